From an optimization exercise on the open Yosys and OpenROAD flow, aimed at small area and a short achievable clock period; shortcuts taken in it are not production practice. Function was checked by simulation only, so behaviour that the tests miss may differ from the original. Runs are listed by start time; runs that overlapped did not see each other's results, and the first one shown may already differ from the original design. Some runs may be left out. An edit can pass the tests and still lose a function that they never use. Power and IR drop assume default switching activity.

### design/flow/run.sh
#!/bin/bash
# synth_recipe.tcl (not shown) runs the flow's synth.tcl, then flattens the netlist and writes it again
# the make line also repeats each setting of config.mk as NAME=value (left out here)
make -C /OpenROAD-flow-scripts/flow DESIGN_CONFIG=/design/flow/config.mk WORK_HOME=/design/flow/orfs CLKGATE_MAP_FILE= SYNTH_SCRIPT=/design/flow/synth_recipe.tcl finish
### design/flow/config.mk
export PLATFORM = sky130hd
export DESIGN_NAME = alu_top
export DESIGN_NICKNAME = alu_top
export VERILOG_FILES = /design/flow/design.v
export SDC_FILE = /design/flow/constraint.sdc
export NUM_CORES = 4
export LEC_CHECK = 0
export CAP_MARGIN = 20
export CORE_MARGIN = 2
export CORE_UTILIZATION = 40
export SLEW_MARGIN = 20
### design/flow/constraint.sdc
create_clock -name core_clock -period 11.5 [get_ports {clk}]
set_input_delay 2.3000 -clock core_clock [delete_from_list [all_inputs] [get_ports {clk}]]
set_output_delay 2.3000 -clock core_clock [all_outputs]
set_load 0.01 [all_outputs]
### design/flow/design.v
`default_nettype none
package alu_pkg;
  localparam int DATA_W  = 16;
  localparam int SHAMT_W = 4;   
  localparam int OP_W    = 6;
  typedef enum logic [OP_W-1:0] {
    OP_ADD = 6'd13,
    OP_SUB = 6'd14,
    OP_LSR = 6'd15,
    OP_LSL = 6'd16,
    OP_MUL = 6'd17,
    OP_CMP = 6'd20,   
    OP_INC = 6'd21,
    OP_DEC = 6'd22,
    OP_AND = 6'd23,
    OP_OR  = 6'd24,
    OP_XOR = 6'd25,
    OP_NOT = 6'd26,
    OP_RSR = 6'd27,   
    OP_RSL = 6'd28    
  } opcode_e;
  typedef logic signed [DATA_W-1:0] data_t;
  typedef struct packed {
    logic zero;
    logic neg;
    logic carry;
    logic ovf;
  } flags_t;
  typedef struct packed {
    opcode_e opcode;
    data_t   acc;
    data_t   x;
    data_t   y;
    data_t   imm;
    logic    ra;   
  } alu_req_t;
  typedef struct packed {
    data_t a;
    data_t b;
  } operands_t;
  typedef struct packed {
    logic  hit;         
    logic  write_res;   
    data_t value;
    logic  carry;
    logic  ovf;
  } unit_result_t;
endpackage
`default_nettype wire
`default_nettype none
module operand_select (
  input  alu_pkg::alu_req_t  req,
  output alu_pkg::operands_t ops
);
  alu_pkg::data_t reg_word;
  logic  imm_zero;
  logic  unary_op;
  assign reg_word = req.ra ? req.y : req.x;
  assign imm_zero = (req.imm == '0);
  always_comb begin
    case (req.opcode)
      alu_pkg::OP_INC,
      alu_pkg::OP_DEC,
      alu_pkg::OP_NOT:  unary_op = 1'b1;
      default: unary_op = 1'b0;
    endcase
  end
  always_comb begin
    if (unary_op) begin
      ops.a = reg_word;
      ops.b = alu_pkg::data_t'(1);
    end else if (imm_zero) begin
      ops.a = req.acc;   
      ops.b = reg_word;
    end else begin
      ops.a = reg_word;   
      ops.b = req.imm;
    end
  end
endmodule
`default_nettype wire
`default_nettype none
module arith_unit (
  input  alu_pkg::opcode_e      opcode,
  input  alu_pkg::operands_t    ops,
  output alu_pkg::unit_result_t arith
);
  alu_pkg::data_t                      op_a;
  alu_pkg::data_t                      op_b;
  logic                       is_add;
  logic                       is_sub;
  logic                       is_mul;
  logic [alu_pkg::DATA_W-1:0]          b_path;
  logic [alu_pkg::DATA_W:0]            sum;
  logic                       add_ovf;
  logic signed [2*alu_pkg::DATA_W-1:0] prod;
  logic                       mul_ovf;
  assign op_a = ops.a;
  assign op_b = ops.b;
  always_comb begin
    is_add = 1'b0;
    is_sub = 1'b0;
    is_mul = 1'b0;
    case (opcode)
      alu_pkg::OP_ADD,
      alu_pkg::OP_INC:  is_add = 1'b1;
      alu_pkg::OP_SUB,
      alu_pkg::OP_CMP,
      alu_pkg::OP_DEC:  is_sub = 1'b1;
      alu_pkg::OP_MUL:  is_mul = 1'b1;
      default: ;
    endcase
  end
  assign b_path = is_sub ? ~op_b : op_b;
  assign sum = {1'b0, op_a} + {1'b0, b_path} + {{alu_pkg::DATA_W{1'b0}}, is_sub};
  assign add_ovf = (op_a[alu_pkg::DATA_W-1] == b_path[alu_pkg::DATA_W-1]) &&
                   (sum[alu_pkg::DATA_W-1] != op_a[alu_pkg::DATA_W-1]);
  assign prod = op_a * op_b;
  assign mul_ovf = (prod[2*alu_pkg::DATA_W-1:alu_pkg::DATA_W-1] != '0) &&
                   (prod[2*alu_pkg::DATA_W-1:alu_pkg::DATA_W-1] != '1);
  always_comb begin
    arith.hit       = is_add | is_sub | is_mul;
    arith.write_res = arith.hit && (opcode != alu_pkg::OP_CMP);
    arith.value     = '0;
    arith.carry     = 1'b0;
    arith.ovf       = 1'b0;
    if (is_mul) begin
      arith.value = prod[alu_pkg::DATA_W-1:0];
      arith.ovf   = mul_ovf;   
    end else if (is_add || is_sub) begin
      arith.value = sum[alu_pkg::DATA_W-1:0];
      arith.carry = is_sub ? ~sum[alu_pkg::DATA_W] : sum[alu_pkg::DATA_W];   
      arith.ovf   = add_ovf;
    end
  end
endmodule
`default_nettype wire
`default_nettype none
module bitwise_unit (
  input  alu_pkg::opcode_e      opcode,
  input  alu_pkg::operands_t    ops,
  output alu_pkg::unit_result_t bits
);
  logic [alu_pkg::DATA_W-1:0]   a_bits;
  logic [alu_pkg::DATA_W-1:0]   b_bits;
  logic                shift_big;
  logic [alu_pkg::SHAMT_W-1:0]  amt;
  logic [alu_pkg::DATA_W-1:0]   shl;
  logic [alu_pkg::DATA_W-1:0]   shr;
  logic [2*alu_pkg::DATA_W-1:0] rot_dbl;
  logic [2*alu_pkg::DATA_W-1:0] rot_r;
  logic [2*alu_pkg::DATA_W-1:0] rot_l;
  assign a_bits = ops.a;
  assign b_bits = ops.b;
  assign amt    = b_bits[alu_pkg::SHAMT_W-1:0];
  assign shift_big = (b_bits[alu_pkg::DATA_W-1:alu_pkg::SHAMT_W] != '0);
  assign shl = shift_big ? '0 : (a_bits << amt);
  assign shr = shift_big ? '0 : (a_bits >> amt);
  assign rot_dbl = {a_bits, a_bits};
  assign rot_r   = rot_dbl >> amt;
  assign rot_l   = rot_dbl << amt;
  always_comb begin
    bits.hit       = 1'b1;
    bits.write_res = 1'b1;
    bits.carry     = 1'b0;
    bits.ovf       = 1'b0;
    case (opcode)
      alu_pkg::OP_AND:  bits.value = a_bits & b_bits;
      alu_pkg::OP_OR:   bits.value = a_bits | b_bits;
      alu_pkg::OP_XOR:  bits.value = a_bits ^ b_bits;
      alu_pkg::OP_NOT:  bits.value = ~a_bits;
      alu_pkg::OP_LSL:  bits.value = shl;
      alu_pkg::OP_LSR:  bits.value = shr;
      alu_pkg::OP_RSR:  bits.value = rot_r[alu_pkg::DATA_W-1:0];
      alu_pkg::OP_RSL:  bits.value = rot_l[2*alu_pkg::DATA_W-1:alu_pkg::DATA_W];
      default: begin
        bits.hit       = 1'b0;   
        bits.write_res = 1'b0;
        bits.value     = '0;
      end
    endcase
  end
endmodule
`default_nettype wire
`default_nettype none
module result_register (
  input  logic         clk,
  input  logic         rst,
  input  logic         en,
  input  alu_pkg::unit_result_t arith,
  input  alu_pkg::unit_result_t bits,
  output alu_pkg::data_t        res,
  output alu_pkg::flags_t       flags,
  output logic         done
);
  alu_pkg::unit_result_t sel;
  logic         any_hit;
  alu_pkg::flags_t       next_flags;
  logic         flag_we;
  logic         res_we;
  assign sel     = arith.hit ? arith : bits;
  assign any_hit = arith.hit | bits.hit;
  always_comb begin
    next_flags.zero  = (sel.value == '0);
    next_flags.neg   = sel.value[alu_pkg::DATA_W-1];
    next_flags.carry = sel.carry;
    next_flags.ovf   = sel.ovf;
  end
  assign flag_we = en && any_hit;   
  assign res_we  = flag_we && sel.write_res;
  always_ff @(posedge clk) begin
    if (!rst) begin
      res   <= '0;
      flags <= '0;
      done  <= 1'b0;
    end else begin
      done <= en;   
      if (flag_we) begin
        flags <= next_flags;
      end
      if (res_we) begin
        res <= sel.value;
      end
    end
  end
endmodule
`default_nettype wire
`default_nettype none
module alu_top (
  input  logic     clk,
  input  logic     rst,
  input  logic     en,
  input  alu_pkg::alu_req_t req,
  output alu_pkg::data_t    res,
  output alu_pkg::flags_t   flags,
  output logic     done
);
  alu_pkg::operands_t    ops;
  alu_pkg::unit_result_t arith;
  alu_pkg::unit_result_t bits;
  operand_select operand_select_inst (
    .req (req),
    .ops (ops)
  );
  arith_unit arith_unit_inst (
    .opcode (req.opcode),
    .ops    (ops),
    .arith  (arith)
  );
  bitwise_unit bitwise_unit_inst (
    .opcode (req.opcode),
    .ops    (ops),
    .bits   (bits)
  );
  result_register result_register_inst (
    .clk   (clk),
    .rst   (rst),
    .en    (en),
    .arith (arith),
    .bits  (bits),
    .res   (res),
    .flags (flags),
    .done  (done)
  );
endmodule
`default_nettype wire
==> impl_metrics.csv, run 1 <==
group,metric,value,unit
timing,maxSlewHeadroom,30.5,%
grt,pin_count_of_the_biggest_net_entering_global_routing,51,
setup_path,critPathArrivalTime,11.27,ns
place,detailedPlacementHpwl,60.9,mm
final_layout,multiInputGateArea,0.0143,mm²
grt,first_global_vias,16400,
setup_path,setup.worst_path.start_class,"input pin",
synth,synthCells,2048,
setup_path,crit_path_max_fanout,10,
timing,setup_violations,0,
place,place_area,0.0182,mm²
grt,first_pass_grt_wire_length,108,mm
routing,detailedRoute.firstPassIterationCount,6,
clock_network,tritoncts.num_buffers,3,
synth,synthArstFlopShare,0,%
place,post_placement_cell_count,2665,
routing,drc,0,
place,buffer_ports.inserted,94,
routing,drtAntennaViolNets,0,
flow_run,drv_cap,0,
place,place_congestion,1.02,
synth,number_of_enable_flip_flop_cells_after_synthesis,0,
synth,synth_area_leader_cell,"sky130_fd_sc_hd__fa_1",
routing,dr.first_iter.drc_count,2048,
grt,met2_global_route_usage,51.6,%
timing,skew,0,ns
timing,tightestPinTransition,1.04,ns
synth,ys_warn_count,4,
grt,fraction_of_met1_tracks_used_by_global_routing,48.7,%
timing,final_period_minus_worst_setup_slack,11.14,ns
setup_path,criticalPathCategory,"in2reg",
final_layout,final_cell_area,0.0183,mm²
grt,gr-max-usage-layer,"met2",
synth,synth_seq_area_share,2.57,%
final_layout,finalNonFillerCells,2670,
min_path,min_path_type,"reg2reg",
clock_network,cts.htree.levels,1,
synth,yosys_register_bits,21,
timing,fmax,89.8,MHz
synth,mean_area_per_synthesized_cell,7.97,µm²
setup_path,worst-endpoint-required,11.63,ns
routing,avgRoutedWirePerCell,27.2,µm
setup_path,crit_path_top_delay_cell,"sky130_fd_sc_hd__o221ai_1",
timing,max_slew_violations,0,
grt,gr-total-overflow,0,
clock_network,cts_num_sinks,21,
die,io-pin-count,95,
die,start_util,40.3,%
synth,netlist_area,0.0163,mm²
die,core_area,0.0406,mm²
timing,finalHoldViolations,0,
final_layout,layout.nets,2606,
outcome,status,"complete, no violations",
die,die_width,206,µm
final_layout,syn_to_final_growth,12.3,%
final_layout,final_core_util,45.2,%
timing,finalCritPeriodShare,96.9,%
die,num_rows,74,
synth,yosysUniqueCellTypes,90,
clock_network,clk-insertion-delay-late,0.27,ns
synth,synth.top_cell.area_share,32.2,%
clock_network,clockBufferDepth,2,
routing,postRouteWirelength,72.7,mm
clock_network,root_buffer,"sky130_fd_sc_hd__clkbuf_16",
die,floorplan.die_area,0.0424,mm²
clock_network,clk_pin_slew,0.07,ns
synth,syn-num-nets,2516,
setup_path,endpoint_kind,"register",
final_layout,register_area,420,µm²
die,die-height,206,µm
routing,vias_per_instance,6.15,
synth,ys_dominant_reg_cell,"sky130_fd_sc_hd__dfxtp_1",
grt,grt_antenna_before_repair,3,
setup_path,cpPeakStageDelay,0.73,ns
grt,grt_util_met3,8.51,%
clock_network,tritoncts,"done",
final_layout,layout_common_cells,"sky130_fd_sc_hd__inv_1, sky130_fd_sc_hd__fa_1, sky130_fd_sc_hd__nand2_1, sky130_fd_sc_hd__nor2_1, sky130_fd_sc_hd__ha_1",
routing,vias,16400,
final_layout,drive_gt1_share,7.21,%
synth,synth.top_cells.by_area,"sky130_fd_sc_hd__fa_1, sky130_fd_sc_hd__ha_1, sky130_fd_sc_hd__inv_1",
final_layout,filler_cell_count,4097,
setup_path,critical-path-top-cell-by-count,"sky130_fd_sc_hd__fa_1",
final_layout,most_common_cell_after_layout_fill_and_taps_aside,"sky130_fd_sc_hd__inv_1",
grt,total_routing_usage_reported_by_global_routing,34.7,%
==> cells in the mapped netlist (8+ instances only) <==
cell and n:
sky130_fd_sc_hd__a211oi_1 30, sky130_fd_sc_hd__a21o_1 16, sky130_fd_sc_hd__a21oi_1 90, sky130_fd_sc_hd__a221oi_1 15, sky130_fd_sc_hd__a22oi_1 23, sky130_fd_sc_hd__a31oi_1 14
sky130_fd_sc_hd__a32oi_1 10, sky130_fd_sc_hd__buf_1 11, sky130_fd_sc_hd__buf_2 19, sky130_fd_sc_hd__clkbuf_1 69, sky130_fd_sc_hd__clkinv_1 9, sky130_fd_sc_hd__dfxtp_1 21
sky130_fd_sc_hd__fa_1 263, sky130_fd_sc_hd__ha_1 131, sky130_fd_sc_hd__inv_1 297, sky130_fd_sc_hd__mux2_2 16, sky130_fd_sc_hd__mux2i_1 77, sky130_fd_sc_hd__nand2_1 244
sky130_fd_sc_hd__nand2b_1 12, sky130_fd_sc_hd__nand3_1 45, sky130_fd_sc_hd__nand4_1 19, sky130_fd_sc_hd__nor2_1 218, sky130_fd_sc_hd__nor3_1 32, sky130_fd_sc_hd__nor4_1 13
sky130_fd_sc_hd__o2111ai_1 8, sky130_fd_sc_hd__o211ai_1 23, sky130_fd_sc_hd__o21a_1 27, sky130_fd_sc_hd__o21ai_0 65, sky130_fd_sc_hd__o21bai_1 8, sky130_fd_sc_hd__o221ai_1 11
sky130_fd_sc_hd__o22ai_1 17, sky130_fd_sc_hd__xnor2_1 46, sky130_fd_sc_hd__xor2_1 16
==> state kept, by name, indices dropped and copies added (netlist names) <==
signal                      count
result_register_inst.done       1
result_register_inst.flags      4
result_register_inst.res       16
==> final timing paths <==
check	slack, ns	to	start	cells past startpoint
worst max-delay path	0.36	result_register_inst.flags[0]	req[70]	27
worst min-delay path	0.50	result_register_inst.flags[1]	result_register_inst.flags[1]	2
worst max register to register	10.75	result_register_inst.flags[0]	result_register_inst.flags[0]	2
worst min register to register	0.50	result_register_inst.flags[1]	result_register_inst.flags[1]	2
==> kinds of logic (layout without fill, tap and decap cells) <==
kind of cell / count (synthesis) / count (layout) / synth area share (%)
mux: 95 / 95 / 6.10
xor+xnor: 62 / 62 / 3.33
flops: 21 / 21 / 2.57
compound gates: 426 / 426 / 18.4
other cells: 0 / 1 / 0
fa+ha+maj: 394 / 394 / 42.3
simple gates: 634 / 634 / 17.3
buf+inv: 416 / 505 / 10.1
==> repair_timing <==
action | 4_1_cts | 5_1_grt
endpoints found under the setup margin | 0 | 1
resized for setup | 0 | 6
setup buffers | 0 | 0
hold buffers | 0 | 0
==> layer usage <==
| layer | vias up | share of wire (%) |
|---|---|---|
| met5 | - | 0.018 |
| met2 | 1049 | 42 |
| met1 | 8071 | 42 |
| met4 | 2 | 4.4 |
| met3 | 187 | 12 |
| li1 | 7103 | - |
==> worst max-delay path, delay by kind of cell <==
| family | cells | cell delay, ns |
|---|---|---|
| adders and majority gates | 7 | 3.60 |
| xor gates and xnor gates | 1 | 0.14 |
| and+or+nand+nor | 8 | 2.04 |
| buffers and inverters | 5 | 1.07 |
| AOI/OAI and AO/OA | 6 | 2.10 |
==> cell type report <==
type                    count  area share (%)
well taps                 532            3.63
multi-input cells        1611            78.0
inverters                 308            6.32
flip-flops and latches     21            2.29
diodes                      1          0.0136
clock inverters             1          0.0409
repair buffers            193            9.34
clock buffers               3           0.409
==> per-stage QoR <==
step,setup slack (ns),hold slack (ns),TNS (ns)
2_1_floorplan,1.09,0.491,0
3_3_place_gp,0.351,0.476,0
3_5_place_dp,0.205,0.483,0
4_1_cts,0.442,0.501,0
5_1_grt,-0.0177,0.520,-0.0177
6_report,0.359,0.497,0
Power of run 1 is not shown: the default activity estimate is doubtful for this run.
==> inputs of run 2 (changes only) <==
==> design/flow/design.v (replaced) <==
`default_nettype none
package alu_pkg;
  localparam int DATA_W = 16;
  localparam int OP_W   = 6;
  localparam logic [OP_W-1:0] OP_ADD = 6'd13;
  localparam logic [OP_W-1:0] OP_SUB = 6'd14;
  localparam logic [OP_W-1:0] OP_LSR = 6'd15;
  localparam logic [OP_W-1:0] OP_LSL = 6'd16;
  localparam logic [OP_W-1:0] OP_MUL = 6'd17;
  localparam logic [OP_W-1:0] OP_CMP = 6'd20;   
  localparam logic [OP_W-1:0] OP_INC = 6'd21;
  localparam logic [OP_W-1:0] OP_DEC = 6'd22;
  localparam logic [OP_W-1:0] OP_AND = 6'd23;
  localparam logic [OP_W-1:0] OP_OR  = 6'd24;
  localparam logic [OP_W-1:0] OP_XOR = 6'd25;
  localparam logic [OP_W-1:0] OP_NOT = 6'd26;
  localparam logic [OP_W-1:0] OP_RSR = 6'd27;   
  localparam logic [OP_W-1:0] OP_RSL = 6'd28;   
endpackage
`default_nettype wire
`default_nettype none
module operand_select (
  input  wire [5:0]  opcode,
  input  wire [15:0] acc,
  input  wire [15:0] x,
  input  wire [15:0] y,
  input  wire [15:0] imm,
  input  wire        ra,
  output wire [15:0] reg_word,
  output wire [15:0] m2,
  output wire [15:0] a,
  output wire [15:0] b
);
  wire imm_zero = ~|imm;
  wire unary = (opcode == 6'd21) | (opcode == 6'd22) | (opcode == 6'd26);
  assign reg_word = ra ? y : x;
  assign m2       = imm | ({16{imm_zero}} & acc);
  assign a        = (imm_zero & ~unary) ? acc : reg_word;
  assign b        = unary ? 16'd1 : (imm | ({16{imm_zero}} & reg_word));
endmodule
`default_nettype wire
`default_nettype none
module arith_unit (
  input  wire [5:0]  opcode,
  input  wire [15:0] a,
  input  wire [15:0] b,
  input  wire [15:0] reg_word,
  input  wire [15:0] m2,
  output wire [15:0] sum,
  output wire        add_carry,
  output wire        add_ovf,
  output wire [15:0] prod,
  output wire        mul_ovf
);
  wire        is_sub = (opcode == 6'd14) | (opcode == 6'd20) | (opcode == 6'd22);
  wire [15:0] bx     = is_sub ? ~b : b;
  wire [16:0] s17    = {1'b0, a} + {1'b0, bx} + {16'd0, is_sub};
  assign sum       = s17[15:0];
  assign add_carry = s17[16] ^ is_sub;   
  assign add_ovf   = (a[15] == bx[15]) & (s17[15] != a[15]);
  wire [16:0] r0, r1;
  wire [16:0] p;
  mul_lo17 mul_lo17_inst (
    .a  (reg_word),
    .b  (m2),
    .r0 (r0),
    .r1 (r1)
  );
  assign p    = r0 + r1;
  assign prod = p[15:0];
  logic [18:0] ta, tb;
  logic        ge15, ge16, ge18;   
  always_comb begin
    ta = '0;
    tb = '0;
    ta[0] = 1'b1;
    tb[0] = 1'b1;
    ta[1] = 1'b1;
    tb[1] = 1'b1;
    for (int j = 2; j <= 16; j++) begin
      ta[j] = ta[j-1] & (reg_word[16-j] == reg_word[15]);
      tb[j] = tb[j-1] & (m2[16-j] == m2[15]);
    end
    ge15 = 1'b0;
    ge16 = 1'b0;
    ge18 = 1'b0;
    for (int j = 1; j <= 16; j++) begin
      ge15 = ge15 | (ta[j] & ((j >= 14) ? 1'b1 : tb[15 - j]));
      ge16 = ge16 | (ta[j] & ((j >= 15) ? 1'b1 : tb[16 - j]));
      ge18 = ge18 | (ta[j] & ((j >= 17) ? 1'b1 : tb[18 - j]));
    end
  end
  wire neg_exact = p[16] & p[15] & ~|p[14:0] & (reg_word[15] ^ m2[15]);
  assign mul_ovf = ~ge18 & (~ge15 | (ge16 ? (p[16] ^ p[15]) : ~neg_exact));
endmodule
module mul_lo17 (
  input  wire [15:0] a,
  input  wire [15:0] b,
  output wire [16:0] r0,
  output wire [16:0] r1
);
  wire pp_0_0;
  wire pp_0_1;
  wire pp_0_2;
  wire pp_0_3;
  wire pp_0_4;
  wire pp_0_5;
  wire pp_0_6;
  wire pp_0_7;
  wire pp_0_8;
  wire pp_0_9;
  wire pp_0_10;
  wire pp_0_11;
  wire pp_0_12;
  wire pp_0_13;
  wire pp_0_14;
  wire pp_0_15;
  wire pp_1_0;
  wire pp_1_1;
  wire pp_1_2;
  wire pp_1_3;
  wire pp_1_4;
  wire pp_1_5;
  wire pp_1_6;
  wire pp_1_7;
  wire pp_1_8;
  wire pp_1_9;
  wire pp_1_10;
  wire pp_1_11;
  wire pp_1_12;
  wire pp_1_13;
  wire pp_1_14;
  wire pp_1_15;
  wire pp_2_0;
  wire pp_2_1;
  wire pp_2_2;
  wire pp_2_3;
  wire pp_2_4;
  wire pp_2_5;
  wire pp_2_6;
  wire pp_2_7;
  wire pp_2_8;
  wire pp_2_9;
  wire pp_2_10;
  wire pp_2_11;
  wire pp_2_12;
  wire pp_2_13;
  wire pp_2_14;
  wire pp_3_0;
  wire pp_3_1;
  wire pp_3_2;
  wire pp_3_3;
  wire pp_3_4;
  wire pp_3_5;
  wire pp_3_6;
  wire pp_3_7;
  wire pp_3_8;
  wire pp_3_9;
  wire pp_3_10;
  wire pp_3_11;
  wire pp_3_12;
  wire pp_3_13;
  wire pp_4_0;
  wire pp_4_1;
  wire pp_4_2;
  wire pp_4_3;
  wire pp_4_4;
  wire pp_4_5;
  wire pp_4_6;
  wire pp_4_7;
  wire pp_4_8;
  wire pp_4_9;
  wire pp_4_10;
  wire pp_4_11;
  wire pp_4_12;
  wire pp_5_0;
  wire pp_5_1;
  wire pp_5_2;
  wire pp_5_3;
  wire pp_5_4;
  wire pp_5_5;
  wire pp_5_6;
  wire pp_5_7;
  wire pp_5_8;
  wire pp_5_9;
  wire pp_5_10;
  wire pp_5_11;
  wire pp_6_0;
  wire pp_6_1;
  wire pp_6_2;
  wire pp_6_3;
  wire pp_6_4;
  wire pp_6_5;
  wire pp_6_6;
  wire pp_6_7;
  wire pp_6_8;
  wire pp_6_9;
  wire pp_6_10;
  wire pp_7_0;
  wire pp_7_1;
  wire pp_7_2;
  wire pp_7_3;
  wire pp_7_4;
  wire pp_7_5;
  wire pp_7_6;
  wire pp_7_7;
  wire pp_7_8;
  wire pp_7_9;
  wire pp_8_0;
  wire pp_8_1;
  wire pp_8_2;
  wire pp_8_3;
  wire pp_8_4;
  wire pp_8_5;
  wire pp_8_6;
  wire pp_8_7;
  wire pp_8_8;
  wire pp_9_0;
  wire pp_9_1;
  wire pp_9_2;
  wire pp_9_3;
  wire pp_9_4;
  wire pp_9_5;
  wire pp_9_6;
  wire pp_9_7;
  wire pp_10_0;
  wire pp_10_1;
  wire pp_10_2;
  wire pp_10_3;
  wire pp_10_4;
  wire pp_10_5;
  wire pp_10_6;
  wire pp_11_0;
  wire pp_11_1;
  wire pp_11_2;
  wire pp_11_3;
  wire pp_11_4;
  wire pp_11_5;
  wire pp_12_0;
  wire pp_12_1;
  wire pp_12_2;
  wire pp_12_3;
  wire pp_12_4;
  wire pp_13_0;
  wire pp_13_1;
  wire pp_13_2;
  wire pp_13_3;
  wire pp_14_0;
  wire pp_14_1;
  wire pp_14_2;
  wire pp_15_0;
  wire pp_15_1;
  wire hs_0;
  wire hc_0;
  wire fs_0;
  wire fc_0;
  wire hs_1;
  wire hc_1;
  wire fs_1;
  wire fc_1;
  wire fs_2;
  wire fc_2;
  wire hs_2;
  wire hc_2;
  wire fs_3;
  wire fc_3;
  wire fs_4;
  wire fc_4;
  wire fs_5;
  wire fc_5;
  wire hs_3;
  wire hc_3;
  wire fs_6;
  wire fc_6;
  wire hs_4;
  wire hc_4;
  wire fs_7;
  wire fc_7;
  wire fs_8;
  wire fc_8;
  wire hs_5;
  wire hc_5;
  wire fs_9;
  wire fc_9;
  wire fs_10;
  wire fc_10;
  wire fs_11;
  wire fc_11;
  wire hs_6;
  wire hc_6;
  wire fs_12;
  wire fc_12;
  wire fs_13;
  wire fc_13;
  wire fs_14;
  wire fc_14;
  wire fs_15;
  wire fc_15;
  wire fs_16;
  wire fc_16;
  wire fs_17;
  wire fc_17;
  wire fs_18;
  wire fc_18;
  wire fs_19;
  wire fc_19;
  wire fs_20;
  wire fc_20;
  wire fs_21;
  wire fc_21;
  wire fs_22;
  wire fc_22;
  wire fs_23;
  wire fc_23;
  wire fs_24;
  wire fc_24;
  wire fs_25;
  wire fc_25;
  wire fs_26;
  wire fc_26;
  wire fs_27;
  wire fc_27;
  wire hs_7;
  wire hc_7;
  wire fs_28;
  wire fc_28;
  wire hs_8;
  wire hc_8;
  wire fs_29;
  wire fc_29;
  wire fs_30;
  wire fc_30;
  wire hs_9;
  wire hc_9;
  wire fs_31;
  wire fc_31;
  wire fs_32;
  wire fc_32;
  wire fs_33;
  wire fc_33;
  wire fs_34;
  wire fc_34;
  wire fs_35;
  wire fc_35;
  wire fs_36;
  wire fc_36;
  wire fs_37;
  wire fc_37;
  wire fs_38;
  wire fc_38;
  wire fs_39;
  wire fc_39;
  wire fs_40;
  wire fc_40;
  wire fs_41;
  wire fc_41;
  wire fs_42;
  wire fc_42;
  wire fs_43;
  wire fc_43;
  wire fs_44;
  wire fc_44;
  wire fs_45;
  wire fc_45;
  wire fs_46;
  wire fc_46;
  wire fs_47;
  wire fc_47;
  wire fs_48;
  wire fc_48;
  wire fs_49;
  wire fc_49;
  wire fs_50;
  wire fc_50;
  wire fs_51;
  wire fc_51;
  wire fs_52;
  wire fc_52;
  wire fs_53;
  wire fc_53;
  wire fs_54;
  wire fc_54;
  wire hs_10;
  wire hc_10;
  wire fs_55;
  wire fc_55;
  wire hs_11;
  wire hc_11;
  wire fs_56;
  wire fc_56;
  wire fs_57;
  wire fc_57;
  wire fs_58;
  wire fc_58;
  wire fs_59;
  wire fc_59;
  wire fs_60;
  wire fc_60;
  wire fs_61;
  wire fc_61;
  wire fs_62;
  wire fc_62;
  wire fs_63;
  wire fc_63;
  wire fs_64;
  wire fc_64;
  wire fs_65;
  wire fc_65;
  wire fs_66;
  wire fc_66;
  wire fs_67;
  wire fc_67;
  wire fs_68;
  wire fc_68;
  wire fs_69;
  wire fc_69;
  wire fs_70;
  wire fc_70;
  wire fs_71;
  wire fc_71;
  wire fs_72;
  wire fc_72;
  wire fs_73;
  wire fc_73;
  wire fs_74;
  wire fc_74;
  wire fs_75;
  wire fc_75;
  wire fs_76;
  wire fc_76;
  wire fs_77;
  wire fc_77;
  wire hs_12;
  wire hc_12;
  wire fs_78;
  wire fc_78;
  wire fs_79;
  wire fc_79;
  wire fs_80;
  wire fc_80;
  wire fs_81;
  wire fc_81;
  wire fs_82;
  wire fc_82;
  wire fs_83;
  wire fc_83;
  wire fs_84;
  wire fc_84;
  wire fs_85;
  wire fc_85;
  wire fs_86;
  wire fc_86;
  wire fs_87;
  wire fc_87;
  wire fs_88;
  wire fc_88;
  wire fs_89;
  wire fc_89;
  wire fs_90;
  wire fc_90;
  wire hs_13;
  wire hc_13;
  wire fs_91;
  wire fc_91;
  wire fs_92;
  wire fc_92;
  wire fs_93;
  wire fc_93;
  wire fs_94;
  wire fc_94;
  wire fs_95;
  wire fc_95;
  wire fs_96;
  wire fc_96;
  wire fs_97;
  wire fc_97;
  wire fs_98;
  wire fc_98;
  wire fs_99;
  wire fc_99;
  wire fs_100;
  wire fc_100;
  wire fs_101;
  wire fc_101;
  wire fs_102;
  wire fc_102;
  wire fs_103;
  wire fc_103;
  wire fs_104;
  wire fc_104;
  assign pp_0_0 = a[0] & b[0];
  assign pp_0_1 = a[0] & b[1];
  assign pp_0_2 = a[0] & b[2];
  assign pp_0_3 = a[0] & b[3];
  assign pp_0_4 = a[0] & b[4];
  assign pp_0_5 = a[0] & b[5];
  assign pp_0_6 = a[0] & b[6];
  assign pp_0_7 = a[0] & b[7];
  assign pp_0_8 = a[0] & b[8];
  assign pp_0_9 = a[0] & b[9];
  assign pp_0_10 = a[0] & b[10];
  assign pp_0_11 = a[0] & b[11];
  assign pp_0_12 = a[0] & b[12];
  assign pp_0_13 = a[0] & b[13];
  assign pp_0_14 = a[0] & b[14];
  assign pp_0_15 = ~(a[0] & b[15]);
  assign pp_1_0 = a[1] & b[0];
  assign pp_1_1 = a[1] & b[1];
  assign pp_1_2 = a[1] & b[2];
  assign pp_1_3 = a[1] & b[3];
  assign pp_1_4 = a[1] & b[4];
  assign pp_1_5 = a[1] & b[5];
  assign pp_1_6 = a[1] & b[6];
  assign pp_1_7 = a[1] & b[7];
  assign pp_1_8 = a[1] & b[8];
  assign pp_1_9 = a[1] & b[9];
  assign pp_1_10 = a[1] & b[10];
  assign pp_1_11 = a[1] & b[11];
  assign pp_1_12 = a[1] & b[12];
  assign pp_1_13 = a[1] & b[13];
  assign pp_1_14 = a[1] & b[14];
  assign pp_1_15 = ~(a[1] & b[15]);
  assign pp_2_0 = a[2] & b[0];
  assign pp_2_1 = a[2] & b[1];
  assign pp_2_2 = a[2] & b[2];
  assign pp_2_3 = a[2] & b[3];
  assign pp_2_4 = a[2] & b[4];
  assign pp_2_5 = a[2] & b[5];
  assign pp_2_6 = a[2] & b[6];
  assign pp_2_7 = a[2] & b[7];
  assign pp_2_8 = a[2] & b[8];
  assign pp_2_9 = a[2] & b[9];
  assign pp_2_10 = a[2] & b[10];
  assign pp_2_11 = a[2] & b[11];
  assign pp_2_12 = a[2] & b[12];
  assign pp_2_13 = a[2] & b[13];
  assign pp_2_14 = a[2] & b[14];
  assign pp_3_0 = a[3] & b[0];
  assign pp_3_1 = a[3] & b[1];
  assign pp_3_2 = a[3] & b[2];
  assign pp_3_3 = a[3] & b[3];
  assign pp_3_4 = a[3] & b[4];
  assign pp_3_5 = a[3] & b[5];
  assign pp_3_6 = a[3] & b[6];
  assign pp_3_7 = a[3] & b[7];
  assign pp_3_8 = a[3] & b[8];
  assign pp_3_9 = a[3] & b[9];
  assign pp_3_10 = a[3] & b[10];
  assign pp_3_11 = a[3] & b[11];
  assign pp_3_12 = a[3] & b[12];
  assign pp_3_13 = a[3] & b[13];
  assign pp_4_0 = a[4] & b[0];
  assign pp_4_1 = a[4] & b[1];
  assign pp_4_2 = a[4] & b[2];
  assign pp_4_3 = a[4] & b[3];
  assign pp_4_4 = a[4] & b[4];
  assign pp_4_5 = a[4] & b[5];
  assign pp_4_6 = a[4] & b[6];
  assign pp_4_7 = a[4] & b[7];
  assign pp_4_8 = a[4] & b[8];
  assign pp_4_9 = a[4] & b[9];
  assign pp_4_10 = a[4] & b[10];
  assign pp_4_11 = a[4] & b[11];
  assign pp_4_12 = a[4] & b[12];
  assign pp_5_0 = a[5] & b[0];
  assign pp_5_1 = a[5] & b[1];
  assign pp_5_2 = a[5] & b[2];
  assign pp_5_3 = a[5] & b[3];
  assign pp_5_4 = a[5] & b[4];
  assign pp_5_5 = a[5] & b[5];
  assign pp_5_6 = a[5] & b[6];
  assign pp_5_7 = a[5] & b[7];
  assign pp_5_8 = a[5] & b[8];
  assign pp_5_9 = a[5] & b[9];
  assign pp_5_10 = a[5] & b[10];
  assign pp_5_11 = a[5] & b[11];
  assign pp_6_0 = a[6] & b[0];
  assign pp_6_1 = a[6] & b[1];
  assign pp_6_2 = a[6] & b[2];
  assign pp_6_3 = a[6] & b[3];
  assign pp_6_4 = a[6] & b[4];
  assign pp_6_5 = a[6] & b[5];
  assign pp_6_6 = a[6] & b[6];
  assign pp_6_7 = a[6] & b[7];
  assign pp_6_8 = a[6] & b[8];
  assign pp_6_9 = a[6] & b[9];
  assign pp_6_10 = a[6] & b[10];
  assign pp_7_0 = a[7] & b[0];
  assign pp_7_1 = a[7] & b[1];
  assign pp_7_2 = a[7] & b[2];
  assign pp_7_3 = a[7] & b[3];
  assign pp_7_4 = a[7] & b[4];
  assign pp_7_5 = a[7] & b[5];
  assign pp_7_6 = a[7] & b[6];
  assign pp_7_7 = a[7] & b[7];
  assign pp_7_8 = a[7] & b[8];
  assign pp_7_9 = a[7] & b[9];
  assign pp_8_0 = a[8] & b[0];
  assign pp_8_1 = a[8] & b[1];
  assign pp_8_2 = a[8] & b[2];
  assign pp_8_3 = a[8] & b[3];
  assign pp_8_4 = a[8] & b[4];
  assign pp_8_5 = a[8] & b[5];
  assign pp_8_6 = a[8] & b[6];
  assign pp_8_7 = a[8] & b[7];
  assign pp_8_8 = a[8] & b[8];
  assign pp_9_0 = a[9] & b[0];
  assign pp_9_1 = a[9] & b[1];
  assign pp_9_2 = a[9] & b[2];
  assign pp_9_3 = a[9] & b[3];
  assign pp_9_4 = a[9] & b[4];
  assign pp_9_5 = a[9] & b[5];
  assign pp_9_6 = a[9] & b[6];
  assign pp_9_7 = a[9] & b[7];
  assign pp_10_0 = a[10] & b[0];
  assign pp_10_1 = a[10] & b[1];
  assign pp_10_2 = a[10] & b[2];
  assign pp_10_3 = a[10] & b[3];
  assign pp_10_4 = a[10] & b[4];
  assign pp_10_5 = a[10] & b[5];
  assign pp_10_6 = a[10] & b[6];
  assign pp_11_0 = a[11] & b[0];
  assign pp_11_1 = a[11] & b[1];
  assign pp_11_2 = a[11] & b[2];
  assign pp_11_3 = a[11] & b[3];
  assign pp_11_4 = a[11] & b[4];
  assign pp_11_5 = a[11] & b[5];
  assign pp_12_0 = a[12] & b[0];
  assign pp_12_1 = a[12] & b[1];
  assign pp_12_2 = a[12] & b[2];
  assign pp_12_3 = a[12] & b[3];
  assign pp_12_4 = a[12] & b[4];
  assign pp_13_0 = a[13] & b[0];
  assign pp_13_1 = a[13] & b[1];
  assign pp_13_2 = a[13] & b[2];
  assign pp_13_3 = a[13] & b[3];
  assign pp_14_0 = a[14] & b[0];
  assign pp_14_1 = a[14] & b[1];
  assign pp_14_2 = a[14] & b[2];
  assign pp_15_0 = ~(a[15] & b[0]);
  assign pp_15_1 = ~(a[15] & b[1]);
  assign hs_0 = pp_0_13 ^ pp_1_12;
  assign hc_0 = pp_0_13 & pp_1_12;
  assign fs_0 = pp_0_14 ^ pp_1_13 ^ pp_2_12;
  assign fc_0 = (pp_0_14 & pp_1_13) | (pp_0_14 & pp_2_12) | (pp_1_13 & pp_2_12);
  assign hs_1 = pp_3_11 ^ pp_4_10;
  assign hc_1 = pp_3_11 & pp_4_10;
  assign fs_1 = pp_0_15 ^ pp_1_14 ^ pp_2_13;
  assign fc_1 = (pp_0_15 & pp_1_14) | (pp_0_15 & pp_2_13) | (pp_1_14 & pp_2_13);
  assign fs_2 = pp_3_12 ^ pp_4_11 ^ pp_5_10;
  assign fc_2 = (pp_3_12 & pp_4_11) | (pp_3_12 & pp_5_10) | (pp_4_11 & pp_5_10);
  assign hs_2 = pp_6_9 ^ pp_7_8;
  assign hc_2 = pp_6_9 & pp_7_8;
  assign fs_3 = pp_1_15 ^ pp_2_14 ^ pp_3_13;
  assign fc_3 = (pp_1_15 & pp_2_14) | (pp_1_15 & pp_3_13) | (pp_2_14 & pp_3_13);
  assign fs_4 = pp_4_12 ^ pp_5_11 ^ pp_6_10;
  assign fc_4 = (pp_4_12 & pp_5_11) | (pp_4_12 & pp_6_10) | (pp_5_11 & pp_6_10);
  assign fs_5 = pp_7_9 ^ pp_8_8 ^ pp_9_7;
  assign fc_5 = (pp_7_9 & pp_8_8) | (pp_7_9 & pp_9_7) | (pp_8_8 & pp_9_7);
  assign hs_3 = pp_0_9 ^ pp_1_8;
  assign hc_3 = pp_0_9 & pp_1_8;
  assign fs_6 = pp_0_10 ^ pp_1_9 ^ pp_2_8;
  assign fc_6 = (pp_0_10 & pp_1_9) | (pp_0_10 & pp_2_8) | (pp_1_9 & pp_2_8);
  assign hs_4 = pp_3_7 ^ pp_4_6;
  assign hc_4 = pp_3_7 & pp_4_6;
  assign fs_7 = pp_0_11 ^ pp_1_10 ^ pp_2_9;
  assign fc_7 = (pp_0_11 & pp_1_10) | (pp_0_11 & pp_2_9) | (pp_1_10 & pp_2_9);
  assign fs_8 = pp_3_8 ^ pp_4_7 ^ pp_5_6;
  assign fc_8 = (pp_3_8 & pp_4_7) | (pp_3_8 & pp_5_6) | (pp_4_7 & pp_5_6);
  assign hs_5 = pp_6_5 ^ pp_7_4;
  assign hc_5 = pp_6_5 & pp_7_4;
  assign fs_9 = pp_0_12 ^ pp_1_11 ^ pp_2_10;
  assign fc_9 = (pp_0_12 & pp_1_11) | (pp_0_12 & pp_2_10) | (pp_1_11 & pp_2_10);
  assign fs_10 = pp_3_9 ^ pp_4_8 ^ pp_5_7;
  assign fc_10 = (pp_3_9 & pp_4_8) | (pp_3_9 & pp_5_7) | (pp_4_8 & pp_5_7);
  assign fs_11 = pp_6_6 ^ pp_7_5 ^ pp_8_4;
  assign fc_11 = (pp_6_6 & pp_7_5) | (pp_6_6 & pp_8_4) | (pp_7_5 & pp_8_4);
  assign hs_6 = pp_9_3 ^ pp_10_2;
  assign hc_6 = pp_9_3 & pp_10_2;
  assign fs_12 = pp_2_11 ^ pp_3_10 ^ pp_4_9;
  assign fc_12 = (pp_2_11 & pp_3_10) | (pp_2_11 & pp_4_9) | (pp_3_10 & pp_4_9);
  assign fs_13 = pp_5_8 ^ pp_6_7 ^ pp_7_6;
  assign fc_13 = (pp_5_8 & pp_6_7) | (pp_5_8 & pp_7_6) | (pp_6_7 & pp_7_6);
  assign fs_14 = pp_8_5 ^ pp_9_4 ^ pp_10_3;
  assign fc_14 = (pp_8_5 & pp_9_4) | (pp_8_5 & pp_10_3) | (pp_9_4 & pp_10_3);
  assign fs_15 = pp_11_2 ^ pp_12_1 ^ pp_13_0;
  assign fc_15 = (pp_11_2 & pp_12_1) | (pp_11_2 & pp_13_0) | (pp_12_1 & pp_13_0);
  assign fs_16 = pp_5_9 ^ pp_6_8 ^ pp_7_7;
  assign fc_16 = (pp_5_9 & pp_6_8) | (pp_5_9 & pp_7_7) | (pp_6_8 & pp_7_7);
  assign fs_17 = pp_8_6 ^ pp_9_5 ^ pp_10_4;
  assign fc_17 = (pp_8_6 & pp_9_5) | (pp_8_6 & pp_10_4) | (pp_9_5 & pp_10_4);
  assign fs_18 = pp_11_3 ^ pp_12_2 ^ pp_13_1;
  assign fc_18 = (pp_11_3 & pp_12_2) | (pp_11_3 & pp_13_1) | (pp_12_2 & pp_13_1);
  assign fs_19 = pp_14_0 ^ hc_0 ^ fs_0;
  assign fc_19 = (pp_14_0 & hc_0) | (pp_14_0 & fs_0) | (hc_0 & fs_0);
  assign fs_20 = pp_8_7 ^ pp_9_6 ^ pp_10_5;
  assign fc_20 = (pp_8_7 & pp_9_6) | (pp_8_7 & pp_10_5) | (pp_9_6 & pp_10_5);
  assign fs_21 = pp_11_4 ^ pp_12_3 ^ pp_13_2;
  assign fc_21 = (pp_11_4 & pp_12_3) | (pp_11_4 & pp_13_2) | (pp_12_3 & pp_13_2);
  assign fs_22 = pp_14_1 ^ pp_15_0 ^ fc_0;
  assign fc_22 = (pp_14_1 & pp_15_0) | (pp_14_1 & fc_0) | (pp_15_0 & fc_0);
  assign fs_23 = hc_1 ^ fs_1 ^ fs_2;
  assign fc_23 = (hc_1 & fs_1) | (hc_1 & fs_2) | (fs_1 & fs_2);
  assign fs_24 = pp_10_6 ^ pp_11_5 ^ pp_12_4;
  assign fc_24 = (pp_10_6 & pp_11_5) | (pp_10_6 & pp_12_4) | (pp_11_5 & pp_12_4);
  assign fs_25 = pp_13_3 ^ pp_14_2 ^ pp_15_1;
  assign fc_25 = (pp_13_3 & pp_14_2) | (pp_13_3 & pp_15_1) | (pp_14_2 & pp_15_1);
  assign fs_26 = 1'b1 ^ fc_1 ^ fc_2;
  assign fc_26 = (1'b1 & fc_1) | (1'b1 & fc_2) | (fc_1 & fc_2);
  assign fs_27 = hc_2 ^ fs_3 ^ fs_4;
  assign fc_27 = (hc_2 & fs_3) | (hc_2 & fs_4) | (fs_3 & fs_4);
  assign hs_7 = pp_0_6 ^ pp_1_5;
  assign hc_7 = pp_0_6 & pp_1_5;
  assign fs_28 = pp_0_7 ^ pp_1_6 ^ pp_2_5;
  assign fc_28 = (pp_0_7 & pp_1_6) | (pp_0_7 & pp_2_5) | (pp_1_6 & pp_2_5);
  assign hs_8 = pp_3_4 ^ pp_4_3;
  assign hc_8 = pp_3_4 & pp_4_3;
  assign fs_29 = pp_0_8 ^ pp_1_7 ^ pp_2_6;
  assign fc_29 = (pp_0_8 & pp_1_7) | (pp_0_8 & pp_2_6) | (pp_1_7 & pp_2_6);
  assign fs_30 = pp_3_5 ^ pp_4_4 ^ pp_5_3;
  assign fc_30 = (pp_3_5 & pp_4_4) | (pp_3_5 & pp_5_3) | (pp_4_4 & pp_5_3);
  assign hs_9 = pp_6_2 ^ pp_7_1;
  assign hc_9 = pp_6_2 & pp_7_1;
  assign fs_31 = pp_2_7 ^ pp_3_6 ^ pp_4_5;
  assign fc_31 = (pp_2_7 & pp_3_6) | (pp_2_7 & pp_4_5) | (pp_3_6 & pp_4_5);
  assign fs_32 = pp_5_4 ^ pp_6_3 ^ pp_7_2;
  assign fc_32 = (pp_5_4 & pp_6_3) | (pp_5_4 & pp_7_2) | (pp_6_3 & pp_7_2);
  assign fs_33 = pp_8_1 ^ pp_9_0 ^ hs_3;
  assign fc_33 = (pp_8_1 & pp_9_0) | (pp_8_1 & hs_3) | (pp_9_0 & hs_3);
  assign fs_34 = pp_5_5 ^ pp_6_4 ^ pp_7_3;
  assign fc_34 = (pp_5_5 & pp_6_4) | (pp_5_5 & pp_7_3) | (pp_6_4 & pp_7_3);
  assign fs_35 = pp_8_2 ^ pp_9_1 ^ pp_10_0;
  assign fc_35 = (pp_8_2 & pp_9_1) | (pp_8_2 & pp_10_0) | (pp_9_1 & pp_10_0);
  assign fs_36 = hc_3 ^ fs_6 ^ hs_4;
  assign fc_36 = (hc_3 & fs_6) | (hc_3 & hs_4) | (fs_6 & hs_4);
  assign fs_37 = pp_8_3 ^ pp_9_2 ^ pp_10_1;
  assign fc_37 = (pp_8_3 & pp_9_2) | (pp_8_3 & pp_10_1) | (pp_9_2 & pp_10_1);
  assign fs_38 = pp_11_0 ^ fc_6 ^ hc_4;
  assign fc_38 = (pp_11_0 & fc_6) | (pp_11_0 & hc_4) | (fc_6 & hc_4);
  assign fs_39 = fs_7 ^ fs_8 ^ hs_5;
  assign fc_39 = (fs_7 & fs_8) | (fs_7 & hs_5) | (fs_8 & hs_5);
  assign fs_40 = pp_11_1 ^ pp_12_0 ^ fc_7;
  assign fc_40 = (pp_11_1 & pp_12_0) | (pp_11_1 & fc_7) | (pp_12_0 & fc_7);
  assign fs_41 = fc_8 ^ hc_5 ^ fs_9;
  assign fc_41 = (fc_8 & hc_5) | (fc_8 & fs_9) | (hc_5 & fs_9);
  assign fs_42 = fs_10 ^ fs_11 ^ hs_6;
  assign fc_42 = (fs_10 & fs_11) | (fs_10 & hs_6) | (fs_11 & hs_6);
  assign fs_43 = fc_9 ^ fc_10 ^ fc_11;
  assign fc_43 = (fc_9 & fc_10) | (fc_9 & fc_11) | (fc_10 & fc_11);
  assign fs_44 = hc_6 ^ fs_12 ^ fs_13;
  assign fc_44 = (hc_6 & fs_12) | (hc_6 & fs_13) | (fs_12 & fs_13);
  assign fs_45 = fs_14 ^ fs_15 ^ hs_0;
  assign fc_45 = (fs_14 & fs_15) | (fs_14 & hs_0) | (fs_15 & hs_0);
  assign fs_46 = fc_12 ^ fc_13 ^ fc_14;
  assign fc_46 = (fc_12 & fc_13) | (fc_12 & fc_14) | (fc_13 & fc_14);
  assign fs_47 = fc_15 ^ fs_16 ^ fs_17;
  assign fc_47 = (fc_15 & fs_16) | (fc_15 & fs_17) | (fs_16 & fs_17);
  assign fs_48 = fs_18 ^ hs_1 ^ fs_19;
  assign fc_48 = (fs_18 & hs_1) | (fs_18 & fs_19) | (hs_1 & fs_19);
  assign fs_49 = fc_16 ^ fc_17 ^ fc_18;
  assign fc_49 = (fc_16 & fc_17) | (fc_16 & fc_18) | (fc_17 & fc_18);
  assign fs_50 = fs_20 ^ fs_21 ^ hs_2;
  assign fc_50 = (fs_20 & fs_21) | (fs_20 & hs_2) | (fs_21 & hs_2);
  assign fs_51 = fc_19 ^ fs_22 ^ fs_23;
  assign fc_51 = (fc_19 & fs_22) | (fc_19 & fs_23) | (fs_22 & fs_23);
  assign fs_52 = fc_20 ^ fc_21 ^ fs_24;
  assign fc_52 = (fc_20 & fc_21) | (fc_20 & fs_24) | (fc_21 & fs_24);
  assign fs_53 = fs_25 ^ fs_5 ^ fc_22;
  assign fc_53 = (fs_25 & fs_5) | (fs_25 & fc_22) | (fs_5 & fc_22);
  assign fs_54 = fc_23 ^ fs_26 ^ fs_27;
  assign fc_54 = (fc_23 & fs_26) | (fc_23 & fs_27) | (fs_26 & fs_27);
  assign hs_10 = pp_0_4 ^ pp_1_3;
  assign hc_10 = pp_0_4 & pp_1_3;
  assign fs_55 = pp_0_5 ^ pp_1_4 ^ pp_2_3;
  assign fc_55 = (pp_0_5 & pp_1_4) | (pp_0_5 & pp_2_3) | (pp_1_4 & pp_2_3);
  assign hs_11 = pp_3_2 ^ pp_4_1;
  assign hc_11 = pp_3_2 & pp_4_1;
  assign fs_56 = pp_2_4 ^ pp_3_3 ^ pp_4_2;
  assign fc_56 = (pp_2_4 & pp_3_3) | (pp_2_4 & pp_4_2) | (pp_3_3 & pp_4_2);
  assign fs_57 = pp_5_1 ^ pp_6_0 ^ hs_7;
  assign fc_57 = (pp_5_1 & pp_6_0) | (pp_5_1 & hs_7) | (pp_6_0 & hs_7);
  assign fs_58 = pp_5_2 ^ pp_6_1 ^ pp_7_0;
  assign fc_58 = (pp_5_2 & pp_6_1) | (pp_5_2 & pp_7_0) | (pp_6_1 & pp_7_0);
  assign fs_59 = hc_7 ^ fs_28 ^ hs_8;
  assign fc_59 = (hc_7 & fs_28) | (hc_7 & hs_8) | (fs_28 & hs_8);
  assign fs_60 = pp_8_0 ^ fc_28 ^ hc_8;
  assign fc_60 = (pp_8_0 & fc_28) | (pp_8_0 & hc_8) | (fc_28 & hc_8);
  assign fs_61 = fs_29 ^ fs_30 ^ hs_9;
  assign fc_61 = (fs_29 & fs_30) | (fs_29 & hs_9) | (fs_30 & hs_9);
  assign fs_62 = fc_29 ^ fc_30 ^ hc_9;
  assign fc_62 = (fc_29 & fc_30) | (fc_29 & hc_9) | (fc_30 & hc_9);
  assign fs_63 = fs_31 ^ fs_32 ^ fs_33;
  assign fc_63 = (fs_31 & fs_32) | (fs_31 & fs_33) | (fs_32 & fs_33);
  assign fs_64 = fc_31 ^ fc_32 ^ fs_34;
  assign fc_64 = (fc_31 & fc_32) | (fc_31 & fs_34) | (fc_32 & fs_34);
  assign fs_65 = fs_35 ^ fc_33 ^ fs_36;
  assign fc_65 = (fs_35 & fc_33) | (fs_35 & fs_36) | (fc_33 & fs_36);
  assign fs_66 = fc_34 ^ fc_35 ^ fs_37;
  assign fc_66 = (fc_34 & fc_35) | (fc_34 & fs_37) | (fc_35 & fs_37);
  assign fs_67 = fc_36 ^ fs_38 ^ fs_39;
  assign fc_67 = (fc_36 & fs_38) | (fc_36 & fs_39) | (fs_38 & fs_39);
  assign fs_68 = fc_37 ^ fc_38 ^ fc_39;
  assign fc_68 = (fc_37 & fc_38) | (fc_37 & fc_39) | (fc_38 & fc_39);
  assign fs_69 = fs_40 ^ fs_41 ^ fs_42;
  assign fc_69 = (fs_40 & fs_41) | (fs_40 & fs_42) | (fs_41 & fs_42);
  assign fs_70 = fc_40 ^ fc_41 ^ fc_42;
  assign fc_70 = (fc_40 & fc_41) | (fc_40 & fc_42) | (fc_41 & fc_42);
  assign fs_71 = fs_43 ^ fs_44 ^ fs_45;
  assign fc_71 = (fs_43 & fs_44) | (fs_43 & fs_45) | (fs_44 & fs_45);
  assign fs_72 = fc_43 ^ fc_44 ^ fc_45;
  assign fc_72 = (fc_43 & fc_44) | (fc_43 & fc_45) | (fc_44 & fc_45);
  assign fs_73 = fs_46 ^ fs_47 ^ fs_48;
  assign fc_73 = (fs_46 & fs_47) | (fs_46 & fs_48) | (fs_47 & fs_48);
  assign fs_74 = fc_46 ^ fc_47 ^ fs_49;
  assign fc_74 = (fc_46 & fc_47) | (fc_46 & fs_49) | (fc_47 & fs_49);
  assign fs_75 = fs_50 ^ fc_48 ^ fs_51;
  assign fc_75 = (fs_50 & fc_48) | (fs_50 & fs_51) | (fc_48 & fs_51);
  assign fs_76 = fc_49 ^ fc_50 ^ fs_52;
  assign fc_76 = (fc_49 & fc_50) | (fc_49 & fs_52) | (fc_50 & fs_52);
  assign fs_77 = fs_53 ^ fc_51 ^ fs_54;
  assign fc_77 = (fs_53 & fc_51) | (fs_53 & fs_54) | (fc_51 & fs_54);
  assign hs_12 = pp_0_3 ^ pp_1_2;
  assign hc_12 = pp_0_3 & pp_1_2;
  assign fs_78 = pp_2_2 ^ pp_3_1 ^ pp_4_0;
  assign fc_78 = (pp_2_2 & pp_3_1) | (pp_2_2 & pp_4_0) | (pp_3_1 & pp_4_0);
  assign fs_79 = pp_5_0 ^ hc_10 ^ fs_55;
  assign fc_79 = (pp_5_0 & hc_10) | (pp_5_0 & fs_55) | (hc_10 & fs_55);
  assign fs_80 = fc_55 ^ hc_11 ^ fs_56;
  assign fc_80 = (fc_55 & hc_11) | (fc_55 & fs_56) | (hc_11 & fs_56);
  assign fs_81 = fc_56 ^ fs_58 ^ fc_57;
  assign fc_81 = (fc_56 & fs_58) | (fc_56 & fc_57) | (fs_58 & fc_57);
  assign fs_82 = fc_58 ^ fc_59 ^ fs_60;
  assign fc_82 = (fc_58 & fc_59) | (fc_58 & fs_60) | (fc_59 & fs_60);
  assign fs_83 = fc_60 ^ fc_61 ^ fs_62;
  assign fc_83 = (fc_60 & fc_61) | (fc_60 & fs_62) | (fc_61 & fs_62);
  assign fs_84 = fc_62 ^ fs_64 ^ fc_63;
  assign fc_84 = (fc_62 & fs_64) | (fc_62 & fc_63) | (fs_64 & fc_63);
  assign fs_85 = fc_64 ^ fs_66 ^ fc_65;
  assign fc_85 = (fc_64 & fs_66) | (fc_64 & fc_65) | (fs_66 & fc_65);
  assign fs_86 = fc_66 ^ fc_67 ^ fs_68;
  assign fc_86 = (fc_66 & fc_67) | (fc_66 & fs_68) | (fc_67 & fs_68);
  assign fs_87 = fc_68 ^ fc_69 ^ fs_70;
  assign fc_87 = (fc_68 & fc_69) | (fc_68 & fs_70) | (fc_69 & fs_70);
  assign fs_88 = fc_70 ^ fc_71 ^ fs_72;
  assign fc_88 = (fc_70 & fc_71) | (fc_70 & fs_72) | (fc_71 & fs_72);
  assign fs_89 = fc_72 ^ fs_74 ^ fc_73;
  assign fc_89 = (fc_72 & fs_74) | (fc_72 & fc_73) | (fs_74 & fc_73);
  assign fs_90 = fc_74 ^ fs_76 ^ fc_75;
  assign fc_90 = (fc_74 & fs_76) | (fc_74 & fc_75) | (fs_76 & fc_75);
  assign hs_13 = pp_0_2 ^ pp_1_1;
  assign hc_13 = pp_0_2 & pp_1_1;
  assign fs_91 = pp_2_1 ^ pp_3_0 ^ hs_12;
  assign fc_91 = (pp_2_1 & pp_3_0) | (pp_2_1 & hs_12) | (pp_3_0 & hs_12);
  assign fs_92 = hc_12 ^ fs_78 ^ hs_10;
  assign fc_92 = (hc_12 & fs_78) | (hc_12 & hs_10) | (fs_78 & hs_10);
  assign fs_93 = fc_78 ^ hs_11 ^ fs_79;
  assign fc_93 = (fc_78 & hs_11) | (fc_78 & fs_79) | (hs_11 & fs_79);
  assign fs_94 = fc_79 ^ fs_80 ^ fs_57;
  assign fc_94 = (fc_79 & fs_80) | (fc_79 & fs_57) | (fs_80 & fs_57);
  assign fs_95 = fc_80 ^ fs_59 ^ fs_81;
  assign fc_95 = (fc_80 & fs_59) | (fc_80 & fs_81) | (fs_59 & fs_81);
  assign fs_96 = fs_61 ^ fc_81 ^ fs_82;
  assign fc_96 = (fs_61 & fc_81) | (fs_61 & fs_82) | (fc_81 & fs_82);
  assign fs_97 = fc_82 ^ fs_83 ^ fs_63;
  assign fc_97 = (fc_82 & fs_83) | (fc_82 & fs_63) | (fs_83 & fs_63);
  assign fs_98 = fc_83 ^ fs_65 ^ fs_84;
  assign fc_98 = (fc_83 & fs_65) | (fc_83 & fs_84) | (fs_65 & fs_84);
  assign fs_99 = fs_67 ^ fc_84 ^ fs_85;
  assign fc_99 = (fs_67 & fc_84) | (fs_67 & fs_85) | (fc_84 & fs_85);
  assign fs_100 = fs_69 ^ fc_85 ^ fs_86;
  assign fc_100 = (fs_69 & fc_85) | (fs_69 & fs_86) | (fc_85 & fs_86);
  assign fs_101 = fs_71 ^ fc_86 ^ fs_87;
  assign fc_101 = (fs_71 & fc_86) | (fs_71 & fs_87) | (fc_86 & fs_87);
  assign fs_102 = fc_87 ^ fs_88 ^ fs_73;
  assign fc_102 = (fc_87 & fs_88) | (fc_87 & fs_73) | (fs_88 & fs_73);
  assign fs_103 = fc_88 ^ fs_75 ^ fs_89;
  assign fc_103 = (fc_88 & fs_75) | (fc_88 & fs_89) | (fs_75 & fs_89);
  assign fs_104 = fs_77 ^ fc_89 ^ fs_90;
  assign fc_104 = (fs_77 & fc_89) | (fs_77 & fs_90) | (fc_89 & fs_90);
  assign r0[0] = pp_0_0;
  assign r1[0] = 1'b0;
  assign r0[1] = pp_0_1;
  assign r1[1] = pp_1_0;
  assign r0[2] = pp_2_0;
  assign r1[2] = hs_13;
  assign r0[3] = hc_13;
  assign r1[3] = fs_91;
  assign r0[4] = fc_91;
  assign r1[4] = fs_92;
  assign r0[5] = fc_92;
  assign r1[5] = fs_93;
  assign r0[6] = fc_93;
  assign r1[6] = fs_94;
  assign r0[7] = fc_94;
  assign r1[7] = fs_95;
  assign r0[8] = fc_95;
  assign r1[8] = fs_96;
  assign r0[9] = fc_96;
  assign r1[9] = fs_97;
  assign r0[10] = fc_97;
  assign r1[10] = fs_98;
  assign r0[11] = fc_98;
  assign r1[11] = fs_99;
  assign r0[12] = fc_99;
  assign r1[12] = fs_100;
  assign r0[13] = fc_100;
  assign r1[13] = fs_101;
  assign r0[14] = fc_101;
  assign r1[14] = fs_102;
  assign r0[15] = fc_102;
  assign r1[15] = fs_103;
  assign r0[16] = fc_103;
  assign r1[16] = fs_104;
endmodule
`default_nettype wire
`default_nettype none
module bitwise_unit (
  input  wire [5:0]  opcode,
  input  wire [15:0] a,
  input  wire [15:0] b,
  output wire [15:0] logic_val,
  output wire [15:0] shift_val
);
  wire op_and = (opcode == 6'd23);
  wire op_or  = (opcode == 6'd24);
  wire op_xor = (opcode == 6'd25);
  assign logic_val = op_and ? (a & b) :
                     op_or  ? (a | b) :
                     op_xor ? (a ^ b) : ~a;
  wire right = (opcode == 6'd15) | (opcode == 6'd27);   
  wire lsh   = (opcode == 6'd15) | (opcode == 6'd16);   
  wire big   = |b[15:4];
  wire [15:0] src = right ? {a[14:0], a[15]} : a;
  wire [3:0]  k   = right ? ~b[3:0] : b[3:0];
  logic [15:0] rot;
  logic [15:0] keep;
  always_comb begin
    rot = src;
    for (int s = 0; s < 4; s++) begin
      if (k[s]) rot = (rot << (1 << s)) | (rot >> (16 - (1 << s)));
    end
    for (int i = 0; i < 16; i++) begin
      keep[i] = right ? (4'(15 - i) >= b[3:0]) : (4'(i) >= b[3:0]);
    end
  end
  assign shift_val = lsh ? (rot & keep & {16{~big}}) : rot;
endmodule
`default_nettype wire
`default_nettype none
module result_register (
  input  wire        clk,
  input  wire        rst,
  input  wire        en,
  input  wire [5:0]  opcode,
  input  wire [15:0] sum,
  input  wire        add_carry,
  input  wire        add_ovf,
  input  wire [15:0] prod,
  input  wire        mul_ovf,
  input  wire [15:0] logic_val,
  input  wire [15:0] shift_val,
  output logic [15:0] res,
  output logic [3:0]  flags,
  output logic        done
);
  logic sel_add, sel_mul, sel_logic, sel_shift;
  always_comb begin
    sel_add   = 1'b0;
    sel_mul   = 1'b0;
    sel_logic = 1'b0;
    sel_shift = 1'b0;
    case (opcode)
      6'd13, 6'd14, 6'd20, 6'd21, 6'd22: sel_add   = 1'b1;
      6'd17:                             sel_mul   = 1'b1;
      6'd23, 6'd24, 6'd25, 6'd26:        sel_logic = 1'b1;
      6'd15, 6'd16, 6'd27, 6'd28:        sel_shift = 1'b1;
      default: ;
    endcase
  end
  wire [15:0] value = ({16{sel_add}}   & sum)       |
                      ({16{sel_mul}}   & prod)      |
                      ({16{sel_logic}} & logic_val) |
                      ({16{sel_shift}} & shift_val);
  wire hit     = sel_add | sel_mul | sel_logic | sel_shift;
  wire flag_we = en & hit;                    
  wire res_we  = flag_we & (opcode != 6'd20);   
  wire [3:0] next_flags = {~|value, value[15], sel_add & add_carry,
                           (sel_add & add_ovf) | (sel_mul & mul_ovf)};
  always_ff @(posedge clk) begin
    if (!rst) begin
      res   <= '0;
      flags <= '0;
      done  <= 1'b0;
    end else begin
      done <= en;
      if (flag_we) flags <= next_flags;
      if (res_we)  res   <= value;
    end
  end
endmodule
`default_nettype wire
`default_nettype none
module alu_top (
  input  wire        clk,
  input  wire        rst,
  input  wire        en,
  input  wire [70:0] req,
  output wire [15:0] res,
  output wire [3:0]  flags,
  output wire        done
);
  wire [5:0]  opcode = req[70:65];
  wire [15:0] acc    = req[64:49];
  wire [15:0] x      = req[48:33];
  wire [15:0] y      = req[32:17];
  wire [15:0] imm    = req[16:1];
  wire        ra     = req[0];
  wire [15:0] reg_word, m2, a, b;
  wire [15:0] sum, prod, logic_val, shift_val;
  wire        add_carry, add_ovf, mul_ovf;
  operand_select operand_select_inst (
    .opcode   (opcode),
    .acc      (acc),
    .x        (x),
    .y        (y),
    .imm      (imm),
    .ra       (ra),
    .reg_word (reg_word),
    .m2       (m2),
    .a        (a),
    .b        (b)
  );
  arith_unit arith_unit_inst (
    .opcode    (opcode),
    .a         (a),
    .b         (b),
    .reg_word  (reg_word),
    .m2        (m2),
    .sum       (sum),
    .add_carry (add_carry),
    .add_ovf   (add_ovf),
    .prod      (prod),
    .mul_ovf   (mul_ovf)
  );
  bitwise_unit bitwise_unit_inst (
    .opcode    (opcode),
    .a         (a),
    .b         (b),
    .logic_val (logic_val),
    .shift_val (shift_val)
  );
  result_register result_register_inst (
    .clk       (clk),
    .rst       (rst),
    .en        (en),
    .opcode    (opcode),
    .sum       (sum),
    .add_carry (add_carry),
    .add_ovf   (add_ovf),
    .prod      (prod),
    .mul_ovf   (mul_ovf),
    .logic_val (logic_val),
    .shift_val (shift_val),
    .res       (res),
    .flags     (flags),
    .done      (done)
  );
endmodule
`default_nettype wire
==> run 2 against run 1 <==
Critical path depth is 5 higher. Hold slack worse by 0.015 ns. Still clean on timing, DRC and antenna. Critical endpoint unchanged. Global-route usage down 4.8 points.
==> impl_metrics.csv, run 2 <==
group,metric,value,unit
final_layout,drive_gt1_share,6.77,%
synth,yosys_register_bits,21,
final_layout,final_core_util,46.0,%
timing,rsz0062_at_grt,"no",
synth,ys_dominant_reg_cell,"sky130_fd_sc_hd__dfxtp_1",
power_and_ir_drop,fin_total_pwr,1.82,mW
setup_path,timing.rr.start,"result_register_inst.flags[0]",
clock_network,clk-insertion-delay-late,0.25,ns
clock_network,clk_pin_slew,0.06,ns
final_layout,final_cell_area,0.0124,mm²
synth,yosysUniqueCellTypes,82,
synth,synthCells,1500,
die,io-pin-count,95,
timing,maxSlewHeadroom,26.2,%
timing,tightestPinTransition,1.08,ns
setup_path,cpPeakStageDelay,0.78,ns
final_layout,max_flop_register,"result_register_inst.res",
final_layout,most_common_cell_after_layout_fill_and_taps_aside,"sky130_fd_sc_hd__nor2_1",
min_path,hp-start,"result_register_inst.res[9]",
setup_path,worst-endpoint-required,11.64,ns
die,core_area,0.0270,mm²
clock_network,tritoncts.num_buffers,3,
timing,finalHoldViolations,0,
final_layout,layout_top_registers,"result_register_inst.res x16, result_register_inst.flags x4, result_register_inst.done x1",
place,detailedPlacementHpwl,35.4,mm
synth,synth.top_cell.area_share,17.0,%
grt,first_pass_grt_wire_length,66.0,mm
final_layout,antenna-diode-count,0,
routing,drc,0,
setup_path,reg2reg_slack,10.08,ns
place,pre_cts_slack,0.320,ns
place,buffer_ports.inserted,94,
routing,dr.first_iter.drc_count,1183,
final_layout,syn_to_final_growth,13.2,%
min_path,min_path_type,"reg2reg",
timing,fmax,90.7,MHz
routing,vias_per_instance,6.02,
synth,synthArstFlopShare,0,%
routing,avgRoutedWirePerCell,22.7,µm
synth,syn-num-nets,1749,
die,die_width,170,µm
synth,synth.top_cells.by_area,"sky130_fd_sc_hd__fa_1, sky130_fd_sc_hd__ha_1, sky130_fd_sc_hd__mux2i_1",
final_layout,largest_register_ff_count,16,
die,floorplan.die_area,0.0287,mm²
timing,finalCritPeriodShare,95.9,%
timing,skew,0,ns
synth,number_of_enable_flip_flop_cells_after_synthesis,0,
clock_network,root_buffer,"sky130_fd_sc_hd__clkbuf_16",
grt,gr-total-overflow,0,
synth,synth_top_cells_by_count,"sky130_fd_sc_hd__nor2_1, sky130_fd_sc_hd__inv_1, sky130_fd_sc_hd__nand2_1",
clock_network,ctsResizeCount,0,
clock_network,cts.htree.levels,1,
clock_network,tritoncts,"done",
final_layout,finalNonFillerCells,1906,
setup_path,criticalPathCategory,"in2reg",
routing,vias,11500,
setup_path,worst-r2r-cell-count,3,
flow_run,drv_cap,0,
synth,netlist_area,0.0110,mm²
setup_path,critPathArrivalTime,11.17,ns
grt,fraction_of_met1_tracks_used_by_global_routing,40.5,%
final_layout,layout.nets,1815,
power_and_ir_drop,p_leak,5.65,nW
die,num_rows,60,
die,start_util,40.7,%
final_layout,filler_cell_count,2780,
power_and_ir_drop,worst_ir_drop_vdd,0.000216,V
timing,setup_tns,0,ns
clock_network,cts_setup_buffers,0,
synth,mean_area_per_synthesized_cell,7.31,µm²
setup_path,critical-path-top-cell-by-count,"sky130_fd_sc_hd__fa_1",
grt,met2_global_route_usage,48.7,%
clock_network,cts_num_sinks,21,
grt,gr-max-usage-layer,"met2",
setup_path,r2r_path_end,"result_register_inst.flags[0]",
grt,grt_util_met3,2.40,%
routing,postRouteWirelength,43.2,mm
clock_network,cts-hold-fix-buffers,0,
synth,synthMostInstantiatedCell,"sky130_fd_sc_hd__nor2_1",
clock_network,clockBufferDepth,2,
min_path,worst_hold_path_stage_count,2,
min_path,worstHoldEndpoint,"result_register_inst.res[9]",
routing,drtAntennaViolNets,0,
setup_path,setup.worst_path.start_class,"input pin",
die,die-height,170,µm
outcome,status,"complete, no violations",
grt,grt_antenna_before_repair,1,
timing,setup_violations,0,
place,post_placement_cell_count,1902,
setup_path,endpoint_kind,"register",
timing,max_slew_violations,0,
grt,pin_count_of_the_biggest_net_entering_global_routing,44,
timing,final_period_minus_worst_setup_slack,11.03,ns
synth,synth_seq_area_share,3.84,%
setup_path,crit_path_top_delay_cell,"sky130_fd_sc_hd__a21oi_1",
final_layout,layout_common_cells,"sky130_fd_sc_hd__nor2_1, sky130_fd_sc_hd__inv_1, sky130_fd_sc_hd__nand2_1, sky130_fd_sc_hd__a21oi_1, sky130_fd_sc_hd__mux2i_1",
synth,ys_warn_count,3,
place,place_congestion,1.01,
synth,synth_area_leader_cell,"sky130_fd_sc_hd__fa_1",
power_and_ir_drop,power_per_cell_area,147,mW/mm²
grt,total_routing_usage_reported_by_global_routing,29.9,%
grt,first_global_vias,11000,
place,place_area,0.0123,mm²
timing,hold-worst-slack,0.482,ns
routing,detailedRoute.firstPassIterationCount,6,
setup_path,crit_path_max_fanout,15,
timing,fin_ws,0.469,ns
run 2: cell count changes in the layout (fill, tap and decap cells not counted), moves of 22 or more:
cell	change
sky130_fd_sc_hd__buf_4	-48
sky130_fd_sc_hd__xnor2_1	+22
sky130_fd_sc_hd__nand2_1	-130
sky130_fd_sc_hd__mux2i_1	+23
sky130_fd_sc_hd__fa_1	-170
sky130_fd_sc_hd__inv_1	-142
sky130_fd_sc_hd__o21a_1	-23
sky130_fd_sc_hd__ha_1	-49
run 2: worst max-delay path by stage:
stage          slack, ns                             to   start
2_1_floorplan       1.38  result_register_inst.flags[0]  req[0]
3_3_place_gp        0.65  result_register_inst.flags[0]  req[3]
3_5_place_dp        0.32  result_register_inst.flags[0]  req[3]
4_1_cts             0.57  result_register_inst.flags[0]  req[3]
5_1_grt             0.02  result_register_inst.flags[0]  req[3]
6_report            0.47  result_register_inst.flags[0]  req[3]
run 2: layout make-up:
cell class	count	area [µm²]	area share, %
clock buffer	4	78.8	0.635
inverter	159	612	4.93
multi-input combinational	1239	9570	77.2
sequential	21	420	3.39
tap	341	427	3.44
timing repair buffer	142	1300	10.4
run 2: per-layer routing:
| layer | routed length, µm | part of all wire (%) | vias to the layer above |
|---|---|---|---|
| met3 | 2790 | 6.5 | 98 |
| li1 | - | - | 5331 |
| met1 | 18900 | 44 | 5539 |
| met5 | 0 | 0 | - |
| met2 | 19300 | 45 | 513 |
| met4 | 2280 | 5.3 | 0 |
run 2: worst max-delay path, delay by kind of cell:
family | cells | cell delay [ns]
AOI/OAI and AO/OA | 7 | 2.10
xor gates and xnor gates | 1 | 0.15
adders and majority gates | 7 | 2.86
buffers and inverters | 6 | 1.04
muxes | 1 | 0.21
and+or+nand+nor | 10 | 2.49
run 2: kinds of logic (layout without fill, tap and decap cells):
kind of cell	after synthesis	count (layout)	synth area share (%)
AO/OA/AOI/OAI	359	359	20.7
XOR/XNOR	86	86	7.28
adder cells (fa/ha/maj)	175	175	26.4
buffers and inverters	240	305	8.91
flip-flops	21	21	3.84
multiplexers	123	123	11.7
AND/OR/NAND/NOR	496	496	21.2
run 2: report_power, final:
group / leakage [nW] / internal [mW] / total, mW / switching, mW
Clock: 0.0382 / 0.0472 / 0.0723 / 0.0252
Combinational: 5.44 / 0.675 / 1.67 / 0.996
Sequential: 0.171 / 0.0763 / 0.0778 / 0.00152
Total: 5.65 / 0.799 / 1.82 / 1.02
==> inputs of run 3 (changes only) <==
--- a/design/flow/design.v
+++ b/design/flow/design.v
@@ -50,6 +50,8 @@
   output wire        add_carry,
   output wire        add_ovf,
   output wire [15:0] prod,
+  output wire        prod_zero,
+  output wire        sum_zero,
   output wire        mul_ovf
 );
   wire        is_sub = (opcode == 6'd14) | (opcode == 6'd20) | (opcode == 6'd22);
@@ -58,16 +60,40 @@
   assign sum       = s17[15:0];
   assign add_carry = s17[16] ^ is_sub;   
   assign add_ovf   = (a[15] == bx[15]) & (s17[15] != a[15]);
+  wire [15:0] az = (a ^ bx) ^ {(a[14:0] | bx[14:0]), is_sub};
+  assign sum_zero = ~|az;
   wire [16:0] r0, r1;
-  wire [16:0] p;
+  logic [16:0] p;
   mul_lo17 mul_lo17_inst (
     .a  (reg_word),
     .b  (m2),
     .r0 (r0),
     .r1 (r1)
   );
-  assign p    = r0 + r1;
+  logic [16:0] g0, p0;
+  logic [16:0] gg [0:5];
+  logic [16:0] pg [0:5];
+  always_comb begin
+    g0 = r0 & r1;
+    p0 = r0 ^ r1;
+    gg[0] = g0;
+    pg[0] = p0;
+    for (int l = 0; l < 5; l++) begin
+      gg[l+1] = gg[l];
+      pg[l+1] = pg[l];
+      for (int i = 0; i < 17; i++) begin
+        if (((i >> l) & 1) == 1) begin
+          gg[l+1][i] = gg[l][i] | (pg[l][i] & gg[l][((i >> l) << l) - 1]);
+          pg[l+1][i] = pg[l][i] & pg[l][((i >> l) << l) - 1];
+        end
+      end
+    end
+    p = p0 ^ {gg[5][15:0], 1'b0};
+  end
   assign prod = p[15:0];
+  wire [16:0] zc = p0 ^ {(r0[15:0] | r1[15:0]), 1'b0};
+  assign prod_zero = ~|zc[15:0];
+  wire   lo15_zero = ~|zc[14:0];
   logic [18:0] ta, tb;
   logic        ge15, ge16, ge18;   
   always_comb begin
@@ -90,7 +116,7 @@
       ge18 = ge18 | (ta[j] & ((j >= 17) ? 1'b1 : tb[18 - j]));
     end
   end
-  wire neg_exact = p[16] & p[15] & ~|p[14:0] & (reg_word[15] ^ m2[15]);
+  wire neg_exact = p[16] & p[15] & lo15_zero & (reg_word[15] ^ m2[15]);
   assign mul_ovf = ~ge18 & (~ge15 | (ge16 ? (p[16] ^ p[15]) : ~neg_exact));
 endmodule
 module mul_lo17 (
@@ -932,6 +958,7 @@
   wire big   = |b[15:4];
   wire [15:0] src = right ? {a[14:0], a[15]} : a;
   wire [3:0]  k   = right ? ~b[3:0] : b[3:0];
+  wire [15:0] th = 16'hffff << b[3:0];
   logic [15:0] rot;
   logic [15:0] keep;
   always_comb begin
@@ -940,7 +967,7 @@
       if (k[s]) rot = (rot << (1 << s)) | (rot >> (16 - (1 << s)));
     end
     for (int i = 0; i < 16; i++) begin
-      keep[i] = right ? (4'(15 - i) >= b[3:0]) : (4'(i) >= b[3:0]);
+      keep[i] = right ? th[15 - i] : th[i];
     end
   end
   assign shift_val = lsh ? (rot & keep & {16{~big}}) : rot;
@@ -956,6 +983,8 @@
   input  wire        add_carry,
   input  wire        add_ovf,
   input  wire [15:0] prod,
+  input  wire        prod_zero,
+  input  wire        sum_zero,
   input  wire        mul_ovf,
   input  wire [15:0] logic_val,
   input  wire [15:0] shift_val,
@@ -981,10 +1010,12 @@
                       ({16{sel_mul}}   & prod)      |
                       ({16{sel_logic}} & logic_val) |
                       ({16{sel_shift}} & shift_val);
+  wire [15:0] other = ({16{sel_logic}} & logic_val) | ({16{sel_shift}} & shift_val);
+  wire zero = sel_add ? sum_zero : sel_mul ? prod_zero : ~|other;
   wire hit     = sel_add | sel_mul | sel_logic | sel_shift;
   wire flag_we = en & hit;                    
   wire res_we  = flag_we & (opcode != 6'd20);   
-  wire [3:0] next_flags = {~|value, value[15], sel_add & add_carry,
+  wire [3:0] next_flags = {zero, value[15], sel_add & add_carry,
                            (sel_add & add_ovf) | (sel_mul & mul_ovf)};
   always_ff @(posedge clk) begin
     if (!rst) begin
@@ -1017,7 +1048,7 @@
   wire        ra     = req[0];
   wire [15:0] reg_word, m2, a, b;
   wire [15:0] sum, prod, logic_val, shift_val;
-  wire        add_carry, add_ovf, mul_ovf;
+  wire        add_carry, add_ovf, mul_ovf, prod_zero, sum_zero;
   operand_select operand_select_inst (
     .opcode   (opcode),
     .acc      (acc),
@@ -1040,6 +1071,8 @@
     .add_carry (add_carry),
     .add_ovf   (add_ovf),
     .prod      (prod),
+    .prod_zero (prod_zero),
+    .sum_zero  (sum_zero),
     .mul_ovf   (mul_ovf)
   );
   bitwise_unit bitwise_unit_inst (
@@ -1058,6 +1091,8 @@
     .add_carry (add_carry),
     .add_ovf   (add_ovf),
     .prod      (prod),
+    .prod_zero (prod_zero),
+    .sum_zero  (sum_zero),
     .mul_ovf   (mul_ovf),
     .logic_val (logic_val),
     .shift_val (shift_val),
--- a/design/flow/config.mk
+++ b/design/flow/config.mk
@@ -5,6 +5,7 @@
 export SDC_FILE = /design/flow/constraint.sdc
 export NUM_CORES = 4
 export LEC_CHECK = 0
+export ABC_AREA = 1
 export CAP_MARGIN = 20
 export CORE_MARGIN = 2
 export CORE_UTILIZATION = 40
==> run 3 against run 2 <==
Register-to-register slack improved by 0.61 ns. Power fell by 1.1%. First-iteration DRC count rose by 13%. Final cell count rose by 16%. Routed wire length fell by 4.0%. Critical path type unchanged. Largest power group unchanged.
==> impl_metrics.csv, run 3 <==
group,metric,value,unit
outcome,status,"complete, no violations",
routing,detailedRoute.firstPassIterationCount,6,
setup_path,critPathArrivalTime,9.06,ns
setup_path,critical-path-top-cell-by-count,"sky130_fd_sc_hd__nand2_1",
power_and_ir_drop,p_comb_share,91.3,%
synth,synthArstFlopShare,0,%
clock_network,clk_pin_slew,0.07,ns
place,place_congestion,0.995,
setup_path,timing.rr.start,"result_register_inst.flags[0]",
clock_network,ctsResizeCount,0,
final_layout,most_common_cell_after_layout_fill_and_taps_aside,"sky130_fd_sc_hd__nand2_1",
grt,total_routing_usage_reported_by_global_routing,28.5,%
clock_network,clk-insertion-delay-late,0.26,ns
timing,final_period_minus_worst_setup_slack,8.86,ns
die,die-height,171,µm
final_layout,largest_register_ff_count,16,
final_layout,layout_top_registers,"result_register_inst.res x16, result_register_inst.flags x4, result_register_inst.done x1",
min_path,worstHoldEndpoint,"result_register_inst.flags[1]",
power_and_ir_drop,worst_ir_drop_vdd,0.000164,V
power_and_ir_drop,p_int,774,µW
die,die_width,171,µm
die,num_rows,61,
clock_network,tritoncts,"done",
synth,ys_dominant_reg_cell,"sky130_fd_sc_hd__dfxtp_1",
final_layout,layout.nets,2114,
setup_path,setup.worst_path.start_class,"input pin",
timing,fmax,113,MHz
setup_path,cpPeakStageDelay,0.51,ns
power_and_ir_drop,power_per_cell_area,144,mW/mm²
synth,synth_area_leader_cell,"sky130_fd_sc_hd__fa_1",
setup_path,crit_path_max_fanout,22,
timing,finalCritPeriodShare,77.1,%
timing,maxSlewHeadroom,31.4,%
final_layout,antenna-diode-count,0,
place,place_area,0.0124,mm²
power_and_ir_drop,sw_frac_of_total,57.0,%
routing,vias,12000,
timing,setup_violations,0,
min_path,worst_hold_path_stage_count,2,
setup_path,crit_path_top_delay_cell,"sky130_fd_sc_hd__fa_1",
routing,drc,0,
routing,vias_per_instance,5.44,
final_layout,max_flop_register,"result_register_inst.res",
synth,yosysUniqueCellTypes,54,
timing,rsz0062_at_grt,"no",
clock_network,cts.htree.levels,1,
grt,grt_antenna_before_repair,1,
routing,postRouteWirelength,41.5,mm
min_path,hp-start,"result_register_inst.flags[1]",
clock_network,clockBufferDepth,2,
final_layout,layout_common_cells,"sky130_fd_sc_hd__nand2_1, sky130_fd_sc_hd__inv_1, sky130_fd_sc_hd__nand3_1, sky130_fd_sc_hd__nor2_1, sky130_fd_sc_hd__ha_1",
setup_path,reg2reg_slack,10.69,ns
timing,max_slew_violations,0,
power_and_ir_drop,p_leak,6.40,nW
setup_path,worst-r2r-cell-count,2,
synth,yosys_register_bits,21,
timing,skew,0,ns
synth,syn-num-nets,2056,
routing,dr.first_iter.drc_count,1341,
synth,synthCells,1776,
setup_path,r2r_path_end,"result_register_inst.flags[0]",
power_and_ir_drop,power.net_switching,1.03,mW
timing,setup_tns,0,ns
synth,mean_area_per_synthesized_cell,6.28,µm²
setup_path,endpoint_kind,"register",
setup_path,worst-endpoint-required,11.69,ns
routing,avgRoutedWirePerCell,18.8,µm
place,detailedPlacementHpwl,34.9,mm
flow_run,drv_cap,0,
timing,tightestPinTransition,1.03,ns
synth,synth.top_cells.by_area,"sky130_fd_sc_hd__fa_1, sky130_fd_sc_hd__ha_1, sky130_fd_sc_hd__nand2_1",
final_layout,final_cell_area,0.0125,mm²
clock_network,cts_num_sinks,21,
timing,finalHoldViolations,0,
grt,first_pass_grt_wire_length,64.2,mm
routing,drtAntennaViolNets,0,
synth,netlist_area,0.0111,mm²
synth,synth.top_cell.area_share,17.1,%
power_and_ir_drop,power.sequential.fraction,4.5,%
synth,ys_warn_count,5,
synth,synthMostInstantiatedCell,"sky130_fd_sc_hd__nand2_1",
clock_network,tritoncts.num_buffers,3,
power_and_ir_drop,power_frac_clock,4.3,%
grt,gr-total-overflow,0,
clock_network,cts-hold-fix-buffers,0,
synth,synth_top_cells_by_count,"sky130_fd_sc_hd__nand2_1, sky130_fd_sc_hd__inv_1, sky130_fd_sc_hd__nand3_1",
final_layout,final_core_util,45.1,%
synth,synth_seq_area_share,3.77,%
grt,pin_count_of_the_biggest_net_entering_global_routing,39,
synth,number_of_enable_flip_flop_cells_after_synthesis,0,
setup_path,criticalPathCategory,"in2reg",
die,core_area,0.0276,mm²
final_layout,drive_gt1_share,4.53,%
place,buffer_ports.inserted,94,
min_path,min_path_type,"reg2reg",
die,floorplan.die_area,0.0292,mm²
clock_network,cts_setup_buffers,0,
die,io-pin-count,95,
clock_network,root_buffer,"sky130_fd_sc_hd__clkbuf_16",
grt,first_global_vias,11400,
final_layout,syn_to_final_growth,11.8,%
die,start_util,40.4,%
-- run 3: cell types whose count changed in the layout (fill, tap and decap cells not counted), sizes merged, moves of 40 or more --
cell   change
nand2    +227
nand3    +224
inv      +165
mux2i    -102
a21oi     -47
xnor2     -40
-- run 3: worst max path at each step --
| stage | start | to | slack (ns) | cells past startpoint |
|---|---|---|---|---|
| after detailed placement | req[6] | result_register_inst.flags[0] | 2.40 | 31 |
| final | req[5] | result_register_inst.flags[0] | 2.64 | 31 |
| after global placement | req[5] | result_register_inst.flags[0] | 2.57 | 31 |
| after CTS | req[5] | result_register_inst.flags[0] | 2.65 | 31 |
| after global routing | req[6] | result_register_inst.flags[0] | 2.09 | 31 |
| after floorplan | req[4] | result_register_inst.flags[0] | 3.90 | 33 |
-- run 3: cell families after synthesis --
group	after synthesis	share of synthesized area [%]
flip-flops	21	3.77
buffers and inverters	387	13.9
XOR/XNOR	83	6.69
adder cells (fa/ha/maj)	206	29.5
AO/OA/AOI/OAI	244	13.4
AND/OR/NAND/NOR	835	32.8
-- run 3: power by group through the flow --
stage,Combinational (mW),Clock [mW],Sequential (mW)
floorplan,1.19,0,0.0837
global placement,1.61,0,0.0821
detailed placement,1.63,0,0.0822
CTS,1.64,0.0772,0.0806
global route,1.86,0.0806,0.0811
finish,1.64,0.0769,0.0806
-- run 3: routing by layer --
| metal | vias to the layer above | part of all wire, % | GRT usage (%) |
|---|---|---|---|
| met1 | 5657 | 42 | 37.6 |
| met3 | 86 | 7.1 | 3.75 |
| met2 | 506 | 46 | 47.5 |
| met4 | 0 | 4.4 | 10.6 |
| li1 | 5772 | - | - |
| met5 | - | 0 | 0 |
-- run 3: cell type report --
| cell class | count | area [µm²] |
|---|---|---|
| Inverter | 330 | 1240 |
| Multi-Input combinational cell | 1368 | 9190 |
| Tap cell | 378 | 473 |
| Sequential cell | 21 | 420 |
| Fill cell | 3010 | 15200 |
| Timing Repair Buffer | 110 | 1060 |
| Clock buffer | 3 | 75.1 |
| Clock inverter | 1 | 5.00 |
-- run 3: critical path, delay by kind of cell --
kind	cells	cell delay [ns]
buf+inv	3	1.15
compound gates	7	1.01
fa+ha+maj	6	2.36
simple gates	15	2.19
-- run 3: metrics by stage --
stage               worst slack (ns)  power [mW]  hold WS [ns]  std cells
global placement                2.57        1.69         0.470       2207
finish                          2.64        1.80         0.487       2211
CTS                             2.65        1.80         0.491       2211
detailed placement              2.40        1.72         0.481       2207
floorplan                       3.90        1.27         0.495       1776
global route                    2.09        2.02         0.507       2211
==> inputs of run 4 (changes only) <==
--- a/design/flow/config.mk
+++ b/design/flow/config.mk
@@ -9,4 +9,5 @@
 export CAP_MARGIN = 20
 export CORE_MARGIN = 2
 export CORE_UTILIZATION = 40
+export SETUP_SLACK_MARGIN = 3
 export SLEW_MARGIN = 20
==> run 4 against run 3 <==
Sequential power about the same. Hold slack about the same. Die area unchanged. Final cell count up 0.68%. Critical path depth down 4. Synthesized cell count unchanged. Non-clock buffer count up 15. Sequential cell count unchanged. Routed wire length up 0.49%. Critical path type unchanged. Highest routed layer unchanged.
==> impl_metrics.csv, run 4 <==
group,metric,value,unit
synth,netlist_area,0.0111,mm²
synth,synthArstFlopShare,0,%
timing,maxSlewHeadroom,47.1,%
power_and_ir_drop,power_per_cell_area,142,mW/mm²
power_and_ir_drop,p_int,778,µW
setup_path,timing.rr.start,"result_register_inst.flags[0]",
timing,rsz0062_at_grt,"no",
synth,mean_area_per_synthesized_cell,6.28,µm²
outcome,status,"complete, no violations",
timing,tightestPinTransition,0.791,ns
die,core_area,0.0276,mm²
grt,total_routing_usage_reported_by_global_routing,28.6,%
min_path,hp-start,"result_register_inst.flags[1]",
timing,setup_violations,0,
setup_path,endpoint_kind,"register",
die,die-height,171,µm
final_layout,max_flop_register,"result_register_inst.res",
routing,drtAntennaViolNets,0,
place,post_placement_cell_count,2207,
routing,vias,12100,
clock_network,cts-hold-fix-buffers,0,
clock_network,cts_num_sinks,21,
synth,synth_seq_area_share,3.77,%
timing,fmax,122,MHz
power_and_ir_drop,p_leak,6.47,nW
min_path,worst_hold_path_stage_count,2,
clock_network,tritoncts.num_buffers,3,
final_layout,filler_cell_count,2999,
synth,yosysUniqueCellTypes,54,
final_layout,largest_register_ff_count,16,
grt,pin_count_of_the_biggest_net_entering_global_routing,39,
timing,finalCritPeriodShare,71.3,%
timing,max_slew_violations,0,
die,num_rows,61,
flow_run,drv_cap,0,
power_and_ir_drop,worst_ir_drop_vdd,0.000164,V
min_path,worstHoldEndpoint,"result_register_inst.flags[1]",
setup_path,cpPeakStageDelay,0.52,ns
place,buffer_ports.inserted,94,
final_layout,most_common_cell_after_layout_fill_and_taps_aside,"sky130_fd_sc_hd__nand2_1",
setup_path,worst-endpoint-required,11.69,ns
routing,vias_per_instance,5.42,
synth,synth_top_cells_by_count,"sky130_fd_sc_hd__nand2_1, sky130_fd_sc_hd__inv_1, sky130_fd_sc_hd__nand3_1",
routing,drc,0,
final_layout,finalNonFillerCells,2226,
timing,setup_tns,0,ns
power_and_ir_drop,power_frac_clock,4.2,%
routing,detailedRoute.firstPassIterationCount,5,
clock_network,tritoncts,"done",
timing,final_period_minus_worst_setup_slack,8.20,ns
clock_network,clk-insertion-delay-late,0.26,ns
setup_path,criticalPathCategory,"in2reg",
synth,synth_area_leader_cell,"sky130_fd_sc_hd__fa_1",
clock_network,root_buffer,"sky130_fd_sc_hd__clkbuf_16",
synth,synthCells,1776,
setup_path,crit_path_max_fanout,13,
final_layout,syn_to_final_growth,13.9,%
final_layout,layout.nets,2129,
setup_path,worst-r2r-cell-count,2,
setup_path,critPathArrivalTime,8.39,ns
power_and_ir_drop,sw_frac_of_total,57.0,%
power_and_ir_drop,p_comb_share,91.3,%
clock_network,clockBufferDepth,2,
final_layout,layout_common_cells,"sky130_fd_sc_hd__nand2_1, sky130_fd_sc_hd__inv_1, sky130_fd_sc_hd__nand3_1, sky130_fd_sc_hd__nor2_1, sky130_fd_sc_hd__ha_1",
setup_path,reg2reg_slack,10.68,ns
final_layout,final_core_util,46.0,%
power_and_ir_drop,power.net_switching,1.03,mW
setup_path,setup.worst_path.start_class,"input pin",
setup_path,r2r_path_end,"result_register_inst.flags[0]",
place,detailedPlacementHpwl,34.9,mm
final_layout,final_cell_area,0.0127,mm²
place,place_congestion,0.995,
routing,dr.first_iter.drc_count,1338,
synth,yosys_register_bits,21,
synth,ys_warn_count,5,
final_layout,antenna-diode-count,0,
die,die_width,171,µm
die,io-pin-count,95,
setup_path,crit_path_top_delay_cell,"sky130_fd_sc_hd__fa_1",
synth,ys_dominant_reg_cell,"sky130_fd_sc_hd__dfxtp_1",
grt,grt_antenna_before_repair,1,
routing,postRouteWirelength,41.7,mm
die,start_util,40.4,%
final_layout,drive_gt1_share,6.28,%
die,floorplan.die_area,0.0292,mm²
grt,gr-total-overflow,0,
synth,syn-num-nets,2056,
setup_path,critical-path-top-cell-by-count,"sky130_fd_sc_hd__fa_1",
timing,finalHoldViolations,0,
synth,synthMostInstantiatedCell,"sky130_fd_sc_hd__nand2_1",
grt,first_global_vias,11400,
synth,number_of_enable_flip_flop_cells_after_synthesis,0,
clock_network,clk_pin_slew,0.07,ns
routing,avgRoutedWirePerCell,18.7,µm
grt,first_pass_grt_wire_length,64.3,mm
clock_network,cts.htree.levels,1,
final_layout,layout_top_registers,"result_register_inst.res x16, result_register_inst.flags x4, result_register_inst.done x1",
place,place_area,0.0124,mm²
power_and_ir_drop,power.sequential.fraction,4.5,%
timing,skew,0,ns
min_path,min_path_type,"reg2reg",
synth,synth.top_cell.area_share,17.1,%
synth,synth.top_cells.by_area,"sky130_fd_sc_hd__fa_1, sky130_fd_sc_hd__ha_1, sky130_fd_sc_hd__nand2_1",
[run 4: worst max-delay path: cells and delay by family]
family | cells | cell delay [ns]
compound gates | 3 | 0.55
fa+ha+maj | 8 | 3.31
buf+inv | 5 | 0.87
simple gates | 11 | 1.35
[run 4: area by class of cell]
| cell class | count | area, µm² | share of cell area, % |
|---|---|---|---|
| Sequential cell | 21 | 420 | 3.31 |
| Inverter | 330 | 1270 | 9.98 |
| Tap cell | 378 | 473 | 3.72 |
| Clock inverter | 1 | 5.00 | 0.0394 |
| Timing Repair Buffer | 125 | 1180 | 9.30 |
| Multi-Input combinational cell | 1368 | 9280 | 73.1 |
| Clock buffer | 3 | 75.1 | 0.591 |
[run 4: per-layer routing]
| layer | track usage [%] | vias up | wire length (µm) |
|---|---|---|---|
| met4 | 10.8 | 0 | 1800 |
| met1 | 37.7 | 5661 | 17700 |
| met2 | 47.5 | 507 | 19300 |
| met3 | 3.82 | 86 | 2960 |
| li1 | - | 5805 | - |
| met5 | 0 | - | 0 |
[run 4: kinds of logic (layout without fill, tap and decap cells)]
family	Yosys count	in the layout	share of synthesized area [%]
compound gates	244	244	13.4
simple gates	835	835	32.8
fa+ha+maj	206	206	29.5
flops	21	21	3.77
xor+xnor	83	83	6.69
buf+inv	387	459	13.9
[run 4: what timing repair did]
action,4_1_cts,5_1_grt
pin swaps,0,3
resized for setup,12,22
hold endpoints to repair,0,0
endpoints found under the setup margin,3,6
setup buffers,1,14
gates cloned,0,0
[run 4: metrics by stage]
stage | power (mW) | hold slack, ns | worst slack, ns
global route | 2.03 | 0.507 | 2.98
finish | 1.81 | 0.486 | 3.30
CTS | 1.80 | 0.491 | 3.01
global placement | 1.69 | 0.470 | 2.57
floorplan | 1.27 | 0.495 | 3.90
detailed placement | 1.72 | 0.481 | 2.40
[run 4: worst max path at each step]
stage,start,to,depth (start not counted)
floorplan,req[4],result_register_inst.flags[0],33
global route,req[1],result_register_inst.flags[0],27
global placement,req[5],result_register_inst.flags[0],31
CTS,req[0],result_register_inst.flags[0],28
finish,req[13],result_register_inst.flags[0],27
detailed placement,req[6],result_register_inst.flags[0],31
[run 4: power groups by stage]
stage | clock network (mW) | logic (mW) | registers [mW]
2_1_floorplan | 0 | 1.19 | 0.0837
3_3_place_gp | 0 | 1.61 | 0.0821
3_5_place_dp | 0 | 1.63 | 0.0822
4_1_cts | 0.0772 | 1.64 | 0.0806
5_1_grt | 0.0806 | 1.87 | 0.0811
6_report | 0.0769 | 1.65 | 0.0806
==> inputs of run 5 (changes only) <==
==> design/flow/design.v (replaced) <==
`default_nettype none
package alu_pkg;
  localparam int DATA_W = 16;
  localparam int OP_W   = 6;
  localparam logic [OP_W-1:0] OP_ADD = 6'd13;
  localparam logic [OP_W-1:0] OP_SUB = 6'd14;
  localparam logic [OP_W-1:0] OP_LSR = 6'd15;
  localparam logic [OP_W-1:0] OP_LSL = 6'd16;
  localparam logic [OP_W-1:0] OP_MUL = 6'd17;
  localparam logic [OP_W-1:0] OP_CMP = 6'd20;   
  localparam logic [OP_W-1:0] OP_INC = 6'd21;
  localparam logic [OP_W-1:0] OP_DEC = 6'd22;
  localparam logic [OP_W-1:0] OP_AND = 6'd23;
  localparam logic [OP_W-1:0] OP_OR  = 6'd24;
  localparam logic [OP_W-1:0] OP_XOR = 6'd25;
  localparam logic [OP_W-1:0] OP_NOT = 6'd26;
  localparam logic [OP_W-1:0] OP_RSR = 6'd27;   
  localparam logic [OP_W-1:0] OP_RSL = 6'd28;   
endpackage
`default_nettype wire
`default_nettype none
module operand_select (
  input  wire [5:0]  opcode,
  input  wire [15:0] acc,
  input  wire [15:0] x,
  input  wire [15:0] y,
  input  wire [15:0] imm,
  input  wire        ra,
  output wire [15:0] reg_word,
  output wire [15:0] m2,
  output wire [15:0] a,
  output wire [15:0] b
);
  wire imm_zero = ~|imm;
  wire unary = (opcode == 6'd21) | (opcode == 6'd22) | (opcode == 6'd26);
  assign reg_word = ra ? y : x;
  assign m2       = imm | ({16{imm_zero}} & acc);
  assign a        = (imm_zero & ~unary) ? acc : reg_word;
  assign b        = unary ? 16'd1 : (imm | ({16{imm_zero}} & reg_word));
endmodule
`default_nettype wire
`default_nettype none
module arith_unit (
  input  wire [5:0]  opcode,
  input  wire [15:0] a,
  input  wire [15:0] b,
  input  wire [15:0] reg_word,
  input  wire [15:0] m2,
  output wire [15:0] sum,
  output wire        add_carry,
  output wire        add_ovf,
  output wire [15:0] prod,
  output wire        prod_zero,
  output wire        sum_zero,
  output wire        mul_ovf
);
  wire        is_sub = (opcode == 6'd14) | (opcode == 6'd20) | (opcode == 6'd22);
  wire [15:0] bx     = is_sub ? ~b : b;
  wire [16:0] s17    = {1'b0, a} + {1'b0, bx} + {16'd0, is_sub};
  assign sum       = s17[15:0];
  assign add_carry = s17[16] ^ is_sub;   
  assign add_ovf   = (a[15] == bx[15]) & (s17[15] != a[15]);
  wire [15:0] az = (a ^ bx) ^ {(a[14:0] | bx[14:0]), is_sub};
  assign sum_zero = ~|az;
  wire [16:0] r0, r1;
  logic [16:0] p;
  mul_lo17 mul_lo17_inst (
    .a  (reg_word),
    .b  (m2),
    .r0 (r0),
    .r1 (r1)
  );
  logic [16:0] g0, p0;
  logic [16:0] gg [0:5];
  logic [16:0] pg [0:5];
  always_comb begin
    g0 = r0 & r1;
    p0 = r0 ^ r1;
    gg[0] = g0;
    pg[0] = p0;
    for (int l = 0; l < 5; l++) begin
      gg[l+1] = gg[l];
      pg[l+1] = pg[l];
      for (int i = 0; i < 17; i++) begin
        if (((i >> l) & 1) == 1) begin
          gg[l+1][i] = gg[l][i] | (pg[l][i] & gg[l][((i >> l) << l) - 1]);
          pg[l+1][i] = pg[l][i] & pg[l][((i >> l) << l) - 1];
        end
      end
    end
    p = p0 ^ {gg[5][15:0], 1'b0};
  end
  assign prod = p[15:0];
  wire [16:0] zc = p0 ^ {(r0[15:0] | r1[15:0]), 1'b0};
  assign prod_zero = ~|zc[15:0];
  wire   lo15_zero = ~|zc[14:0];
  logic [18:0] ta, tb;
  logic        ge15, ge16, ge18;   
  always_comb begin
    ta = '0;
    tb = '0;
    ta[0] = 1'b1;
    tb[0] = 1'b1;
    ta[1] = 1'b1;
    tb[1] = 1'b1;
    for (int j = 2; j <= 16; j++) begin
      ta[j] = ta[j-1] & (reg_word[16-j] == reg_word[15]);
      tb[j] = tb[j-1] & (m2[16-j] == m2[15]);
    end
    ge15 = 1'b0;
    ge16 = 1'b0;
    ge18 = 1'b0;
    for (int j = 1; j <= 16; j++) begin
      ge15 = ge15 | (ta[j] & ((j >= 14) ? 1'b1 : tb[15 - j]));
      ge16 = ge16 | (ta[j] & ((j >= 15) ? 1'b1 : tb[16 - j]));
      ge18 = ge18 | (ta[j] & ((j >= 17) ? 1'b1 : tb[18 - j]));
    end
  end
  wire neg_exact = p[16] & p[15] & lo15_zero & (reg_word[15] ^ m2[15]);
  assign mul_ovf = ~ge18 & (~ge15 | (ge16 ? (p[16] ^ p[15]) : ~neg_exact));
endmodule
module mul_lo17 (
  input  wire [15:0] a,
  input  wire [15:0] b,
  output wire [16:0] r0,
  output wire [16:0] r1
);
  wire one_0;
  wire two_0;
  wire neg_0;
  wire one_1;
  wire two_1;
  wire neg_1;
  wire one_2;
  wire two_2;
  wire neg_2;
  wire one_3;
  wire two_3;
  wire neg_3;
  wire one_4;
  wire two_4;
  wire neg_4;
  wire one_5;
  wire two_5;
  wire neg_5;
  wire one_6;
  wire two_6;
  wire neg_6;
  wire one_7;
  wire two_7;
  wire neg_7;
  wire pp_0_0;
  wire pp_0_1;
  wire pp_0_2;
  wire pp_0_3;
  wire pp_0_4;
  wire pp_0_5;
  wire pp_0_6;
  wire pp_0_7;
  wire pp_0_8;
  wire pp_0_9;
  wire pp_0_10;
  wire pp_0_11;
  wire pp_0_12;
  wire pp_0_13;
  wire pp_0_14;
  wire pp_0_15;
  wire pp_0_16;
  wire pp_1_0;
  wire pp_1_1;
  wire pp_1_2;
  wire pp_1_3;
  wire pp_1_4;
  wire pp_1_5;
  wire pp_1_6;
  wire pp_1_7;
  wire pp_1_8;
  wire pp_1_9;
  wire pp_1_10;
  wire pp_1_11;
  wire pp_1_12;
  wire pp_1_13;
  wire pp_1_14;
  wire pp_2_0;
  wire pp_2_1;
  wire pp_2_2;
  wire pp_2_3;
  wire pp_2_4;
  wire pp_2_5;
  wire pp_2_6;
  wire pp_2_7;
  wire pp_2_8;
  wire pp_2_9;
  wire pp_2_10;
  wire pp_2_11;
  wire pp_2_12;
  wire pp_3_0;
  wire pp_3_1;
  wire pp_3_2;
  wire pp_3_3;
  wire pp_3_4;
  wire pp_3_5;
  wire pp_3_6;
  wire pp_3_7;
  wire pp_3_8;
  wire pp_3_9;
  wire pp_3_10;
  wire pp_4_0;
  wire pp_4_1;
  wire pp_4_2;
  wire pp_4_3;
  wire pp_4_4;
  wire pp_4_5;
  wire pp_4_6;
  wire pp_4_7;
  wire pp_4_8;
  wire pp_5_0;
  wire pp_5_1;
  wire pp_5_2;
  wire pp_5_3;
  wire pp_5_4;
  wire pp_5_5;
  wire pp_5_6;
  wire pp_6_0;
  wire pp_6_1;
  wire pp_6_2;
  wire pp_6_3;
  wire pp_6_4;
  wire pp_7_0;
  wire pp_7_1;
  wire pp_7_2;
  wire hs_0;
  wire hc_0;
  wire hs_1;
  wire hc_1;
  wire fs_0;
  wire fc_0;
  wire hs_2;
  wire hc_2;
  wire fs_1;
  wire fc_1;
  wire hs_3;
  wire hc_3;
  wire fs_2;
  wire fc_2;
  wire fs_3;
  wire fc_3;
  wire hs_4;
  wire hc_4;
  wire fs_4;
  wire fc_4;
  wire fs_5;
  wire fc_5;
  wire hs_5;
  wire hc_5;
  wire fs_6;
  wire fc_6;
  wire fs_7;
  wire fc_7;
  wire hs_6;
  wire hc_6;
  wire hs_7;
  wire hc_7;
  wire hs_8;
  wire hc_8;
  wire fs_8;
  wire fc_8;
  wire hs_9;
  wire hc_9;
  wire fs_9;
  wire fc_9;
  wire hs_10;
  wire hc_10;
  wire fs_10;
  wire fc_10;
  wire fs_11;
  wire fc_11;
  wire fs_12;
  wire fc_12;
  wire fs_13;
  wire fc_13;
  wire fs_14;
  wire fc_14;
  wire fs_15;
  wire fc_15;
  wire fs_16;
  wire fc_16;
  wire fs_17;
  wire fc_17;
  wire fs_18;
  wire fc_18;
  wire fs_19;
  wire fc_19;
  wire fs_20;
  wire fc_20;
  wire fs_21;
  wire fc_21;
  wire fs_22;
  wire fc_22;
  wire fs_23;
  wire fc_23;
  wire hs_11;
  wire hc_11;
  wire hs_12;
  wire hc_12;
  wire fs_24;
  wire fc_24;
  wire fs_25;
  wire fc_25;
  wire fs_26;
  wire fc_26;
  wire fs_27;
  wire fc_27;
  wire fs_28;
  wire fc_28;
  wire fs_29;
  wire fc_29;
  wire fs_30;
  wire fc_30;
  wire fs_31;
  wire fc_31;
  wire fs_32;
  wire fc_32;
  wire fs_33;
  wire fc_33;
  wire fs_34;
  wire fc_34;
  wire hs_13;
  wire hc_13;
  wire hs_14;
  wire hc_14;
  wire fs_35;
  wire fc_35;
  wire fs_36;
  wire fc_36;
  wire fs_37;
  wire fc_37;
  wire fs_38;
  wire fc_38;
  wire fs_39;
  wire fc_39;
  wire fs_40;
  wire fc_40;
  wire fs_41;
  wire fc_41;
  wire fs_42;
  wire fc_42;
  wire fs_43;
  wire fc_43;
  wire fs_44;
  wire fc_44;
  wire fs_45;
  wire fc_45;
  wire fs_46;
  wire fc_46;
  wire fs_47;
  wire fc_47;
  assign one_0 = a[0] ^ 1'b0;
  assign two_0 = (a[1] & ~a[0] & ~1'b0) | (~a[1] & a[0] & 1'b0);
  assign neg_0 = a[1];
  assign one_1 = a[2] ^ a[1];
  assign two_1 = (a[3] & ~a[2] & ~a[1]) | (~a[3] & a[2] & a[1]);
  assign neg_1 = a[3];
  assign one_2 = a[4] ^ a[3];
  assign two_2 = (a[5] & ~a[4] & ~a[3]) | (~a[5] & a[4] & a[3]);
  assign neg_2 = a[5];
  assign one_3 = a[6] ^ a[5];
  assign two_3 = (a[7] & ~a[6] & ~a[5]) | (~a[7] & a[6] & a[5]);
  assign neg_3 = a[7];
  assign one_4 = a[8] ^ a[7];
  assign two_4 = (a[9] & ~a[8] & ~a[7]) | (~a[9] & a[8] & a[7]);
  assign neg_4 = a[9];
  assign one_5 = a[10] ^ a[9];
  assign two_5 = (a[11] & ~a[10] & ~a[9]) | (~a[11] & a[10] & a[9]);
  assign neg_5 = a[11];
  assign one_6 = a[12] ^ a[11];
  assign two_6 = (a[13] & ~a[12] & ~a[11]) | (~a[13] & a[12] & a[11]);
  assign neg_6 = a[13];
  assign one_7 = a[14] ^ a[13];
  assign two_7 = (a[15] & ~a[14] & ~a[13]) | (~a[15] & a[14] & a[13]);
  assign neg_7 = a[15];
  assign pp_0_0 = ((one_0 & b[0]) | (two_0 & 1'b0)) ^ neg_0;
  assign pp_0_1 = ((one_0 & b[1]) | (two_0 & b[0])) ^ neg_0;
  assign pp_0_2 = ((one_0 & b[2]) | (two_0 & b[1])) ^ neg_0;
  assign pp_0_3 = ((one_0 & b[3]) | (two_0 & b[2])) ^ neg_0;
  assign pp_0_4 = ((one_0 & b[4]) | (two_0 & b[3])) ^ neg_0;
  assign pp_0_5 = ((one_0 & b[5]) | (two_0 & b[4])) ^ neg_0;
  assign pp_0_6 = ((one_0 & b[6]) | (two_0 & b[5])) ^ neg_0;
  assign pp_0_7 = ((one_0 & b[7]) | (two_0 & b[6])) ^ neg_0;
  assign pp_0_8 = ((one_0 & b[8]) | (two_0 & b[7])) ^ neg_0;
  assign pp_0_9 = ((one_0 & b[9]) | (two_0 & b[8])) ^ neg_0;
  assign pp_0_10 = ((one_0 & b[10]) | (two_0 & b[9])) ^ neg_0;
  assign pp_0_11 = ((one_0 & b[11]) | (two_0 & b[10])) ^ neg_0;
  assign pp_0_12 = ((one_0 & b[12]) | (two_0 & b[11])) ^ neg_0;
  assign pp_0_13 = ((one_0 & b[13]) | (two_0 & b[12])) ^ neg_0;
  assign pp_0_14 = ((one_0 & b[14]) | (two_0 & b[13])) ^ neg_0;
  assign pp_0_15 = ((one_0 & b[15]) | (two_0 & b[14])) ^ neg_0;
  assign pp_0_16 = ((one_0 & b[15]) | (two_0 & b[15])) ^ neg_0;
  assign pp_1_0 = ((one_1 & b[0]) | (two_1 & 1'b0)) ^ neg_1;
  assign pp_1_1 = ((one_1 & b[1]) | (two_1 & b[0])) ^ neg_1;
  assign pp_1_2 = ((one_1 & b[2]) | (two_1 & b[1])) ^ neg_1;
  assign pp_1_3 = ((one_1 & b[3]) | (two_1 & b[2])) ^ neg_1;
  assign pp_1_4 = ((one_1 & b[4]) | (two_1 & b[3])) ^ neg_1;
  assign pp_1_5 = ((one_1 & b[5]) | (two_1 & b[4])) ^ neg_1;
  assign pp_1_6 = ((one_1 & b[6]) | (two_1 & b[5])) ^ neg_1;
  assign pp_1_7 = ((one_1 & b[7]) | (two_1 & b[6])) ^ neg_1;
  assign pp_1_8 = ((one_1 & b[8]) | (two_1 & b[7])) ^ neg_1;
  assign pp_1_9 = ((one_1 & b[9]) | (two_1 & b[8])) ^ neg_1;
  assign pp_1_10 = ((one_1 & b[10]) | (two_1 & b[9])) ^ neg_1;
  assign pp_1_11 = ((one_1 & b[11]) | (two_1 & b[10])) ^ neg_1;
  assign pp_1_12 = ((one_1 & b[12]) | (two_1 & b[11])) ^ neg_1;
  assign pp_1_13 = ((one_1 & b[13]) | (two_1 & b[12])) ^ neg_1;
  assign pp_1_14 = ((one_1 & b[14]) | (two_1 & b[13])) ^ neg_1;
  assign pp_2_0 = ((one_2 & b[0]) | (two_2 & 1'b0)) ^ neg_2;
  assign pp_2_1 = ((one_2 & b[1]) | (two_2 & b[0])) ^ neg_2;
  assign pp_2_2 = ((one_2 & b[2]) | (two_2 & b[1])) ^ neg_2;
  assign pp_2_3 = ((one_2 & b[3]) | (two_2 & b[2])) ^ neg_2;
  assign pp_2_4 = ((one_2 & b[4]) | (two_2 & b[3])) ^ neg_2;
  assign pp_2_5 = ((one_2 & b[5]) | (two_2 & b[4])) ^ neg_2;
  assign pp_2_6 = ((one_2 & b[6]) | (two_2 & b[5])) ^ neg_2;
  assign pp_2_7 = ((one_2 & b[7]) | (two_2 & b[6])) ^ neg_2;
  assign pp_2_8 = ((one_2 & b[8]) | (two_2 & b[7])) ^ neg_2;
  assign pp_2_9 = ((one_2 & b[9]) | (two_2 & b[8])) ^ neg_2;
  assign pp_2_10 = ((one_2 & b[10]) | (two_2 & b[9])) ^ neg_2;
  assign pp_2_11 = ((one_2 & b[11]) | (two_2 & b[10])) ^ neg_2;
  assign pp_2_12 = ((one_2 & b[12]) | (two_2 & b[11])) ^ neg_2;
  assign pp_3_0 = ((one_3 & b[0]) | (two_3 & 1'b0)) ^ neg_3;
  assign pp_3_1 = ((one_3 & b[1]) | (two_3 & b[0])) ^ neg_3;
  assign pp_3_2 = ((one_3 & b[2]) | (two_3 & b[1])) ^ neg_3;
  assign pp_3_3 = ((one_3 & b[3]) | (two_3 & b[2])) ^ neg_3;
  assign pp_3_4 = ((one_3 & b[4]) | (two_3 & b[3])) ^ neg_3;
  assign pp_3_5 = ((one_3 & b[5]) | (two_3 & b[4])) ^ neg_3;
  assign pp_3_6 = ((one_3 & b[6]) | (two_3 & b[5])) ^ neg_3;
  assign pp_3_7 = ((one_3 & b[7]) | (two_3 & b[6])) ^ neg_3;
  assign pp_3_8 = ((one_3 & b[8]) | (two_3 & b[7])) ^ neg_3;
  assign pp_3_9 = ((one_3 & b[9]) | (two_3 & b[8])) ^ neg_3;
  assign pp_3_10 = ((one_3 & b[10]) | (two_3 & b[9])) ^ neg_3;
  assign pp_4_0 = ((one_4 & b[0]) | (two_4 & 1'b0)) ^ neg_4;
  assign pp_4_1 = ((one_4 & b[1]) | (two_4 & b[0])) ^ neg_4;
  assign pp_4_2 = ((one_4 & b[2]) | (two_4 & b[1])) ^ neg_4;
  assign pp_4_3 = ((one_4 & b[3]) | (two_4 & b[2])) ^ neg_4;
  assign pp_4_4 = ((one_4 & b[4]) | (two_4 & b[3])) ^ neg_4;
  assign pp_4_5 = ((one_4 & b[5]) | (two_4 & b[4])) ^ neg_4;
  assign pp_4_6 = ((one_4 & b[6]) | (two_4 & b[5])) ^ neg_4;
  assign pp_4_7 = ((one_4 & b[7]) | (two_4 & b[6])) ^ neg_4;
  assign pp_4_8 = ((one_4 & b[8]) | (two_4 & b[7])) ^ neg_4;
  assign pp_5_0 = ((one_5 & b[0]) | (two_5 & 1'b0)) ^ neg_5;
  assign pp_5_1 = ((one_5 & b[1]) | (two_5 & b[0])) ^ neg_5;
  assign pp_5_2 = ((one_5 & b[2]) | (two_5 & b[1])) ^ neg_5;
  assign pp_5_3 = ((one_5 & b[3]) | (two_5 & b[2])) ^ neg_5;
  assign pp_5_4 = ((one_5 & b[4]) | (two_5 & b[3])) ^ neg_5;
  assign pp_5_5 = ((one_5 & b[5]) | (two_5 & b[4])) ^ neg_5;
  assign pp_5_6 = ((one_5 & b[6]) | (two_5 & b[5])) ^ neg_5;
  assign pp_6_0 = ((one_6 & b[0]) | (two_6 & 1'b0)) ^ neg_6;
  assign pp_6_1 = ((one_6 & b[1]) | (two_6 & b[0])) ^ neg_6;
  assign pp_6_2 = ((one_6 & b[2]) | (two_6 & b[1])) ^ neg_6;
  assign pp_6_3 = ((one_6 & b[3]) | (two_6 & b[2])) ^ neg_6;
  assign pp_6_4 = ((one_6 & b[4]) | (two_6 & b[3])) ^ neg_6;
  assign pp_7_0 = ((one_7 & b[0]) | (two_7 & 1'b0)) ^ neg_7;
  assign pp_7_1 = ((one_7 & b[1]) | (two_7 & b[0])) ^ neg_7;
  assign pp_7_2 = ((one_7 & b[2]) | (two_7 & b[1])) ^ neg_7;
  assign hs_0 = pp_0_10 ^ pp_1_8;
  assign hc_0 = pp_0_10 & pp_1_8;
  assign hs_1 = pp_0_11 ^ pp_1_9;
  assign hc_1 = pp_0_11 & pp_1_9;
  assign fs_0 = pp_0_12 ^ pp_1_10 ^ pp_2_8;
  assign fc_0 = (pp_0_12 & pp_1_10) | (pp_0_12 & pp_2_8) | (pp_1_10 & pp_2_8);
  assign hs_2 = pp_3_6 ^ pp_4_4;
  assign hc_2 = pp_3_6 & pp_4_4;
  assign fs_1 = pp_0_13 ^ pp_1_11 ^ pp_2_9;
  assign fc_1 = (pp_0_13 & pp_1_11) | (pp_0_13 & pp_2_9) | (pp_1_11 & pp_2_9);
  assign hs_3 = pp_3_7 ^ pp_4_5;
  assign hc_3 = pp_3_7 & pp_4_5;
  assign fs_2 = pp_0_14 ^ pp_1_12 ^ pp_2_10;
  assign fc_2 = (pp_0_14 & pp_1_12) | (pp_0_14 & pp_2_10) | (pp_1_12 & pp_2_10);
  assign fs_3 = pp_3_8 ^ pp_4_6 ^ pp_5_4;
  assign fc_3 = (pp_3_8 & pp_4_6) | (pp_3_8 & pp_5_4) | (pp_4_6 & pp_5_4);
  assign hs_4 = pp_6_2 ^ pp_7_0;
  assign hc_4 = pp_6_2 & pp_7_0;
  assign fs_4 = pp_0_15 ^ pp_1_13 ^ pp_2_11;
  assign fc_4 = (pp_0_15 & pp_1_13) | (pp_0_15 & pp_2_11) | (pp_1_13 & pp_2_11);
  assign fs_5 = pp_3_9 ^ pp_4_7 ^ pp_5_5;
  assign fc_5 = (pp_3_9 & pp_4_7) | (pp_3_9 & pp_5_5) | (pp_4_7 & pp_5_5);
  assign hs_5 = pp_6_3 ^ pp_7_1;
  assign hc_5 = pp_6_3 & pp_7_1;
  assign fs_6 = pp_0_16 ^ pp_1_14 ^ pp_2_12;
  assign fc_6 = (pp_0_16 & pp_1_14) | (pp_0_16 & pp_2_12) | (pp_1_14 & pp_2_12);
  assign fs_7 = pp_3_10 ^ pp_4_8 ^ pp_5_6;
  assign fc_7 = (pp_3_10 & pp_4_8) | (pp_3_10 & pp_5_6) | (pp_4_8 & pp_5_6);
  assign hs_6 = pp_6_4 ^ pp_7_2;
  assign hc_6 = pp_6_4 & pp_7_2;
  assign hs_7 = pp_0_6 ^ pp_1_4;
  assign hc_7 = pp_0_6 & pp_1_4;
  assign hs_8 = pp_0_7 ^ pp_1_5;
  assign hc_8 = pp_0_7 & pp_1_5;
  assign fs_8 = pp_0_8 ^ pp_1_6 ^ pp_2_4;
  assign fc_8 = (pp_0_8 & pp_1_6) | (pp_0_8 & pp_2_4) | (pp_1_6 & pp_2_4);
  assign hs_9 = pp_3_2 ^ pp_4_0;
  assign hc_9 = pp_3_2 & pp_4_0;
  assign fs_9 = pp_0_9 ^ pp_1_7 ^ pp_2_5;
  assign fc_9 = (pp_0_9 & pp_1_7) | (pp_0_9 & pp_2_5) | (pp_1_7 & pp_2_5);
  assign hs_10 = pp_3_3 ^ pp_4_1;
  assign hc_10 = pp_3_3 & pp_4_1;
  assign fs_10 = pp_2_6 ^ pp_3_4 ^ pp_4_2;
  assign fc_10 = (pp_2_6 & pp_3_4) | (pp_2_6 & pp_4_2) | (pp_3_4 & pp_4_2);
  assign fs_11 = pp_5_0 ^ neg_5 ^ hs_0;
  assign fc_11 = (pp_5_0 & neg_5) | (pp_5_0 & hs_0) | (neg_5 & hs_0);
  assign fs_12 = pp_2_7 ^ pp_3_5 ^ pp_4_3;
  assign fc_12 = (pp_2_7 & pp_3_5) | (pp_2_7 & pp_4_3) | (pp_3_5 & pp_4_3);
  assign fs_13 = pp_5_1 ^ hc_0 ^ hs_1;
  assign fc_13 = (pp_5_1 & hc_0) | (pp_5_1 & hs_1) | (hc_0 & hs_1);
  assign fs_14 = pp_5_2 ^ pp_6_0 ^ neg_6;
  assign fc_14 = (pp_5_2 & pp_6_0) | (pp_5_2 & neg_6) | (pp_6_0 & neg_6);
  assign fs_15 = hc_1 ^ fs_0 ^ hs_2;
  assign fc_15 = (hc_1 & fs_0) | (hc_1 & hs_2) | (fs_0 & hs_2);
  assign fs_16 = pp_5_3 ^ pp_6_1 ^ fc_0;
  assign fc_16 = (pp_5_3 & pp_6_1) | (pp_5_3 & fc_0) | (pp_6_1 & fc_0);
  assign fs_17 = hc_2 ^ fs_1 ^ hs_3;
  assign fc_17 = (hc_2 & fs_1) | (hc_2 & hs_3) | (fs_1 & hs_3);
  assign fs_18 = neg_7 ^ fc_1 ^ hc_3;
  assign fc_18 = (neg_7 & fc_1) | (neg_7 & hc_3) | (fc_1 & hc_3);
  assign fs_19 = fs_2 ^ fs_3 ^ hs_4;
  assign fc_19 = (fs_2 & fs_3) | (fs_2 & hs_4) | (fs_3 & hs_4);
  assign fs_20 = fc_2 ^ fc_3 ^ hc_4;
  assign fc_20 = (fc_2 & fc_3) | (fc_2 & hc_4) | (fc_3 & hc_4);
  assign fs_21 = fs_4 ^ fs_5 ^ hs_5;
  assign fc_21 = (fs_4 & fs_5) | (fs_4 & hs_5) | (fs_5 & hs_5);
  assign fs_22 = fc_4 ^ fc_5 ^ hc_5;
  assign fc_22 = (fc_4 & fc_5) | (fc_4 & hc_5) | (fc_5 & hc_5);
  assign fs_23 = fs_6 ^ fs_7 ^ hs_6;
  assign fc_23 = (fs_6 & fs_7) | (fs_6 & hs_6) | (fs_7 & hs_6);
  assign hs_11 = pp_0_4 ^ pp_1_2;
  assign hc_11 = pp_0_4 & pp_1_2;
  assign hs_12 = pp_0_5 ^ pp_1_3;
  assign hc_12 = pp_0_5 & pp_1_3;
  assign fs_24 = pp_2_2 ^ pp_3_0 ^ neg_3;
  assign fc_24 = (pp_2_2 & pp_3_0) | (pp_2_2 & neg_3) | (pp_3_0 & neg_3);
  assign fs_25 = pp_2_3 ^ pp_3_1 ^ hc_7;
  assign fc_25 = (pp_2_3 & pp_3_1) | (pp_2_3 & hc_7) | (pp_3_1 & hc_7);
  assign fs_26 = neg_4 ^ hc_8 ^ fs_8;
  assign fc_26 = (neg_4 & hc_8) | (neg_4 & fs_8) | (hc_8 & fs_8);
  assign fs_27 = fc_8 ^ hc_9 ^ fs_9;
  assign fc_27 = (fc_8 & hc_9) | (fc_8 & fs_9) | (hc_9 & fs_9);
  assign fs_28 = fc_9 ^ hc_10 ^ fs_10;
  assign fc_28 = (fc_9 & hc_10) | (fc_9 & fs_10) | (hc_10 & fs_10);
  assign fs_29 = fc_10 ^ fs_12 ^ fc_11;
  assign fc_29 = (fc_10 & fs_12) | (fc_10 & fc_11) | (fs_12 & fc_11);
  assign fs_30 = fc_12 ^ fs_14 ^ fc_13;
  assign fc_30 = (fc_12 & fs_14) | (fc_12 & fc_13) | (fs_14 & fc_13);
  assign fs_31 = fc_14 ^ fc_15 ^ fs_16;
  assign fc_31 = (fc_14 & fc_15) | (fc_14 & fs_16) | (fc_15 & fs_16);
  assign fs_32 = fc_16 ^ fc_17 ^ fs_18;
  assign fc_32 = (fc_16 & fc_17) | (fc_16 & fs_18) | (fc_17 & fs_18);
  assign fs_33 = fc_18 ^ fc_19 ^ fs_20;
  assign fc_33 = (fc_18 & fc_19) | (fc_18 & fs_20) | (fc_19 & fs_20);
  assign fs_34 = fc_20 ^ fc_21 ^ fs_22;
  assign fc_34 = (fc_20 & fc_21) | (fc_20 & fs_22) | (fc_21 & fs_22);
  assign hs_13 = pp_0_2 ^ pp_1_0;
  assign hc_13 = pp_0_2 & pp_1_0;
  assign hs_14 = pp_0_3 ^ pp_1_1;
  assign hc_14 = pp_0_3 & pp_1_1;
  assign fs_35 = pp_2_0 ^ neg_2 ^ hs_11;
  assign fc_35 = (pp_2_0 & neg_2) | (pp_2_0 & hs_11) | (neg_2 & hs_11);
  assign fs_36 = pp_2_1 ^ hc_11 ^ hs_12;
  assign fc_36 = (pp_2_1 & hc_11) | (pp_2_1 & hs_12) | (hc_11 & hs_12);
  assign fs_37 = hc_12 ^ fs_24 ^ hs_7;
  assign fc_37 = (hc_12 & fs_24) | (hc_12 & hs_7) | (fs_24 & hs_7);
  assign fs_38 = fc_24 ^ hs_8 ^ fs_25;
  assign fc_38 = (fc_24 & hs_8) | (fc_24 & fs_25) | (hs_8 & fs_25);
  assign fs_39 = hs_9 ^ fc_25 ^ fs_26;
  assign fc_39 = (hs_9 & fc_25) | (hs_9 & fs_26) | (fc_25 & fs_26);
  assign fs_40 = hs_10 ^ fc_26 ^ fs_27;
  assign fc_40 = (hs_10 & fc_26) | (hs_10 & fs_27) | (fc_26 & fs_27);
  assign fs_41 = fc_27 ^ fs_28 ^ fs_11;
  assign fc_41 = (fc_27 & fs_28) | (fc_27 & fs_11) | (fs_28 & fs_11);
  assign fs_42 = fc_28 ^ fs_13 ^ fs_29;
  assign fc_42 = (fc_28 & fs_13) | (fc_28 & fs_29) | (fs_13 & fs_29);
  assign fs_43 = fs_15 ^ fc_29 ^ fs_30;
  assign fc_43 = (fs_15 & fc_29) | (fs_15 & fs_30) | (fc_29 & fs_30);
  assign fs_44 = fs_17 ^ fc_30 ^ fs_31;
  assign fc_44 = (fs_17 & fc_30) | (fs_17 & fs_31) | (fc_30 & fs_31);
  assign fs_45 = fs_19 ^ fc_31 ^ fs_32;
  assign fc_45 = (fs_19 & fc_31) | (fs_19 & fs_32) | (fc_31 & fs_32);
  assign fs_46 = fs_21 ^ fc_32 ^ fs_33;
  assign fc_46 = (fs_21 & fc_32) | (fs_21 & fs_33) | (fc_32 & fs_33);
  assign fs_47 = fs_23 ^ fc_33 ^ fs_34;
  assign fc_47 = (fs_23 & fc_33) | (fs_23 & fs_34) | (fc_33 & fs_34);
  assign r0[0] = pp_0_0;
  assign r1[0] = neg_0;
  assign r0[1] = pp_0_1;
  assign r1[1] = 1'b0;
  assign r0[2] = neg_1;
  assign r1[2] = hs_13;
  assign r0[3] = hc_13;
  assign r1[3] = hs_14;
  assign r0[4] = hc_14;
  assign r1[4] = fs_35;
  assign r0[5] = fc_35;
  assign r1[5] = fs_36;
  assign r0[6] = fc_36;
  assign r1[6] = fs_37;
  assign r0[7] = fc_37;
  assign r1[7] = fs_38;
  assign r0[8] = fc_38;
  assign r1[8] = fs_39;
  assign r0[9] = fc_39;
  assign r1[9] = fs_40;
  assign r0[10] = fc_40;
  assign r1[10] = fs_41;
  assign r0[11] = fc_41;
  assign r1[11] = fs_42;
  assign r0[12] = fc_42;
  assign r1[12] = fs_43;
  assign r0[13] = fc_43;
  assign r1[13] = fs_44;
  assign r0[14] = fc_44;
  assign r1[14] = fs_45;
  assign r0[15] = fc_45;
  assign r1[15] = fs_46;
  assign r0[16] = fc_46;
  assign r1[16] = fs_47;
endmodule
`default_nettype wire
`default_nettype none
module bitwise_unit (
  input  wire [5:0]  opcode,
  input  wire [15:0] a,
  input  wire [15:0] b,
  output wire [15:0] logic_val,
  output wire [15:0] shift_val
);
  wire op_and = (opcode == 6'd23);
  wire op_or  = (opcode == 6'd24);
  wire op_xor = (opcode == 6'd25);
  assign logic_val = op_and ? (a & b) :
                     op_or  ? (a | b) :
                     op_xor ? (a ^ b) : ~a;
  wire right = (opcode == 6'd15) | (opcode == 6'd27);   
  wire lsh   = (opcode == 6'd15) | (opcode == 6'd16);   
  wire big   = |b[15:4];
  wire [15:0] src = right ? {a[14:0], a[15]} : a;
  wire [3:0]  k   = right ? ~b[3:0] : b[3:0];
  wire [15:0] th = 16'hffff << b[3:0];
  logic [15:0] rot;
  logic [15:0] keep;
  always_comb begin
    rot = src;
    for (int s = 0; s < 4; s++) begin
      if (k[s]) rot = (rot << (1 << s)) | (rot >> (16 - (1 << s)));
    end
    for (int i = 0; i < 16; i++) begin
      keep[i] = right ? th[15 - i] : th[i];
    end
  end
  assign shift_val = lsh ? (rot & keep & {16{~big}}) : rot;
endmodule
`default_nettype wire
`default_nettype none
module result_register (
  input  wire        clk,
  input  wire        rst,
  input  wire        en,
  input  wire [5:0]  opcode,
  input  wire [15:0] sum,
  input  wire        add_carry,
  input  wire        add_ovf,
  input  wire [15:0] prod,
  input  wire        prod_zero,
  input  wire        sum_zero,
  input  wire        mul_ovf,
  input  wire [15:0] logic_val,
  input  wire [15:0] shift_val,
  output logic [15:0] res,
  output logic [3:0]  flags,
  output logic        done
);
  logic sel_add, sel_mul, sel_logic, sel_shift;
  always_comb begin
    sel_add   = 1'b0;
    sel_mul   = 1'b0;
    sel_logic = 1'b0;
    sel_shift = 1'b0;
    case (opcode)
      6'd13, 6'd14, 6'd20, 6'd21, 6'd22: sel_add   = 1'b1;
      6'd17:                             sel_mul   = 1'b1;
      6'd23, 6'd24, 6'd25, 6'd26:        sel_logic = 1'b1;
      6'd15, 6'd16, 6'd27, 6'd28:        sel_shift = 1'b1;
      default: ;
    endcase
  end
  wire [15:0] value = ({16{sel_add}}   & sum)       |
                      ({16{sel_mul}}   & prod)      |
                      ({16{sel_logic}} & logic_val) |
                      ({16{sel_shift}} & shift_val);
  wire [15:0] other = ({16{sel_logic}} & logic_val) | ({16{sel_shift}} & shift_val);
  wire zero = sel_add ? sum_zero : sel_mul ? prod_zero : ~|other;
  wire hit     = sel_add | sel_mul | sel_logic | sel_shift;
  wire flag_we = en & hit;                    
  wire res_we  = flag_we & (opcode != 6'd20);   
  wire [3:0] next_flags = {zero, value[15], sel_add & add_carry,
                           (sel_add & add_ovf) | (sel_mul & mul_ovf)};
  always_ff @(posedge clk) begin
    if (!rst) begin
      res   <= '0;
      flags <= '0;
      done  <= 1'b0;
    end else begin
      done <= en;
      if (flag_we) flags <= next_flags;
      if (res_we)  res   <= value;
    end
  end
endmodule
`default_nettype wire
`default_nettype none
module alu_top (
  input  wire        clk,
  input  wire        rst,
  input  wire        en,
  input  wire [70:0] req,
  output wire [15:0] res,
  output wire [3:0]  flags,
  output wire        done
);
  wire [5:0]  opcode = req[70:65];
  wire [15:0] acc    = req[64:49];
  wire [15:0] x      = req[48:33];
  wire [15:0] y      = req[32:17];
  wire [15:0] imm    = req[16:1];
  wire        ra     = req[0];
  wire [15:0] reg_word, m2, a, b;
  wire [15:0] sum, prod, logic_val, shift_val;
  wire        add_carry, add_ovf, mul_ovf, prod_zero, sum_zero;
  operand_select operand_select_inst (
    .opcode   (opcode),
    .acc      (acc),
    .x        (x),
    .y        (y),
    .imm      (imm),
    .ra       (ra),
    .reg_word (reg_word),
    .m2       (m2),
    .a        (a),
    .b        (b)
  );
  arith_unit arith_unit_inst (
    .opcode    (opcode),
    .a         (a),
    .b         (b),
    .reg_word  (reg_word),
    .m2        (m2),
    .sum       (sum),
    .add_carry (add_carry),
    .add_ovf   (add_ovf),
    .prod      (prod),
    .prod_zero (prod_zero),
    .sum_zero  (sum_zero),
    .mul_ovf   (mul_ovf)
  );
  bitwise_unit bitwise_unit_inst (
    .opcode    (opcode),
    .a         (a),
    .b         (b),
    .logic_val (logic_val),
    .shift_val (shift_val)
  );
  result_register result_register_inst (
    .clk       (clk),
    .rst       (rst),
    .en        (en),
    .opcode    (opcode),
    .sum       (sum),
    .add_carry (add_carry),
    .add_ovf   (add_ovf),
    .prod      (prod),
    .prod_zero (prod_zero),
    .sum_zero  (sum_zero),
    .mul_ovf   (mul_ovf),
    .logic_val (logic_val),
    .shift_val (shift_val),
    .res       (res),
    .flags     (flags),
    .done      (done)
  );
endmodule
`default_nettype wire
--- a/design/flow/config.mk
+++ b/design/flow/config.mk
@@ -9,5 +9,5 @@
 export CAP_MARGIN = 20
 export CORE_MARGIN = 2
 export CORE_UTILIZATION = 40
-export SETUP_SLACK_MARGIN = 3
+export SETUP_SLACK_MARGIN = 4
 export SLEW_MARGIN = 20
==> run 5 against run 4 <==
Still clean. Clock skew did not move. Register-to-register slack improved by 0.08 ns. Critical path depth rose by 5. Utilization rose by 5.7 points. Final area rose by 6.2%. Critical endpoint unchanged. Largest cell class unchanged. Largest power group unchanged.
==> impl_metrics.csv, run 5 <==
group,metric,value,unit
clock_network,cts-hold-fix-buffers,0,
synth,netlist_area,0.0107,mm²
setup_path,worst-r2r-cell-count,2,
power_and_ir_drop,power.net_switching,1.53,mW
final_layout,syn_to_final_growth,26.3,%
routing,postRouteWirelength,41.7,mm
synth,synth_top_cells_by_count,"sky130_fd_sc_hd__inv_1, sky130_fd_sc_hd__nand2_1, sky130_fd_sc_hd__nand3_1",
synth,synth_comb_area_leader,"simple AND/OR/NAND/NOR gates",
timing,finalCritPeriodShare,65.6,%
timing,tightestPinTransition,0.770,ns
final_layout,layout_common_cells,"sky130_fd_sc_hd__nand2_1, sky130_fd_sc_hd__inv_1, sky130_fd_sc_hd__nand3_1, sky130_fd_sc_hd__xor2_1, sky130_fd_sc_hd__ha_1",
power_and_ir_drop,p_comb_share,94.7,%
routing,vias_per_instance,5.73,
grt,total_routing_usage_reported_by_global_routing,28.7,%
synth,synthCells,1738,
synth,ys_dominant_reg_cell,"sky130_fd_sc_hd__dfxtp_1",
clock_network,clk_pin_slew,0.06,ns
routing,drtAntennaViolNets,0,
setup_path,reg2reg_slack,10.76,ns
timing,rsz0062_at_grt,"yes",
routing,drc,0,
setup_path,crit_path_top_delay_cell,"sky130_fd_sc_hd__fa_2",
grt,grt_antenna_before_repair,0,
final_layout,drive_gt1_share,16.5,%
power_and_ir_drop,power_frac_clock,2.6,%
die,core_area,0.0261,mm²
synth,synthArstFlopShare,0,%
synth,synthMostInstantiatedCell,"sky130_fd_sc_hd__inv_1",
grt,first_pass_grt_wire_length,64.4,mm
setup_path,endpoint_kind,"register",
min_path,min_path_type,"reg2reg",
routing,dr.first_iter.drc_count,1591,
power_and_ir_drop,p_leak,6.62,nW
setup_path,cpPeakStageDelay,0.63,ns
flow_run,drv_cap,0,
timing,setup_violations,0,
setup_path,critPathArrivalTime,7.73,ns
die,num_rows,59,
setup_path,r2r_path_end,"result_register_inst.flags[0]",
setup_path,critical-path-top-cell-by-count,"sky130_fd_sc_hd__nand2_2",
synth,synth_compound_area_share,20.7,%
grt,first_global_vias,11600,
synth,yosys_register_bits,21,
synth,xor_xnor_cell_area_share_of_the_yosys_netlist,12.5,%
grt,pin_count_of_the_biggest_net_entering_global_routing,30,
setup_path,setup.worst_path.start_class,"input pin",
power_and_ir_drop,fin_total_pwr,2.90,mW
die,io-pin-count,95,
final_layout,antenna-diode-count,0,
place,place_congestion,0.956,
power_and_ir_drop,worst_ir_drop_vdd,0.000203,V
synth,synth.top_cells.by_area,"sky130_fd_sc_hd__ha_1, sky130_fd_sc_hd__inv_1, sky130_fd_sc_hd__nand2_1",
clock_network,clk-insertion-delay-late,0.25,ns
clock_network,clockBufferDepth,2,
timing,maxSlewHeadroom,48.3,%
final_layout,most_common_cell_after_layout_fill_and_taps_aside,"sky130_fd_sc_hd__nand2_1",
final_layout,register_area,420,µm²
place,pre_cts_slack,2.03,ns
routing,vias,12700,
synth,ys_warn_count,5,
synth,yosysUniqueCellTypes,54,
final_layout,finalNonFillerCells,2221,
power_and_ir_drop,sw_frac_of_total,52.7,%
synth,synth_area_leader_cell,"sky130_fd_sc_hd__ha_1",
place,detailedPlacementHpwl,32.4,mm
final_layout,layout.nets,2117,
die,floorplan.die_area,0.0280,mm²
synth,number_of_enable_flip_flop_cells_after_synthesis,0,
setup_path,crit_path_to,"result_register_inst.flags[0]",
setup_path,criticalPathCategory,"in2reg",
final_layout,multiInputGateArea,0.00949,mm²
setup_path,crit_path_max_fanout,7,
timing,max_slew_violations,0,
power_and_ir_drop,p_int,1.37,mW
setup_path,worst-endpoint-required,11.69,ns
clock_network,tritoncts,"done",
final_layout,max_flop_register,"result_register_inst.res",
timing,final_period_minus_worst_setup_slack,7.55,ns
clock_network,cts_num_sinks,21,
final_layout,filler_cell_count,2640,
timing,finalHoldViolations,0,
synth,yosys-mux-area-fraction,0.0937,%
synth,adder_and_majority_cell_fraction_of_the_synthesized_area,21.2,%
setup_path,timing.rr.start,"result_register_inst.flags[0]",
die,start_util,40.9,%
synth,synth.top_cell.area_share,13.4,%
outcome,status,"complete, no violations",
timing,fin_ws,3.95,ns
synth,yosys.area_share.simple,27.3,%
routing,detailedRoute.firstPassIterationCount,22,
synth,mean_area_per_synthesized_cell,6.14,µm²
timing,setup_tns,0,ns
clock_network,cts.htree.levels,1,
final_layout,largest_register_ff_count,16,
synth,syn-num-nets,1968,
setup_path,setup.worst_path.start,"req[0]",
synth,synth_seq_area_share,3.94,%
timing,skew,0,ns
die,die_width,167,µm
power_and_ir_drop,power_per_cell_area,215,mW/mm²
grt,gr-total-overflow,0,
power_and_ir_drop,power.sequential.fraction,2.8,%
timing,hold-worst-slack,0.503,ns
final_layout,layout_top_registers,"result_register_inst.res x16, result_register_inst.flags x4, result_register_inst.done x1",
clock_network,root_buffer,"sky130_fd_sc_hd__clkbuf_16",
clock_network,tritoncts.num_buffers,3,
place,buffer_ports.inserted,94,
timing,fmax,133,MHz
place,post_placement_cell_count,2105,
routing,avgRoutedWirePerCell,18.8,µm
die,die-height,167,µm
[run 5: cell types whose count changed in the layout (fill, tap and decap cells not counted), sizes merged, moves of 15 or more]
cell	before	now
buf	31	135
clkdlybuf4s50	94	67
fa	95	42
inv	322	287
nand2	341	292
nand3	248	208
nor2	207	125
o211ai	18	33
o21ai	113	163
o22ai	2	70
xor2	52	115
[run 5: metrics by stage]
stage | util (%) | area (µm²)
6_report | 51.6 | 13500
2_1_floorplan | - | 10800
3_3_place_gp | 45.2 | 11800
4_1_cts | 50.0 | 13100
5_1_grt | 51.6 | 13500
3_5_place_dp | 45.2 | 11800
[run 5: power groups by stage]
stage / logic, mW / clock network, mW / registers, mW
6_report: 2.75 / 0.0745 / 0.0803
5_1_grt: 3.04 / 0.0777 / 0.0809
4_1_cts: 2.63 / 0.0745 / 0.0803
3_5_place_dp: 2.19 / 0 / 0.0819
3_3_place_gp: 2.15 / 0 / 0.0817
2_1_floorplan: 1.60 / 0 / 0.0838
[run 5: cell families after synthesis]
kind of cell / Yosys count
and+or+nand+nor: 667
AOI/OAI and AO/OA: 369
adders and majority gates: 156
DFF: 21
muxes: 1
xor gates and xnor gates: 153
buffers and inverters: 371
[run 5: worst min path at each step]
stage / to / slack (ns) / start / depth (start not counted)
after floorplan: result_register_inst.flags[1] / 0.49 / result_register_inst.flags[1] / 2
after global placement: result_register_inst.flags[1] / 0.48 / result_register_inst.flags[1] / 2
after detailed placement: result_register_inst.res[9] / 0.49 / result_register_inst.res[9] / 2
after CTS: result_register_inst.flags[1] / 0.50 / result_register_inst.flags[1] / 2
after global routing: result_register_inst.res[9] / 0.52 / result_register_inst.res[9] / 2
final: result_register_inst.res[9] / 0.50 / result_register_inst.res[9] / 2
[run 5: routing by layer]
metal  vias up  share of wire [%]  GRT usage [%]  wire, µm
li1       6010                  -              -         -
met1      5922                 45           42.1     18800
met2       679                 43           44.7     17700
met3       105                8.8           2.79      3670
met4         0                3.7           8.02      1530
met5         -                  0              0         0
[run 5: final cells by class]
cell class              count  area share, %
clock buffers               3          0.557
clock inverters             1         0.0371
inverters                 296           8.63
multi-input cells        1349           70.4
flip-flops and latches     21           3.12
well taps                 335           3.11
repair buffers            216           14.2
[run 5: worst max-delay path, delay by kind of cell]
family | cells | cell delay, ns
adders and majority gates | 6 | 2.39
AOI/OAI and AO/OA | 7 | 1.02
buffers and inverters | 9 | 0.86
and+or+nand+nor | 8 | 0.80
xor gates and xnor gates | 2 | 0.32
[run 5: repair_timing]
| action | CTS | global route |
|---|---|---|
| pin swaps | 58 | 60 |
| gates resized for setup | 198 | 65 |
| cloned | 5 | 0 |
| setup buffers | 75 | 32 |
| setup endpoints to repair | 11 | 8 |
==> inputs of run 6 (changes only) <==
--- a/design/flow/config.mk
+++ b/design/flow/config.mk
@@ -9,5 +9,5 @@
 export CAP_MARGIN = 20
 export CORE_MARGIN = 2
 export CORE_UTILIZATION = 40
-export SETUP_SLACK_MARGIN = 4
+export SETUP_SLACK_MARGIN = 5
 export SLEW_MARGIN = 20
==> run 6 against run 5 <==
Clock skew did not move. Global-route usage is 0.51 points higher. Count of clock-buffer cells in the layout unchanged. Sequential share of layout area down 0.20 points. Hold slack lost 0.022 ns. Setup slack improved by 0.042 ns. Final area is 6.9% higher. Via count is 1.6% higher. Maximum frequency rose by 0.56%. Critical path depth down 4. Synthesized cell count unchanged. Routed wire length increased by 3.7%.
==> impl_metrics.csv, run 6 <==
group,metric,value,unit
die,start_util,40.9,%
setup_path,critPathBufInv,6,
final_layout,largest_register_ff_count,16,
timing,setup_violations,0,
routing,dr.first_iter.drc_count,1560,
timing,finalCritPeriodShare,65.2,%
outcome,status,"complete, no violations",
final_layout,max_flop_register,"result_register_inst.res",
setup_path,cpPeakStageDelay,0.63,ns
setup_path,endpoint_kind,"register",
grt,gr-total-overflow,0,
setup_path,setup.worst_path.start_class,"input pin",
timing,setup_tns,0,ns
final_layout,layout.nets,2158,
final_layout,layout_top_registers,"result_register_inst.res x16, result_register_inst.flags x4, result_register_inst.done x1",
grt,first_global_vias,11900,
die,num_rows,59,
place,place_congestion,0.994,
final_layout,drive_gt1_share,21.9,%
synth,yosys_register_bits,21,
synth,synthArstFlopShare,0,%
timing,max_slew_violations,0,
clock_network,clockBufferDepth,2,
routing,vias,12900,
synth,synth_seq_area_share,3.94,%
setup_path,criticalPathCategory,"in2reg",
timing,fmax,133,MHz
synth,number_of_enable_flip_flop_cells_after_synthesis,0,
synth,synth_area_leader_cell,"sky130_fd_sc_hd__ha_1",
final_layout,most_common_cell_after_layout_fill_and_taps_aside,"sky130_fd_sc_hd__nand2_1",
power_and_ir_drop,fin_total_pwr,3.74,mW
synth,synth.top_cells.by_area,"sky130_fd_sc_hd__ha_1, sky130_fd_sc_hd__inv_1, sky130_fd_sc_hd__nand2_1",
routing,vias_per_instance,5.71,
synth,yosysUniqueCellTypes,54,
clock_network,cts-hold-fix-buffers,0,
die,die-height,167,µm
final_layout,register_area,420,µm²
setup_path,critPathArrivalTime,7.69,ns
routing,postRouteWirelength,43.2,mm
power_and_ir_drop,p_leak,6.91,nW
routing,drtAntennaViolNets,0,
timing,rsz0062_at_grt,"yes",
final_layout,antenna-diode-count,0,
final_layout,multiInputGateArea,0.00994,mm²
routing,drc,0,
clock_network,clk-insertion-delay-late,0.25,ns
clock_network,cts.htree.levels,1,
routing,avgRoutedWirePerCell,19.1,µm
min_path,min_path_type,"reg2reg",
synth,synth_top_cells_by_count,"sky130_fd_sc_hd__inv_1, sky130_fd_sc_hd__nand2_1, sky130_fd_sc_hd__nand3_1",
timing,finalHoldViolations,0,
synth,syn-num-nets,1968,
place,buffer_ports.inserted,94,
timing,final_period_minus_worst_setup_slack,7.50,ns
clock_network,root_buffer,"sky130_fd_sc_hd__clkbuf_16",
grt,pin_count_of_the_biggest_net_entering_global_routing,30,
power_and_ir_drop,power_per_cell_area,259,mW/mm²
final_layout,syn_to_final_growth,35.0,%
clock_network,clk_pin_slew,0.06,ns
power_and_ir_drop,worst_ir_drop_vdd,0.000280,V
setup_path,path_delay_family,"adder cells",
routing,detailedRoute.firstPassIterationCount,18,
clock_network,tritoncts,"done",
die,floorplan.die_area,0.0280,mm²
synth,synth.top_cell.area_share,13.4,%
timing,maxSlewHeadroom,48.8,%
final_layout,layout_common_cells,"sky130_fd_sc_hd__nand2_1, sky130_fd_sc_hd__inv_1, sky130_fd_sc_hd__nand3_1, sky130_fd_sc_hd__buf_4, sky130_fd_sc_hd__xor2_1",
grt,grt_antenna_before_repair,0,
die,die_width,167,µm
synth,ys_dominant_reg_cell,"sky130_fd_sc_hd__dfxtp_1",
clock_network,cts_num_sinks,21,
final_layout,filler_cell_count,2591,
setup_path,worst-endpoint-required,11.69,ns
synth,synthCells,1738,
synth,mean_area_per_synthesized_cell,6.14,µm²
synth,netlist_area,0.0107,mm²
grt,first_pass_grt_wire_length,65.2,mm
die,core_area,0.0261,mm²
die,io-pin-count,95,
synth,ys_warn_count,5,
synth,synthMostInstantiatedCell,"sky130_fd_sc_hd__inv_1",
timing,skew,0,ns
setup_path,crit_path_top_delay_cell,"sky130_fd_sc_hd__fa_2",
clock_network,tritoncts.num_buffers,3,
place,detailedPlacementHpwl,32.5,mm
grt,total_routing_usage_reported_by_global_routing,29.2,%
timing,tightestPinTransition,0.765,ns
setup_path,reg2reg_slack,10.70,ns
flow_run,drv_cap,0,
setup_path,crit_path_max_fanout,7,
[run 6: changes by cell type in the layout (fill, tap and decap cells not counted), sizes merged]
cell / before / now
clkinvlp: 6 / 7
dlymetal6s2s: 3 / 0
clkbuf: 7 / 3
clkdlybuf4s15: 0 / 3
inv: 287 / 285
nor2: 125 / 126
clkinv: 4 / 5
bufbuf: 0 / 1
buf: 135 / 178
[run 6: layer usage]
metal	global-route usage, %	up-vias	part of all wire (%)
li1	-	6091	-
met1	41.6	5950	44
met5	0	-	0
met3	4.18	131	9.4
met2	45.2	749	43
met4	9.57	0	4.3
[run 6: path summary, 6_finish.rpt]
| check | startpoint | to | depth (start not counted) |
|---|---|---|---|
| worst min register to register | result_register_inst.flags[1] | result_register_inst.flags[1] | 2 |
| worst min-delay path | result_register_inst.flags[1] | result_register_inst.flags[1] | 2 |
| worst max-delay path | req[46] | result_register_inst.flags[0] | 28 |
| worst max register to register | result_register_inst.flags[0] | result_register_inst.flags[0] | 2 |
[run 6: kinds of logic (layout without fill, tap and decap cells)]
group | after synthesis | count (layout) | share of synthesized area (%)
AND/OR/NAND/NOR | 667 | 671 | 27.3
buffers and inverters | 371 | 556 | 14.2
AO/OA/AOI/OAI | 369 | 369 | 20.7
adder cells (fa/ha/maj) | 156 | 156 | 21.2
XOR/XNOR | 153 | 153 | 12.5
flip-flops | 21 | 21 | 3.94
multiplexers | 1 | 1 | 0.0937
[run 6: timing repair]
| action | 4_1_cts | 5_1_grt |
|---|---|---|
| cloned | 5 | 1 |
| pin swaps | 111 | 60 |
| setup buffers | 120 | 27 |
| setup endpoints to repair | 16 | 13 |
| gates resized for setup | 283 | 67 |
| endpoints found under the hold margin | 0 | 0 |
[run 6: layout make-up]
| type | instances | area share [%] |
|---|---|---|
| timing repair buffer | 256 | 16.6 |
| tap | 335 | 2.91 |
| inverter | 296 | 8.12 |
| clock inverter | 1 | 0.0347 |
| clock buffer | 3 | 0.521 |
| sequential | 21 | 2.92 |
| multi-input combinational | 1350 | 69.0 |
[run 6: report_power, final]
group	internal [mW]	total, mW	switching (mW)	leakage (nW)
clock	0.0467	0.0732	0.0265	0.0409
sequential	0.0777	0.0802	0.00258	0.171
combinational	1.77	3.58	1.81	6.70
total	1.90	3.74	1.84	6.91
[run 6: through the flow]
step                utilization, %  cells  setup WS, ns  cell area, µm²  hold WS [ns]
finish                        55.2   2262          4.00           14400         0.482
floorplan                        -   1738          4.15           11000         0.495
global route                  55.2   2262          3.80           14400         0.519
CTS                           53.2   2234          4.10           13900         0.490
global placement              45.7   2105          2.51           11900         0.469
detailed placement            45.7   2105          2.37           11900         0.485
[run 6: tightest hold or removal path: cells and delay by family (launching register included)]
| family | cells | cell delay, ns |
|---|---|---|
| AND/OR/NAND/NOR | 1 | 0.05 |
| AO/OA/AOI/OAI | 1 | 0.07 |
| flip-flops | 1 | 0.31 |
==> inputs of run 7 (changes only) <==
--- a/design/flow/design.v
+++ b/design/flow/design.v
@@ -29,67 +29,70 @@
   output wire [15:0] reg_word,
   output wire [15:0] m2,
   output wire [15:0] a,
-  output wire [15:0] b
+  output wire [15:0] b,
+  output wire [15:0] bx,
+  output wire        cin
 );
   wire imm_zero = ~|imm;
-  wire unary = (opcode == 6'd21) | (opcode == 6'd22) | (opcode == 6'd26);
+  wire op_incdec = (opcode == 6'd21) | (opcode == 6'd22);
+  wire op_not    = (opcode == 6'd26);
+  wire unary     = op_incdec | op_not;
+  wire inv       = (opcode == 6'd14) | (opcode == 6'd20) | (opcode == 6'd22) | op_not;
   assign reg_word = ra ? y : x;
   assign m2       = imm | ({16{imm_zero}} & acc);
   assign a        = (imm_zero & ~unary) ? acc : reg_word;
-  assign b        = unary ? 16'd1 : (imm | ({16{imm_zero}} & reg_word));
+  wire [15:0] bsel = imm | ({16{imm_zero}} & reg_word);
+  assign b        = {bsel[15:1] & {15{~unary}}, op_incdec | (bsel[0] & ~unary)};
+  assign bx       = b ^ {16{inv}};
+  assign cin      = inv & ~op_not;   
 endmodule
 `default_nettype wire
 `default_nettype none
 module arith_unit (
-  input  wire [5:0]  opcode,
   input  wire [15:0] a,
-  input  wire [15:0] b,
+  input  wire [15:0] bx,
+  input  wire        cin,
   input  wire [15:0] reg_word,
   input  wire [15:0] m2,
+  output wire [15:0] pr,         
+  output wire [15:0] gn,         
   output wire [15:0] sum,
-  output wire        add_carry,
+  output wire        add_cout,
   output wire        add_ovf,
   output wire [15:0] prod,
   output wire        prod_zero,
-  output wire        sum_zero,
   output wire        mul_ovf
 );
-  wire        is_sub = (opcode == 6'd14) | (opcode == 6'd20) | (opcode == 6'd22);
-  wire [15:0] bx     = is_sub ? ~b : b;
-  wire [16:0] s17    = {1'b0, a} + {1'b0, bx} + {16'd0, is_sub};
-  assign sum       = s17[15:0];
-  assign add_carry = s17[16] ^ is_sub;   
-  assign add_ovf   = (a[15] == bx[15]) & (s17[15] != a[15]);
-  wire [15:0] az = (a ^ bx) ^ {(a[14:0] | bx[14:0]), is_sub};
-  assign sum_zero = ~|az;
+  wire [16:0] c;
+  assign pr = a ^ bx;
+  assign gn = a & bx;
+  prefix_carry #(.W(16)) add_carry_inst (
+    .g   (gn),
+    .p   (pr),
+    .cin (cin),
+    .c   (c)
+  );
+  assign sum      = pr ^ c[15:0];
+  assign add_cout = c[16];
+  assign add_ovf  = c[16] ^ c[15];
   wire [16:0] r0, r1;
-  logic [16:0] p;
+  wire  [16:0] p;
   mul_lo17 mul_lo17_inst (
     .a  (reg_word),
     .b  (m2),
     .r0 (r0),
     .r1 (r1)
   );
-  logic [16:0] g0, p0;
-  logic [16:0] gg [0:5];
-  logic [16:0] pg [0:5];
-  always_comb begin
-    g0 = r0 & r1;
-    p0 = r0 ^ r1;
-    gg[0] = g0;
-    pg[0] = p0;
-    for (int l = 0; l < 5; l++) begin
-      gg[l+1] = gg[l];
-      pg[l+1] = pg[l];
-      for (int i = 0; i < 17; i++) begin
-        if (((i >> l) & 1) == 1) begin
-          gg[l+1][i] = gg[l][i] | (pg[l][i] & gg[l][((i >> l) << l) - 1]);
-          pg[l+1][i] = pg[l][i] & pg[l][((i >> l) << l) - 1];
-        end
-      end
-    end
-    p = p0 ^ {gg[5][15:0], 1'b0};
-  end
+  wire [16:0] g0 = r0 & r1;
+  wire [16:0] p0 = r0 ^ r1;
+  wire [17:0] pc;
+  prefix_carry #(.W(17)) mul_carry_inst (
+    .g   (g0),
+    .p   (p0),
+    .cin (1'b0),
+    .c   (pc)
+  );
+  assign p = p0 ^ pc[16:0];
   assign prod = p[15:0];
   wire [16:0] zc = p0 ^ {(r0[15:0] | r1[15:0]), 1'b0};
   assign prod_zero = ~|zc[15:0];
@@ -119,6 +122,32 @@
   wire neg_exact = p[16] & p[15] & lo15_zero & (reg_word[15] ^ m2[15]);
   assign mul_ovf = ~ge18 & (~ge15 | (ge16 ? (p[16] ^ p[15]) : ~neg_exact));
 endmodule
+module prefix_carry #(
+  parameter int W = 16
+) (
+  input  wire [W-1:0] g,
+  input  wire [W-1:0] p,
+  input  wire         cin,
+  output wire  [W:0]  c
+);
+  localparam int L = (W + 1 > 16) ? 5 : (W + 1 > 8) ? 4 : 3;   
+  wire [W:0] gg [0:L];
+  wire [W:0] pp [0:L];
+  assign gg[0] = {g, cin};
+  assign pp[0] = {p, 1'b0};
+  for (genvar l = 0; l < L; l++) begin : g_level
+    for (genvar i = 0; i <= W; i++) begin : g_bit
+      if (((i >> l) & 1) == 1) begin : g_op
+        assign gg[l+1][i] = gg[l][i] | (pp[l][i] & gg[l][((i >> l) << l) - 1]);
+        assign pp[l+1][i] = pp[l][i] & pp[l][((i >> l) << l) - 1];
+      end else begin : g_pass
+        assign gg[l+1][i] = gg[l][i];
+        assign pp[l+1][i] = pp[l][i];
+      end
+    end
+  end
+  assign c = gg[L];
+endmodule
 module mul_lo17 (
   input  wire [15:0] a,
   input  wire [15:0] b,
@@ -626,15 +655,8 @@
   input  wire [5:0]  opcode,
   input  wire [15:0] a,
   input  wire [15:0] b,
-  output wire [15:0] logic_val,
   output wire [15:0] shift_val
 );
-  wire op_and = (opcode == 6'd23);
-  wire op_or  = (opcode == 6'd24);
-  wire op_xor = (opcode == 6'd25);
-  assign logic_val = op_and ? (a & b) :
-                     op_or  ? (a | b) :
-                     op_xor ? (a ^ b) : ~a;
   wire right = (opcode == 6'd15) | (opcode == 6'd27);   
   wire lsh   = (opcode == 6'd15) | (opcode == 6'd16);   
   wire big   = |b[15:4];
@@ -661,44 +683,50 @@
   input  wire        rst,
   input  wire        en,
   input  wire [5:0]  opcode,
+  input  wire [15:0] pr,
+  input  wire [15:0] gn,
   input  wire [15:0] sum,
-  input  wire        add_carry,
+  input  wire        add_cout,
   input  wire        add_ovf,
   input  wire [15:0] prod,
   input  wire        prod_zero,
-  input  wire        sum_zero,
   input  wire        mul_ovf,
-  input  wire [15:0] logic_val,
   input  wire [15:0] shift_val,
   output logic [15:0] res,
   output logic [3:0]  flags,
   output logic        done
 );
-  logic sel_add, sel_mul, sel_logic, sel_shift;
+  logic sel_add, sel_sub, sel_mul, sel_p, sel_g, sel_shift;
   always_comb begin
     sel_add   = 1'b0;
+    sel_sub   = 1'b0;
     sel_mul   = 1'b0;
-    sel_logic = 1'b0;
+    sel_p     = 1'b0;
+    sel_g     = 1'b0;
     sel_shift = 1'b0;
     case (opcode)
-      6'd13, 6'd14, 6'd20, 6'd21, 6'd22: sel_add   = 1'b1;
-      6'd17:                             sel_mul   = 1'b1;
-      6'd23, 6'd24, 6'd25, 6'd26:        sel_logic = 1'b1;
-      6'd15, 6'd16, 6'd27, 6'd28:        sel_shift = 1'b1;
+      6'd13, 6'd21:               sel_add   = 1'b1;
+      6'd14, 6'd20, 6'd22:        sel_sub   = 1'b1;
+      6'd17:                      sel_mul   = 1'b1;
+      6'd23:                      sel_g     = 1'b1;
+      6'd24:                      {sel_p, sel_g} = 2'b11;
+      6'd25, 6'd26:               sel_p     = 1'b1;
+      6'd15, 6'd16, 6'd27, 6'd28: sel_shift = 1'b1;
       default: ;
     endcase
   end
-  wire [15:0] value = ({16{sel_add}}   & sum)       |
-                      ({16{sel_mul}}   & prod)      |
-                      ({16{sel_logic}} & logic_val) |
-                      ({16{sel_shift}} & shift_val);
-  wire [15:0] other = ({16{sel_logic}} & logic_val) | ({16{sel_shift}} & shift_val);
-  wire zero = sel_add ? sum_zero : sel_mul ? prod_zero : ~|other;
-  wire hit     = sel_add | sel_mul | sel_logic | sel_shift;
-  wire flag_we = en & hit;                    
+  wire sel_arith = sel_add | sel_sub;
+  wire [15:0] v_rest = ({16{sel_arith}} & sum) |
+                       ({16{sel_p}}     & pr)  |
+                       ({16{sel_g}}     & gn)  |
+                       ({16{sel_shift}} & shift_val);
+  wire [15:0] value  = v_rest | ({16{sel_mul}} & prod);
+  wire        zero   = sel_mul ? prod_zero : ~|v_rest;
+  wire hit     = sel_arith | sel_mul | sel_p | sel_g | sel_shift;
+  wire flag_we = en & hit;                      
   wire res_we  = flag_we & (opcode != 6'd20);   
-  wire [3:0] next_flags = {zero, value[15], sel_add & add_carry,
-                           (sel_add & add_ovf) | (sel_mul & mul_ovf)};
+  wire [3:0] next_flags = {zero, value[15], sel_arith & (add_cout ^ sel_sub),
+                           (sel_arith & add_ovf) | (sel_mul & mul_ovf)};
   always_ff @(posedge clk) begin
     if (!rst) begin
       res   <= '0;
@@ -728,9 +756,10 @@
   wire [15:0] y      = req[32:17];
   wire [15:0] imm    = req[16:1];
   wire        ra     = req[0];
-  wire [15:0] reg_word, m2, a, b;
-  wire [15:0] sum, prod, logic_val, shift_val;
-  wire        add_carry, add_ovf, mul_ovf, prod_zero, sum_zero;
+  wire [15:0] reg_word, m2, a, b, bx;
+  wire        cin;
+  wire [15:0] pr, gn, sum, prod, shift_val;
+  wire        add_cout, add_ovf, mul_ovf, prod_zero;
   operand_select operand_select_inst (
     .opcode   (opcode),
     .acc      (acc),
@@ -741,27 +770,29 @@
     .reg_word (reg_word),
     .m2       (m2),
     .a        (a),
-    .b        (b)
+    .b        (b),
+    .bx       (bx),
+    .cin      (cin)
   );
   arith_unit arith_unit_inst (
-    .opcode    (opcode),
     .a         (a),
-    .b         (b),
+    .bx        (bx),
+    .cin       (cin),
     .reg_word  (reg_word),
     .m2        (m2),
+    .pr        (pr),
+    .gn        (gn),
     .sum       (sum),
-    .add_carry (add_carry),
+    .add_cout  (add_cout),
     .add_ovf   (add_ovf),
     .prod      (prod),
     .prod_zero (prod_zero),
-    .sum_zero  (sum_zero),
     .mul_ovf   (mul_ovf)
   );
   bitwise_unit bitwise_unit_inst (
     .opcode    (opcode),
     .a         (a),
     .b         (b),
-    .logic_val (logic_val),
     .shift_val (shift_val)
   );
   result_register result_register_inst (
@@ -769,14 +800,14 @@
     .rst       (rst),
     .en        (en),
     .opcode    (opcode),
+    .pr        (pr),
+    .gn        (gn),
     .sum       (sum),
-    .add_carry (add_carry),
+    .add_cout  (add_cout),
     .add_ovf   (add_ovf),
     .prod      (prod),
     .prod_zero (prod_zero),
-    .sum_zero  (sum_zero),
     .mul_ovf   (mul_ovf),
-    .logic_val (logic_val),
     .shift_val (shift_val),
     .res       (res),
     .flags     (flags),
==> design/flow/flow/run.sh (new file) <==
#!/bin/bash
# The standard layout, with synthesis left to ABC alone: no full-adder
# extraction, so ABC sees (and times) the adder and multiplier logic whole.
set -euo pipefail
bash standard.sh ADDER_MAP_FILE= finish > standard.log 2>&1
==> design/flow/standard.sh (new file) <==
#!/bin/bash
# synth_recipe.tcl (not shown) runs the flow's synth.tcl, then flattens the netlist and writes it again
# the make line also repeats each setting of config.mk as NAME=value (left out here)
make -C /OpenROAD-flow-scripts/flow DESIGN_CONFIG=/design/flow/config.mk WORK_HOME=/design/flow/orfs CLKGATE_MAP_FILE= SYNTH_SCRIPT=/design/flow/synth_recipe.tcl "${@:-finish}"
--- a/design/flow/config.mk
+++ b/design/flow/config.mk
@@ -9,5 +9,4 @@
 export CAP_MARGIN = 20
 export CORE_MARGIN = 2
 export CORE_UTILIZATION = 40
-export SETUP_SLACK_MARGIN = 5
 export SLEW_MARGIN = 20
removed: design/flow/run.sh
==> run 7 against run 6 <==
Largest cell class unchanged. Power decreased by 62%. Final cell count increased by 13%. Synthesized area decreased by 2.4%. Combinational power decreased by 65%. Final area decreased by 20%. Maximum frequency increased by 3.0%. Utilization decreased by 10 points. Largest power group unchanged. Sequential share of layout area increased by 0.72 points. Sequential cell count unchanged. Clock skew unchanged. Register-to-register slack about the same.
==> impl_metrics.csv, run 7 <==
group,metric,value,unit
outcome,status,"complete, no violations",
synth,yosys.area_share.simple,57.0,%
clock_network,clockBufferDepth,2,
setup_path,crit_path_top_delay_cell,"sky130_fd_sc_hd__nor2_2",
setup_path,crit_path_max_fanout,32,
setup_path,critical-path-top-cell-by-count,"sky130_fd_sc_hd__nand2_1",
setup_path,critPathArrivalTime,7.49,ns
routing,detailedRoute.firstPassIterationCount,5,
min_path,worst_hold_path_stage_count,2,
min_path,min_path_type,"reg2reg",
timing,fmax,137,MHz
final_layout,max_flop_register,"result_register_inst.res",
final_layout,antenna-diode-count,0,
timing,max_slew_violations,0,
timing,final_period_minus_worst_setup_slack,7.28,ns
synth,number_of_enable_flip_flop_cells_after_synthesis,0,
synth,xor_xnor_cell_area_share_of_the_yosys_netlist,7.05,%
routing,postRouteWirelength,41.2,mm
routing,dr.first_iter.drc_count,1226,
routing,vias,13800,
die,num_rows,59,
clock_network,cts_setup_buffers,0,
power_and_ir_drop,power_per_cell_area,122,mW/mm²
setup_path,timing.rr.start,"result_register_inst.res[14]",
grt,first_global_vias,12600,
synth,yosys-mux-area-fraction,0.384,%
final_layout,finalNonFillerCells,2563,
power_and_ir_drop,p_leak,6.51,nW
final_layout,final_cell_area,0.0116,mm²
synth,synth_area_leader_cell,"sky130_fd_sc_hd__nand2_1",
synth,synth.top_cell.area_share,33.3,%
synth,synth_compound_area_share,16.3,%
timing,skew,0,ns
synth,synth_top_cells_by_count,"sky130_fd_sc_hd__nand2_1, sky130_fd_sc_hd__inv_1, sky130_fd_sc_hd__nand3_1",
final_layout,layout.nets,2303,
routing,avgRoutedWirePerCell,16.1,µm
grt,pin_count_of_the_biggest_net_entering_global_routing,36,
setup_path,worst-r2r-cell-count,3,
clock_network,cts_num_sinks,21,
flow_run,drv_cap,0,
synth,synthMostInstantiatedCell,"sky130_fd_sc_hd__nand2_1",
clock_network,root_buffer,"sky130_fd_sc_hd__clkbuf_16",
place,post_placement_cell_count,2559,
synth,mean_area_per_synthesized_cell,4.76,µm²
clock_network,cts.htree.levels,1,
routing,drtAntennaViolNets,0,
synth,netlist_area,0.0104,mm²
clock_network,clk-insertion-delay-late,0.25,ns
die,die_width,165,µm
routing,vias_per_instance,5.38,
place,buffer_ports.inserted,94,
power_and_ir_drop,worst_ir_drop_vdd,0.0000961,V
min_path,hp-start,"result_register_inst.flags[1]",
timing,rsz0062_at_grt,"no",
min_path,worstHoldEndpoint,"result_register_inst.flags[1]",
synth,synthCells,2188,
clock_network,tritoncts,"done",
final_layout,syn_to_final_growth,10.9,%
final_layout,layout_common_cells,"sky130_fd_sc_hd__nand2_1, sky130_fd_sc_hd__inv_1, sky130_fd_sc_hd__nand3_1, sky130_fd_sc_hd__nor2_1, sky130_fd_sc_hd__o21ai_0",
final_layout,drive_gt1_share,3.95,%
setup_path,reg2reg_slack,10.71,ns
routing,drc,0,
setup_path,worst-endpoint-required,11.70,ns
final_layout,most_common_cell_after_layout_fill_and_taps_aside,"sky130_fd_sc_hd__nand2_1",
synth,synth.top_cells.by_area,"sky130_fd_sc_hd__nand2_1, sky130_fd_sc_hd__nand3_1, sky130_fd_sc_hd__inv_1",
synth,ys_dominant_reg_cell,"sky130_fd_sc_hd__dfxtp_1",
place,place_congestion,0.982,
timing,finalHoldViolations,0,
synth,syn-num-nets,2262,
timing,tightestPinTransition,1.12,ns
final_layout,layout_top_registers,"result_register_inst.res x16, result_register_inst.flags x4, result_register_inst.done x1",
final_layout,largest_register_ff_count,16,
timing,finalCritPeriodShare,63.3,%
place,place_area,0.0115,mm²
clock_network,tritoncts.num_buffers,3,
die,start_util,40.3,%
synth,synth_comb_area_leader,"simple AND/OR/NAND/NOR gates",
synth,yosysUniqueCellTypes,55,
grt,gr-total-overflow,0,
grt,grt_antenna_before_repair,0,
die,core_area,0.0258,mm²
timing,setup_tns,0,ns
timing,maxSlewHeadroom,24.4,%
synth,adder_and_majority_cell_fraction_of_the_synthesized_area,0,%
clock_network,ctsResizeCount,0,
setup_path,cpPeakStageDelay,0.82,ns
synth,yosys_register_bits,21,
clock_network,cts-hold-fix-buffers,0,
timing,setup_violations,0,
place,detailedPlacementHpwl,33.3,mm
setup_path,setup.worst_path.start_class,"input pin",
synth,ys_warn_count,5,
die,die-height,165,µm
setup_path,r2r_path_end,"result_register_inst.res[14]",
synth,synthArstFlopShare,0,%
clock_network,clk_pin_slew,0.06,ns
grt,first_pass_grt_wire_length,64.3,mm
setup_path,endpoint_kind,"register",
die,floorplan.die_area,0.0274,mm²
die,io-pin-count,95,
synth,synth_seq_area_share,4.03,%
setup_path,criticalPathCategory,"in2reg",
grt,total_routing_usage_reported_by_global_routing,29.9,%
[run 7: changes by cell type in the layout (fill, tap and decap cells not counted), sizes merged, moves of 25 or more]
| cell | previous run | this run |
|---|---|---|
| ha | 114 | 0 |
| o211ai | 33 | 3 |
| nand3 | 208 | 249 |
| xor2 | 115 | 54 |
| nand2 | 292 | 952 |
| clkdlybuf4s50 | 67 | 94 |
| buf | 178 | 11 |
| inv | 285 | 310 |
| fa | 42 | 0 |
| a21oi | 61 | 32 |
| o22ai | 70 | 20 |
| nand4 | 9 | 36 |
[run 7: how the worst max path moves through the flow]
stage / startpoint / to / slack (ns) / depth (start not counted)
3_5_place_dp: req[16] / result_register_inst.flags[3] / 4.07 / 28
2_1_floorplan: req[0] / result_register_inst.flags[0] / 6.25 / 28
5_1_grt: req[6] / result_register_inst.flags[3] / 3.56 / 28
3_3_place_gp: req[0] / result_register_inst.flags[0] / 4.09 / 36
6_report: req[16] / result_register_inst.flags[3] / 4.22 / 28
4_1_cts: req[0] / result_register_inst.flags[0] / 4.31 / 37
[run 7: per-layer routing]
layer,wire (µm),GRT usage [%],vias to the layer above
met5,0,0,-
met4,2620,17.0,0
met3,3260,4.45,150
met2,18200,49.8,603
met1,17100,36.7,5978
li1,-,-,7053
[run 7: cell type report]
| class | instances | area [µm²] |
|---|---|---|
| multi-input cells | 1785 | 8440 |
| fillers | 2943 | 14300 |
| repair buffers | 105 | 1020 |
| well taps | 335 | 419 |
| flip-flops and latches | 21 | 420 |
| clock buffers | 4 | 78.8 |
| inverters | 313 | 1180 |
[run 7: through the flow]
step           setup slack (ns)  hold WS [ns]  power, mW  util, %
6_report                   4.22         0.476       1.41     44.7
5_1_grt                    3.56         0.510       1.58     44.7
4_1_cts                    4.31         0.473       1.40     44.7
3_5_place_dp               4.07         0.464       1.32     44.4
3_3_place_gp               4.09         0.459       1.30     44.4
2_1_floorplan              6.25         0.487       1.02        -
[run 7: report_power, final]
part | switching [mW] | total, mW | internal, mW
registers | 0.00302 | 0.0807 | 0.0777
clock network | 0.0266 | 0.0738 | 0.0472
logic | 0.854 | 1.26 | 0.405
total | 0.884 | 1.41 | 0.530
[run 7: logic make-up (layout without fill, tap and decap cells)]
family,Yosys count,after routing
AND/OR/NAND/NOR,1418,1418
buffers and inverters,382,422
AO/OA/AOI/OAI,280,280
XOR/XNOR,83,83
flip-flops,21,21
multiplexers,4,4
[run 7: worst max-delay path, delay by kind of cell]
| family | cells | cell delay [ns] |
|---|---|---|
| simple gates | 18 | 3.01 |
| buf+inv | 5 | 1.08 |
| compound gates | 5 | 1.08 |
==> inputs of run 8 (changes only) <==
--- a/design/flow/config.mk
+++ b/design/flow/config.mk
@@ -9,4 +9,5 @@
 export CAP_MARGIN = 20
 export CORE_MARGIN = 2
 export CORE_UTILIZATION = 40
+export SETUP_SLACK_MARGIN = 4
 export SLEW_MARGIN = 20
==> run 8 against run 7 <==
Still clean. Combinational power about the same. Power up 0.11%. Clock power about the same. Synthesized area unchanged. Setup slack better by 0.28 ns. Global-route usage unchanged. Clock skew unchanged. Critical path type unchanged. Largest power group unchanged.
==> impl_metrics.csv, run 8 <==
group,metric,value,unit
grt,first_pass_grt_wire_length,64.3,mm
clock_network,cts_num_sinks,21,
final_layout,layout_top_registers,"result_register_inst.res x16, result_register_inst.flags x4, result_register_inst.done x1",
synth,synth.top_cell.area_share,33.3,%
setup_path,crit_path_max_fanout,14,
routing,drc,0,
synth,synth_comb_area_leader,"simple AND/OR/NAND/NOR gates",
routing,drtAntennaViolNets,0,
power_and_ir_drop,power_per_cell_area,122,mW/mm²
place,detailedPlacementHpwl,33.3,mm
place,post_placement_cell_count,2559,
setup_path,timing.rr.start,"result_register_inst.res[14]",
setup_path,criticalPathCategory,"in2reg",
synth,synthArstFlopShare,0,%
routing,avgRoutedWirePerCell,16.1,µm
min_path,min_path_type,"reg2reg",
min_path,hp-start,"result_register_inst.flags[1]",
setup_path,reg2reg_slack,10.71,ns
final_layout,layout_common_cells,"sky130_fd_sc_hd__nand2_1, sky130_fd_sc_hd__inv_1, sky130_fd_sc_hd__nand3_1, sky130_fd_sc_hd__nor2_1, sky130_fd_sc_hd__o21ai_0",
synth,number_of_enable_flip_flop_cells_after_synthesis,0,
synth,synth_area_leader_cell,"sky130_fd_sc_hd__nand2_1",
timing,fmax,143,MHz
timing,fin_ws,4.50,ns
grt,first_global_vias,12600,
final_layout,largest_register_ff_count,16,
timing,setup_tns,0,ns
die,core_area,0.0258,mm²
power_and_ir_drop,fin_total_pwr,1.42,mW
grt,grt_antenna_before_repair,0,
timing,maxSlewHeadroom,26.1,%
clock_network,tritoncts.num_buffers,3,
synth,synth_compound_area_share,16.3,%
setup_path,crit_path_top_delay_cell,"sky130_fd_sc_hd__nand2_1",
synth,yosysUniqueCellTypes,55,
final_layout,antenna-diode-count,0,
timing,finalCritPeriodShare,60.9,%
die,floorplan.die_area,0.0274,mm²
setup_path,worst-r2r-cell-count,3,
clock_network,cts.htree.levels,1,
setup_path,critPathArrivalTime,7.19,ns
setup_path,endpoint_kind,"register",
final_layout,finalNonFillerCells,2566,
synth,ys_warn_count,5,
timing,setup_violations,0,
place,place_congestion,0.982,
min_path,worst_hold_path_stage_count,2,
die,io-pin-count,95,
synth,synth.top_cells.by_area,"sky130_fd_sc_hd__nand2_1, sky130_fd_sc_hd__nand3_1, sky130_fd_sc_hd__inv_1",
min_path,worstHoldEndpoint,"result_register_inst.flags[1]",
synth,synthCells,2188,
routing,postRouteWirelength,41.4,mm
final_layout,final_cell_area,0.0116,mm²
grt,pin_count_of_the_biggest_net_entering_global_routing,36,
die,die_width,165,µm
clock_network,cts-hold-fix-buffers,0,
synth,mean_area_per_synthesized_cell,4.76,µm²
routing,vias,13900,
grt,total_routing_usage_reported_by_global_routing,29.9,%
power_and_ir_drop,p_comb_share,89.1,%
power_and_ir_drop,sw_frac_of_total,62.5,%
power_and_ir_drop,p_int,531,µW
final_layout,layout.nets,2306,
timing,tightestPinTransition,1.11,ns
synth,xor_xnor_cell_area_share_of_the_yosys_netlist,7.05,%
synth,yosys-mux-area-fraction,0.384,%
power_and_ir_drop,power.net_switching,884,µW
timing,final_period_minus_worst_setup_slack,7.00,ns
die,die-height,165,µm
clock_network,clk_pin_slew,0.06,ns
routing,detailedRoute.firstPassIterationCount,8,
flow_run,drv_cap,0,
setup_path,r2r_path_end,"result_register_inst.res[14]",
timing,rsz0062_at_grt,"yes",
synth,syn-num-nets,2262,
clock_network,clockBufferDepth,2,
synth,yosys.area_share.simple,57.0,%
synth,adder_and_majority_cell_fraction_of_the_synthesized_area,0,%
power_and_ir_drop,worst_ir_drop_vdd,0.0000962,V
setup_path,critical-path-top-cell-by-count,"sky130_fd_sc_hd__nand2_1",
final_layout,max_flop_register,"result_register_inst.res",
timing,finalHoldViolations,0,
synth,netlist_area,0.0104,mm²
synth,yosys_register_bits,21,
place,place_area,0.0115,mm²
die,start_util,40.3,%
grt,gr-total-overflow,0,
setup_path,cpPeakStageDelay,0.69,ns
final_layout,drive_gt1_share,4.17,%
power_and_ir_drop,p_leak,6.53,nW
clock_network,root_buffer,"sky130_fd_sc_hd__clkbuf_16",
final_layout,most_common_cell_after_layout_fill_and_taps_aside,"sky130_fd_sc_hd__nand2_1",
synth,synthMostInstantiatedCell,"sky130_fd_sc_hd__nand2_1",
routing,dr.first_iter.drc_count,1214,
routing,vias_per_instance,5.41,
setup_path,worst-endpoint-required,11.69,ns
clock_network,tritoncts,"done",
power_and_ir_drop,power_frac_clock,5.2,%
outcome,status,"complete, no violations",
clock_network,clk-insertion-delay-late,0.25,ns
place,buffer_ports.inserted,94,
setup_path,setup.worst_path.start_class,"input pin",
timing,skew,0,ns
place,pre_cts_slack,4.07,ns
power_and_ir_drop,power.sequential.fraction,5.7,%
synth,synth_seq_area_share,4.03,%
final_layout,syn_to_final_growth,11.3,%
synth,ys_dominant_reg_cell,"sky130_fd_sc_hd__dfxtp_1",
synth,synth_top_cells_by_count,"sky130_fd_sc_hd__nand2_1, sky130_fd_sc_hd__inv_1, sky130_fd_sc_hd__nand3_1",
die,num_rows,59,
timing,max_slew_violations,0,
[run 8: cell counts after synthesis]
No cell type changed its count.
[run 8: cell type report]
type / count / area [µm²]
fill: 2946 / 14200
timing repair buffer: 107 / 1040
tap: 335 / 419
timing repair inverter: 1 / 5.00
clock buffer: 4 / 78.8
sequential: 21 / 420
inverter: 313 / 1180
multi-input combinational: 1785 / 8460
[run 8: how the worst max path moves through the flow]
stage                       start                       endpoint  cells after the start
final                      req[6]  result_register_inst.flags[0]                     32
after detailed placement  req[16]  result_register_inst.flags[3]                     28
after CTS                  req[0]  result_register_inst.flags[0]                     37
after floorplan            req[0]  result_register_inst.flags[0]                     28
after global placement     req[0]  result_register_inst.flags[0]                     36
after global routing       req[6]  result_register_inst.flags[3]                     28
[run 8: power by group through the flow]
stage	registers [mW]	logic, mW	clock network (mW)
final	0.0808	1.26	0.0736
after global routing	0.0812	1.42	0.0787
after CTS	0.0808	1.24	0.0736
after detailed placement	0.0823	1.24	0
after global placement	0.0822	1.22	0
after floorplan	0.0838	0.939	0
[run 8: metrics by stage]
| step | hold slack, ns | utilization (%) |
|---|---|---|
| finish | 0.476 | 44.9 |
| global route | 0.510 | 44.9 |
| CTS | 0.473 | 44.7 |
| detailed placement | 0.464 | 44.4 |
| global placement | 0.459 | 44.4 |
| floorplan | 0.487 | - |
[run 8: what timing repair did]
item                                    in CTS  in global routing
resized for setup                            0                  5
endpoints found under the setup margin       0                 14
setup buffers                                0                  2
[run 8: critical path, delay by kind of cell]
kind,cells,cell delay (ns)
and+or+nand+nor,25,3.21
buffers and inverters,4,0.87
AOI/OAI and AO/OA,3,0.78
[run 8: logic make-up after synthesis]
kind of cell,Yosys count
simple gates,1418
flops,21
xor+xnor,83
buf+inv,382
mux,4
compound gates,280
[run 8: routing by layer]
layer | vias to the layer above | global-route usage [%] | wire length, µm
met1 | 6038 | 36.7 | 17000
met4 | 0 | 17.0 | 2670
met3 | 149 | 4.45 | 3410
met5 | - | 0 | 0
met2 | 633 | 49.8 | 18300
li1 | 7057 | - | -
==> inputs of run 9 (changes only) <==
--- a/design/flow/config.mk
+++ b/design/flow/config.mk
@@ -9,5 +9,5 @@
 export CAP_MARGIN = 20
 export CORE_MARGIN = 2
 export CORE_UTILIZATION = 40
-export SETUP_SLACK_MARGIN = 4
+export SETUP_SLACK_MARGIN = 5
 export SLEW_MARGIN = 20
==> run 9 against run 8 <==
Still clean. Count of clock-buffer cells in the layout unchanged. Sequential cell count unchanged. Non-clock buffer count up 52. Clock power up 0.8%. Hold slack about the same. Final cell count up 2.2%. Combinational power up 3%. Synthesized cell count unchanged. Highest routed layer is now met5.
==> impl_metrics.csv, run 9 <==
group,metric,value,unit
outcome,status,"complete, no violations",
setup_path,r2r_path_end,"result_register_inst.res[14]",
min_path,min_path_type,"reg2reg",
clock_network,cts_num_sinks,21,
grt,pin_count_of_the_biggest_net_entering_global_routing,36,
final_layout,drive_gt1_share,8.30,%
routing,vias,14300,
timing,skew,0,ns
timing,final_period_minus_worst_setup_slack,6.30,ns
synth,syn-num-nets,2262,
place,detailedPlacementHpwl,33.3,mm
setup_path,crit_path_top_delay_cell,"sky130_fd_sc_hd__clkdlybuf4s50_1",
final_layout,layout.nets,2363,
power_and_ir_drop,worst_ir_drop_vdd,0.0000961,V
synth,synth.top_cell.area_share,33.3,%
synth,ys_dominant_reg_cell,"sky130_fd_sc_hd__dfxtp_1",
final_layout,layout_common_cells,"sky130_fd_sc_hd__nand2_1, sky130_fd_sc_hd__inv_1, sky130_fd_sc_hd__nand3_1, sky130_fd_sc_hd__nor2_1, sky130_fd_sc_hd__o21ai_0",
final_layout,filler_cell_count,2850,
timing,max_slew_violations,0,
clock_network,root_buffer,"sky130_fd_sc_hd__clkbuf_16",
clock_network,clk-insertion-delay-late,0.25,ns
setup_path,reg2reg_slack,10.71,ns
die,core_area,0.0258,mm²
setup_path,criticalPathCategory,"in2reg",
final_layout,layout_top_registers,"result_register_inst.res x16, result_register_inst.flags x4, result_register_inst.done x1",
routing,drc,0,
synth,yosysUniqueCellTypes,55,
die,floorplan.die_area,0.0274,mm²
clock_network,tritoncts.num_buffers,3,
clock_network,clk_pin_slew,0.06,ns
setup_path,setup.worst_path.start_class,"input pin",
routing,postRouteWirelength,42.8,mm
timing,finalHoldViolations,0,
synth,ys_warn_count,5,
power_and_ir_drop,power_per_cell_area,117,mW/mm²
final_layout,largest_register_ff_count,16,
setup_path,setup.worst_path.start,"req[16]",
die,die-height,165,µm
power_and_ir_drop,p_leak,6.88,nW
timing,finalCritPeriodShare,54.8,%
min_path,hp-start,"result_register_inst.flags[1]",
routing,vias_per_instance,5.45,
final_layout,antenna-diode-count,0,
grt,grt_antenna_before_repair,1,
final_layout,syn_to_final_growth,19.2,%
synth,synth_area_leader_cell,"sky130_fd_sc_hd__nand2_1",
clock_network,cts.htree.levels,1,
place,buffer_ports.inserted,94,
grt,first_global_vias,12700,
setup_path,cpPeakStageDelay,0.45,ns
grt,total_routing_usage_reported_by_global_routing,30.3,%
routing,drtAntennaViolNets,0,
final_layout,max_flop_register,"result_register_inst.res",
timing,fmax,159,MHz
die,io-pin-count,95,
setup_path,crit_path_max_fanout,15,
synth,synthCells,2188,
routing,dr.first_iter.drc_count,1319,
grt,first_pass_grt_wire_length,65.5,mm
grt,gr-total-overflow,0,
final_layout,register_area,420,µm²
place,place_congestion,0.982,
power_and_ir_drop,fin_total_pwr,1.45,mW
routing,avgRoutedWirePerCell,16.3,µm
clock_network,clockBufferDepth,2,
synth,yosys_register_bits,21,
clock_network,cts-hold-fix-buffers,0,
setup_path,timing.rr.start,"result_register_inst.res[14]",
timing,setup_tns,0,ns
synth,synthArstFlopShare,0,%
die,start_util,40.3,%
setup_path,worst-r2r-cell-count,3,
timing,rsz0062_at_grt,"no",
die,num_rows,59,
flow_run,drv_cap,0,
synth,synthMostInstantiatedCell,"sky130_fd_sc_hd__nand2_1",
die,die_width,165,µm
timing,tightestPinTransition,0.693,ns
setup_path,critPathArrivalTime,6.51,ns
timing,maxSlewHeadroom,53.3,%
synth,mean_area_per_synthesized_cell,4.76,µm²
setup_path,endpoint_kind,"register",
synth,synth_seq_area_share,4.03,%
setup_path,worst-endpoint-required,11.70,ns
setup_path,critical-path-top-cell-by-count,"sky130_fd_sc_hd__nand2_1",
timing,setup_violations,0,
clock_network,tritoncts,"done",
min_path,worst_hold_path_stage_count,2,
synth,netlist_area,0.0104,mm²
min_path,worstHoldEndpoint,"result_register_inst.flags[1]",
final_layout,most_common_cell_after_layout_fill_and_taps_aside,"sky130_fd_sc_hd__nand2_1",
routing,detailedRoute.firstPassIterationCount,6,
synth,synth.top_cells.by_area,"sky130_fd_sc_hd__nand2_1, sky130_fd_sc_hd__nand3_1, sky130_fd_sc_hd__inv_1",
synth,number_of_enable_flip_flop_cells_after_synthesis,0,
synth,synth_top_cells_by_count,"sky130_fd_sc_hd__nand2_1, sky130_fd_sc_hd__inv_1, sky130_fd_sc_hd__nand3_1",
final_layout,multiInputGateArea,0.00871,mm²
run 9: cell count changes in the layout (fill, tap and decap cells not counted), sizes merged:
cell,previous run,this run
clkdlybuf4s50,94,93
dlymetal6s2s,0,1
buf,13,64
inv,309,303
clkinvlp,2,12
nor2,144,145
clkbuf,4,5
run 9: logic make-up (layout without fill, tap and decap cells):
| family | Yosys count | in the layout | share of synthesized area, % |
|---|---|---|---|
| mux | 4 | 4 | 0.384 |
| buf+inv | 382 | 481 | 15.2 |
| simple gates | 1418 | 1419 | 57.0 |
| flops | 21 | 21 | 4.03 |
| xor+xnor | 83 | 83 | 7.05 |
| compound gates | 280 | 280 | 16.3 |
run 9: final cells by class:
type / count / area share, %
Timing Repair Buffer: 159 / 12.5
Tap cell: 335 / 3.37
Inverter: 313 / 9.76
Clock buffer: 4 / 0.634
Sequential cell: 21 / 3.38
Multi-Input combinational cell: 1786 / 70.1
Timing Repair inverter: 5 / 0.262
run 9: how the worst max path moves through the flow:
stage / endpoint / slack (ns) / cells after the start
3_3_place_gp: result_register_inst.flags[0] / 4.09 / 36
5_1_grt: result_register_inst.flags[0] / 4.94 / 28
2_1_floorplan: result_register_inst.flags[0] / 6.25 / 28
4_1_cts: result_register_inst.flags[3] / 5.00 / 29
3_5_place_dp: result_register_inst.flags[3] / 4.07 / 28
6_report: result_register_inst.flags[3] / 5.20 / 27
run 9: repair_timing:
item	CTS	global route
resized for setup	23	69
pin swaps	3	18
gates cloned	5	3
endpoints found under the setup margin	20	18
setup buffers	10	42
run 9: routing by layer:
layer,wire length (µm),global-route usage (%),up-vias
met3,3550,3.42,154
li1,-,-,7188
met4,2440,14.8,2
met1,17500,37.8,6285
met2,19300,52.0,671
met5,13,0,-
run 9: stage by stage:
step / instance area (µm²) / setup slack, ns / util, % / hold slack (ns) / instances
6_report: 12400 / 5.20 / 48.1 / 0.476 / 2623
5_1_grt: 12400 / 4.94 / 48.1 / 0.510 / 2623
4_1_cts: 11700 / 5.00 / 45.5 / 0.473 / 2578
3_5_place_dp: 11500 / 4.07 / 44.4 / 0.464 / 2559
3_3_place_gp: 11500 / 4.09 / 44.4 / 0.459 / 2559
2_1_floorplan: 10400 / 6.25 / - / 0.487 / 2188
run 9: worst max-delay path, delay by kind of cell:
family | cells | cell delay (ns)
xor gates and xnor gates | 1 | 0.18
AOI/OAI and AO/OA | 1 | 0.20
and+or+nand+nor | 20 | 2.78
buffers and inverters | 5 | 1.01
run 9: power by group:
part           switching (mW)  internal (mW)
combinational           0.871          0.425
clock                  0.0269         0.0473
sequential            0.00302         0.0777
total                   0.901          0.550
==> inputs of run 10 (changes only) <==
==> design/flow/flow/run.sh (replaced) <==
#!/bin/bash
# The standard layout with two changes: synthesis without full-adder
# extraction (ABC then sees and times the adder and multiplier logic whole),
# and the port buffers made from buf_2 rather than the delay cell
# buffer_ports picks by default.
set -euo pipefail
bash standard.sh ADDER_MAP_FILE= "BUFFER_PORTS_ARGS=-buffer_cell sky130_fd_sc_hd__buf_2" finish > standard.log 2>&1
==> run 10 against run 9 <==
Still clean. Power shrank 2.9%. Combinational power down 3%. Maximum frequency is 0.53% higher. Critical path depth up 2. Clock power fell by 3%. Global-route usage is 1.6 points lower. Sequential power barely moved. Routed wire length shrank 4.9%. Critical path type unchanged. Critical endpoint is now result_register_inst.flags[0].
==> impl_metrics.csv, run 10 <==
group,metric,value,unit
routing,vias_per_instance,5.43,
grt,total_routing_usage_reported_by_global_routing,28.8,%
synth,yosys_register_bits,21,
setup_path,critical-path-top-cell-by-count,"sky130_fd_sc_hd__nand2_1",
place,buffer_ports.inserted,94,
synth,synthCells,2188,
clock_network,clockBufferDepth,2,
die,floorplan.die_area,0.0274,mm²
synth,syn-num-nets,2262,
routing,dr.first_iter.drc_count,1372,
synth,synth_top_cells_by_count,"sky130_fd_sc_hd__nand2_1, sky130_fd_sc_hd__inv_1, sky130_fd_sc_hd__nand3_1",
setup_path,crit_path_max_fanout,14,
die,core_area,0.0258,mm²
die,io-pin-count,95,
clock_network,cts_num_sinks,21,
clock_network,tritoncts.num_buffers,3,
final_layout,drive_gt1_share,9.84,%
flow_run,drv_cap,0,
setup_path,r2r_path_end,"result_register_inst.res[15]",
routing,drtAntennaViolNets,0,
synth,synth_area_leader_cell,"sky130_fd_sc_hd__nand2_1",
routing,detailedRoute.firstPassIterationCount,6,
die,die-height,165,µm
clock_network,root_buffer,"sky130_fd_sc_hd__clkbuf_16",
grt,grt_antenna_before_repair,0,
timing,setup_tns,0,ns
final_layout,most_common_cell_after_layout_fill_and_taps_aside,"sky130_fd_sc_hd__nand2_1",
power_and_ir_drop,power_per_cell_area,124,mW/mm²
clock_network,cts-hold-fix-buffers,0,
synth,ys_warn_count,5,
grt,first_global_vias,12100,
setup_path,endpoint_kind,"register",
routing,postRouteWirelength,40.7,mm
timing,rsz0062_at_grt,"yes",
final_layout,filler_cell_count,2952,
setup_path,cpPeakStageDelay,0.50,ns
timing,max_slew_violations,0,
grt,pin_count_of_the_biggest_net_entering_global_routing,36,
final_layout,layout_top_registers,"result_register_inst.res x16, result_register_inst.flags x4, result_register_inst.done x1",
synth,netlist_area,0.0104,mm²
setup_path,setup.worst_path.start_class,"input pin",
setup_path,timing.rr.start,"result_register_inst.res[15]",
place,place_congestion,0.946,
die,num_rows,59,
die,die_width,165,µm
routing,vias,14100,
final_layout,layout.nets,2330,
outcome,status,"complete, no violations",
power_and_ir_drop,p_leak,6.67,nW
final_layout,layout_common_cells,"sky130_fd_sc_hd__nand2_1, sky130_fd_sc_hd__inv_1, sky130_fd_sc_hd__nand3_1, sky130_fd_sc_hd__nor2_1, sky130_fd_sc_hd__o21ai_0",
timing,skew,0,ns
synth,synth.top_cell.area_share,33.3,%
synth,number_of_enable_flip_flop_cells_after_synthesis,0,
place,detailedPlacementHpwl,32.3,mm
power_and_ir_drop,worst_ir_drop_vdd,0.000100,V
final_layout,syn_to_final_growth,9.07,%
final_layout,largest_register_ff_count,16,
routing,drc,0,
min_path,worstHoldEndpoint,"result_register_inst.flags[1]",
final_layout,antenna-diode-count,0,
setup_path,criticalPathCategory,"in2reg",
clock_network,clk-insertion-delay-late,0.25,ns
place,pre_cts_slack,4.14,ns
synth,synthMostInstantiatedCell,"sky130_fd_sc_hd__nand2_1",
timing,maxSlewHeadroom,40.9,%
timing,setup_violations,0,
final_layout,max_flop_register,"result_register_inst.res",
setup_path,worst-endpoint-required,11.69,ns
synth,ys_dominant_reg_cell,"sky130_fd_sc_hd__dfxtp_1",
synth,yosysUniqueCellTypes,55,
grt,first_pass_grt_wire_length,62.6,mm
timing,finalHoldViolations,0,
timing,fmax,159,MHz
synth,synthArstFlopShare,0,%
timing,tightestPinTransition,0.885,ns
clock_network,clk_pin_slew,0.06,ns
routing,avgRoutedWirePerCell,15.7,µm
grt,gr-total-overflow,0,
clock_network,cts.htree.levels,1,
timing,fin_ws,5.23,ns
timing,final_period_minus_worst_setup_slack,6.27,ns
setup_path,crit_path_top_delay_cell,"sky130_fd_sc_hd__o21ai_1",
min_path,worst_hold_path_stage_count,2,
min_path,hp-start,"result_register_inst.flags[1]",
die,start_util,40.3,%
synth,synth_seq_area_share,4.03,%
setup_path,reg2reg_slack,10.71,ns
clock_network,tritoncts,"done",
synth,mean_area_per_synthesized_cell,4.76,µm²
setup_path,worst-r2r-cell-count,3,
setup_path,critPathArrivalTime,6.46,ns
min_path,min_path_type,"reg2reg",
timing,finalCritPeriodShare,54.5,%
synth,synth.top_cells.by_area,"sky130_fd_sc_hd__nand2_1, sky130_fd_sc_hd__nand3_1, sky130_fd_sc_hd__inv_1",
-- run 10: cell counts after synthesis --
Identical to the previous run, type by type.
-- run 10: per-layer routing --
| layer | share of wire, % | routed length, µm | GRT usage (%) | vias to the layer above |
|---|---|---|---|---|
| li1 | - | - | - | 7116 |
| met1 | 42 | 16900 | 36.5 | 6153 |
| met2 | 45 | 18300 | 49.9 | 676 |
| met3 | 8.7 | 3530 | 3.47 | 130 |
| met5 | 0 | 0 | 0 | - |
| met4 | 4.5 | 1840 | 10.5 | 0 |
-- run 10: cells by family after synthesis --
logic type,share of synthesized area (%)
simple gates,57.0
compound gates,16.3
mux,0.384
buf+inv,15.2
xor+xnor,7.05
flops,4.03
-- run 10: layout make-up --
class / count / area, µm² / share of cell area (%)
timing repair buffer: 128 / 741 / 6.51
timing repair inverter: 3 / 15.0 / 0.132
tap: 335 / 419 / 3.69
clock inverter: 1 / 5.00 / 0.0440
inverter: 313 / 1190 / 10.5
multi-input combinational: 1786 / 8500 / 74.8
clock buffer: 3 / 75.1 / 0.660
sequential: 21 / 420 / 3.70
-- run 10: what timing repair did --
action                                  in CTS  in global routing
pin swaps                                    0                  4
endpoints found under the setup margin      10                 19
cloned                                       1                  4
resized for setup                            3                 25
setup buffers                                0                 22
-- run 10: report_power, final --
| group | total [mW] | switching, mW | internal, mW |
|---|---|---|---|
| logic | 1.26 | 0.861 | 0.396 |
| clock network | 0.0723 | 0.0257 | 0.0466 |
| registers | 0.0805 | 0.00285 | 0.0777 |
| total | 1.41 | 0.889 | 0.521 |
-- run 10: how the worst max path moves through the flow --
stage                                    end   start  cells after the start
2_1_floorplan  result_register_inst.flags[0]  req[0]                     28
3_3_place_gp   result_register_inst.flags[0]  req[0]                     35
3_5_place_dp   result_register_inst.flags[0]  req[0]                     37
4_1_cts        result_register_inst.flags[0]  req[8]                     30
5_1_grt        result_register_inst.flags[0]  req[0]                     28
6_report       result_register_inst.flags[0]  req[4]                     29
-- run 10: worst max-delay path: cells and delay by family --
family / cells / cell delay, ns
AND/OR/NAND/NOR: 21 / 2.66
AO/OA/AOI/OAI: 3 / 0.91
buffers and inverters: 4 / 0.41
XOR/XNOR: 1 / 0.18
-- run 10: stage by stage --
| stage | power, mW | hold WS (ns) | instance area [µm²] | util, % | cells |
|---|---|---|---|---|---|
| 2_1_floorplan | 1.02 | 0.487 | 10400 | - | 2188 |
| 3_5_place_dp | 1.30 | 0.468 | 11000 | 42.6 | 2559 |
| 5_1_grt | 1.58 | 0.488 | 11400 | 44.0 | 2590 |
| 3_3_place_gp | 1.28 | 0.460 | 11000 | 42.6 | 2559 |
| 4_1_cts | 1.38 | 0.477 | 11100 | 43.0 | 2564 |
| 6_report | 1.41 | 0.478 | 11400 | 44.0 | 2590 |
==> inputs of run 11 (changes only) <==
--- a/design/flow/config.mk
+++ b/design/flow/config.mk
@@ -8,6 +8,7 @@
 export ABC_AREA = 1
 export CAP_MARGIN = 20
 export CORE_MARGIN = 2
-export CORE_UTILIZATION = 40
+export CORE_UTILIZATION = 60
+export PLACE_DENSITY = 0.75
 export SETUP_SLACK_MARGIN = 5
 export SLEW_MARGIN = 20
==> run 11 against run 10 <==
Still clean. Sequential power about the same. Sequential share of layout area about the same. Clock power about the same. Combinational power about the same. Routed wire length down 2.5%. First-iteration DRC count up 35%. Non-clock buffer count up 6. Via count up 3.7%. Count of clock-buffer cells in the layout up 1. Utilization up 22 points. Maximum frequency up 0.84%. Critical path depth down 1. Critical path type unchanged. Largest cell class unchanged.
==> impl_metrics.csv, run 11 <==
group,metric,value,unit
setup_path,worst-endpoint-required,11.65,ns
synth,synthArstFlopShare,0,%
die,core_area,0.0171,mm²
synth,syn-num-nets,2262,
min_path,worst_hold_path_stage_count,2,
synth,ys_warn_count,5,
die,die_width,136,µm
routing,vias_per_instance,5.87,
clock_network,cts-hold-fix-buffers,0,
power_and_ir_drop,sw_frac_of_total,62.2,%
synth,yosysUniqueCellTypes,55,
place,buffer_ports.inserted,94,
final_layout,layout_common_cells,"sky130_fd_sc_hd__nand2_1, sky130_fd_sc_hd__inv_1, sky130_fd_sc_hd__nand3_1, sky130_fd_sc_hd__nor2_1, sky130_fd_sc_hd__o21ai_0",
power_and_ir_drop,worst_ir_drop_vdd,0.0000826,V
synth,synth_area_leader_cell,"sky130_fd_sc_hd__nand2_1",
power_and_ir_drop,power_frac_clock,5.2,%
clock_network,clk-insertion-delay-late,0.25,ns
die,die-height,136,µm
synth,number_of_enable_flip_flop_cells_after_synthesis,0,
grt,total_routing_usage_reported_by_global_routing,41.3,%
final_layout,antenna-diode-count,0,
synth,synth_seq_area_share,4.03,%
setup_path,r2r_path_end,"result_register_inst.res[14]",
die,io-pin-count,95,
clock_network,cts.htree.levels,1,
routing,postRouteWirelength,39.6,mm
timing,tightestPinTransition,1.17,ns
min_path,worstHoldEndpoint,"result_register_inst.flags[1]",
final_layout,syn_to_final_growth,8.55,%
synth,netlist_area,0.0104,mm²
clock_network,cts_num_sinks,21,
grt,first_global_vias,12400,
synth,ys_dominant_reg_cell,"sky130_fd_sc_hd__dfxtp_1",
timing,finalCritPeriodShare,54.1,%
clock_network,clk_pin_slew,0.05,ns
power_and_ir_drop,p_int,523,µW
flow_run,drv_cap,0,
synth,synth_top_cells_by_count,"sky130_fd_sc_hd__nand2_1, sky130_fd_sc_hd__inv_1, sky130_fd_sc_hd__nand3_1",
setup_path,timing.rr.start,"result_register_inst.res[14]",
clock_network,clockBufferDepth,2,
timing,setup_tns,0,ns
synth,synth.top_cells.by_area,"sky130_fd_sc_hd__nand2_1, sky130_fd_sc_hd__nand3_1, sky130_fd_sc_hd__inv_1",
die,floorplan.die_area,0.0184,mm²
setup_path,worst-r2r-cell-count,3,
routing,vias,14600,
clock_network,root_buffer,"sky130_fd_sc_hd__clkbuf_16",
die,start_util,60.9,%
setup_path,critPathArrivalTime,6.37,ns
setup_path,criticalPathCategory,"in2reg",
grt,pin_count_of_the_biggest_net_entering_global_routing,36,
power_and_ir_drop,p_comb_share,89.0,%
timing,rsz0062_at_grt,"yes",
setup_path,reg2reg_slack,10.62,ns
timing,setup_violations,0,
place,place_congestion,1.03,
final_layout,most_common_cell_after_layout_fill_and_taps_aside,"sky130_fd_sc_hd__nand2_1",
final_layout,max_flop_register,"result_register_inst.res",
final_layout,largest_register_ff_count,16,
timing,maxSlewHeadroom,21.5,%
power_and_ir_drop,power_per_cell_area,122,mW/mm²
min_path,min_path_type,"reg2reg",
routing,dr.first_iter.drc_count,1853,
routing,detailedRoute.firstPassIterationCount,6,
place,detailedPlacementHpwl,30.4,mm
grt,gr-total-overflow,0,
synth,synthMostInstantiatedCell,"sky130_fd_sc_hd__nand2_1",
synth,synthCells,2188,
place,place_area,0.0109,mm²
final_layout,layout.nets,2336,
power_and_ir_drop,power.net_switching,861,µW
grt,grt_antenna_before_repair,0,
final_layout,final_cell_area,0.0113,mm²
min_path,hp-start,"result_register_inst.flags[1]",
final_layout,layout_top_registers,"result_register_inst.res x16, result_register_inst.flags x4, result_register_inst.done x1",
setup_path,endpoint_kind,"register",
setup_path,crit_path_max_fanout,10,
timing,skew,0,ns
setup_path,setup.worst_path.start_class,"input pin",
grt,first_pass_grt_wire_length,61.4,mm
routing,drtAntennaViolNets,0,
synth,yosys_register_bits,21,
routing,avgRoutedWirePerCell,15.9,µm
final_layout,drive_gt1_share,10.1,%
power_and_ir_drop,p_leak,6.70,nW
timing,final_period_minus_worst_setup_slack,6.22,ns
timing,fmax,161,MHz
die,num_rows,48,
clock_network,tritoncts,"done",
outcome,status,"complete, no violations",
timing,finalHoldViolations,0,
timing,max_slew_violations,0,
synth,mean_area_per_synthesized_cell,4.76,µm²
synth,synth.top_cell.area_share,33.3,%
power_and_ir_drop,power.sequential.fraction,5.8,%
routing,drc,0,
clock_network,tritoncts.num_buffers,3,
run 11: changes by cell type in the layout (fill, tap and decap cells not counted), moves of 2 or more:
cell	previous run	this run
sky130_fd_sc_hd__buf_4	31	36
sky130_fd_sc_hd__nand2_2	34	29
sky130_fd_sc_hd__nand2_4	0	5
sky130_fd_sc_hd__o21ai_1	20	17
sky130_fd_sc_hd__o21ai_2	11	13
run 11: worst max-delay path by stage:
stage             from                       endpoint  slack, ns
6_report       req[68]  result_register_inst.flags[3]       5.28
5_1_grt         req[4]  result_register_inst.flags[0]       4.98
4_1_cts         req[0]  result_register_inst.flags[0]       4.94
3_5_place_dp    req[0]  result_register_inst.flags[0]       4.12
3_3_place_gp    req[0]  result_register_inst.flags[0]       4.17
2_1_floorplan   req[0]  result_register_inst.flags[0]       6.25
run 11: logic make-up (layout without fill, tap and decap cells):
| logic type | count (synthesis) | in the layout | share of synthesized area [%] |
|---|---|---|---|
| AND/OR/NAND/NOR | 1418 | 1419 | 57.0 |
| buffers and inverters | 382 | 454 | 15.2 |
| AO/OA/AOI/OAI | 280 | 280 | 16.3 |
| XOR/XNOR | 83 | 83 | 7.05 |
| flip-flops | 21 | 21 | 4.03 |
| multiplexers | 4 | 4 | 0.384 |
run 11: repair_timing:
item / in CTS / in global routing
setup buffers: 1 / 27
cloned: 3 / 2
gates resized for setup: 7 / 28
pin swaps: 1 / 4
endpoints found under the setup margin: 11 / 10
run 11: metal layers:
metal | global-route usage, % | up-vias | part of all wire [%]
li1 | - | 7127 | -
met1 | 51.1 | 6382 | 39
met2 | 68.5 | 859 | 44
met3 | 5.39 | 229 | 10
met4 | 23.8 | 0 | 7.4
met5 | 0 | - | 0
run 11: power groups by stage:
stage / clock network (mW) / registers (mW) / logic (mW)
6_report: 0.0725 / 0.0802 / 1.23
5_1_grt: 0.0758 / 0.0807 / 1.38
4_1_cts: 0.0724 / 0.0802 / 1.19
3_5_place_dp: 0 / 0.0817 / 1.18
3_3_place_gp: 0 / 0.0817 / 1.15
2_1_floorplan: 0 / 0.0838 / 0.939
run 11: area by class of cell:
class | instances | area [µm²]
multi-input combinational | 1786 | 8520
fill | 1789 | 5800
inverter | 313 | 1200
timing repair buffer | 134 | 802
sequential | 21 | 420
tap | 225 | 282
clock buffer | 4 | 78.8
timing repair inverter | 3 | 15.0
run 11: through the flow:
stage / power, mW / worst slack (ns) / std cells / utilization (%) / hold slack [ns]
final: 1.38 / 5.28 / 2486 / 66.1 / 0.468
after global routing: 1.53 / 4.98 / 2486 / 66.1 / 0.483
after CTS: 1.34 / 4.94 / 2457 / 64.2 / 0.469
after detailed placement: 1.26 / 4.12 / 2449 / 63.5 / 0.460
after global placement: 1.23 / 4.17 / 2449 / 63.5 / 0.457
after floorplan: 1.02 / 6.25 / 2188 / - / 0.487
run 11: worst max-delay path, cell delays in order:
cell and delay [ns]:
sky130_fd_sc_hd__buf_2 0.11, sky130_fd_sc_hd__inv_1 0.06, sky130_fd_sc_hd__nand2_1 0.08, sky130_fd_sc_hd__nor2_1 0.19, sky130_fd_sc_hd__nand3_1 0.26, sky130_fd_sc_hd__nand2_2 0.29, sky130_fd_sc_hd__nor2_4 0.08, sky130_fd_sc_hd__buf_12 0.14
sky130_fd_sc_hd__o21ai_0 0.89, sky130_fd_sc_hd__nand2_1 0.09, sky130_fd_sc_hd__o21ai_0 0.12, sky130_fd_sc_hd__inv_1 0.08, sky130_fd_sc_hd__o21ai_0 0.29, sky130_fd_sc_hd__o21ai_0 0.17, sky130_fd_sc_hd__nand2_1 0.07, sky130_fd_sc_hd__o21ai_0 0.12
sky130_fd_sc_hd__nand2_1 0.09, sky130_fd_sc_hd__nand4_1 0.20, sky130_fd_sc_hd__o221ai_1 0.14, sky130_fd_sc_hd__inv_1 0.06, sky130_fd_sc_hd__nand2_1 0.12, sky130_fd_sc_hd__nor2_1 0.07, sky130_fd_sc_hd__nand2_1 0.08, sky130_fd_sc_hd__nor2_1 0.04
sky130_fd_sc_hd__nand3_1 0.06, sky130_fd_sc_hd__nand2_1 0.08, sky130_fd_sc_hd__nand2_1 0.07, sky130_fd_sc_hd__inv_1 0.04
==> inputs of run 12 (changes only) <==
--- a/design/flow/config.mk
+++ b/design/flow/config.mk
@@ -8,7 +8,6 @@
 export ABC_AREA = 1
 export CAP_MARGIN = 20
 export CORE_MARGIN = 2
-export CORE_UTILIZATION = 60
-export PLACE_DENSITY = 0.75
-export SETUP_SLACK_MARGIN = 5
+export CORE_UTILIZATION = 40
+export SETUP_SLACK_MARGIN = 4.5
 export SLEW_MARGIN = 20
==> run 12 against run 11 <==
Final area is 1.5% lower. Combinational power hardly changed. Count of clock-buffer cells in the layout is 1 lower. Global-route usage is 13 points lower. Via count fell by 4.4%. Register-to-register slack gained 0.09 ns. Routed wire length grew 1.4%. Largest cell class unchanged. Largest power group unchanged. Highest routed layer unchanged.
==> impl_metrics.csv, run 12 <==
group,metric,value,unit
power_and_ir_drop,fin_total_pwr,1.40,mW
timing,finalCritPeriodShare,57.4,%
routing,vias_per_instance,5.43,
place,pre_cts_slack,4.14,ns
synth,synth_area_leader_cell,"sky130_fd_sc_hd__nand2_1",
synth,syn-num-nets,2262,
min_path,min_path_type,"reg2reg",
final_layout,layout_common_cells,"sky130_fd_sc_hd__nand2_1, sky130_fd_sc_hd__inv_1, sky130_fd_sc_hd__nand3_1, sky130_fd_sc_hd__nor2_1, sky130_fd_sc_hd__o21ai_0",
synth,ys_warn_count,5,
power_and_ir_drop,power.net_switching,886,µW
routing,dr.first_iter.drc_count,1457,
routing,vias,14000,
timing,maxSlewHeadroom,41.2,%
power_and_ir_drop,p_int,513,µW
power_and_ir_drop,p_comb_share,89.1,%
final_layout,layout_top_registers,"result_register_inst.res x16, result_register_inst.flags x4, result_register_inst.done x1",
grt,pin_count_of_the_biggest_net_entering_global_routing,36,
final_layout,final_core_util,43.1,%
die,start_util,40.3,%
synth,synthMostInstantiatedCell,"sky130_fd_sc_hd__nand2_1",
final_layout,antenna-diode-count,0,
synth,synth.top_cell.area_share,33.3,%
routing,detailedRoute.firstPassIterationCount,6,
synth,synth_seq_area_share,4.03,%
timing,skew,0,ns
synth,synthArstFlopShare,0,%
die,io-pin-count,95,
outcome,status,"complete, no violations",
power_and_ir_drop,power.sequential.fraction,5.8,%
setup_path,critPathArrivalTime,6.79,ns
final_layout,max_flop_register,"result_register_inst.res",
routing,avgRoutedWirePerCell,15.7,µm
clock_network,cts.htree.levels,1,
setup_path,reg2reg_slack,10.71,ns
place,place_area,0.0110,mm²
final_layout,most_common_cell_after_layout_fill_and_taps_aside,"sky130_fd_sc_hd__nand2_1",
synth,yosys_register_bits,21,
power_and_ir_drop,p_leak,6.56,nW
clock_network,clockBufferDepth,2,
synth,mean_area_per_synthesized_cell,4.76,µm²
clock_network,cts_num_sinks,21,
die,die-height,165,µm
synth,number_of_enable_flip_flop_cells_after_synthesis,0,
timing,rsz0062_at_grt,"no",
routing,postRouteWirelength,40.2,mm
timing,max_slew_violations,0,
setup_path,critPathBufInv,3,
setup_path,criticalPathCategory,"in2reg",
timing,setup_violations,0,
clock_network,cts-hold-fix-buffers,0,
grt,gr-total-overflow,0,
setup_path,setup.worst_path.start_class,"input pin",
timing,fmax,151,MHz
place,place_congestion,0.946,
setup_path,crit_path_top_delay_cell,"sky130_fd_sc_hd__nand2_1",
place,buffer_ports.inserted,94,
setup_path,crit_path_max_fanout,14,
power_and_ir_drop,sw_frac_of_total,63.3,%
final_layout,drive_gt1_share,8.60,%
place,post_placement_cell_count,2559,
timing,final_period_minus_worst_setup_slack,6.61,ns
final_layout,syn_to_final_growth,6.93,%
clock_network,tritoncts.num_buffers,3,
grt,grt_antenna_before_repair,0,
timing,tightestPinTransition,0.880,ns
routing,drc,0,
setup_path,path_delay_family,"simple AND/OR/NAND/NOR gates",
synth,synth.top_cells.by_area,"sky130_fd_sc_hd__nand2_1, sky130_fd_sc_hd__nand3_1, sky130_fd_sc_hd__inv_1",
clock_network,clk_pin_slew,0.06,ns
synth,netlist_area,0.0104,mm²
final_layout,layout.nets,2308,
routing,drtAntennaViolNets,0,
die,die_width,165,µm
synth,ys_dominant_reg_cell,"sky130_fd_sc_hd__dfxtp_1",
grt,first_global_vias,12100,
setup_path,worst-endpoint-required,11.69,ns
synth,synth_top_cells_by_count,"sky130_fd_sc_hd__nand2_1, sky130_fd_sc_hd__inv_1, sky130_fd_sc_hd__nand3_1",
timing,setup_tns,0,ns
die,floorplan.die_area,0.0274,mm²
synth,synthCells,2188,
die,core_area,0.0258,mm²
timing,finalHoldViolations,0,
power_and_ir_drop,power_frac_clock,5.2,%
clock_network,tritoncts,"done",
flow_run,drv_cap,0,
final_layout,finalNonFillerCells,2568,
final_layout,largest_register_ff_count,16,
final_layout,final_cell_area,0.0111,mm²
die,num_rows,59,
clock_network,clk-insertion-delay-late,0.25,ns
timing,hold-worst-slack,0.478,ns
timing,fin_ws,4.89,ns
clock_network,root_buffer,"sky130_fd_sc_hd__clkbuf_16",
place,detailedPlacementHpwl,32.3,mm
setup_path,cpPeakStageDelay,0.56,ns
grt,first_pass_grt_wire_length,62.4,mm
power_and_ir_drop,power_per_cell_area,125,mW/mm²
grt,total_routing_usage_reported_by_global_routing,28.7,%
setup_path,endpoint_kind,"register",
power_and_ir_drop,worst_ir_drop_vdd,0.000101,V
setup_path,critical-path-top-cell-by-count,"sky130_fd_sc_hd__nand2_1",
synth,yosysUniqueCellTypes,55,
==> run 12: cell counts after synthesis <==
Identical to the previous run, type by type.
==> run 12: layout make-up <==
cell class / count / area [µm²]
fillers: 2974 / 14700
flip-flops and latches: 21 / 420
clock buffers: 3 / 75.1
repair buffers: 107 / 571
clock inverters: 1 / 5.00
inverters: 313 / 1180
repair inverters: 2 / 10.0
well taps: 335 / 419
multi-input cells: 1786 / 8460
==> run 12: power by group through the flow <==
stage,logic (mW),clock network (mW),registers [mW]
4_1_cts,1.22,0.0735,0.0805
2_1_floorplan,0.939,0,0.0838
6_report,1.25,0.0724,0.0805
3_3_place_gp,1.19,0,0.0822
3_5_place_dp,1.22,0,0.0821
5_1_grt,1.41,0.0767,0.0809
==> run 12: logic make-up after synthesis <==
kind of cell / share of synthesized area (%)
AND/OR/NAND/NOR: 57.0
buffers and inverters: 15.2
AO/OA/AOI/OAI: 16.3
XOR/XNOR: 7.05
flip-flops: 4.03
multiplexers: 0.384
==> run 12: repair_timing <==
| action | CTS | global route |
|---|---|---|
| setup endpoints to repair | 1 | 17 |
| resized for setup | 2 | 6 |
| setup buffers | 0 | 2 |
| cloned | 0 | 3 |
| pin swaps | 0 | 1 |
==> run 12: per-layer routing <==
layer	vias to the layer above	GRT usage [%]	part of all wire, %
met4	0	10.0	4.5
met5	-	0	0
met3	131	3.15	8.6
met1	6075	36.7	42
met2	666	49.8	45
li1	7078	-	-
==> run 12: worst register-to-register path: stages, from the launching register on <==
cell	delay, ns
sky130_fd_sc_hd__dfxtp_1	0.32
sky130_fd_sc_hd__o21ai_0	0.16
sky130_fd_sc_hd__o21bai_1	0.15
sky130_fd_sc_hd__inv_1	0.06
==> run 12: path summary, 6_finish.rpt <==
check,startpoint,end,cells past startpoint
max reg2reg,result_register_inst.res[15],result_register_inst.res[15],3
max,req[4],result_register_inst.flags[0],26
min reg2reg,result_register_inst.flags[1],result_register_inst.flags[1],2
min,result_register_inst.flags[1],result_register_inst.flags[1],2
==> inputs of run 13 (changes only) <==
==> design/flow/flow/run.sh (replaced) <==
#!/bin/bash
# The standard layout with two changes: synthesis without full-adder
# extraction (ABC then sees and times the adder and multiplier logic whole),
# and the port buffers made from buf_2 rather than the delay cell
# buffer_ports picks by default; timing repair aims at 5.4 ns of setup slack.
set -euo pipefail
bash standard.sh ADDER_MAP_FILE= "BUFFER_PORTS_ARGS=-buffer_cell sky130_fd_sc_hd__buf_2" SETUP_SLACK_MARGIN=5.4 finish > standard.log 2>&1
--- a/design/flow/config.mk
+++ b/design/flow/config.mk
@@ -9,5 +9,5 @@
 export CAP_MARGIN = 20
 export CORE_MARGIN = 2
 export CORE_UTILIZATION = 40
-export SETUP_SLACK_MARGIN = 4.5
+export SETUP_SLACK_MARGIN = 5
 export SLEW_MARGIN = 20
==> run 13 against run 12 <==
Synthesized cell count unchanged. Register-to-register slack hardly changed. Utilization up 3.9 points. Hold slack barely moved. Sequential share of layout area down 0.31 points. Combinational power increased by 4%. Power grew 4.2%. Final cell count grew 2.7%.
==> impl_metrics.csv, run 13 <==
group,metric,value,unit
die,io-pin-count,95,
min_path,worst_hold_path_stage_count,2,
final_layout,layout_common_cells,"sky130_fd_sc_hd__nand2_1, sky130_fd_sc_hd__inv_1, sky130_fd_sc_hd__nand3_1, sky130_fd_sc_hd__nor2_1, sky130_fd_sc_hd__o21ai_0",
setup_path,timing.rr.start,"result_register_inst.res[15]",
setup_path,path_delay_family,"simple AND/OR/NAND/NOR gates",
timing,finalCritPeriodShare,50.7,%
setup_path,crit_path_top_delay_cell,"sky130_fd_sc_hd__nor2_4",
grt,gr-total-overflow,0,
final_layout,antenna-diode-count,0,
timing,final_period_minus_worst_setup_slack,5.84,ns
setup_path,setup.worst_path.start_class,"input pin",
place,buffer_ports.inserted,94,
synth,synth.top_cells.by_area,"sky130_fd_sc_hd__nand2_1, sky130_fd_sc_hd__nand3_1, sky130_fd_sc_hd__inv_1",
routing,vias,14500,
min_path,min_path_type,"reg2reg",
clock_network,cts_num_sinks,21,
final_layout,finalNonFillerCells,2637,
final_layout,most_common_cell_after_layout_fill_and_taps_aside,"sky130_fd_sc_hd__nand2_1",
final_layout,drive_gt1_share,13.6,%
setup_path,critical-path-top-cell-by-count,"sky130_fd_sc_hd__nand2_1",
synth,yosys_register_bits,21,
final_layout,layout_top_registers,"result_register_inst.res x16, result_register_inst.flags x4, result_register_inst.done x1",
setup_path,reg2reg_slack,10.70,ns
min_path,hp-start,"result_register_inst.flags[1]",
setup_path,r2r_path_end,"result_register_inst.res[15]",
final_layout,largest_register_ff_count,16,
place,detailedPlacementHpwl,32.3,mm
timing,setup_tns,0,ns
setup_path,critPathArrivalTime,5.97,ns
clock_network,clk-insertion-delay-late,0.25,ns
synth,syn-num-nets,2262,
timing,rsz0062_at_grt,"yes",
synth,ys_warn_count,5,
synth,synth.top_cell.area_share,33.3,%
setup_path,cpPeakStageDelay,0.20,ns
die,floorplan.die_area,0.0274,mm²
timing,max_slew_violations,0,
grt,first_pass_grt_wire_length,63.3,mm
routing,dr.first_iter.drc_count,1625,
die,num_rows,59,
clock_network,clockBufferDepth,2,
grt,pin_count_of_the_biggest_net_entering_global_routing,36,
power_and_ir_drop,p_leak,6.99,nW
die,die-height,165,µm
final_layout,layout.nets,2377,
die,core_area,0.0258,mm²
setup_path,crit_path_max_fanout,8,
synth,synth_seq_area_share,4.03,%
place,post_placement_cell_count,2559,
setup_path,critPathBufInv,3,
synth,synth_top_cells_by_count,"sky130_fd_sc_hd__nand2_1, sky130_fd_sc_hd__inv_1, sky130_fd_sc_hd__nand3_1",
setup_path,worst-r2r-cell-count,3,
clock_network,tritoncts,"done",
timing,maxSlewHeadroom,48.0,%
routing,vias_per_instance,5.49,
outcome,status,"complete, no violations",
clock_network,clk_pin_slew,0.06,ns
routing,avgRoutedWirePerCell,16.0,µm
routing,detailedRoute.firstPassIterationCount,6,
synth,number_of_enable_flip_flop_cells_after_synthesis,0,
synth,netlist_area,0.0104,mm²
timing,skew,0,ns
clock_network,tritoncts.num_buffers,3,
grt,grt_antenna_before_repair,0,
power_and_ir_drop,worst_ir_drop_vdd,0.0000999,V
min_path,worstHoldEndpoint,"result_register_inst.flags[1]",
final_layout,syn_to_final_growth,16.6,%
die,die_width,165,µm
synth,synthMostInstantiatedCell,"sky130_fd_sc_hd__nand2_1",
power_and_ir_drop,power_per_cell_area,120,mW/mm²
routing,postRouteWirelength,42.1,mm
routing,drc,0,
timing,fmax,171,MHz
routing,drtAntennaViolNets,0,
synth,ys_dominant_reg_cell,"sky130_fd_sc_hd__dfxtp_1",
synth,yosysUniqueCellTypes,55,
die,start_util,40.3,%
grt,first_global_vias,12300,
grt,total_routing_usage_reported_by_global_routing,29.0,%
setup_path,worst-endpoint-required,11.64,ns
synth,synthCells,2188,
synth,mean_area_per_synthesized_cell,4.76,µm²
clock_network,root_buffer,"sky130_fd_sc_hd__clkbuf_16",
setup_path,endpoint_kind,"register",
synth,synthArstFlopShare,0,%
clock_network,cts.htree.levels,1,
timing,setup_violations,0,
timing,finalHoldViolations,0,
final_layout,max_flop_register,"result_register_inst.res",
setup_path,criticalPathCategory,"in2reg",
synth,synth_area_leader_cell,"sky130_fd_sc_hd__nand2_1",
flow_run,drv_cap,0,
timing,tightestPinTransition,0.772,ns
place,place_congestion,0.946,
[run 13: cell types whose count changed in the layout (fill, tap and decap cells not counted), moves of 7 or more]
cell,delta
sky130_fd_sc_hd__o21ai_0,-7
sky130_fd_sc_hd__o21ai_4,+9
sky130_fd_sc_hd__clkinvlp_4,+9
sky130_fd_sc_hd__nand2_2,+7
sky130_fd_sc_hd__nand3_2,+8
sky130_fd_sc_hd__nand2_1,-21
sky130_fd_sc_hd__nand2_4,+15
sky130_fd_sc_hd__buf_4,+52
sky130_fd_sc_hd__nand3_1,-8
[run 13: metrics by stage]
stage / hold slack, ns / power [mW] / utilization, % / instance area [µm²] / setup WS (ns)
after floorplan: 0.487 / 1.02 / - / 10400 / 6.25
after global placement: 0.460 / 1.28 / 42.6 / 11000 / 4.27
after detailed placement: 0.468 / 1.30 / 42.6 / 11000 / 4.14
after CTS: 0.477 / 1.39 / 43.7 / 11300 / 5.37
after global routing: 0.488 / 1.63 / 47.1 / 12200 / 5.32
final: 0.478 / 1.46 / 47.1 / 12200 / 5.66
[run 13: area by class of cell]
cell class,count,area [µm²]
Clock buffer,3,75.1
Clock inverter,1,5.00
Fill cell,2878,13700
Inverter,313,1210
Multi-Input combinational cell,1788,8810
Sequential cell,21,420
Tap cell,335,419
Timing Repair Buffer,171,1180
Timing Repair inverter,5,35.0
[run 13: timing repair]
| item | CTS | global route |
|---|---|---|
| cloned | 4 | 7 |
| pin swaps | 3 | 18 |
| gates resized for setup | 24 | 94 |
| hold buffers | 0 | 0 |
| setup buffers | 12 | 51 |
| endpoints found under the setup margin | 20 | 18 |
[run 13: how the worst max path moves through the flow]
| stage | from | end | slack, ns | cells past startpoint |
|---|---|---|---|---|
| after floorplan | req[0] | result_register_inst.flags[0] | 6.25 | 28 |
| after global placement | req[0] | result_register_inst.flags[0] | 4.27 | 35 |
| after detailed placement | req[0] | result_register_inst.flags[0] | 4.14 | 37 |
| after CTS | req[0] | result_register_inst.flags[0] | 5.37 | 34 |
| after global routing | req[8] | result_register_inst.flags[0] | 5.32 | 38 |
| final | req[8] | result_register_inst.flags[0] | 5.66 | 33 |
[run 13: cell families after synthesis]
logic type / Yosys count / share of synthesized area (%)
xor+xnor: 83 / 7.05
flops: 21 / 4.03
buf+inv: 382 / 15.2
mux: 4 / 0.384
simple gates: 1418 / 57.0
compound gates: 280 / 16.3
[run 13: worst reg2reg max path, stage by stage, from the launching register on]
cell and delay (ns):
sky130_fd_sc_hd__dfxtp_1 0.33, sky130_fd_sc_hd__o21ai_0 0.17, sky130_fd_sc_hd__o21bai_1 0.15, sky130_fd_sc_hd__inv_1 0.06
[run 13: metal layers]
metal / up-vias / track usage [%] / share of wire, %
met5: - / 0 / 0
met4: 0 / 10.7 / 4.8
met2: 747 / 50.2 / 45
li1: 7216 / - / -
met1: 6368 / 36.9 / 41
met3: 155 / 3.55 / 8.9
[run 13: where the power goes]
group / switching [mW] / internal, mW / total (mW)
Combinational: 0.881 / 0.423 / 1.30
Clock: 0.0261 / 0.0466 / 0.0727
Sequential: 0.00286 / 0.0777 / 0.0805
Total: 0.910 / 0.548 / 1.46
==> inputs of run 14 (changes only) <==
==> design/flow/flow/run.sh (replaced) <==
#!/bin/bash
# The standard layout with two changes: synthesis without full-adder
# extraction (ABC then sees and times the adder and multiplier logic whole),
# and the port buffers made from buf_1 rather than the delay cell
# buffer_ports picks by default.
set -euo pipefail
bash standard.sh ADDER_MAP_FILE= "BUFFER_PORTS_ARGS=-buffer_cell sky130_fd_sc_hd__buf_1" finish > standard.log 2>&1
--- a/design/flow/config.mk
+++ b/design/flow/config.mk
@@ -8,6 +8,7 @@
 export ABC_AREA = 1
 export CAP_MARGIN = 20
 export CORE_MARGIN = 2
-export CORE_UTILIZATION = 40
+export CORE_UTILIZATION = 60
+export PLACE_DENSITY = 0.75
 export SETUP_SLACK_MARGIN = 5
 export SLEW_MARGIN = 20
==> run 14 against run 13 <==
Count of clock-buffer cells in the layout is 1 higher. Critical endpoint is now result_register_inst.flags[3]. Largest cell class unchanged. Synthesized cell count stayed put. Die area is 33% lower. Routed wire length is 7.9% lower. Maximum frequency is 4.4% lower. Utilization is 17 points higher. Clock skew stayed put. Synthesized area stayed put. Highest routed layer unchanged. Non-clock buffer count is 50 lower. Sequential cell count stayed put.
==> impl_metrics.csv, run 14 <==
group,metric,value,unit
min_path,hp-start,"result_register_inst.flags[1]",
setup_path,worst-endpoint-required,11.70,ns
timing,max_slew_violations,0,
synth,synthCells,2188,
final_layout,filler_cell_count,1797,
grt,gr-total-overflow,0,
clock_network,cts_num_sinks,21,
die,start_util,60.9,%
clock_network,cts-hold-fix-buffers,0,
outcome,status,"complete, no violations",
final_layout,drive_gt1_share,5.25,%
synth,netlist_area,0.0104,mm²
power_and_ir_drop,p_leak,6.35,nW
final_layout,syn_to_final_growth,5.93,%
die,die_width,136,µm
setup_path,cpPeakStageDelay,0.42,ns
grt,fraction_of_met1_tracks_used_by_global_routing,49.9,%
setup_path,endpoint_kind,"register",
clock_network,root_buffer,"sky130_fd_sc_hd__clkbuf_16",
place,place_congestion,1.03,
die,core_area,0.0171,mm²
routing,vias_per_instance,5.82,
timing,fmax,164,MHz
timing,final_period_minus_worst_setup_slack,6.11,ns
place,post_placement_cell_count,2451,
clock_network,cts.htree.levels,1,
setup_path,crit_path_top_delay_cell,"sky130_fd_sc_hd__nand2_1",
setup_path,critical-path-top-cell-by-count,"sky130_fd_sc_hd__nand2_1",
die,io-pin-count,95,
clock_network,tritoncts,"done",
die,num_rows,48,
final_layout,layout_top_registers,"result_register_inst.res x16, result_register_inst.flags x4, result_register_inst.done x1",
synth,synth_area_leader_cell,"sky130_fd_sc_hd__nand2_1",
synth,number_of_enable_flip_flop_cells_after_synthesis,0,
timing,setup_tns,0,ns
synth,synth_seq_area_share,4.03,%
grt,pin_count_of_the_biggest_net_entering_global_routing,36,
timing,finalHoldViolations,0,
setup_path,setup.worst_path.start,"req[0]",
die,floorplan.die_area,0.0184,mm²
place,pre_cts_slack,4.37,ns
routing,drtAntennaViolNets,0,
final_layout,largest_register_ff_count,16,
synth,synth.top_cells.by_area,"sky130_fd_sc_hd__nand2_1, sky130_fd_sc_hd__nand3_1, sky130_fd_sc_hd__inv_1",
place,detailedPlacementHpwl,30.0,mm
final_layout,layout_common_cells,"sky130_fd_sc_hd__nand2_1, sky130_fd_sc_hd__inv_1, sky130_fd_sc_hd__nand3_1, sky130_fd_sc_hd__nor2_1, sky130_fd_sc_hd__o21ai_0",
timing,finalCritPeriodShare,53.1,%
grt,met2_global_route_usage,67.4,%
min_path,min_path_type,"reg2reg",
power_and_ir_drop,power_per_cell_area,124,mW/mm²
grt,gr-max-usage-layer,"met2",
timing,maxSlewHeadroom,23.2,%
die,die-height,136,µm
timing,setup_violations,0,
synth,synthArstFlopShare,0,%
routing,avgRoutedWirePerCell,15.7,µm
final_layout,antenna-diode-count,0,
synth,ys_dominant_reg_cell,"sky130_fd_sc_hd__dfxtp_1",
place,buffer_ports.inserted,94,
synth,yosysUniqueCellTypes,55,
timing,fin_ws,5.39,ns
final_layout,layout.nets,2322,
grt,total_routing_usage_reported_by_global_routing,40.5,%
grt,first_pass_grt_wire_length,60.0,mm
clock_network,clk_pin_slew,0.06,ns
grt,first_global_vias,12400,
grt,grt_antenna_before_repair,0,
synth,syn-num-nets,2262,
routing,dr.first_iter.drc_count,1496,
setup_path,criticalPathCategory,"in2reg",
timing,tightestPinTransition,1.14,ns
timing,rsz0062_at_grt,"no",
synth,synth_top_cells_by_count,"sky130_fd_sc_hd__nand2_1, sky130_fd_sc_hd__inv_1, sky130_fd_sc_hd__nand3_1",
final_layout,finalNonFillerCells,2472,
setup_path,timing.rr.start,"result_register_inst.res[14]",
setup_path,crit_path_max_fanout,35,
final_layout,most_common_cell_after_layout_fill_and_taps_aside,"sky130_fd_sc_hd__nand2_1",
setup_path,path_delay_family,"buffers and inverters",
synth,synth.top_cell.area_share,33.3,%
synth,yosys_register_bits,21,
power_and_ir_drop,fin_total_pwr,1.36,mW
setup_path,setup.worst_path.start_class,"input pin",
routing,vias,14400,
routing,drc,0,
final_layout,max_flop_register,"result_register_inst.res",
setup_path,critical_path.cell_chain,"buf_8 -> nand2_1 -> o21ai_2 -> buf_6 -> clkinvlp_4 -> buf_4 -> buf_4 -> o21ai_0 -> nand2_1 -> inv_1 -> nand2_1 -> nand2_1 -> inv_1 -> o2111ai_1 -> o2111ai_1 -> inv_1 -> nand3_1 -> nor2_1 -> nand3_1 -> nand2_1 -> nand2_1 -> inv_1",
power_and_ir_drop,worst_ir_drop_vdd,0.000112,V
routing,postRouteWirelength,38.8,mm
synth,synthMostInstantiatedCell,"sky130_fd_sc_hd__nand2_1",
grt,grt_util_met3,4.45,%
clock_network,tritoncts.num_buffers,3,
setup_path,critPathArrivalTime,6.31,ns
synth,mean_area_per_synthesized_cell,4.76,µm²
flow_run,drv_cap,0,
setup_path,critPathBufInv,9,
timing,skew,0,ns
clock_network,clk-insertion-delay-late,0.25,ns
synth,ys_warn_count,5,
final_layout,final_core_util,64.5,%
routing,detailedRoute.firstPassIterationCount,6,
clock_network,clockBufferDepth,2,
[run 14: cell counts after synthesis]
No cell type changed its count.
[run 14: what timing repair did]
action / in CTS / in global routing
pin swaps: 0 / 3
setup buffers: 0 / 13
endpoints found under the setup margin: 10 / 19
gates resized for setup: 4 / 25
gates cloned: 1 / 3
[run 14: cell families (layout without fill, tap and decap cells)]
logic type	after synthesis	after routing	synth area share, %
AND/OR/NAND/NOR	1418	1419	57.0
AO/OA/AOI/OAI	280	280	16.3
multiplexers	4	4	0.384
flip-flops	21	21	4.03
XOR/XNOR	83	83	7.05
buffers and inverters	382	440	15.2
[run 14: path summary, 6_finish.rpt]
path	to	slack, ns	cells past startpoint
max reg2reg	result_register_inst.res[14]	10.70	3
min reg2reg	result_register_inst.flags[1]	0.51	2
max	result_register_inst.flags[3]	5.39	22
min	result_register_inst.flags[1]	0.51	2
[run 14: area by class of cell]
| type | instances | area [µm²] | area share, % |
|---|---|---|---|
| inverter | 313 | 1190 | 10.8 |
| timing repair inverter | 2 | 10.0 | 0.0907 |
| multi-input combinational | 1786 | 8490 | 76.9 |
| sequential | 21 | 420 | 3.81 |
| clock buffer | 4 | 78.8 | 0.714 |
| timing repair buffer | 121 | 572 | 5.18 |
| tap | 225 | 282 | 2.55 |
[run 14: metrics by stage]
stage	hold WS (ns)	cell area, µm²
2_1_floorplan	0.487	10400
3_3_place_gp	0.466	10800
3_5_place_dp	0.466	10800
4_1_cts	0.510	10900
5_1_grt	0.534	11000
6_report	0.511	11000
[run 14: per-layer routing]
layer / part of all wire (%) / vias up
met5: 0 / -
met4: 7.4 / 0
met3: 11 / 211
met2: 44 / 845
met1: 38 / 6220
li1: - / 7103
[run 14: tightest hold or removal path, cell delays in order, from the launching register on]
cell and delay (ns):
sky130_fd_sc_hd__dfxtp_1 0.32, sky130_fd_sc_hd__nand2_1 0.07, sky130_fd_sc_hd__a21oi_1 0.07
[run 14: power breakdown]
group          total, mW  internal (mW)  leakage [nW]  switching, mW
Combinational       1.21          0.390          6.14          0.819
Clock             0.0742         0.0473        0.0382         0.0270
Sequential        0.0805         0.0777         0.171        0.00280
Total               1.36          0.515          6.35          0.849
==> inputs of run 15 (changes only) <==
--- a/design/flow/config.mk
+++ b/design/flow/config.mk
@@ -8,7 +8,7 @@
 export ABC_AREA = 1
 export CAP_MARGIN = 20
 export CORE_MARGIN = 2
-export CORE_UTILIZATION = 60
-export PLACE_DENSITY = 0.75
+export CORE_UTILIZATION = 70
+export PLACE_DENSITY = 0.9
 export SETUP_SLACK_MARGIN = 5
 export SLEW_MARGIN = 20
==> run 15 against run 14 <==
Still clean. Count of clock-buffer cells in the layout unchanged. Clock power down 1%. Via count increased by 4.6%. Final cell count down 1.5%. First-iteration DRC count rose by 71%. Maximum frequency down 2.4%. Synthesized cell count stayed put. Sequential power about the same. Sequential cell count unchanged. Critical path type unchanged.
==> impl_metrics.csv, run 15 <==
group,metric,value,unit
outcome,status,"complete, no violations",
grt,first_pass_grt_wire_length,61.5,mm
timing,setup_violations,0,
timing,skew,0,ns
synth,synth_top_cells_by_count,"sky130_fd_sc_hd__nand2_1, sky130_fd_sc_hd__inv_1, sky130_fd_sc_hd__nand3_1",
setup_path,crit_path_top_delay_cell,"sky130_fd_sc_hd__xor2_1",
power_and_ir_drop,worst_ir_drop_vdd,0.000364,V
clock_network,tritoncts.num_buffers,3,
synth,synth.top_cell.area_share,33.3,%
synth,synth_seq_area_share,4.03,%
grt,total_routing_usage_reported_by_global_routing,46.2,%
timing,hold-worst-slack,0.470,ns
clock_network,tritoncts,"done",
clock_network,cts-hold-fix-buffers,0,
routing,vias_per_instance,6.17,
synth,yosys_register_bits,21,
setup_path,cpPeakStageDelay,0.32,ns
final_layout,largest_register_ff_count,16,
die,die_width,126,µm
synth,synth_comb_area_leader,"simple AND/OR/NAND/NOR gates",
synth,yosysUniqueCellTypes,55,
final_layout,layout_top_registers,"result_register_inst.res x16, result_register_inst.flags x4, result_register_inst.done x1",
grt,gr-total-overflow,0,
clock_network,clockBufferDepth,2,
routing,dr.first_iter.drc_count,2553,
clock_network,clk_pin_slew,0.05,ns
final_layout,register_area,420,µm²
routing,avgRoutedWirePerCell,15.8,µm
timing,finalCritPeriodShare,54.4,%
synth,synthMostInstantiatedCell,"sky130_fd_sc_hd__nand2_1",
die,io-pin-count,95,
setup_path,critPathBufInv,3,
final_layout,layout_common_cells,"sky130_fd_sc_hd__nand2_1, sky130_fd_sc_hd__inv_1, sky130_fd_sc_hd__nand3_1, sky130_fd_sc_hd__nor2_1, sky130_fd_sc_hd__o21ai_0",
setup_path,path_delay_family,"simple AND/OR/NAND/NOR gates",
final_layout,filler_cell_count,1306,
timing,final_period_minus_worst_setup_slack,6.26,ns
place,pre_cts_slack,4.36,ns
clock_network,cts_num_sinks,21,
timing,maxSlewHeadroom,44.5,%
die,start_util,71.7,%
routing,detailedRoute.firstPassIterationCount,8,
flow_run,drv_cap,0,
final_layout,antenna-diode-count,0,
synth,synthCells,2188,
synth,syn-num-nets,2262,
grt,grt_antenna_before_repair,0,
setup_path,setup.worst_path.start_class,"input pin",
synth,synth_compound_area_share,16.3,%
synth,number_of_enable_flip_flop_cells_after_synthesis,0,
setup_path,worst-endpoint-required,11.70,ns
synth,yosys.area_share.simple,57.0,%
routing,drtAntennaViolNets,0,
die,num_rows,44,
timing,finalHoldViolations,0,
final_layout,syn_to_final_growth,6.04,%
power_and_ir_drop,p_leak,6.35,nW
setup_path,setup.worst_path.start,"req[1]",
routing,postRouteWirelength,38.6,mm
synth,ys_dominant_reg_cell,"sky130_fd_sc_hd__dfxtp_1",
final_layout,layout.nets,2326,
final_layout,multiInputGateArea,0.00851,mm²
final_layout,drive_gt1_share,5.60,%
min_path,min_path_type,"reg2reg",
final_layout,final_core_util,76.1,%
synth,netlist_area,0.0104,mm²
clock_network,clk-insertion-delay-late,0.25,ns
grt,pin_count_of_the_biggest_net_entering_global_routing,36,
setup_path,endpoint_kind,"register",
timing,max_slew_violations,0,
synth,mean_area_per_synthesized_cell,4.76,µm²
place,place_area,0.0107,mm²
setup_path,crit_path_max_fanout,14,
die,core_area,0.0145,mm²
routing,drc,0,
place,buffer_ports.inserted,94,
min_path,hp-start,"result_register_inst.flags[1]",
setup_path,criticalPathCategory,"in2reg",
setup_path,timing.rr.start,"result_register_inst.res[14]",
synth,ys_warn_count,5,
final_layout,most_common_cell_after_layout_fill_and_taps_aside,"sky130_fd_sc_hd__nand2_1",
die,die-height,126,µm
synth,synth_area_leader_cell,"sky130_fd_sc_hd__nand2_1",
timing,fin_ws,5.24,ns
synth,xor_xnor_cell_area_share_of_the_yosys_netlist,7.05,%
timing,rsz0062_at_grt,"yes",
synth,synthArstFlopShare,0,%
setup_path,critical-path-top-cell-by-count,"sky130_fd_sc_hd__nand2_1",
timing,fmax,160,MHz
clock_network,root_buffer,"sky130_fd_sc_hd__clkbuf_16",
timing,tightestPinTransition,0.823,ns
grt,first_global_vias,13300,
final_layout,final_cell_area,0.0111,mm²
clock_network,cts.htree.levels,1,
place,detailedPlacementHpwl,29.4,mm
timing,setup_tns,0,ns
final_layout,max_flop_register,"result_register_inst.res",
synth,adder_and_majority_cell_fraction_of_the_synthesized_area,0,%
place,place_congestion,1.06,
routing,vias,15000,
synth,synth.top_cells.by_area,"sky130_fd_sc_hd__nand2_1, sky130_fd_sc_hd__nand3_1, sky130_fd_sc_hd__inv_1",
synth,yosys-mux-area-fraction,0.384,%
die,floorplan.die_area,0.0159,mm²
setup_path,critPathArrivalTime,6.46,ns
power_and_ir_drop,power_per_cell_area,129,mW/mm²
[run 15: cell counts after synthesis]
Identical to the previous run, type by type.
[run 15: worst reg2reg max path, delay by kind of cell, from the launching register on]
family | cells | cell delay, ns
AOI/OAI and AO/OA | 2 | 0.43
buffers and inverters | 1 | 0.06
DFF | 1 | 0.32
[run 15: final timing paths]
kind         slack [ns]  cells after the start                       endpoint
min                0.47                      2  result_register_inst.flags[1]
min reg2reg        0.47                      2  result_register_inst.flags[1]
max                5.24                     30  result_register_inst.flags[3]
max reg2reg       10.57                      3   result_register_inst.res[14]
[run 15: area by class of cell]
type | instances | share of cell area, %
Sequential cell | 21 | 3.80
Inverter | 313 | 10.8
Timing Repair Buffer | 123 | 5.41
Multi-Input combinational cell | 1786 | 77.0
Tap cell | 184 | 2.08
Timing Repair inverter | 4 | 0.181
Clock buffer | 4 | 0.713
[run 15: kinds of logic after synthesis]
kind of cell	Yosys count
buffers and inverters	382
DFF	21
muxes	4
xor gates and xnor gates	83
AOI/OAI and AO/OA	280
and+or+nand+nor	1418
[run 15: report_power, final]
part	internal [mW]	switching, mW
sequential	0.0777	0.00304
clock	0.0472	0.0259
combinational	0.390	0.882
total	0.515	0.911
[run 15: per-stage QoR]
step	cells	total power, mW
global placement	2406	1.24
finish	2435	1.43
global route	2435	1.57
floorplan	2188	1.02
detailed placement	2406	1.28
CTS	2412	1.36
[run 15: timing repair]
item / in CTS / in global routing
pin swaps: 1 / 4
setup buffers: 0 / 20
setup endpoints to repair: 16 / 17
gates cloned: 2 / 3
gates resized for setup: 3 / 29
[run 15: routing by layer]
| layer | up-vias | part of all wire (%) | GRT usage, % |
|---|---|---|---|
| li1 | 7113 | - | - |
| met1 | 6352 | 36 | 56.3 |
| met4 | 0 | 8.3 | 32.2 |
| met2 | 1236 | 42 | 73.6 |
| met5 | - | 0 | 0 |
| met3 | 333 | 13 | 8.50 |
==> inputs of run 16 (changes only) <==
==> design/flow/flow/run.sh (replaced) <==
#!/bin/bash
# The standard layout with two changes: synthesis without full-adder
# extraction (ABC then sees and times the adder and multiplier logic whole),
# and the port buffers made from buf_1 rather than the delay cell
# buffer_ports picks by default; timing repair aims at 5.25 ns of setup slack.
set -euo pipefail
bash standard.sh ADDER_MAP_FILE= "BUFFER_PORTS_ARGS=-buffer_cell sky130_fd_sc_hd__buf_1" SETUP_SLACK_MARGIN=5.25 finish > standard.log 2>&1
--- a/design/flow/config.mk
+++ b/design/flow/config.mk
@@ -8,7 +8,7 @@
 export ABC_AREA = 1
 export CAP_MARGIN = 20
 export CORE_MARGIN = 2
-export CORE_UTILIZATION = 70
-export PLACE_DENSITY = 0.9
+export CORE_UTILIZATION = 60
+export PLACE_DENSITY = 0.75
 export SETUP_SLACK_MARGIN = 5
 export SLEW_MARGIN = 20
==> run 16 against run 15 <==
Register-to-register slack better by 0.14 ns. Critical path depth decreased by 6. Die area is 16% higher. Largest power group unchanged. Clock skew unchanged. Setup slack improved by 0.29 ns. Utilization decreased by 10 points. Still clean. Final area rose by 1.8%. Synthesized cell count unchanged.
==> impl_metrics.csv, run 16 <==
group,metric,value,unit
final_layout,syn_to_final_growth,7.91,%
grt,pin_count_of_the_biggest_net_entering_global_routing,36,
place,pre_cts_slack,4.37,ns
clock_network,root_buffer,"sky130_fd_sc_hd__clkbuf_16",
timing,fmax,168,MHz
routing,dr.first_iter.drc_count,1645,
timing,max_slew_violations,0,
die,die_width,136,µm
final_layout,layout_top_registers,"result_register_inst.res x16, result_register_inst.flags x4, result_register_inst.done x1",
setup_path,worst-endpoint-required,11.65,ns
synth,synth_seq_area_share,4.03,%
timing,fin_ws,5.53,ns
final_layout,largest_register_ff_count,16,
final_layout,layout.nets,2338,
synth,synth_area_leader_cell,"sky130_fd_sc_hd__nand2_1",
place,buffer_ports.inserted,94,
synth,number_of_enable_flip_flop_cells_after_synthesis,0,
synth,synthMostInstantiatedCell,"sky130_fd_sc_hd__nand2_1",
min_path,min_path_type,"reg2reg",
power_and_ir_drop,p_leak,6.42,nW
die,start_util,60.9,%
synth,yosys_register_bits,21,
outcome,status,"complete, no violations",
timing,setup_tns,0,ns
routing,detailedRoute.firstPassIterationCount,9,
synth,synth.top_cells.by_area,"sky130_fd_sc_hd__nand2_1, sky130_fd_sc_hd__nand3_1, sky130_fd_sc_hd__inv_1",
timing,setup_violations,0,
flow_run,drv_cap,0,
clock_network,tritoncts.num_buffers,3,
routing,vias,14500,
timing,tightestPinTransition,0.844,ns
synth,synth.top_cell.area_share,33.3,%
timing,hold-worst-slack,0.511,ns
power_and_ir_drop,power_per_cell_area,122,mW/mm²
setup_path,criticalPathCategory,"in2reg",
routing,drtAntennaViolNets,0,
synth,synthArstFlopShare,0,%
final_layout,antenna-diode-count,0,
power_and_ir_drop,worst_ir_drop_vdd,0.000112,V
setup_path,critPathArrivalTime,6.12,ns
synth,yosysUniqueCellTypes,55,
routing,postRouteWirelength,39.3,mm
final_layout,most_common_cell_after_layout_fill_and_taps_aside,"sky130_fd_sc_hd__nand2_1",
final_layout,final_cell_area,0.0112,mm²
synth,ys_warn_count,5,
final_layout,layout_common_cells,"sky130_fd_sc_hd__nand2_1, sky130_fd_sc_hd__inv_1, sky130_fd_sc_hd__nand3_1, sky130_fd_sc_hd__nor2_1, sky130_fd_sc_hd__o21ai_0",
place,place_area,0.0108,mm²
die,floorplan.die_area,0.0184,mm²
synth,mean_area_per_synthesized_cell,4.76,µm²
clock_network,cts.htree.levels,1,
clock_network,clk_pin_slew,0.06,ns
routing,avgRoutedWirePerCell,15.8,µm
synth,syn-num-nets,2262,
place,place_congestion,1.03,
clock_network,clockBufferDepth,2,
final_layout,max_flop_register,"result_register_inst.res",
synth,ys_dominant_reg_cell,"sky130_fd_sc_hd__dfxtp_1",
clock_network,clk-insertion-delay-late,0.25,ns
timing,final_period_minus_worst_setup_slack,5.97,ns
clock_network,cts-hold-fix-buffers,0,
timing,maxSlewHeadroom,43.2,%
routing,drc,0,
grt,grt_antenna_before_repair,0,
routing,vias_per_instance,5.84,
timing,skew,0,ns
clock_network,cts_num_sinks,21,
setup_path,crit_path_max_fanout,13,
timing,rsz0062_at_grt,"no",
grt,first_global_vias,12400,
synth,synthCells,2188,
die,die-height,136,µm
die,core_area,0.0171,mm²
grt,total_routing_usage_reported_by_global_routing,40.7,%
grt,first_pass_grt_wire_length,60.3,mm
timing,finalHoldViolations,0,
setup_path,setup.worst_path.start_class,"input pin",
clock_network,tritoncts,"done",
grt,gr-total-overflow,0,
die,io-pin-count,95,
place,detailedPlacementHpwl,30.0,mm
setup_path,endpoint_kind,"register",
synth,netlist_area,0.0104,mm²
timing,finalCritPeriodShare,51.9,%
final_layout,drive_gt1_share,6.32,%
die,num_rows,48,
synth,synth_top_cells_by_count,"sky130_fd_sc_hd__nand2_1, sky130_fd_sc_hd__inv_1, sky130_fd_sc_hd__nand3_1",
==> run 16: cell counts after synthesis <==
Identical to the previous run, type by type.
==> run 16: power by group <==
part	internal (mW)	switching, mW
clock network	0.0472	0.0263
logic	0.395	0.825
registers	0.0777	0.00279
total	0.520	0.854
==> run 16: timing repair <==
action | in CTS | in global routing
endpoints found under the setup margin | 19 | 19
gates cloned | 2 | 4
resized for setup | 7 | 47
pin swaps | 1 | 8
setup buffers | 3 | 24
==> run 16: path summary, 6_finish.rpt <==
check / startpoint / endpoint / slack, ns / cells past startpoint
min: result_register_inst.flags[1] / result_register_inst.flags[1] / 0.51 / 2
max: req[67] / result_register_inst.flags[3] / 5.53 / 24
min reg2reg: result_register_inst.flags[1] / result_register_inst.flags[1] / 0.51 / 2
max reg2reg: result_register_inst.res[14] / result_register_inst.res[14] / 10.71 / 3
==> run 16: logic make-up (layout without fill, tap and decap cells) <==
kind of cell / count (synthesis) / after routing / synth area share [%]
flops: 21 / 21 / 4.03
mux: 4 / 4 / 0.384
compound gates: 280 / 280 / 16.3
buf+inv: 382 / 455 / 15.2
xor+xnor: 83 / 83 / 7.05
simple gates: 1418 / 1420 / 57.0
==> run 16: final cells by class <==
cell class,instances,area (µm²)
well taps,225,282
multi-input cells,1787,8550
fillers,1773,5870
inverters,313,1210
flip-flops and latches,21,420
repair inverters,3,15.0
clock buffers,4,78.8
repair buffers,135,694
==> run 16: per-layer routing <==
layer / global-route usage, % / part of all wire, % / wire (µm) / up-vias
met3: 4.26 / 11 / 4420 / 225
li1: - / - / - / 7143
met2: 67.8 / 43 / 17100 / 939
met1: 50.5 / 38 / 14800 / 6212
met4: 24.3 / 7.6 / 2990 / 0
met5: 0 / 0 / 0 / -
==> run 16: stage by stage <==
stage / power [mW] / util, % / std cells
after floorplan: 1.02 / - / 2188
after global placement: 1.22 / 62.9 / 2451
after detailed placement: 1.25 / 62.9 / 2451
after CTS: 1.33 / 63.7 / 2460
after global routing: 1.54 / 65.7 / 2488
final: 1.37 / 65.7 / 2488
==> run 16: worst max-delay path, stage by stage <==
cell and delay [ns]:
sky130_fd_sc_hd__buf_1 0.14, sky130_fd_sc_hd__nand2_1 0.11, sky130_fd_sc_hd__nor2_1 0.19, sky130_fd_sc_hd__nand3_1 0.26
sky130_fd_sc_hd__nand2_4 0.23, sky130_fd_sc_hd__clkinv_1 0.28, sky130_fd_sc_hd__nand2_2 0.25, sky130_fd_sc_hd__nor2_1 0.09
sky130_fd_sc_hd__nor2_4 0.31, sky130_fd_sc_hd__clkinvlp_2 0.44, sky130_fd_sc_hd__o21ai_0 0.37, sky130_fd_sc_hd__nand2_1 0.08
sky130_fd_sc_hd__o21ai_0 0.16, sky130_fd_sc_hd__o2111ai_1 0.21, sky130_fd_sc_hd__o211ai_1 0.15, sky130_fd_sc_hd__inv_1 0.07
sky130_fd_sc_hd__nand2_1 0.09, sky130_fd_sc_hd__nor2_1 0.05, sky130_fd_sc_hd__nand2_1 0.06, sky130_fd_sc_hd__nor2_1 0.05
sky130_fd_sc_hd__nand3_1 0.06, sky130_fd_sc_hd__nand2_1 0.07, sky130_fd_sc_hd__nand2_1 0.06, sky130_fd_sc_hd__inv_1 0.03
==> inputs of run 17 (changes only) <==
==> design/flow/flow/run.sh (replaced) <==
#!/bin/bash
# The standard layout with two changes: synthesis without full-adder
# extraction (ABC then sees and times the adder and multiplier logic whole),
# and the port buffers made from buf_1 rather than the delay cell
# buffer_ports picks by default; after global routing, cells on the 30% least critical paths are downsized (RECOVER_POWER).
set -euo pipefail
bash standard.sh ADDER_MAP_FILE= "BUFFER_PORTS_ARGS=-buffer_cell sky130_fd_sc_hd__buf_1" RECOVER_POWER=30 finish > standard.log 2>&1
==> run 17 against run 16 <==
Hold slack lost 0.0014 ns. Sequential cell count is the same. Via count shrank 0.97%. Largest power group unchanged. Highest routed layer unchanged.
==> impl_metrics.csv, run 17 <==
group,metric,value,unit
setup_path,critPathBufInv,9,
setup_path,worst-endpoint-required,11.70,ns
die,num_rows,48,
place,buffer_ports.inserted,94,
routing,detailedRoute.firstPassIterationCount,6,
die,core_area,0.0171,mm²
timing,max_slew_violations,0,
timing,skew,0,ns
clock_network,tritoncts,"done",
power_and_ir_drop,p_leak,6.35,nW
clock_network,clockBufferDepth,2,
setup_path,crit_path_top_delay_cell,"sky130_fd_sc_hd__nand2_1",
final_layout,syn_to_final_growth,5.93,%
setup_path,cpPeakStageDelay,0.42,ns
grt,gr-total-overflow,0,
timing,finalCritPeriodShare,53.1,%
final_layout,max_flop_register,"result_register_inst.res",
synth,synthArstFlopShare,0,%
final_layout,filler_cell_count,1797,
final_layout,multiInputGateArea,0.00849,mm²
setup_path,critical_path.cell_chain,"buf_8 -> nand2_1 -> o21ai_2 -> buf_6 -> clkinvlp_4 -> buf_4 -> buf_4 -> o21ai_0 -> nand2_1 -> inv_1 -> nand2_1 -> nand2_1 -> inv_1 -> o2111ai_1 -> o2111ai_1 -> inv_1 -> nand3_1 -> nor2_1 -> nand3_1 -> nand2_1 -> nand2_1 -> inv_1",
routing,drc,0,
min_path,min_path_type,"reg2reg",
synth,number_of_enable_flip_flop_cells_after_synthesis,0,
clock_network,clk_pin_slew,0.06,ns
final_layout,largest_register_ff_count,16,
timing,setup_violations,0,
synth,synthCells,2188,
clock_network,cts_num_sinks,21,
routing,drtAntennaViolNets,0,
min_path,hp-start,"result_register_inst.flags[1]",
grt,first_global_vias,12400,
die,start_util,60.9,%
clock_network,clk-insertion-delay-late,0.25,ns
synth,ys_warn_count,5,
clock_network,root_buffer,"sky130_fd_sc_hd__clkbuf_16",
timing,final_period_minus_worst_setup_slack,6.11,ns
grt,total_routing_usage_reported_by_global_routing,40.5,%
grt,pin_count_of_the_biggest_net_entering_global_routing,36,
die,floorplan.die_area,0.0184,mm²
setup_path,endpoint_kind,"register",
final_layout,layout_top_registers,"result_register_inst.res x16, result_register_inst.flags x4, result_register_inst.done x1",
clock_network,tritoncts.num_buffers,3,
synth,synthMostInstantiatedCell,"sky130_fd_sc_hd__nand2_1",
die,die_width,136,µm
grt,grt_antenna_before_repair,0,
synth,synth.top_cell.area_share,33.3,%
synth,yosysUniqueCellTypes,55,
routing,vias,14400,
synth,synth_top_cells_by_count,"sky130_fd_sc_hd__nand2_1, sky130_fd_sc_hd__inv_1, sky130_fd_sc_hd__nand3_1",
grt,first_pass_grt_wire_length,60.0,mm
routing,vias_per_instance,5.82,
setup_path,worst-r2r-cell-count,3,
timing,rsz0062_at_grt,"no",
synth,synth_area_leader_cell,"sky130_fd_sc_hd__nand2_1",
setup_path,reg2reg_slack,10.70,ns
place,pre_cts_slack,4.37,ns
synth,yosys_register_bits,21,
final_layout,most_common_cell_after_layout_fill_and_taps_aside,"sky130_fd_sc_hd__nand2_1",
die,io-pin-count,95,
timing,maxSlewHeadroom,23.2,%
routing,dr.first_iter.drc_count,1496,
clock_network,cts.htree.levels,1,
setup_path,timing.rr.start,"result_register_inst.res[14]",
final_layout,register_area,420,µm²
power_and_ir_drop,worst_ir_drop_vdd,0.000112,V
place,place_congestion,1.03,
routing,postRouteWirelength,38.8,mm
timing,tightestPinTransition,1.14,ns
routing,avgRoutedWirePerCell,15.7,µm
synth,synth.top_cells.by_area,"sky130_fd_sc_hd__nand2_1, sky130_fd_sc_hd__nand3_1, sky130_fd_sc_hd__inv_1",
setup_path,path_delay_family,"buffers and inverters",
synth,synth_seq_area_share,4.03,%
synth,netlist_area,0.0104,mm²
place,detailedPlacementHpwl,30.0,mm
setup_path,criticalPathCategory,"in2reg",
timing,finalHoldViolations,0,
final_layout,layout_common_cells,"sky130_fd_sc_hd__nand2_1, sky130_fd_sc_hd__inv_1, sky130_fd_sc_hd__nand3_1, sky130_fd_sc_hd__nor2_1, sky130_fd_sc_hd__o21ai_0",
min_path,worst_hold_path_stage_count,2,
setup_path,crit_path_max_fanout,35,
final_layout,layout.nets,2322,
flow_run,drv_cap,0,
timing,fin_ws,5.39,ns
timing,setup_tns,0,ns
synth,ys_dominant_reg_cell,"sky130_fd_sc_hd__dfxtp_1",
power_and_ir_drop,power_per_cell_area,124,mW/mm²
outcome,status,"complete, no violations",
final_layout,drive_gt1_share,5.25,%
setup_path,critPathArrivalTime,6.31,ns
setup_path,r2r_path_end,"result_register_inst.res[14]",
synth,mean_area_per_synthesized_cell,4.76,µm²
setup_path,critical-path-top-cell-by-count,"sky130_fd_sc_hd__nand2_1",
setup_path,setup.worst_path.start_class,"input pin",
timing,fmax,164,MHz
final_layout,antenna-diode-count,0,
die,die-height,136,µm
synth,syn-num-nets,2262,
min_path,worstHoldEndpoint,"result_register_inst.flags[1]",
[run 17: cell count changes in the layout (fill, tap and decap cells not counted), sizes merged]
cell      previous run  this run
clkbuf               4         5
buf                135       120
clkinvlp             9         5
clkinv               4         3
nor2               146       145
inv                303       307
[run 17: tightest hold or removal path, cell delays in order, from the launching register on]
cell,delay (ns)
sky130_fd_sc_hd__dfxtp_1,0.32
sky130_fd_sc_hd__nand2_1,0.07
sky130_fd_sc_hd__a21oi_1,0.07
[run 17: worst max path at each step]
stage | start | end | slack [ns] | cells past startpoint
detailed placement | req[0] | result_register_inst.res[13] | 4.37 | 29
global route | req[0] | result_register_inst.flags[0] | 4.98 | 39
CTS | req[0] | result_register_inst.res[13] | 4.97 | 29
finish | req[0] | result_register_inst.flags[3] | 5.39 | 22
floorplan | req[0] | result_register_inst.flags[0] | 6.25 | 28
global placement | req[0] | result_register_inst.res[13] | 4.48 | 28
[run 17: power breakdown]
group	internal (mW)	switching (mW)	leakage, nW	total (mW)
Combinational	0.390	0.819	6.14	1.21
Clock	0.0473	0.0270	0.0382	0.0743
Sequential	0.0777	0.00280	0.171	0.0805
[run 17: layout make-up]
type,count,share of cell area (%)
Sequential cell,21,3.81
Timing Repair inverter,2,0.0907
Clock buffer,4,0.714
Multi-Input combinational cell,1786,76.9
Tap cell,225,2.55
Timing Repair Buffer,121,5.18
Inverter,313,10.8
[run 17: cells by family after synthesis]
| family | Yosys count | share of synthesized area (%) |
|---|---|---|
| mux | 4 | 0.384 |
| buf+inv | 382 | 15.2 |
| xor+xnor | 83 | 7.05 |
| simple gates | 1418 | 57.0 |
| compound gates | 280 | 16.3 |
| flops | 21 | 4.03 |
[run 17: what timing repair did]
| action | in CTS | in global routing |
|---|---|---|
| pin swaps | 0 | 3 |
| hold buffers | 0 | 0 |
| gates cloned | 1 | 3 |
| setup buffers | 0 | 13 |
| setup endpoints to repair | 10 | 19 |
| gates resized for setup | 4 | 25 |
[run 17: metrics by stage]
| step | cells | hold slack (ns) | cell area [µm²] | power [mW] | util [%] |
|---|---|---|---|---|---|
| 2_1_floorplan | 2188 | 0.487 | 10400 | 1.02 | - |
| 3_3_place_gp | 2451 | 0.466 | 10800 | 1.22 | 62.9 |
| 3_5_place_dp | 2451 | 0.466 | 10800 | 1.25 | 62.9 |
| 4_1_cts | 2456 | 0.510 | 10900 | 1.33 | 63.4 |
| 5_1_grt | 2472 | 0.534 | 11000 | 1.53 | 64.5 |
| 6_report | 2472 | 0.510 | 11000 | 1.36 | 64.5 |
[run 17: per-layer routing]
layer	routed length, µm	part of all wire [%]	global-route usage (%)
met5	0	0	0
met4	2880	7.4	25.2
met3	4080	11	4.45
met2	17000	44	67.4
met1	14800	38	49.9
==> inputs of run 18 (changes only) <==
==> design/flow/flow/run.sh (replaced) <==
#!/bin/bash
# The standard layout with two changes: synthesis without full-adder
# extraction (ABC then sees and times the adder and multiplier logic whole),
# and the port buffers made from buf_1 rather than the delay cell
# buffer_ports picks by default; after global routing, cells on the 80% least critical paths are downsized (RECOVER_POWER).
set -euo pipefail
bash standard.sh ADDER_MAP_FILE= "BUFFER_PORTS_ARGS=-buffer_cell sky130_fd_sc_hd__buf_1" RECOVER_POWER=80 finish > standard.log 2>&1
==> run 18 against run 17 <==
Now fails the layout checks on capacitance limit, slew limit. Clock skew unchanged. Synthesized area unchanged. Power down 0.20%. Critical endpoint unchanged.
==> impl_metrics.csv, run 18 <==
group,metric,value,unit
synth,synthArstFlopShare,0,%
place,buffer_ports.inserted,94,
routing,vias,14400,
clock_network,clockBufferDepth,2,
grt,grt_antenna_before_repair,0,
power_and_ir_drop,p_comb_share,88.7,%
final_layout,largest_register_ff_count,16,
routing,drtAntennaViolNets,0,
final_layout,syn_to_final_growth,5.62,%
flow_run,drv_cap,1,
timing,setup_violations,0,
setup_path,timing.rr.start,"result_register_inst.res[14]",
synth,netlist_area,0.0104,mm²
grt,first_pass_grt_wire_length,60.0,mm
die,die-height,136,µm
timing,fmax,117,MHz
grt,first_global_vias,12400,
place,place_congestion,1.03,
setup_path,crit_path_max_fanout,35,
timing,finalCritPeriodShare,74.0,%
timing,setup_tns,0,ns
final_layout,most_common_cell_after_layout_fill_and_taps_aside,"sky130_fd_sc_hd__nand2_1",
synth,synthMostInstantiatedCell,"sky130_fd_sc_hd__nand2_1",
outcome,so_faults,"capacitance limit, slew limit",
synth,synth.top_cell.area_share,33.3,%
synth,mean_area_per_synthesized_cell,4.76,µm²
die,io-pin-count,95,
final_layout,drive_gt1_share,4.98,%
timing,rsz0062_at_grt,"no",
power_and_ir_drop,power.sequential.fraction,5.9,%
place,detailedPlacementHpwl,30.0,mm
routing,postRouteWirelength,38.8,mm
synth,synth.top_cells.by_area,"sky130_fd_sc_hd__nand2_1, sky130_fd_sc_hd__nand3_1, sky130_fd_sc_hd__inv_1",
setup_path,setup.worst_path.start,"req[0]",
synth,synth_seq_area_share,4.03,%
setup_path,reg2reg_slack,10.69,ns
final_layout,layout.nets,2322,
synth,synth_top_cells_by_count,"sky130_fd_sc_hd__nand2_1, sky130_fd_sc_hd__inv_1, sky130_fd_sc_hd__nand3_1",
die,core_area,0.0171,mm²
setup_path,crit_path_to,"result_register_inst.flags[3]",
power_and_ir_drop,fin_total_pwr,1.36,mW
clock_network,clk_pin_slew,0.06,ns
outcome,status,"finished with violations",
timing,skew,0,ns
final_layout,filler_cell_count,1800,
grt,pin_count_of_the_biggest_net_entering_global_routing,36,
power_and_ir_drop,sw_frac_of_total,62.3,%
power_and_ir_drop,worst_ir_drop_vdd,0.000112,V
final_layout,layout_common_cells,"sky130_fd_sc_hd__nand2_1, sky130_fd_sc_hd__inv_1, sky130_fd_sc_hd__nand3_1, sky130_fd_sc_hd__nor2_1, sky130_fd_sc_hd__o21ai_0",
final_layout,antenna-diode-count,0,
die,die_width,136,µm
clock_network,tritoncts.num_buffers,3,
setup_path,r2r_path_end,"result_register_inst.res[14]",
routing,dr.first_iter.drc_count,1496,
power_and_ir_drop,power_per_cell_area,124,mW/mm²
setup_path,criticalPathCategory,"in2reg",
die,num_rows,48,
timing,max_slew_violations,36,
clock_network,root_buffer,"sky130_fd_sc_hd__clkbuf_16",
routing,avgRoutedWirePerCell,15.7,µm
synth,synthCells,2188,
routing,detailedRoute.firstPassIterationCount,9,
setup_path,critPathArrivalTime,8.72,ns
timing,tightestPinTransition,1.61,ns
setup_path,worst-r2r-cell-count,3,
setup_path,endpoint_kind,"register",
power_and_ir_drop,p_leak,6.33,nW
min_path,min_path_type,"reg2reg",
final_layout,max_flop_register,"result_register_inst.res",
routing,vias_per_instance,5.82,
final_layout,layout_top_registers,"result_register_inst.res x16, result_register_inst.flags x4, result_register_inst.done x1",
synth,ys_warn_count,5,
timing,final_period_minus_worst_setup_slack,8.52,ns
grt,total_routing_usage_reported_by_global_routing,40.5,%
power_and_ir_drop,power.net_switching,848,µW
clock_network,cts.htree.levels,1,
timing,maxSlewHeadroom,-7.03,%
clock_network,clk-insertion-delay-late,0.25,ns
synth,number_of_enable_flip_flop_cells_after_synthesis,0,
synth,yosysUniqueCellTypes,55,
clock_network,tritoncts,"done",
die,floorplan.die_area,0.0184,mm²
clock_network,cts_num_sinks,21,
timing,finalHoldViolations,0,
die,start_util,60.9,%
synth,ys_dominant_reg_cell,"sky130_fd_sc_hd__dfxtp_1",
routing,drc,0,
synth,yosys_register_bits,21,
synth,synth_area_leader_cell,"sky130_fd_sc_hd__nand2_1",
synth,syn-num-nets,2262,
power_and_ir_drop,power_frac_clock,5.4,%
setup_path,setup.worst_path.start_class,"input pin",
grt,gr-total-overflow,0,
power_and_ir_drop,p_int,514,µW
setup_path,worst-endpoint-required,11.70,ns
[run 18: cell counts after synthesis]
No cell type changed its count.
[run 18: cell type report]
| class | instances | area (µm²) | area share [%] |
|---|---|---|---|
| inverter | 313 | 1190 | 10.8 |
| multi-input combinational | 1786 | 8480 | 77.1 |
| timing repair inverter | 2 | 10.0 | 0.0909 |
| sequential | 21 | 420 | 3.82 |
| timing repair buffer | 121 | 546 | 4.96 |
| tap | 225 | 282 | 2.56 |
| clock buffer | 4 | 78.8 | 0.716 |
[run 18: worst min path at each step]
stage	startpoint	to	depth (start not counted)
global placement	result_register_inst.flags[1]	result_register_inst.flags[1]	2
finish	result_register_inst.flags[1]	result_register_inst.flags[1]	2
CTS	result_register_inst.flags[1]	result_register_inst.flags[1]	2
floorplan	result_register_inst.flags[1]	result_register_inst.flags[1]	2
detailed placement	result_register_inst.flags[1]	result_register_inst.flags[1]	2
global route	result_register_inst.flags[1]	result_register_inst.flags[1]	2
[run 18: cells by family after synthesis]
group | after synthesis | share of synthesized area [%]
AND/OR/NAND/NOR | 1418 | 57.0
AO/OA/AOI/OAI | 280 | 16.3
XOR/XNOR | 83 | 7.05
flip-flops | 21 | 4.03
multiplexers | 4 | 0.384
buffers and inverters | 382 | 15.2
[run 18: through the flow]
stage / std cells / util [%] / setup WS, ns / hold WS, ns / area, µm²
global placement: 2451 / 62.9 / 4.48 / 0.466 / 10800
CTS: 2456 / 63.4 / 4.97 / 0.510 / 10900
floorplan: 2188 / - / 6.25 / 0.487 / 10400
global route: 2472 / 64.3 / 2.52 / 0.534 / 11000
finish: 2472 / 64.3 / 2.98 / 0.508 / 11000
detailed placement: 2451 / 62.9 / 4.37 / 0.466 / 10800
[run 18: power groups by stage]
stage          registers (mW)  logic, mW  clock network, mW
2_1_floorplan          0.0838      0.939                  0
3_3_place_gp           0.0819       1.14                  0
3_5_place_dp           0.0820       1.17                  0
4_1_cts                0.0804       1.17             0.0729
5_1_grt                0.0808       1.37             0.0770
6_report               0.0805       1.21             0.0739
[run 18: what timing repair did]
action	4_1_cts	5_1_grt
gates resized for setup	4	25
setup buffers	0	13
hold buffers	0	0
endpoints found under the setup margin	10	19
pin swaps	0	3
cloned	1	3
[run 18: per-layer routing]
layer,vias up,routed length [µm],track usage (%)
met1,6242,15000,49.9
met4,0,2930,25.2
met5,-,0,0
li1,7106,-,-
met3,213,3960,4.45
met2,833,16900,67.4
[run 18: critical path: stages]
cell and delay, ns:
sky130_fd_sc_hd__clkbuf_1 1.14, sky130_fd_sc_hd__o21ai_0 0.61, sky130_fd_sc_hd__clkbuf_1 0.50, sky130_fd_sc_hd__clkinvlp_2 0.37, sky130_fd_sc_hd__clkbuf_1 0.20, sky130_fd_sc_hd__clkbuf_1 0.79, sky130_fd_sc_hd__o21ai_0 0.22, sky130_fd_sc_hd__nand2_1 0.30
sky130_fd_sc_hd__inv_1 0.19, sky130_fd_sc_hd__nand2_1 0.11, sky130_fd_sc_hd__nand2_1 0.31, sky130_fd_sc_hd__inv_1 0.47, sky130_fd_sc_hd__nand2_1 0.11, sky130_fd_sc_hd__nand4_1 0.16, sky130_fd_sc_hd__o221ai_1 0.13, sky130_fd_sc_hd__o21bai_1 0.22
sky130_fd_sc_hd__nor2_1 0.11, sky130_fd_sc_hd__nand2_1 0.06, sky130_fd_sc_hd__nor2_1 0.13, sky130_fd_sc_hd__nand3_1 0.08, sky130_fd_sc_hd__nand2_1 0.08, sky130_fd_sc_hd__nand2_1 0.05, sky130_fd_sc_hd__inv_1 0.04
==> inputs of run 19 (changes only) <==
==> design/flow/flow/run.sh (replaced) <==
#!/bin/bash
# The standard layout with two changes: synthesis without full-adder
# extraction (ABC then sees and times the adder and multiplier logic whole),
# and the port buffers made from buf_1 rather than the delay cell
# buffer_ports picks by default.
set -euo pipefail
bash standard.sh ADDER_MAP_FILE= "BUFFER_PORTS_ARGS=-buffer_cell sky130_fd_sc_hd__buf_1" finish > standard.log 2>&1
--- a/design/flow/config.mk
+++ b/design/flow/config.mk
@@ -8,7 +8,7 @@
 export ABC_AREA = 1
 export CAP_MARGIN = 20
 export CORE_MARGIN = 2
-export CORE_UTILIZATION = 60
-export PLACE_DENSITY = 0.75
+export CORE_UTILIZATION = 55
+export PLACE_DENSITY = 0.8
 export SETUP_SLACK_MARGIN = 5
 export SLEW_MARGIN = 20
==> run 19 against run 18 <==
The run now finishes clean. Critical path depth up 7. Maximum frequency grew 39%. Clock skew is the same. Die area grew 8.8%. Largest power group unchanged.
==> impl_metrics.csv, run 19 <==
group,metric,value,unit
power_and_ir_drop,power.sequential.fraction,5.8,%
setup_path,timing.rr.start,"result_register_inst.res[14]",
clock_network,tritoncts,"done",
synth,mean_area_per_synthesized_cell,4.76,µm²
die,num_rows,50,
min_path,hp-start,"result_register_inst.flags[1]",
timing,final_period_minus_worst_setup_slack,6.15,ns
place,detailedPlacementHpwl,30.4,mm
power_and_ir_drop,p_leak,6.37,nW
synth,synthMostInstantiatedCell,"sky130_fd_sc_hd__nand2_1",
setup_path,worst-endpoint-required,11.71,ns
die,start_util,55.9,%
timing,setup_violations,0,
place,place_congestion,1.03,
grt,total_routing_usage_reported_by_global_routing,36.9,%
final_layout,layout_top_registers,"result_register_inst.res x16, result_register_inst.flags x4, result_register_inst.done x1",
final_layout,layout_common_cells,"sky130_fd_sc_hd__nand2_1, sky130_fd_sc_hd__inv_1, sky130_fd_sc_hd__nand3_1, sky130_fd_sc_hd__nor2_1, sky130_fd_sc_hd__o21ai_0",
final_layout,filler_cell_count,1974,
setup_path,critPathArrivalTime,6.35,ns
timing,rsz0062_at_grt,"yes",
routing,vias,14500,
die,io-pin-count,95,
final_layout,antenna-diode-count,0,
final_layout,most_common_cell_after_layout_fill_and_taps_aside,"sky130_fd_sc_hd__nand2_1",
timing,max_slew_violations,0,
synth,synth_seq_area_share,4.03,%
setup_path,worst-r2r-cell-count,3,
die,die-height,142,µm
timing,finalCritPeriodShare,53.4,%
setup_path,crit_path_to,"result_register_inst.flags[3]",
die,core_area,0.0186,mm²
timing,skew,0,ns
final_layout,syn_to_final_growth,6.65,%
timing,maxSlewHeadroom,41.8,%
die,die_width,142,µm
synth,synth_area_leader_cell,"sky130_fd_sc_hd__nand2_1",
synth,netlist_area,0.0104,mm²
clock_network,root_buffer,"sky130_fd_sc_hd__clkbuf_16",
final_layout,largest_register_ff_count,16,
timing,tightestPinTransition,0.871,ns
setup_path,endpoint_kind,"register",
synth,synth_top_cells_by_count,"sky130_fd_sc_hd__nand2_1, sky130_fd_sc_hd__inv_1, sky130_fd_sc_hd__nand3_1",
grt,pin_count_of_the_biggest_net_entering_global_routing,36,
routing,postRouteWirelength,38.7,mm
grt,gr-total-overflow,0,
timing,setup_tns,0,ns
flow_run,drv_cap,0,
synth,synth.top_cell.area_share,33.3,%
power_and_ir_drop,power_frac_clock,5.3,%
synth,ys_dominant_reg_cell,"sky130_fd_sc_hd__dfxtp_1",
grt,first_pass_grt_wire_length,60.6,mm
place,pre_cts_slack,4.26,ns
setup_path,setup.worst_path.start_class,"input pin",
power_and_ir_drop,worst_ir_drop_vdd,0.000139,V
min_path,min_path_type,"reg2reg",
timing,finalHoldViolations,0,
setup_path,criticalPathCategory,"in2reg",
final_layout,max_flop_register,"result_register_inst.res",
synth,synthArstFlopShare,0,%
setup_path,reg2reg_slack,10.63,ns
power_and_ir_drop,power_per_cell_area,125,mW/mm²
routing,dr.first_iter.drc_count,1978,
setup_path,crit_path_top_delay_cell,"sky130_fd_sc_hd__nor4_1",
synth,synth.top_cells.by_area,"sky130_fd_sc_hd__nand2_1, sky130_fd_sc_hd__nand3_1, sky130_fd_sc_hd__inv_1",
grt,first_global_vias,12500,
synth,yosys_register_bits,21,
routing,drc,0,
grt,grt_antenna_before_repair,0,
clock_network,clk_pin_slew,0.06,ns
synth,syn-num-nets,2262,
routing,avgRoutedWirePerCell,15.5,µm
final_layout,drive_gt1_share,5.68,%
power_and_ir_drop,power.net_switching,879,µW
outcome,status,"complete, no violations",
place,buffer_ports.inserted,94,
power_and_ir_drop,sw_frac_of_total,63.1,%
synth,ys_warn_count,5,
clock_network,tritoncts.num_buffers,3,
setup_path,setup.worst_path.start,"req[0]",
synth,number_of_enable_flip_flop_cells_after_synthesis,0,
clock_network,cts_num_sinks,21,
setup_path,cpPeakStageDelay,0.45,ns
clock_network,clk-insertion-delay-late,0.25,ns
setup_path,crit_path_max_fanout,35,
setup_path,critical-path-top-cell-by-count,"sky130_fd_sc_hd__nand2_1",
routing,vias_per_instance,5.83,
clock_network,clockBufferDepth,2,
synth,synthCells,2188,
timing,fin_ws,5.35,ns
power_and_ir_drop,p_int,515,µW
setup_path,r2r_path_end,"result_register_inst.res[14]",
die,floorplan.die_area,0.0201,mm²
timing,fmax,163,MHz
synth,yosysUniqueCellTypes,55,
clock_network,cts.htree.levels,1,
routing,drtAntennaViolNets,0,
routing,detailedRoute.firstPassIterationCount,9,
final_layout,final_core_util,59.6,%
power_and_ir_drop,p_comb_share,88.9,%
final_layout,layout.nets,2329,
## run 19: cell counts after synthesis
Identical to the previous run, type by type.
## run 19: through the flow
stage	hold WS, ns	cell area, µm²	std cells	power (mW)
after CTS	0.486	10900	2462	1.35
final	0.487	11100	2488	1.39
after detailed placement	0.467	10800	2457	1.28
after global placement	0.458	10800	2457	1.25
after global routing	0.494	11100	2488	1.57
after floorplan	0.487	10400	2188	1.02
## run 19: logic make-up after synthesis
group	count (synthesis)	share of synthesized area (%)
AO/OA/AOI/OAI	280	16.3
XOR/XNOR	83	7.05
AND/OR/NAND/NOR	1418	57.0
buffers and inverters	382	15.2
flip-flops	21	4.03
multiplexers	4	0.384
## run 19: power groups by stage
| stage | combinational, mW | clock, mW | sequential [mW] |
|---|---|---|---|
| 4_1_cts | 1.20 | 0.0744 | 0.0809 |
| 5_1_grt | 1.41 | 0.0788 | 0.0814 |
| 3_3_place_gp | 1.17 | 0 | 0.0824 |
| 3_5_place_dp | 1.19 | 0 | 0.0825 |
| 6_report | 1.24 | 0.0737 | 0.0810 |
| 2_1_floorplan | 0.939 | 0 | 0.0838 |
## run 19: worst max-delay path: cells and delay by family
kind	cells	cell delay, ns
and+or+nand+nor	21	2.66
buffers and inverters	6	0.98
AOI/OAI and AO/OA	3	0.40
## run 19: cell type report
class / instances / area (µm²) / share of cell area, %
inverter: 313 / 1200 / 10.8
clock buffer: 3 / 75.1 / 0.675
tap: 234 / 293 / 2.63
clock inverter: 1 / 5.00 / 0.0450
timing repair inverter: 4 / 20.0 / 0.180
sequential: 21 / 420 / 3.78
timing repair buffer: 126 / 608 / 5.47
multi-input combinational: 1786 / 8500 / 76.4
## run 19: what timing repair did
item / 4_1_cts / 5_1_grt
setup endpoints to repair: 12 / 19
endpoints found under the hold margin: 0 / 0
resized for setup: 5 / 23
hold buffers: 0 / 0
pin swaps: 0 / 4
setup buffers: 0 / 22
gates cloned: 1 / 4
## run 19: how the worst min path moves through the flow
stage / cells after the start / slack (ns) / end
CTS: 2 / 0.49 / result_register_inst.flags[1]
finish: 2 / 0.49 / result_register_inst.flags[1]
floorplan: 2 / 0.49 / result_register_inst.flags[1]
global placement: 2 / 0.46 / result_register_inst.flags[1]
global route: 2 / 0.49 / result_register_inst.flags[1]
detailed placement: 2 / 0.47 / result_register_inst.flags[1]
## run 19: routing by layer
layer / global-route usage (%) / wire length [µm] / share of wire (%) / vias to the layer above
li1: - / - / - / 7125
met4: 20.7 / 2520 / 6.5 / 0
met2: 61.0 / 16800 / 44 / 903
met5: 0 / 0 / 0 / -
met3: 6.14 / 4270 / 11 / 207
met1: 45.4 / 15000 / 39 / 6280

## afterwards: timing with drivers on the ports
In the flow no input, the clock included, has a driving cell. The finished layouts below were timed again as built, in two steps.
Step 1, drivers: a clkbuf_16 drives clk and a buf_2 each remaining input, both assumed.
Step 2 also shifts input and output timing later by t, the mid clock arrival at the registers, as if the neighbouring blocks saw the same clock.
a / b / c = ideal ports / drivers / drivers and shift; a / b = the first two.
| run | shift t [ns] | slack for setup (ns) | worst data-port slew with drivers (ns) |
|---|---|---|---|
| run 1 | 0.298 | 0.359 / 0.374 / 0.076 | 0.06 |
| run 2 | 0.279 | 0.469 / 0.473 / 0.194 | 0.06 |
| run 3 | 0.281 | 2.636 / 2.642 / 2.361 | 0.05 |
| run 4 | 0.281 | 3.305 / 3.310 / 3.029 | 0.06 |
| run 5 | 0.276 | 3.955 / 3.932 / 3.656 | 0.06 |
| run 6 | 0.278 | 3.997 / 3.985 / 3.707 | 0.06 |
| run 7 | 0.282 | 4.216 / 4.222 / 3.940 | 0.05 |
| run 8 | 0.282 | 4.496 / 4.496 / 4.214 | 0.05 |
| run 9 | 0.283 | 5.195 / 5.202 / 4.919 | 0.05 |
| run 10 | 0.278 | 5.228 / 5.241 / 4.963 | 0.05 |
| run 11 | 0.281 | 5.281 / 5.291 / 5.010 | 0.06 |
| run 12 | 0.278 | 4.893 / 4.906 / 4.628 | 0.04 |
| run 13 | 0.279 | 5.664 / 5.591 / 5.313 | 0.14 |
| run 14 | 0.282 | 5.394 / 5.375 / 5.093 | 0.05 |
| run 15 | 0.280 | 5.245 / 5.252 / 4.973 | 0.04 |
| run 16 | 0.281 | 5.533 / 5.537 / 5.256 | 0.06 |
| run 17 | 0.282 | 5.392 / 5.373 / 5.090 | 0.05 |
| run 18 | 0.282 | 2.985 / 2.981 / 2.699 | 0.05 |
| run 19 | 0.281 | 5.354 / 5.334 / 5.053 | 0.05 |
The setup slack of run 13, which loses most, moves by -0.073 ns with the drivers and by -0.351 ns with both steps.
